This design comes from an exercise in tuning for small area, a short achievable clock period and few clock cycles per item on the open sky130 flow, not from production work.
At most, simulation tests tie the RTL to the original design; equivalence was not proved.
Order is by start time. A run may have started before the one above it ended, and the first run may already hold edits.
The series may have gaps, and a smaller design here may also do less where the tests do not look.
For run 2, only the layout was checked, not whether the RTL still works.
Power figures rest on the tool's default switching activity, not on a simulated workload.

**run.sh**
```bash
#!/bin/bash
# synth_recipe.tcl (not shown) runs the flow's synth.tcl, then flattens the netlist and writes it again
# the make line also repeats each setting of config.mk as NAME=value (left out here)
make -C /OpenROAD-flow-scripts/flow DESIGN_CONFIG=/design/flow/config.mk WORK_HOME=/design/flow/orfs CLKGATE_MAP_FILE= SYNTH_SCRIPT=/design/flow/synth_recipe.tcl finish
```
**config.mk**
```make
export PLATFORM = sky130hd
export DESIGN_NAME = cle_top
export DESIGN_NICKNAME = cle_top
export VERILOG_FILES = /design/flow/design.v
export SDC_FILE = /design/flow/constraint.sdc
export NUM_CORES = 4
export LEC_CHECK = 0
export CAP_MARGIN = 20
export CORE_MARGIN = 2
export CORE_UTILIZATION = 40
export SLEW_MARGIN = 20
```
**constraint.sdc**
```tcl
create_clock -name core_clock -period 8.0 [get_ports {clk}]
set_input_delay 1.6000 -clock core_clock [delete_from_list [all_inputs] [get_ports {clk}]]
set_output_delay 1.6000 -clock core_clock [all_outputs]
set_load 0.01 [all_outputs]
```
**design.v**
```verilog
package cle_pkg;
    typedef struct packed {
        logic [5-1:0] row;
        logic [5-1:0] col;
    } pix_rc_t;
    typedef struct packed {
        logic [7-1:0] byte_addr;
        logic [3-1:0]  bit_pos;
    } pix_bb_t;
    typedef union packed {
        pix_rc_t rc;
        pix_bb_t bb;
    } pix_idx_u;
    typedef logic [8-1:0] label_t;
    typedef enum logic [2:0] {
        LEFT_UP, UP, RIGHT_UP, LEFT, RIGHT, LEFT_DOWN, DOWN, RIGHT_DOWN
    } dir_t;
endpackage
`timescale 1ns/100ps
module cle_top (
    input  logic       clk,
    input  logic       reset,
    input  logic [7:0] rom_q,
    output logic [6:0] rom_a,
    output logic [9:0] sram_a,
    output logic [7:0] sram_d,
    output logic       sram_wen,
    output logic       finish
);
    localparam int C = 64;
    localparam logic [2:0] PH_CLR  = 3'd0,
                           PH_P1   = 3'd1,
                           PH_RST  = 3'd2,
                           PH_PRE  = 3'd3,
                           PH_P2   = 3'd4,
                           PH_SAVE = 3'd5,
                           PH_FIN  = 3'd6;
    localparam logic [1:0] RS_INIT = 2'd0,
                           RS_R2   = 2'd1,
                           RS_IDLE = 2'd2;
    logic [2:0]  ph;
    logic        p1, p2;
    logic [7:0]  fa, flim;
    logic        iv1, iv2;
    logic [7:0]  fq [0:2];
    logic [1:0]  fcnt;
    logic        flush;
    logic        issue, push, pop;
    logic [7:0]  bc, blim;
    logic [7:0]  done8;
    logic [2:0]  jcnt;
    logic [31:0] prevB, curB;
    logic        hv;
    logic [7:0]  hbc;
    logic [1:0]  kk;
    logic        run0, emit, last_in_byte;
    logic [7:0]  rem, jlow, jsel;
    logic [31:0] ohn;
    logic        n_l, n_u, n_ul, n_ur, n_fg;
    logic [2:0]  jenc;
    logic        s1v;
    logic [31:0] s1oh;
    logic [4:0]  s1c, s1r;
    logic        s1fg, s1U, s1L, s1UL, s1UR;
    logic [31:0][8:0] up;
    logic [8:0]  rA, rB, rD;
    logic [31:0] match;
    logic [8:0]  tgt;
    logic [6:0]  cnt1;
    logic [6:0]  xid;
    logic        xfree;
    logic        ovf;
    logic [4:0]  rovf, rseg;
    logic [5:0]  endr;
    logic [8:0]  tab [0:C-1];
    logic [5:0]  ridx, rk;
    logic [8:0]  tdata;
    logic [1:0]  rs;
    logic [8:0]  e_q;
    logic [7:0]  pv_lab;
    logic        pv_root, pv_ok;
    logic [7:0]  cnt;
    logic        useA, useD, isStart;
    logic        mrgPos, merge, dlt;
    logic [8:0]  w, l;
    logic        untracked, p1start, hold_p1, alloc_t, alloc_x;
    logic [6:0]  xn;
    logic [8:0]  lab1;
    logic        p2fg, p2start, hold_p2, consume;
    logic [7:0]  startLab, lab2;
    logic        hold;
    logic        wen_u;
    logic [8:0]  wdat;
    logic        twe;
    logic [5:0]  twi;
    logic [8:0]  twd;
    logic        p1_done, p2_done, walk_end, pre_done;
    assign p1 = (ph == PH_P1);
    assign p2 = (ph == PH_P2);
    assign hv = (fcnt != 2'd0);
    always_comb begin
        for (int j = 0; j < 8; j++) hbc[j] = fq[0][7-j];
    end
    assign kk = bc[1:0];
    assign rem  = hbc & ~done8;
    assign jlow = rem & (~rem + 8'd1);
    assign jsel = p1 ? jlow : (8'd1 << jcnt);
    assign run0 = (p1 || p2) && hv && (bc < blim) && !hold;
    assign emit = run0 && (p1 ? (rem != 8'd0) : 1'b1);
    assign last_in_byte = p1 ? ((rem & ~jlow) == 8'd0) : (jcnt == 3'd7);
    assign pop  = (run0 && last_in_byte) || ((ph == PH_PRE) && hv && (bc < blim));
    assign ohn = {24'd0, jsel} << {kk, 3'd0};
    logic prevbit;
    always_comb begin
        case (kk)
            2'd1:    prevbit = curB[7];
            2'd2:    prevbit = curB[15];
            2'd3:    prevbit = curB[23];
            default: prevbit = 1'b0;
        endcase
        n_l  = (|(jsel[7:1] & hbc[6:0])) || (jsel[0] && prevbit);
        n_u  = |(prevB & ohn);
        n_ul = |(prevB[30:0] & ohn[31:1]);
        n_ur = |(prevB[31:1] & ohn[30:0]);
        n_fg = |(hbc & jsel);
        jenc = 3'd0;
        for (int j = 0; j < 8; j++) if (jsel[j]) jenc = 3'(j);
    end
    always_comb begin
        rA = '0;
        rB = '0;
        rD = '0;
        for (int x = 0; x < 32; x++) begin
            rB = rB | (up[x] & {9{s1oh[x]}});
            if (x < 31) begin
                rA = rA | (up[x]   & {9{s1oh[x+1]}});
                rD = rD | (up[x+1] & {9{s1oh[x]}});
            end
        end
    end
    assign useA    = !s1U && (s1L || s1UL);
    assign useD    = !s1U && !(s1L || s1UL) && s1UR;
    assign isStart = !(s1U || s1L || s1UL || s1UR);
    assign mrgPos = p1 && s1v && useA && s1UR;
    assign dlt    = (rD < rA);
    assign merge  = mrgPos && (rA != rD);
    assign w      = dlt ? rD : rA;
    assign l      = dlt ? rA : rD;
    assign untracked = cnt1[6];
    assign p1start   = p1 && s1v && isStart;
    assign hold_p1   = p1start && untracked && !xfree;
    assign alloc_t   = p1start && !untracked;
    assign alloc_x   = p1start && untracked && xfree;
    assign xn        = xid + {6'd0, (alloc_x || hold_p1)};
    always_comb begin
        if (s1U)       lab1 = rB;
        else if (useA) lab1 = mrgPos ? w : rA;
        else if (useD) lab1 = rD;
        else if (untracked) lab1 = {2'b11, xid};
        else           lab1 = {3'b100, cnt1[5:0]};
    end
    assign p2fg     = p2 && s1v && s1fg;
    assign p2start  = p2fg && isStart;
    assign hold_p2  = p2start && !pv_ok;
    assign consume  = p2start && pv_ok;
    assign startLab = pv_root ? (cnt + 8'd1) : pv_lab;
    always_comb begin
        if (s1U)       lab2 = rB[7:0];
        else if (useA) lab2 = rA[7:0];
        else if (useD) lab2 = rD[7:0];
        else           lab2 = startLab;
    end
    assign hold = hold_p1 || hold_p2;
    assign tgt = mrgPos ? l : {2'b11, xn};
    always_comb begin
        for (int x = 0; x < 32; x++) match[x] = (up[x] == tgt);
    end
    assign wen_u = (p1 && s1v && !hold) || (p2fg && !hold) || (ph == PH_RST);
    always_comb begin
        if (p1)      wdat = lab1;
        else if (p2) wdat = {1'b0, lab2};
        else         wdat = {1'b0, tdata[7:0]};
    end
    always_ff @(posedge clk) begin
        for (int x = 0; x < 32; x++) begin
            if (ph == PH_CLR)
                up[x] <= '0;
            else if (wen_u && s1oh[x])
                up[x] <= wdat;
            else if (merge && match[x])
                up[x] <= w;
        end
    end
    always_comb begin
        twe = 1'b0;
        twi = '0;
        twd = '0;
        if (alloc_t) begin
            twe = 1'b1;
            twi = cnt1[5:0];
            twd = {3'b000, cnt1[5:0]};
        end else if (merge && l[8:7] == 2'b10) begin
            twe = 1'b1;
            twi = l[5:0];
            twd = {~w[8], w[7:0]};
        end else if (consume) begin
            twe = 1'b1;
            twi = rk;
            twd = {1'b1, lab2};
        end else if (ph == PH_SAVE) begin
            twe = 1'b1;
            twi = {1'b0, s1c};
            twd = {1'b1, rB[7:0]};
        end
    end
    always_ff @(posedge clk) begin
        if (twe) tab[twi] <= twd;
    end
    always_comb begin
        if (ph == PH_RST)      ridx = {1'b0, s1c};
        else if (rs == RS_R2)  ridx = e_q[5:0];
        else if (rs == RS_INIT) ridx = rk;
        else                   ridx = rk + 6'd1;
    end
    assign tdata = tab[ridx];
    assign p1_done  = p1 && (bc == blim) && !s1v;
    assign p2_done  = p2 && (bc == blim) && !s1v;
    assign walk_end = (s1c == 5'd31);
    assign pre_done = (ph == PH_PRE) && (bc == blim);
    assign flush = (ph == PH_CLR) || p1_done || p2_done ||
                   (((ph == PH_RST) || (ph == PH_SAVE)) && walk_end) || pre_done;
    assign push  = iv2;
    assign issue = !flush && (p1 || p2 || (ph == PH_PRE)) && (fa < flim) &&
                   ({1'b0, fcnt} + {2'b0, iv1} + {2'b0, iv2} - {2'b0, pop} < 3'd3);
    always_ff @(posedge clk or posedge reset) begin
        if (reset) begin
            rom_a <= '0;
            iv1   <= 1'b0;
            iv2   <= 1'b0;
            fcnt  <= '0;
        end else begin
            iv1 <= issue;
            iv2 <= iv1 && !flush;
            if (issue) rom_a <= fa[6:0];
            if (flush) fcnt <= '0;
            else       fcnt <= fcnt + {1'b0, push} - {1'b0, pop};
        end
    end
    always_ff @(posedge clk) begin
        if (pop) begin
            fq[0] <= fq[1];
            fq[1] <= fq[2];
        end
        if (push) fq[fcnt - {1'b0, pop}] <= rom_q;
    end
    always_ff @(posedge clk) begin
        if (issue) fa <= fa + 8'd1;
        if (pop) begin
            curB[{kk, 3'd0} +: 8] <= hbc;
            if (kk == 2'd3) prevB <= {hbc, curB[23:0]};
            bc    <= bc + 8'd1;
            done8 <= '0;
            jcnt  <= '0;
        end else if (emit) begin
            done8 <= done8 | jsel;
            jcnt  <= jcnt + 3'd1;
        end
        if ((ph == PH_RST) || (ph == PH_SAVE)) begin
            s1oh <= {s1oh[30:0], 1'b0};
            s1c  <= s1c + 5'd1;
        end else if (!hold && emit) begin
            s1oh <= ohn;
            s1c  <= {kk, jenc};
            s1r  <= bc[6:2];
            s1fg <= n_fg;
            s1U  <= n_u;
            s1L  <= n_l;
            s1UL <= n_ul;
            s1UR <= n_ur;
        end
        case (ph)
            PH_CLR: begin
                bc    <= 8'd0;
                fa    <= 8'd0;
                flim  <= 8'd128;
                blim  <= 8'd128;
                prevB <= '0;
                done8 <= '0;
                cnt1  <= '0;
                ovf   <= 1'b0;
                rseg  <= '0;
            end
            PH_P1: begin
                if (p1_done) begin
                    endr <= ovf ? {1'b0, rovf} : 6'd32;
                    if (rseg == 5'd0) begin
                        bc    <= 8'd0;
                        fa    <= 8'd0;
                        flim  <= 8'd128;
                        blim  <= ovf ? {1'b0, rovf, 2'b00} : 8'd128;
                        prevB <= '0;
                        done8 <= '0;
                        jcnt  <= '0;
                        rk    <= 6'd0;
                    end else begin
                        s1oh <= 32'd1;
                        s1c  <= 5'd0;
                    end
                end else if (p1start && untracked && !ovf) begin
                    ovf  <= 1'b1;
                    rovf <= s1r;
                end
                if (alloc_t) cnt1 <= cnt1 + 7'd1;
            end
            PH_RST: begin
                if (walk_end) begin
                    bc   <= {1'b0, rseg - 5'd1, 2'b00};
                    fa   <= {1'b0, rseg - 5'd1, 2'b00};
                    flim <= {1'b0, rseg, 2'b00};
                    blim <= {1'b0, rseg, 2'b00};
                end
            end
            PH_PRE: begin
                if (pre_done) begin
                    fa    <= {1'b0, rseg, 2'b00};
                    flim  <= 8'd128;
                    blim  <= {endr, 2'b00};
                    done8 <= '0;
                    jcnt  <= '0;
                    rk    <= 6'd32;
                end
            end
            PH_P2: begin
                if (p2_done) begin
                    s1oh <= 32'd1;
                    s1c  <= 5'd0;
                end
                if (consume) rk <= rk + 6'd1;
            end
            PH_SAVE: begin
                if (walk_end) begin
                    rseg  <= endr[4:0];
                    bc    <= {endr, 2'b00};
                    fa    <= {endr, 2'b00};
                    flim  <= 8'd128;
                    blim  <= 8'd128;
                    done8 <= '0;
                    cnt1  <= 7'd32;
                    ovf   <= 1'b0;
                end
            end
            default: ;
        endcase
    end
    always_ff @(posedge clk) begin
        if (p2) begin
            case (rs)
                RS_INIT: e_q <= tdata;
                RS_R2: begin
                    pv_lab  <= e_q[8] ? e_q[7:0] : tdata[7:0];
                    pv_root <= !e_q[8] && (e_q[5:0] == rk);
                end
                default: if (consume) e_q <= tdata;
            endcase
        end
    end
    always_ff @(posedge clk or posedge reset) begin
        if (reset) begin
            ph       <= PH_CLR;
            s1v      <= 1'b0;
            rs       <= RS_INIT;
            pv_ok    <= 1'b0;
            cnt      <= '0;
            xid      <= '0;
            xfree    <= 1'b0;
            finish   <= 1'b0;
            sram_wen <= 1'b1;
        end else begin
            if (!hold) s1v <= emit;
            if (!mrgPos) xfree <= !(|match);
            xid <= xn;
            if (p2) begin
                case (rs)
                    RS_INIT: rs <= RS_R2;
                    RS_R2: begin
                        rs    <= RS_IDLE;
                        pv_ok <= 1'b1;
                    end
                    default: if (consume) begin
                        rs    <= RS_R2;
                        pv_ok <= 1'b0;
                    end
                endcase
            end else begin
                rs    <= RS_INIT;
                pv_ok <= 1'b0;
            end
            if (consume && pv_root) cnt <= cnt + 8'd1;
            sram_wen <= !(p2 && s1v && !hold);
            case (ph)
                PH_CLR: ph <= PH_P1;
                PH_P1: if (p1_done) ph <= (rseg == 5'd0) ? PH_P2 : PH_RST;
                PH_RST: if (walk_end) ph <= PH_PRE;
                PH_PRE: if (pre_done) ph <= PH_P2;
                PH_P2: if (p2_done) begin
                    if (endr == 6'd32) begin
                        ph     <= PH_FIN;
                        finish <= 1'b1;
                    end else begin
                        ph <= PH_SAVE;
                    end
                end
                PH_SAVE: if (walk_end) ph <= PH_P1;
                default: ph <= PH_FIN;
            endcase
        end
    end
    always_ff @(posedge clk) begin
        if (p2 && s1v && !hold) begin
            sram_a <= {s1r, s1c};
            sram_d <= s1fg ? lab2 : 8'd0;
        end
    end
endmodule
```
==> results of run 1 <==
[logic make-up (layout without fill, tap and decap cells)]
logic type               Yosys count  in the layout  share of synthesized area (%)
AO/OA/AOI/OAI                   1341           1341                           16.8
XOR/XNOR                         327            327                           4.85
adder cells (fa/ha/maj)           48             48                           1.04
buffers and inverters            550            631                           3.86
flip-flops                      1132           1132                           50.8
multiplexers                     457            457                           8.52
other                              0              5                              0
AND/OR/NAND/NOR                 1776           1776                           14.1
[how the worst min path moves through the flow]
stage | from | endpoint | slack [ns] | cells past startpoint
final | done8[4]$_DFF_P_ | done8[4]$_DFF_P_ | 0.47 | 1
after global placement | done8[4]$_DFF_P_ | done8[4]$_DFF_P_ | 0.44 | 1
after floorplan | s1r[0]$_DFFE_PP_ | rovf[0]$_DFFE_PP_ | 0.42 | 0
after CTS | done8[1]$_DFF_P_ | done8[1]$_DFF_P_ | 0.47 | 1
after global routing | done8[1]$_DFF_P_ | done8[1]$_DFF_P_ | 0.48 | 1
after detailed placement | done8[1]$_DFF_P_ | done8[1]$_DFF_P_ | 0.45 | 1
[worst reg2reg max path: cells and delay by family, from the launching register on]
kind	cells	cell delay, ns
flops	1	0.51
compound gates	7	2.31
fa+ha+maj	1	0.27
xor+xnor	1	0.18
buf+inv	5	1.28
simple gates	8	2.72
[power by group]
group / internal (µW) / switching [µW] / total [µW]
Combinational: 3470 / 5340 / 8810
Clock: 3220 / 2540 / 5760
Sequential: 7170 / 3260 / 10400
Total: 13900 / 11100 / 25000
[layer usage]
layer	global-route usage, %	vias to the layer above	share of wire, %
met5	0	-	0.021
met4	18.8	8	6.6
met3	7.83	713	9.9
met2	50.0	2933	43
met1	45.1	25000	40
li1	-	21300	-
[layout make-up]
type	instances	area [µm²]	share of cell area (%)
inverter	85	320	0.480
multi-input combinational	3949	27200	40.8
sequential	1132	30000	44.9
clock inverter	82	940	1.41
timing repair buffer	323	2780	4.16
clock buffer	141	3110	4.66
tap	1917	2400	3.59
antenna	5	12.5	0.0187
[stage by stage]
step,total power [µW],hold slack [ns],worst slack [ns],std cells
after CTS,24400,0.467,0.914,7628
after floorplan,13700,0.421,2.19,5631
after global routing,25400,0.480,0.754,7629
final,25000,0.465,0.665,7634
after detailed placement,18600,0.447,0.876,7405
after global placement,18700,0.440,0.540,7404
[flip-flops by register name (all words and copies together), names as in the netlist, 9 cells and up]
register  flops
e_q           9
curB         24
up          288
prevB        32
sram_a       10
s1oh         32
fq           24
tab         576
[cells in the mapped netlist (42+ instances only)]
library cell,n
o21ai_0,94
dfxtp_1,384
buf_1,42
a221oi_1,71
a21oi_1,119
ha_1,45
xnor2_1,228
and3_1,110
and2_1,47
a211oi_1,433
xor2_1,99
a22oi_1,308
nor2_1,661
inv_1,82
clkbuf_1,298
nor3_1,170
a311oi_1,77
mux2i_1,366
buf_2,106
edfxtp_1,712
mux2_2,57
nand4_1,99
nand2_1,396
a22o_1,49
nand3_1,101
==> metrics.md, run 1 <==
| Metric | Value |
|---|---|
| Post-Syn Nets | 5688 |
| Vias in the first global route | 46800 |
| Drt initial violations | 6673 |
| Sequential share of the synthesized area | approximately 51% |
| IO buf count | 36 |
| Req. time, crit path | approximately 8.7 ns |
| Slowest cell on crit path | a221o_1 |
| Vias per cell | ~6.5 |
| Layout cell share with drive strength beyond 1 | between 10% and 20% |
| Critical Path Fanout Max | 13 |
| Critical path class | reg2reg |
| Clock tree root buffer cell | clkbuf_16 |
| Gr ovfl total | 0 |
| Share of synthesized registers carrying an async set or reset | approximately 3.2% |
| Area delta synth->final | 13.1% |
| Yosys Warn Count | 1 |
| Fillers | 13600 |
| CP most frequent cell | buf_4 |
| CTS tree | built |
| Leading cell type in the layout, fill and taps excluded | edfxtp_1 |
| Worst-Margin Slew | approximately 1.2 ns |
| Row count | 140 |
| Mapped cell area | 59000 µm² |
| Clock Latency Late Sink | just over 0.8 ns |
| Die ar. | about 150000 µm² |
| Crit path buffers/inverters | 5 |
| Cell family with most CP delay | simple AND/OR/NAND/NOR gates |
| Tcrit/Tclk final | 91.7% |
| Crit path to | xfree$_DFFE_PP0N_ |
| # setup viols final | 0 |
| Leading area contributor after synthesis | edfxtp_1 |
| Crit start category | flop |
| Most frequent cells in the layout | 712 x edfxtp_1, 657 x nor2_1, 430 x a211oi_1 |
| Worst-path clk slew | around 0.080 ns |
| Max-cap violations | 0 |
| Avg WL per Cell | 34.2 µm |
| Status | timing/DRC/antenna clean |
| Routed vias | approximately 50000 |
| Residual DRC | 0 |
| Nets@finish | around 5700 |
| IO Pins | 37 |
| Synth Flop Type | edfxtp_1 |
| R2R cell count | 22 |
| Post-synth EDFFs | ~710 |
| Resized Gates After CTS | 0 |
| Dpl hpwl | between 150 and 200 mm |
| Layout Utilization | a little under half |
| Crit path launch | s1oh[27]$_DFF_P_ |
| Total negative setup slack | 0 ns |
| Final Hold Fails | 0 |
| Unrepaired setup endpoints after global routing | false |
| Cell count after synthesis | about 5600 |
| R2R setup slack | 0.66 ns |
| Post-synth top area share | 36.2% |
| R2R Path End | xfree$_DFFE_PP0N_ |
| Flops & latches, synth | 1132 |
| # hold bufs at CTS | 0 |
| Total leakage power | 0.0242 µW |
| Final WL | approximately 260 mm |
| Horiz. Die Dim | 388 µm |
| First-pass GRT wire length | approximately 370 mm |
| Final Skew | about 0.094 ns |
| CTS H-tree depth | 3 |
| CTS sink cnt | around 1100 |
| Post-route antenna net violation count | 0 |
| Starting Density | just over 40% |
| Critical path depth | 22 |
| Initial antenna violation count | 11 |
| Largest net degree at the start of global routing | 100 |
| Peak supply drop | about 0.23 mV |
| CP arrival | slightly above 8 ns |
| DIE HEIGHT | roughly 390 µm |
| Max Clock Freq | 136 MHz |
| CP cell instances | buf_4 -> a22o_1 -> a221oi_1 -> and4_1 -> nand2_1 -> inv_1 -> ha_1 -> o21ai_0 -> o21ai_1 -> a221o_1 -> and3_1 -> o21a_1 -> nor2_4 -> buf_4 -> xor2_1 -> nor2_1 -> and3b_1 -> nor4_1 -> buf_4 -> nand4_1 -> o31ai_1 -> buf_4 |
| Tightest Hold Check Type | reg2reg |
| DP Area | approximately 63000 µm² |
| RR Startpoint | s1oh[27]$_DFF_P_ |
| Core area | between 100000 and 150000 µm² |
| Fin area | approximately 67000 µm² |
| Delay of the slowest critical-path stage | a little under 0.7 ns |
| Clock Path Buffers | 3 |
| Critical Path End Type | flop |
| GPL Wtd Cong | around 1.1 |
| Yosys cell types | between 80 and 90 |
| First-pass DRT Iterations | 7 |
| CTS buffer count | roughly 120 |
| Setup bufs post-CTS | 0 |
| Dominant cells by area after synthesis | edfxtp_1 36%, dfxtp_1 13%, mux2i_1 6.2%, a211oi_1 5.5%, nor2_1 4.2% |
| Power Density | 374 nW/µm² |
| Rel. slew slack | 19.5% |
| Synthesized area per cell | 10.5 µm² |
| GRT Total Usage | 33.7% |
| Tmin final | between 7 and 8 ns |
| Final Max Slew Viols | 0 |
Testbench counts, summed over its fixed seeds: cycles 31,311, items 24.
==> inputs of run 2 (changes only) <==
==> design.v (replaced) <==
package cle_pkg;
    typedef struct packed {
        logic [5-1:0] row;
        logic [5-1:0] col;
    } pix_rc_t;
    typedef struct packed {
        logic [7-1:0] byte_addr;
        logic [3-1:0]  bit_pos;
    } pix_bb_t;
    typedef union packed {
        pix_rc_t rc;
        pix_bb_t bb;
    } pix_idx_u;
    typedef logic [8-1:0] label_t;
    typedef enum logic [2:0] {
        LEFT_UP, UP, RIGHT_UP, LEFT, RIGHT, LEFT_DOWN, DOWN, RIGHT_DOWN
    } dir_t;
endpackage
`timescale 1ns/100ps
module cle_top (
    input  logic       clk,
    input  logic       reset,
    input  logic [7:0] rom_q,
    output logic [6:0] rom_a,
    output logic [9:0] sram_a,
    output logic [7:0] sram_d,
    output logic       sram_wen,
    output logic       finish
);
    localparam int CW = 5;
    localparam int C  = 1 << CW;
    localparam logic [2:0] PH_CLR  = 3'd0,
                           PH_P1   = 3'd1,
                           PH_RST  = 3'd2,
                           PH_PRE  = 3'd3,
                           PH_P2   = 3'd4,
                           PH_SAVE = 3'd5,
                           PH_FIN  = 3'd6;
    localparam logic [1:0] RS_INIT = 2'd0,
                           RS_R2   = 2'd1,
                           RS_IDLE = 2'd2;
    logic [2:0]  ph, ph_n;
    logic        p1, p2, walk;
    logic [7:0]  fa, flim;
    logic        iv1, iv2;
    logic [7:0]  fq [0:2];
    logic [1:0]  fcnt;
    logic [2:0]  occ;
    logic        flush, issue, push, pop;
    logic [7:0]  bc, blim;
    logic [7:0]  done8;
    logic [2:0]  jcnt;
    logic [31:0] prevB, curB;
    logic        hv;
    logic [7:0]  hbc;
    logic [1:0]  kk;
    logic        skipb, rm, fresh, bm;
    logic        run0, emit, last_in_byte;
    logic [7:0]  rem, jlow, jsel;
    logic [31:0] ohn;
    logic        prevbit;
    logic        n_l, n_u, n_ul, n_ur, n_fg;
    logic [2:0]  jenc;
    logic        wdone;
    logic [31:0] wmask, wgt, wrem, wnext;
    logic [31:0] rstart, rend;
    logic        walk_fin;
    logic        pv;
    logic [31:0] poh;
    logic [4:0]  pc, pr;
    logic        pfg, pU, pL, pUL, pUR;
    logic        qv;
    logic [31:0] qoh;
    logic [4:0]  qc, qr;
    logic        qfg, qU, qL, qUL, qUR;
    logic [7:0]  qX, qD;
    logic [31:0][7:0] up;
    logic [31:0] posX;
    logic [7:0]  rdX, rdD, crX, crD;
    logic        hitX, hitD;
    logic [7:0]  opA;
    logic [31:0] mA, mD, relabel;
    logic [6:0]  cnt1;
    logic [6:0]  xid, xid_n;
    logic        xfree, xok, xstep, need_x;
    logic        ovf;
    logic [4:0]  rovf, rseg;
    logic [5:0]  endr;
    logic [4:0]  fri, nfr;
    logic [8:0]  tab [0:C-1];
    logic [CW-1:0] ridx, rk;
    logic [8:0]  tdata;
    logic [1:0]  rs;
    logic [8:0]  e_q;
    logic [7:0]  pv_lab;
    logic        pv_root, pv_ok;
    logic [7:0]  cnt;
    logic        useA, useD, isStart;
    logic        mrgPos, merge, dlt;
    logic [7:0]  w, l;
    logic        untracked, p1start, hold_p1, alloc_t, alloc_x;
    logic [7:0]  lab1;
    logic        p2fg, p2start, hold_p2, consume;
    logic [7:0]  startLab, lab2;
    logic        hold, adv;
    logic        wen_u;
    logic [7:0]  wdat;
    logic        twe;
    logic [CW-1:0] twi;
    logic [8:0]  twd;
    logic        p1_done, p2_done, pre_done;
    logic        bw_act, bw_req, bw_wr, bw_adv;
    logic [7:0]  bw_byte, bw_fa;
    logic [7:0]  bw_r, bw_low, bw_nb, bw_nbc;
    logic [2:0]  bw_j;
    logic        bw_v, bw_nv, bt1, bt2;
    assign hv = (fcnt != 2'd0);
    always_comb begin
        for (int j = 0; j < 8; j++) hbc[j] = fq[0][7-j];
    end
    assign kk = bc[1:0];
    assign skipb = (bc < bw_byte);
    assign fresh = (done8 == 8'd0) && (jcnt == 3'd0);
    assign rm    = p1 || (fresh ? skipb : bm);
    assign rem   = hbc & ~done8;
    assign jlow  = rem & (~rem + 8'd1);
    assign jsel  = rm ? jlow : (8'd1 << jcnt);
    assign run0 = (p1 || p2) && hv && (bc < blim) && adv;
    assign emit = run0 && (rm ? (rem != 8'd0) : 1'b1);
    assign last_in_byte = rm ? ((rem & ~jlow) == 8'd0) : (jcnt == 3'd7);
    assign pop  = (run0 && last_in_byte) || ((ph == PH_PRE) && hv && (bc < blim));
    assign ohn = {24'd0, jsel} << {kk, 3'd0};
    always_comb begin
        case (kk)
            2'd1:    prevbit = curB[7];
            2'd2:    prevbit = curB[15];
            2'd3:    prevbit = curB[23];
            default: prevbit = 1'b0;
        endcase
        n_l  = (|(jsel[7:1] & hbc[6:0])) || (jsel[0] && prevbit);
        n_u  = |(prevB & ohn);
        n_ul = |(prevB[30:0] & ohn[31:1]);
        n_ur = |(prevB[31:1] & ohn[30:0]);
        n_fg = |(hbc & jsel);
        jenc = 3'd0;
        for (int j = 0; j < 8; j++) if (jsel[j]) jenc = 3'(j);
    end
    assign rstart   = prevB & ~{prevB[30:0], 1'b0};
    assign rend     = prevB & ~{1'b0, prevB[31:1]};
    assign wmask    = prevB;
    assign wgt      = (poh == 32'd0) ? '1 : ~(poh | (poh - 32'd1));
    assign wrem     = wmask & wgt;
    assign wnext    = wrem & (~wrem + 32'd1);
    assign walk_fin = walk && wdone && !pv && !qv;
    assign posX = pU ? poh : {1'b0, poh[31:1]};
    always_comb begin
        rdX = '0;
        rdD = '0;
        for (int x = 0; x < 32; x++) begin
            rdX = rdX | (up[x] & {8{posX[x]}});
            if (x < 31) rdD = rdD | (up[x+1] & {8{poh[x]}});
        end
    end
    assign hitX = wen_u && |(posX & qoh);
    assign hitD = wen_u && |(poh[30:0] & qoh[31:1]);
    assign crX = hitX ? wdat : (merge && rdX == l) ? w : rdX;
    assign crD = hitD ? wdat : (merge && rdD == l) ? w : rdD;
    assign useA    = !qU && (qL || qUL);
    assign useD    = !qU && !(qL || qUL) && qUR;
    assign isStart = !(qU || qL || qUL || qUR);
    assign dlt    = (qD < qX);
    assign merge  = mrgPos && (qX != qD);
    assign w      = dlt ? qD : qX;
    assign l      = dlt ? qX : qD;
    assign untracked = cnt1[CW];
    assign p1start   = p1 && qv && isStart;
    assign need_x    = p1start && untracked;
    assign hold_p1   = need_x && !(xok && xfree);
    assign alloc_t   = p1start && !untracked;
    assign alloc_x   = need_x && xok && xfree;
    assign xstep     = alloc_x || (xok && !xfree);
    assign xid_n     = xstep ? (xid + 7'd1) : xid;
    always_comb begin
        if (qU)             lab1 = qX;
        else if (useA)      lab1 = mrgPos ? w : qX;
        else if (useD)      lab1 = qD;
        else if (untracked) lab1 = {1'b1, xid};
        else                lab1 = {3'b000, 5'(cnt1)};
    end
    assign p2fg     = p2 && qv && qfg;
    assign p2start  = p2fg && isStart;
    assign hold_p2  = p2start && !pv_ok;
    assign consume  = p2start && pv_ok;
    assign startLab = pv_root ? (cnt + 8'd1) : pv_lab;
    always_comb begin
        if (qU || useA) lab2 = qX;
        else if (useD)  lab2 = qD;
        else           lab2 = startLab;
    end
    assign hold = hold_p1 || hold_p2;
    assign adv  = !hold;
    always_comb begin
        for (int x = 0; x < 32; x++) begin
            mA[x] = (up[x] == opA);
            mD[x] = (up[x] == qD);
            relabel[x] = merge && (dlt ? mA[x] : mD[x]);
        end
    end
    assign wen_u = (p1 && qv && adv) || (p2fg && adv) || (walk && qv);
    always_comb begin
        if (p1)                 wdat = lab1;
        else if (p2)            wdat = lab2;
        else if (ph == PH_SAVE) wdat = {3'b000, fri};
        else                    wdat = tdata[7:0];
    end
    always_ff @(posedge clk) begin
        for (int x = 0; x < 32; x++) begin
            if (ph == PH_CLR)
                up[x] <= '0;
            else if (wen_u && qoh[x])
                up[x] <= wdat;
            else if (relabel[x])
                up[x] <= w;
        end
    end
    always_comb begin
        twe = 1'b0;
        twi = '0;
        twd = '0;
        if (alloc_t) begin
            twe = 1'b1;
            twi = CW'(cnt1);
            twd = {1'b0, 8'(cnt1)};
        end else if (merge && (dlt ? (!qX[7] && (qX[4:0] >= nfr)) : (!qD[7] && (qD[4:0] >= nfr)))) begin
            twe = 1'b1;
            twi = l[CW-1:0];
            twd = {1'b0, w};
        end else if (consume) begin
            twe = 1'b1;
            twi = rk;
            twd = {1'b1, lab2};
        end else if ((ph == PH_SAVE) && qv && qL) begin
            twe = 1'b1;
            twi = CW'(fri);
            twd = {1'b1, qX};
        end
    end
    always_ff @(posedge clk) begin
        if (twe) tab[twi] <= twd;
    end
    always_comb begin
        if (ph == PH_RST)       ridx = CW'(fri);
        else if (rs == RS_R2)   ridx = e_q[CW-1:0];
        else if (rs == RS_INIT) ridx = rk;
        else                    ridx = rk + 1'b1;
    end
    assign tdata = tab[ridx];
    always_ff @(posedge clk) begin
        if (walk) begin
            if (qv && qUR) fri <= fri + 5'd1;
        end else begin
            fri <= '0;
        end
    end
    assign p1_done  = p1 && (bc == blim) && !pv && !qv;
    assign p2_done  = p2 && (bc == blim) && !pv && !qv;
    assign pre_done = (ph == PH_PRE) && (bc == blim);
    assign flush = (ph == PH_CLR) || p1_done || p2_done || walk_fin || pre_done;
    assign push  = iv2;
    assign occ   = {1'b0, fcnt} + {2'b0, iv1} + {2'b0, iv2};
    assign issue = !flush && !bw_req && (p1 || p2 || (ph == PH_PRE)) && (fa < flim) &&
                   ((occ < 3'd3) || ((occ == 3'd3) && pop));
    always_ff @(posedge clk or posedge reset) begin
        if (reset) begin
            rom_a <= '0;
            bt1   <= 1'b0;
            bt2   <= 1'b0;
            iv1   <= 1'b0;
            iv2   <= 1'b0;
            fcnt  <= '0;
        end else begin
            iv1 <= issue;
            iv2 <= iv1 && !flush;
            bt1 <= bw_req;
            bt2 <= bt1;
            if (bw_req)     rom_a <= bw_fa[6:0];
            else if (issue) rom_a <= fa[6:0];
            if (flush) fcnt <= '0;
            else       fcnt <= fcnt + {1'b0, push} - {1'b0, pop};
        end
    end
    always_ff @(posedge clk) begin
        if (pop) begin
            fq[0] <= fq[1];
            fq[1] <= fq[2];
        end
        if (push) fq[fcnt - {1'b0, pop}] <= rom_q;
    end
    always_ff @(posedge clk) begin
        if (issue) fa <= fa + 8'd1;
        if (pop) begin
            curB[{kk, 3'd0} +: 8] <= hbc;
            if (kk == 2'd3) prevB <= {hbc, curB[23:0]};
            bc    <= bc + 8'd1;
            done8 <= '0;
            jcnt  <= '0;
        end else if (emit) begin
            done8 <= done8 | jsel;
            jcnt  <= jcnt + 3'd1;
        end
        if (emit) bm <= rm;
        if (walk) begin
            if (!wdone) begin
                poh <= wnext;
                pU  <= 1'b1;
                pL  <= |(rstart & wnext);
                pUR <= |(rend & wnext);
            end
        end else if (adv && emit) begin
            poh <= ohn;
            pc  <= {kk, jenc};
            pr  <= bc[6:2];
            pfg <= n_fg;
            pU  <= n_u;
            pL  <= n_l;
            pUL <= n_ul;
            pUR <= n_ur;
        end
        if (adv && pv) begin
            qoh <= poh;
            qc  <= pc;
            qr  <= pr;
            qfg <= pfg;
            qU  <= pU;
            qL  <= pL;
            qUL <= pUL;
            qUR <= pUR;
            qX  <= crX;
            qD  <= crD;
        end
        case (ph)
            PH_CLR: begin
                bc    <= 8'd0;
                fa    <= 8'd0;
                flim  <= 8'd128;
                blim  <= 8'd128;
                prevB <= '0;
                done8 <= '0;
                cnt1  <= '0;
                ovf   <= 1'b0;
                rseg  <= '0;
                nfr   <= '0;
            end
            PH_P1: begin
                if (p1_done) begin
                    endr <= ovf ? {1'b0, rovf} : 6'd32;
                    if (rseg == 5'd0) begin
                        bc    <= 8'd0;
                        fa    <= 8'd0;
                        flim  <= 8'd128;
                        blim  <= ovf ? {1'b0, rovf, 2'b00} : 8'd128;
                        prevB <= '0;
                        done8 <= '0;
                        jcnt  <= '0;
                        rk    <= '0;
                    end else begin
                        bc   <= {1'b0, rseg - 5'd1, 2'b00};
                        fa   <= {1'b0, rseg - 5'd1, 2'b00};
                        flim <= {1'b0, rseg, 2'b00};
                        blim <= {1'b0, rseg, 2'b00};
                    end
                end else if (p1start && untracked && !ovf) begin
                    ovf  <= 1'b1;
                    rovf <= qr;
                end
                if (alloc_t) cnt1 <= cnt1 + 7'd1;
            end
            PH_PRE: begin
                if (pre_done) begin
                    poh   <= '0;
                    wdone <= 1'b0;
                end
            end
            PH_RST: begin
                if (wnext == 32'd0) wdone <= 1'b1;
                if (walk_fin) begin
                    fa    <= {1'b0, rseg, 2'b00};
                    flim  <= 8'd128;
                    blim  <= {endr, 2'b00};
                    done8 <= '0;
                    jcnt  <= '0;
                    rk    <= CW'(nfr);
                end
            end
            PH_P2: begin
                if (p2_done) begin
                    poh   <= '0;
                    wdone <= 1'b0;
                end
                if (consume) rk <= rk + 1'b1;
            end
            PH_SAVE: begin
                if (wnext == 32'd0) wdone <= 1'b1;
                if (walk_fin) begin
                    rseg  <= endr[4:0];
                    bc    <= {endr, 2'b00};
                    fa    <= {endr, 2'b00};
                    flim  <= 8'd128;
                    blim  <= 8'd128;
                    done8 <= '0;
                    cnt1  <= 7'(fri);
                    nfr   <= fri;
                    ovf   <= 1'b0;
                end
            end
            default: ;
        endcase
    end
    always_ff @(posedge clk) begin
        if (p2) begin
            case (rs)
                RS_INIT: e_q <= tdata;
                RS_R2: begin
                    pv_lab  <= e_q[8] ? e_q[7:0] : tdata[7:0];
                    pv_root <= !e_q[8] && (e_q[CW-1:0] == rk);
                end
                default: if (consume) e_q <= tdata;
            endcase
        end
    end
    always_ff @(posedge clk or posedge reset) begin
        if (reset) begin
            ph       <= PH_CLR;
            pv       <= 1'b0;
            qv       <= 1'b0;
            rs       <= RS_INIT;
            pv_ok    <= 1'b0;
            cnt      <= '0;
            xid      <= '0;
            xfree    <= 1'b0;
            xok      <= 1'b0;
            p1       <= 1'b0;
            p2       <= 1'b0;
            walk     <= 1'b0;
            mrgPos   <= 1'b0;
            finish   <= 1'b0;
            sram_wen <= 1'b1;
        end else begin
            if (walk) begin
                if (!wdone) pv <= (wnext != 32'd0);
                else        pv <= 1'b0;
            end else if (pre_done || p2_done) begin
                pv <= 1'b0;
            end else if (adv) begin
                pv <= emit;
            end
            if (adv) qv <= pv;
            if (ph == PH_CLR) begin
                xok <= 1'b0;
            end else if (xstep) begin
                xok <= 1'b0;
            end else if (!mrgPos) begin
                xok   <= 1'b1;
                xfree <= !(|mA);
            end
            xid <= xid_n;
            if (adv) mrgPos <= p1 && pv && !pU && (pL || pUL) && pUR;
            if (p2) begin
                case (rs)
                    RS_INIT: rs <= RS_R2;
                    RS_R2: begin
                        rs    <= RS_IDLE;
                        pv_ok <= 1'b1;
                    end
                    default: if (consume) begin
                        rs    <= RS_R2;
                        pv_ok <= 1'b0;
                    end
                endcase
            end else begin
                rs    <= RS_INIT;
                pv_ok <= 1'b0;
            end
            if (consume && pv_root) cnt <= cnt + 8'd1;
            sram_wen <= !((p2 && qv && adv) || bw_wr);
            ph   <= ph_n;
            p1   <= (ph_n == PH_P1);
            p2   <= (ph_n == PH_P2);
            walk <= (ph_n == PH_RST) || (ph_n == PH_SAVE);
            if (ph_n == PH_FIN) finish <= 1'b1;
        end
    end
    always_comb begin
        ph_n = ph;
        case (ph)
            PH_CLR:  ph_n = PH_P1;
            PH_P1:   if (p1_done) ph_n = (rseg == 5'd0) ? PH_P2 : PH_PRE;
            PH_PRE:  if (pre_done) ph_n = PH_RST;
            PH_RST:  if (walk_fin) ph_n = PH_P2;
            PH_P2:   if (p2_done) ph_n = (endr == 6'd32) ? PH_FIN : PH_SAVE;
            PH_SAVE: if (walk_fin) ph_n = PH_P1;
            default: ph_n = PH_FIN;
        endcase
    end
    always_ff @(posedge clk) begin
        if (adv && pv && p1 && !pU && (pL || pUL) && pUR) opA <= crX;
        else                                              opA <= {1'b1, xid_n};
    end
    always_ff @(posedge clk) begin
        if (p2 && qv && adv) begin
            sram_a <= {qr, qc};
            sram_d <= qfg ? lab2 : 8'd0;
        end else if (bw_wr) begin
            sram_a <= {bw_byte[6:0], bw_j};
            sram_d <= 8'd0;
        end
    end
    assign bw_act = (ph == PH_P1) || (ph == PH_RST) || (ph == PH_PRE) || (ph == PH_SAVE) ||
                    (p2 && !(qv && adv) && !p2_done);
    assign bw_req = bw_act && !bt1 && !bt2 && !bw_nv && !bw_fa[7];
    assign bw_low = bw_r & (~bw_r + 8'd1);
    assign bw_wr  = bw_act && bw_v && (bw_r != 8'd0);
    assign bw_adv = bw_act && bw_v && ((bw_r & ~bw_low) == 8'd0);
    always_comb begin
        for (int j = 0; j < 8; j++) bw_nbc[j] = !bw_nb[7-j];
        bw_j = 3'd0;
        for (int j = 0; j < 8; j++) if (bw_low[j]) bw_j = 3'(j);
    end
    always_ff @(posedge clk) begin
        if (ph == PH_CLR) begin
            bw_byte <= '0;
            bw_fa   <= '0;
            bw_v    <= 1'b0;
            bw_nv   <= 1'b0;
        end else if (p2_done && (endr != 6'd32) && (bw_byte < {endr, 2'b00})) begin
            bw_byte <= {endr, 2'b00};
            bw_fa   <= {endr, 2'b00};
            bw_v    <= 1'b0;
            bw_nv   <= 1'b0;
        end else begin
            if (bw_req) bw_fa <= bw_fa + 8'd1;
            if (bw_adv) begin
                bw_byte <= bw_byte + 8'd1;
                bw_v    <= bw_nv;
                bw_r    <= bw_nbc;
                bw_nv   <= 1'b0;
            end else if (bw_act && !bw_v && bw_nv) begin
                bw_v  <= 1'b1;
                bw_r  <= bw_nbc;
                bw_nv <= 1'b0;
            end else if (bw_wr) begin
                bw_r <= bw_r & ~bw_low;
            end
            if (bt2) begin
                bw_nb <= rom_q;
                bw_nv <= 1'b1;
            end
        end
    end
endmodule
--- a/config.mk
+++ b/config.mk
@@ -7,5 +7,6 @@
 export LEC_CHECK = 0
 export CAP_MARGIN = 20
 export CORE_MARGIN = 2
-export CORE_UTILIZATION = 40
+export CORE_UTILIZATION = 55
+export SETUP_SLACK_MARGIN = 5
 export SLEW_MARGIN = 20
==> metrics.md, run 2 <==
| Metric | Value |
|---|---|
| Largest family of logic cells by synthesized area | compound AO/OA/AOI/OAI gates |
| Sequential share of the synthesized area | 43.1% (-7.7 points) |
| Flops & latches, synth | 936 (-17%) |
| IO Pins | 37 (unchanged) |
| Synthesized area per cell | 9.60 µm² (-8.4%) |
| Horiz. Die Dim | 323 µm (-17%) |
| Row count | 116 (-17%) |
| CTS buffer count | 100 (-16%) |
| Largest net degree at the start of global routing | 86 |
| Compound-gate portion of the synthesized area | 18.5% (+1.7 points) |
| Post-synth top area share | 27.6% (-8.6 points) |
| XOR/XNOR Fraction of Synth Area | 9.18% (+4.3 points) |
| CTS sink cnt | 936 (-17%) |
| Dominant cells by area after synthesis | edfxtp_1 28%, dfxtp_1 14%, xnor2_1 8.7%, mux2_2 4.0%, mux2i_1 3.5% |
| Post-Syn Nets | 5900 (+3.7%) |
| Yosys cell types | 116 (+30%) |
| Clock Path Buffers | 3 (unchanged) |
| Post-synth EDFFs | 514 (-28%) |
| Mux share of post-synthesis cell area | 7.55% (-0.97 points) |
| Gr ovfl total | roughly 420 |
| Count leader, synth | xnor2_1 |
| GRT Total Usage | between 70% and 80% |
| Simple-gate share of the synthesized area | 16.0% (+1.9 points) |
| Cell count after synthesis | 5823 (+3.4%) |
| Placed Instances | 6906 (-6.7%) |
| Status | stopped before the end |
| Clock tree root buffer cell | clkbuf_16 |
| Leading area contributor after synthesis | edfxtp_1 |
| Area share of fa/ha/maj cells after synthesis | 1.57% (+0.53 points) |
| Mapped cell area | 55900 µm² (-5.3%) |
| IO buf count | 36 (unchanged) |
| Top cells by count, synth | 557 x xnor2_1, 514 x edfxtp_1, 459 x nor2_1 |
| Yosys Warn Count | 1 (unchanged) |
| Synth Flop Type | edfxtp_1 |
| Failed at | 5_1_grt |
| Stop Error | [ERROR GRT-0232] Routing congestion too high. Check the congestion heatmap in the GUI. |
| Dpl hpwl | 171 mm (-6.1%) |
| Share of synthesized registers carrying an async set or reset | 4.70% (+1.5 points) |
| CTS H-tree depth | 3 (unchanged) |
| Starting Density | 55.7% (+15 points) |
| DIE HEIGHT | 323 µm (-17%) |
| GPL Wtd Cong | 1.09 (-2.2%) |
[run 2: cells by family after synthesis]
kind of cell,Yosys count
flip-flops,936
buffers and inverters,561
AO/OA/AOI/OAI,1452
adder cells (fa/ha/maj),70
XOR/XNOR,586
multiplexers,395
AND/OR/NAND/NOR,1823
[run 2: through the flow]
step | worst slack (ns) | power (µW) | hold WS (ns) | util (%) | instance area [µm²]
after detailed placement | 2.27 | 24100 | 0.372 | 58.2 | 58500
after floorplan | 3.89 | 18500 | 0.355 | - | 57400
after global placement | 2.40 | 23800 | 0.375 | 58.2 | 58500
after CTS | 4.30 | 36300 | 0.384 | 72.6 | 72900
[run 2: metal layers]
metal,overflow,global-route usage (%)
met5,3,40.5
met4,172,68.5
met3,14,67.9
met2,207,89.8
met1,22,82.5
[run 2: repair_timing]
item                        CTS
gates cloned                106
setup endpoints to repair  1221
hold buffers                  0
pin swaps                   302
resized for setup          1119
setup buffers               458
[run 2: how the worst max path moves through the flow]
stage / from / endpoint
2_1_floorplan: qU$_DFFE_PP_ / fq[1][0]$_DFFE_PP_
3_5_place_dp: ph[0]$_DFF_PP0_ / opA[2]$_DFF_P_
3_3_place_gp: ph[0]$_DFF_PP0_ / up[19]$_SDFFE_PP0P_
4_1_cts: pU$_SDFFCE_PP1P_ / opA[5]$_DFF_P_
[run 2: power groups by stage]
stage	clock, µW	combinational [µW]	sequential (µW)
floorplan	0	10600	7860
global placement	0	14500	9300
detailed placement	0	14800	9320
CTS	4970	22100	9240
==> inputs of run 3 (changes only) <==
--- a/design.v
+++ b/design.v
@@ -43,8 +43,10 @@
     logic        p1, p2, walk;
     logic [7:0]  fa, flim;
     logic        iv1, iv2;
-    logic [7:0]  fq [0:2];
-    logic [1:0]  fcnt;
+    logic [7:0]  fq [0:3];
+    logic [7:0]  fq_kp [0:3];
+    logic [7:0]  fq_sh [0:3];
+    logic [2:0]  fcnt;
     logic [2:0]  occ;
     logic        flush, issue, push, pop;
     logic [7:0]  bc, blim;
@@ -62,7 +64,7 @@
     logic        n_l, n_u, n_ul, n_ur, n_fg;
     logic [2:0]  jenc;
     logic        wdone;
-    logic [31:0] wmask, wgt, wrem, wnext;
+    logic [31:0] wnext;
     logic [31:0] rstart, rend;
     logic        walk_fin;
     logic        pv;
@@ -75,7 +77,9 @@
     logic        qfg, qU, qL, qUL, qUR;
     logic [7:0]  qX, qD;
     logic [31:0][7:0] up;
-    logic [31:0] posX;
+    logic [31:0] poX;
+    logic [9:0]  pbw;
+    logic        skip_r;
     logic [7:0]  rdX, rdD, crX, crD;
     logic        hitX, hitD;
     logic [7:0]  opA;
@@ -105,8 +109,8 @@
     logic        hold, adv;
     logic        wen_u;
     logic [7:0]  wdat;
-    logic        twe;
-    logic [CW-1:0] twi;
+    logic [C-1:0] twen;
+    logic        twm_x, twm_d, tw_sv;
     logic [8:0]  twd;
     logic        p1_done, p2_done, pre_done;
     logic        bw_act, bw_req, bw_wr, bw_adv;
@@ -114,13 +118,12 @@
     logic [7:0]  bw_r, bw_low, bw_nb, bw_nbc;
     logic [2:0]  bw_j;
     logic        bw_v, bw_nv, bt1, bt2;
-    assign hv = (fcnt != 2'd0);
+    assign hv = (fcnt != 3'd0);
     always_comb begin
         for (int j = 0; j < 8; j++) hbc[j] = fq[0][7-j];
     end
     assign kk = bc[1:0];
-    assign skipb = (bc < bw_byte);
-    assign fresh = (done8 == 8'd0) && (jcnt == 3'd0);
+    assign skipb = skip_r;
     assign rm    = p1 || (fresh ? skipb : bm);
     assign rem   = hbc & ~done8;
     assign jlow  = rem & (~rem + 8'd1);
@@ -138,33 +141,44 @@
             default: prevbit = 1'b0;
         endcase
         n_l  = (|(jsel[7:1] & hbc[6:0])) || (jsel[0] && prevbit);
-        n_u  = |(prevB & ohn);
-        n_ul = |(prevB[30:0] & ohn[31:1]);
-        n_ur = |(prevB[31:1] & ohn[30:0]);
+        case (kk)
+            2'd0:    pbw = {prevB[8],  prevB[7:0],   1'b0};
+            2'd1:    pbw = {prevB[16], prevB[15:8],  prevB[7]};
+            2'd2:    pbw = {prevB[24], prevB[23:16], prevB[15]};
+            default: pbw = {1'b0,      prevB[31:24], prevB[23]};
+        endcase
+        n_u  = |(jsel & pbw[8:1]);
+        n_ul = |(jsel & pbw[7:0]);
+        n_ur = |(jsel & pbw[9:2]);
         n_fg = |(hbc & jsel);
         jenc = 3'd0;
         for (int j = 0; j < 8; j++) if (jsel[j]) jenc = 3'(j);
     end
     assign rstart   = prevB & ~{prevB[30:0], 1'b0};
     assign rend     = prevB & ~{1'b0, prevB[31:1]};
-    assign wmask    = prevB;
-    assign wgt      = (poh == 32'd0) ? '1 : ~(poh | (poh - 32'd1));
-    assign wrem     = wmask & wgt;
-    assign wnext    = wrem & (~wrem + 32'd1);
+    logic [31:0] q;
+    always_comb begin
+        q = curB;
+        q = q | {q[30:0], 1'b0};
+        q = q | {q[29:0], 2'b0};
+        q = q | {q[27:0], 4'b0};
+        q = q | {q[23:0], 8'b0};
+        q = q | {q[15:0], 16'b0};
+        wnext = curB & ~{q[30:0], 1'b0};
+    end
     assign walk_fin = walk && wdone && !pv && !qv;
-    assign posX = pU ? poh : {1'b0, poh[31:1]};
     always_comb begin
         rdX = '0;
         rdD = '0;
         for (int x = 0; x < 32; x++) begin
-            rdX = rdX | (up[x] & {8{posX[x]}});
+            rdX = rdX | (up[x] & {8{poX[x]}});
             if (x < 31) rdD = rdD | (up[x+1] & {8{poh[x]}});
         end
     end
-    assign hitX = wen_u && |(posX & qoh);
+    assign hitX = wen_u && |(poX & qoh);
     assign hitD = wen_u && |(poh[30:0] & qoh[31:1]);
-    assign crX = hitX ? wdat : (merge && rdX == l) ? w : rdX;
-    assign crD = hitD ? wdat : (merge && rdD == l) ? w : rdD;
+    assign crX = hitX ? wdat : (merge && (dlt ? (rdX == qX) : (rdX == qD))) ? w : rdX;
+    assign crD = hitD ? wdat : (merge && (dlt ? (rdD == qX) : (rdD == qD))) ? w : rdD;
     assign useA    = !qU && (qL || qUL);
     assign useD    = !qU && !(qL || qUL) && qUR;
     assign isStart = !(qU || qL || qUL || qUR);
@@ -223,30 +237,23 @@
                 up[x] <= w;
         end
     end
+    assign twm_x = mrgPos && (qX != qD) && !qX[7] && (qX[4:0] >= nfr);
+    assign twm_d = mrgPos && (qX != qD) && !qD[7] && (qD[4:0] >= nfr);
+    assign tw_sv = (ph == PH_SAVE) && qv && qL;
     always_comb begin
-        twe = 1'b0;
-        twi = '0;
-        twd = '0;
-        if (alloc_t) begin
-            twe = 1'b1;
-            twi = CW'(cnt1);
-            twd = {1'b0, 8'(cnt1)};
-        end else if (merge && (dlt ? (!qX[7] && (qX[4:0] >= nfr)) : (!qD[7] && (qD[4:0] >= nfr)))) begin
-            twe = 1'b1;
-            twi = l[CW-1:0];
-            twd = {1'b0, w};
-        end else if (consume) begin
-            twe = 1'b1;
-            twi = rk;
-            twd = {1'b1, lab2};
-        end else if ((ph == PH_SAVE) && qv && qL) begin
-            twe = 1'b1;
-            twi = CW'(fri);
-            twd = {1'b1, qX};
+        if (alloc_t)      twd = {1'b0, 8'(cnt1)};
+        else if (consume) twd = {1'b1, lab2};
+        else if (tw_sv)   twd = {1'b1, qX};
+        else              twd = {1'b0, w};
+        for (int i = 0; i < C; i++) begin
+            twen[i] = (alloc_t && (cnt1[CW-1:0] == CW'(i))) ||
+                      (consume && (rk == CW'(i))) ||
+                      (tw_sv   && (fri[CW-1:0] == CW'(i))) ||
+                      (dlt ? (twm_x && (qX[CW-1:0] == CW'(i))) : (twm_d && (qD[CW-1:0] == CW'(i))));
         end
     end
     always_ff @(posedge clk) begin
-        if (twe) tab[twi] <= twd;
+        for (int i = 0; i < C; i++) if (twen[i]) tab[i] <= twd;
     end
     always_comb begin
         if (ph == PH_RST)       ridx = CW'(fri);
@@ -267,9 +274,16 @@
     assign pre_done = (ph == PH_PRE) && (bc == blim);
     assign flush = (ph == PH_CLR) || p1_done || p2_done || walk_fin || pre_done;
     assign push  = iv2;
-    assign occ   = {1'b0, fcnt} + {2'b0, iv1} + {2'b0, iv2};
+    assign occ   = fcnt + {2'b0, iv1} + {2'b0, iv2};
     assign issue = !flush && !bw_req && (p1 || p2 || (ph == PH_PRE)) && (fa < flim) &&
-                   ((occ < 3'd3) || ((occ == 3'd3) && pop));
+                   (occ < 3'd4);
+    always_comb begin
+        for (int i = 0; i < 4; i++) begin
+            fq_kp[i] = (push && fcnt == 3'(i)) ? rom_q : fq[i];
+            if (i < 3) fq_sh[i] = (push && fcnt == 3'(i + 1)) ? rom_q : fq[(i + 1) % 4];
+            else       fq_sh[i] = fq[i];
+        end
+    end
     always_ff @(posedge clk or posedge reset) begin
         if (reset) begin
             rom_a <= '0;
@@ -286,15 +300,11 @@
             if (bw_req)     rom_a <= bw_fa[6:0];
             else if (issue) rom_a <= fa[6:0];
             if (flush) fcnt <= '0;
-            else       fcnt <= fcnt + {1'b0, push} - {1'b0, pop};
+            else       fcnt <= fcnt + {2'b0, push} - {2'b0, pop};
         end
     end
     always_ff @(posedge clk) begin
-        if (pop) begin
-            fq[0] <= fq[1];
-            fq[1] <= fq[2];
-        end
-        if (push) fq[fcnt - {1'b0, pop}] <= rom_q;
+        for (int i = 0; i < 4; i++) fq[i] <= pop ? fq_sh[i] : fq_kp[i];
     end
     always_ff @(posedge clk) begin
         if (issue) fa <= fa + 8'd1;
@@ -309,15 +319,21 @@
             jcnt  <= jcnt + 3'd1;
         end
         if (emit) bm <= rm;
+        if (pop)       fresh <= 1'b1;
+        else if (emit) fresh <= 1'b0;
+        skip_r <= ((bc + 8'd1) < bw_byte);
         if (walk) begin
             if (!wdone) begin
                 poh <= wnext;
+                poX <= wnext;
+                curB <= curB & ~wnext;
                 pU  <= 1'b1;
                 pL  <= |(rstart & wnext);
                 pUR <= |(rend & wnext);
             end
-        end else if (adv && emit) begin
+        end else if (adv) begin
             poh <= ohn;
+            poX <= n_u ? ohn : {1'b0, ohn[31:1]};
             pc  <= {kk, jenc};
             pr  <= bc[6:2];
             pfg <= n_fg;
@@ -346,6 +362,7 @@
                 blim  <= 8'd128;
                 prevB <= '0;
                 done8 <= '0;
+                fresh <= 1'b1;
                 cnt1  <= '0;
                 ovf   <= 1'b0;
                 rseg  <= '0;
@@ -361,6 +378,7 @@
                         blim  <= ovf ? {1'b0, rovf, 2'b00} : 8'd128;
                         prevB <= '0;
                         done8 <= '0;
+                fresh <= 1'b1;
                         jcnt  <= '0;
                         rk    <= '0;
                     end else begin
@@ -377,6 +395,7 @@
             end
             PH_PRE: begin
                 if (pre_done) begin
+                    curB  <= prevB;
                     poh   <= '0;
                     wdone <= 1'b0;
                 end
@@ -388,12 +407,14 @@
                     flim  <= 8'd128;
                     blim  <= {endr, 2'b00};
                     done8 <= '0;
+                fresh <= 1'b1;
                     jcnt  <= '0;
                     rk    <= CW'(nfr);
                 end
             end
             PH_P2: begin
                 if (p2_done) begin
+                    curB  <= prevB;
                     poh   <= '0;
                     wdone <= 1'b0;
                 end
@@ -408,6 +429,7 @@
                     flim  <= 8'd128;
                     blim  <= 8'd128;
                     done8 <= '0;
+                fresh <= 1'b1;
                     cnt1  <= 7'(fri);
                     nfr   <= fri;
                     ovf   <= 1'b0;
--- a/config.mk
+++ b/config.mk
@@ -7,6 +7,6 @@
 export LEC_CHECK = 0
 export CAP_MARGIN = 20
 export CORE_MARGIN = 2
-export CORE_UTILIZATION = 55
+export CORE_UTILIZATION = 40
 export SETUP_SLACK_MARGIN = 5
 export SLEW_MARGIN = 20
==> metrics.md, run 3 <==
| Metric | Value |
|---|---|
| Biggest regs | tab: 288 flops, up: 256 flops |
| Final Hold Slack | roughly 0.38 ns |
| Yosys Warn Count | 5 (+4) |
| Mapped cell area | 55800 µm² (-0.18%) |
| DIE HEIGHT | 378 µm (+17%) |
| # hold bufs at CTS | 0 (unchanged) |
| Top cells by count, synth | 685 x nand2_1, 514 x edfxtp_1, 428 x dfxtp_1 |
| Layout cell share with drive strength beyond 1 | 27.8% |
| GRT Total Usage | 41.4% |
| Core area | 139000 µm² |
| Final WL | approximately 320 mm |
| Leading area contributor after synthesis | edfxtp_1 |
| Final Max Slew Viols | 0 |
| Most frequent cells in the layout | 628 x nand2_1, 514 x edfxtp_1, 477 x buf_4 |
| Vias per cell | approximately 6.9 |
| Count leader, synth | nand2_1 |
| Unrepaired setup endpoints after global routing | true |
| Starting Density | 40.2% (-16 points) |
| Tightest Hold Check Type | reg2reg |
| Dominant cells by area after synthesis | edfxtp_1 28%, dfxtp_1 15%, xnor2_1 4.9%, nand2_1 4.6%, xor2_1 4.5% |
| Max Clock Freq | 241 MHz |
| Final Skew | around 0.054 ns |
| CP arrival | between 4 and 5 ns |
| Req. time, crit path | between 8 and 9 ns |
| Routed vias | 57900 |
| Total Power | ~38000 µW |
| Synth Flop Type | edfxtp_1 |
| Post-synth EDFFs | 514 (unchanged) |
| Peak supply drop | 0.456 mV |
| Total leakage power | between 0.02 and 0.03 µW |
| Worst-path clk slew | roughly 0.060 ns |
| Total negative setup slack | 0 ns |
| Critical Path End Type | flop |
| Top reg by flops | tab |
| Post-route antenna net violation count | 0 |
| Synthesized area per cell | 9.48 µm² (-1.3%) |
| Dpl hpwl | 195 mm (+14%) |
| Avg WL per Cell | 37.9 µm |
| IO Pins | 37 (unchanged) |
| Critical Path Fanout Max | 8 |
| Leading cell type in the layout, fill and taps excluded | nand2_1 |
| Post-synth top area share | 27.6% (+0.049 points) |
| Tcrit/Tclk final | a little over 50% |
| Crit start category | flop |
| CTS buffer count | 110 (+10%) |
| Horiz. Die Dim | 378 µm (+17%) |
| Drt initial violations | approximately 10000 |
| Final Hold Fails | 0 |
| Die ar. | around 140000 µm² |
| CTS sink cnt | 987 (+5.4%) |
| Max-cap violations | 0 |
| Area delta synth->final | 33.7% |
| Flops & latches, synth | 987 (+5.4%) |
| Share of synthesized registers carrying an async set or reset | 4.56% (-0.14 points) |
| Gr ovfl total | 0 |
| Worst-Margin Slew | between 1 and 1.5 ns |
| Sequential share of the synthesized area | 45.0% (+1.9 points) |
| Nets@finish | about 6500 |
| Largest net degree at the start of global routing | 65 |
| Power Density | 511 nW/µm² |
| Max FFs per register | around 290 |
| Initial antenna violation count | 24 |
| Post-Syn Nets | 5980 (+1.4%) |
| Clock Path Buffers | 3 (unchanged) |
| # setup viols final | 0 |
| Vias in the first global route | 51800 |
| Tmin final | 4.15 ns |
| First-pass GRT wire length | about 420 mm |
| Yosys cell types | 111 (-4.3%) |
| GPL Wtd Cong | 1.09 (+0.72%) |
| Clock Latency Late Sink | slightly below 0.8 ns |
| IO buf count | 36 (unchanged) |
| Cell count after synthesis | 5889 (+1.1%) |
| Status | timing/DRC/antenna clean |
| CTS tree | built |
| Clock tree root buffer cell | clkbuf_16 |
| Critical path class | reg2reg |
| First-pass DRT Iterations | 10 |
| CTS H-tree depth | 3 (unchanged) |
| Rel. slew slack | roughly 24% |
| Row count | 137 (+18%) |
| Residual DRC | 0 |
## run 3: changes by cell type after synthesis, sizes merged, moves of 51 or more
cell / before / now
mux2: 200 / 43
a22o: 88 / 37
nor4: 38 / 96
a221oi: 125 / 47
o22ai: 23 / 292
a22oi: 157 / 310
or3: 110 / 13
xor2: 29 / 287
nand2: 413 / 685
nor2: 461 / 300
o2111ai: 135 / 15
xnor2: 557 / 311
## run 3: where the power goes
| part | internal [µW] | total [µW] | switching, µW |
|---|---|---|---|
| logic | 8880 | 22300 | 13400 |
| clock network | 3090 | 5400 | 2310 |
| registers | 7430 | 10400 | 3020 |
## run 3: what timing repair did
action | CTS | global route
gates resized for setup | 848 | 462
setup buffers | 402 | 190
setup endpoints to repair | 1274 | 1066
pin swaps | 217 | 163
gates cloned | 58 | 33
## run 3: final cells by class
cell class	count	area, µm²
Fill cell	11900	64400
Timing Repair inverter	2	15.0
Clock buffer	145	3000
Sequential cell	987	25200
Clock inverter	63	830
Tap cell	1876	2350
Antenna cell	9	22.5
Inverter	110	452
Timing Repair Buffer	825	9230
Multi-Input combinational cell	4361	33600
## run 3: worst max-delay path: stages (launching register included)
cell and delay [ns]:
edfxtp_1 0.44, ha_4 0.21, and3_4 0.18, ha_4 0.24
nand2b_4 0.16, o211ai_4 0.13, o32ai_4 0.16, buf_12 0.17
buf_12 0.13, a22oi_1 0.28, o2bb2ai_1 0.18, a2111oi_4 0.49
nand4_1 0.35, a21oi_2 0.26, nand2b_4 0.18, buf_12 0.16
buf_16 0.18, o22ai_1 0.10
## run 3: path summary, 6_finish.rpt
check	start	end	slack, ns	depth (start not counted)
min	bt1$_DFF_PP0_	bt2$_DFF_PP0_	0.38	0
min in group asynchronous	reset	rom_a[3]$_DFFE_PP0P_	1.31	3
max reg2reg	rk[0]$_DFFE_PP_	up[251]$_SDFFE_PP0P_	3.85	17
max	rk[0]$_DFFE_PP_	up[251]$_SDFFE_PP0P_	3.85	17
min reg2reg	bt1$_DFF_PP0_	bt2$_DFF_PP0_	0.38	0
max in group asynchronous	reset	ph[2]$_DFF_PP0_	6.10	3
## run 3: routing by layer
layer | track usage (%) | wire length (µm)
met1 | 53.9 | 118000
met2 | 60.2 | 129000
met3 | 14.6 | 46400
met5 | 0 | 319
met4 | 21.3 | 23700
## run 3: kinds of logic (layout without fill, tap and decap cells)
family,count (synthesis),after routing,synth area share (%)
adders and majority gates,84,84,1.88
AOI/OAI and AO/OA,1640,1645,20.1
DFF,987,987,45.0
and+or+nand+nor,1779,1809,15.1
xor gates and xnor gates,598,598,9.38
muxes,225,225,4.16
other,0,9,0
buffers and inverters,576,1145,4.32
## run 3: metrics by stage
step / area (µm²) / worst slack, ns / util (%) / std cells
2_1_floorplan: 56600 / 4.46 / - / 5889
3_3_place_gp: 58300 / 2.23 / 42.0 / 7477
3_5_place_dp: 58400 / 2.13 / 42.0 / 7478
4_1_cts: 70300 / 4.02 / 50.5 / 8146
5_1_grt: 74600 / 3.81 / 53.7 / 8370
6_report: 74600 / 3.85 / 53.7 / 8378
Testbench counts for the RTL of run 3, summed over its fixed seeds: cycles 25,364, items 24.
==> inputs of run 4 (changes only) <==
--- a/design.v
+++ b/design.v
@@ -66,7 +66,7 @@
     logic        wdone;
     logic [31:0] wnext;
     logic [31:0] rstart, rend;
-    logic        walk_fin;
+    logic        walk_fin, wbub;
     logic        pv;
     logic [31:0] poh;
     logic [4:0]  pc, pr;
@@ -94,6 +94,7 @@
     logic [8:0]  tab [0:C-1];
     logic [CW-1:0] ridx, rk;
     logic [8:0]  tdata;
+    logic [7:0]  tq;
     logic [1:0]  rs;
     logic [8:0]  e_q;
     logic [7:0]  pv_lab;
@@ -109,9 +110,9 @@
     logic        hold, adv;
     logic        wen_u;
     logic [7:0]  wdat;
-    logic [C-1:0] twen;
-    logic        twm_x, twm_d, tw_sv;
-    logic [8:0]  twd;
+    logic        twe, tw_v, tw_sv;
+    logic [CW-1:0] twi, tw_i;
+    logic [8:0]  twd, tw_d;
     logic        p1_done, p2_done, pre_done;
     logic        bw_act, bw_req, bw_wr, bw_adv;
     logic [7:0]  bw_byte, bw_fa;
@@ -167,6 +168,7 @@
         wnext = curB & ~{q[30:0], 1'b0};
     end
     assign walk_fin = walk && wdone && !pv && !qv;
+    assign wbub     = (ph == PH_RST) && pv && |(rend & poh);
     always_comb begin
         rdX = '0;
         rdD = '0;
@@ -177,8 +179,8 @@
     end
     assign hitX = wen_u && |(poX & qoh);
     assign hitD = wen_u && |(poh[30:0] & qoh[31:1]);
-    assign crX = hitX ? wdat : (merge && (dlt ? (rdX == qX) : (rdX == qD))) ? w : rdX;
-    assign crD = hitD ? wdat : (merge && (dlt ? (rdD == qX) : (rdD == qD))) ? w : rdD;
+    assign crX = hitX ? wdat : (merge && ((rdX == qX) || (rdX == qD))) ? w : rdX;
+    assign crD = hitD ? wdat : (merge && ((rdD == qX) || (rdD == qD))) ? w : rdD;
     assign useA    = !qU && (qL || qUL);
     assign useD    = !qU && !(qL || qUL) && qUR;
     assign isStart = !(qU || qL || qUL || qUR);
@@ -217,7 +219,7 @@
         for (int x = 0; x < 32; x++) begin
             mA[x] = (up[x] == opA);
             mD[x] = (up[x] == qD);
-            relabel[x] = merge && (dlt ? mA[x] : mD[x]);
+            relabel[x] = merge && (mA[x] || mD[x]);
         end
     end
     assign wen_u = (p1 && qv && adv) || (p2fg && adv) || (walk && qv);
@@ -225,7 +227,7 @@
         if (p1)                 wdat = lab1;
         else if (p2)            wdat = lab2;
         else if (ph == PH_SAVE) wdat = {3'b000, fri};
-        else                    wdat = tdata[7:0];
+        else                    wdat = tq;
     end
     always_ff @(posedge clk) begin
         for (int x = 0; x < 32; x++) begin
@@ -237,23 +239,28 @@
                 up[x] <= w;
         end
     end
-    assign twm_x = mrgPos && (qX != qD) && !qX[7] && (qX[4:0] >= nfr);
-    assign twm_d = mrgPos && (qX != qD) && !qD[7] && (qD[4:0] >= nfr);
     assign tw_sv = (ph == PH_SAVE) && qv && qL;
     always_comb begin
-        if (alloc_t)      twd = {1'b0, 8'(cnt1)};
-        else if (consume) twd = {1'b1, lab2};
-        else if (tw_sv)   twd = {1'b1, qX};
-        else              twd = {1'b0, w};
-        for (int i = 0; i < C; i++) begin
-            twen[i] = (alloc_t && (cnt1[CW-1:0] == CW'(i))) ||
-                      (consume && (rk == CW'(i))) ||
-                      (tw_sv   && (fri[CW-1:0] == CW'(i))) ||
-                      (dlt ? (twm_x && (qX[CW-1:0] == CW'(i))) : (twm_d && (qD[CW-1:0] == CW'(i))));
+        twe = 1'b1;
+        if (alloc_t) begin
+            twi = CW'(cnt1);
+            twd = {1'b0, 8'(cnt1)};
+        end else if (consume) begin
+            twi = rk;
+            twd = {1'b1, lab2};
+        end else if (tw_sv) begin
+            twi = CW'(fri);
+            twd = {1'b1, qX};
+        end else begin
+            twi = dlt ? qX[CW-1:0] : qD[CW-1:0];
+            twd = {1'b0, w};
+            twe = merge && (dlt ? (!qX[7] && (qX[4:0] >= nfr)) : (!qD[7] && (qD[4:0] >= nfr)));
         end
     end
     always_ff @(posedge clk) begin
-        for (int i = 0; i < C; i++) if (twen[i]) tab[i] <= twd;
+        tw_i <= twi;
+        tw_d <= twd;
+        if (tw_v) tab[tw_i] <= tw_d;
     end
     always_comb begin
         if (ph == PH_RST)       ridx = CW'(fri);
@@ -261,7 +268,8 @@
         else if (rs == RS_INIT) ridx = rk;
         else                    ridx = rk + 1'b1;
     end
-    assign tdata = tab[ridx];
+    assign tdata = (tw_v && (tw_i == ridx)) ? tw_d : tab[ridx];
+    always_ff @(posedge clk) tq <= tdata[7:0];
     always_ff @(posedge clk) begin
         if (walk) begin
             if (qv && qUR) fri <= fri + 5'd1;
@@ -323,13 +331,11 @@
         else if (emit) fresh <= 1'b0;
         skip_r <= ((bc + 8'd1) < bw_byte);
         if (walk) begin
-            if (!wdone) begin
+            if (!wdone && !wbub) begin
                 poh <= wnext;
                 poX <= wnext;
                 curB <= curB & ~wnext;
                 pU  <= 1'b1;
-                pL  <= |(rstart & wnext);
-                pUR <= |(rend & wnext);
             end
         end else if (adv) begin
             poh <= ohn;
@@ -348,9 +354,9 @@
             qr  <= pr;
             qfg <= pfg;
             qU  <= pU;
-            qL  <= pL;
+            qL  <= walk ? |(rstart & poh) : pL;
             qUL <= pUL;
-            qUR <= pUR;
+            qUR <= walk ? |(rend & poh) : pUR;
             qX  <= crX;
             qD  <= crD;
         end
@@ -461,6 +467,7 @@
             xid      <= '0;
             xfree    <= 1'b0;
             xok      <= 1'b0;
+            tw_v     <= 1'b0;
             p1       <= 1'b0;
             p2       <= 1'b0;
             walk     <= 1'b0;
@@ -469,8 +476,8 @@
             sram_wen <= 1'b1;
         end else begin
             if (walk) begin
-                if (!wdone) pv <= (wnext != 32'd0);
-                else        pv <= 1'b0;
+                if (!wdone && !wbub) pv <= (wnext != 32'd0);
+                else                 pv <= 1'b0;
             end else if (pre_done || p2_done) begin
                 pv <= 1'b0;
             end else if (adv) begin
@@ -486,6 +493,7 @@
                 xfree <= !(|mA);
             end
             xid <= xid_n;
+            tw_v <= twe;
             if (adv) mrgPos <= p1 && pv && !pU && (pL || pUL) && pUR;
             if (p2) begin
                 case (rs)
==> metrics.md, run 4 <==
| Metric | Value |
|---|---|
| Most frequent cells in the layout | 514 x edfxtp_1, 406 x dfxtp_1, 377 x nand2_1 |
| Total leakage power | 0.0262 µW (-3.2%) |
| Yosys cell types | 100 (-9.9%) |
| Post-route antenna net violation count | 0 (unchanged) |
| Vias in the first global route | 50900 (-1.8%) |
| Horiz. Die Dim | 382 µm (+1.0%) |
| Worst-path clk slew | 0.07 ns (about the same) |
| Int Power | 19900 µW (+2.5%) |
| R2R cell count | 12 (-5) |
| Fillers | 12400 (+4.1%) |
| Delay of the slowest critical-path stage | 0.49 ns (about the same) |
| Synth Flop Type | edfxtp_1 |
| Flops & latches, synth | 1010 (+2.3%) |
| Sequential share of the synthesized area | 44.9% (-0.12 points) |
| Crit path to | qX[2]$_DFFE_PP_ |
| Crit path launch | poX[4]$_DFFE_PP_ |
| Synthesized area per cell | 9.63 µm² (+1.6%) |
| Tightest Hold Check Type | reg2reg |
| Core area | 142000 µm² (+1.8%) |
| First-pass DRT Iterations | 9 (-1) |
| Tcrit/Tclk final | 47.4% (-4.5 points) |
| R2R Path End | qX[2]$_DFFE_PP_ |
| Area delta synth->final | 29.7% |
| Seq pwr share | 26.6% (-0.8 points) |
| Final Max Slew Viols | 0 (unchanged) |
| Starting Density | 40.3% (+0.11 points) |
| # setup viols final | 0 (unchanged) |
| Nets@finish | 6244 (-3.8%) |
| Cell count after synthesis | 5920 (+0.53%) |
| Share of synthesized registers carrying an async set or reset | 4.55% (-0.0048 points) |
| Dpl hpwl | 186 mm (-4.3%) |
| Top reg by flops | tab |
| Switching power | 20800 µW (+11%) |
| Clock network power share | 13.4% (-0.8 points) |
| Drt initial violations | 9454 (-5.9%) |
| Routed vias | 56900 (-1.7%) |
| Power Density | 550 nW/µm² (+7.7%) |
| Pre-CTS setup slack | 2.88 ns (+0.751 ns) |
| First-pass GRT wire length | 411 mm (-1.2%) |
| Vias per cell | 6.96 (+0.74%) |
| CTS tree | built |
| Initial antenna violation count | 27 (+13%) |
| Residual DRC | 0 (unchanged) |
| Leading cell type in the layout, fill and taps excluded | edfxtp_1 |
| Leading area contributor after synthesis | edfxtp_1 |
| Slowest cell on crit path | a22oi_2 |
| Combinational Power Share | 60.1% (+1.7 points) |
| IO buf count | 36 (unchanged) |
| RR Startpoint | poX[4]$_DFFE_PP_ |
| Final Hold Fails | 0 (unchanged) |
| DIE HEIGHT | 382 µm (+1.0%) |
| R2R setup slack | 4.21 ns (+0.36 ns) |
| Status | timing/DRC/antenna clean |
| Rel. slew slack | 22.5% (-1.9 points) |
| Tmin final | 3.79 ns (-0.356 ns) |
| Clock tree root buffer cell | clkbuf_16 |
| Max-cap violations | 0 (unchanged) |
| Final Skew | 0.0616 ns (+0.00793 ns) |
| Sw Share | 51.1% (+2.0 points) |
| Cell family with most CP delay | simple AND/OR/NAND/NOR gates |
| CTS sink cnt | 1010 (+2.3%) |
| GPL Wtd Cong | 1.10 (+0.43%) |
| Final WL | 317 mm (about the same) |
| Mapped cell area | 57000 µm² (+2.1%) |
| Crit path buffers/inverters | 3 (-1) |
| Clock Latency Late Sink | 0.80 ns (about the same) |
| Gr ovfl total | 0 (unchanged) |
| Row count | 138 (+0.73%) |
| Die ar. | 146000 µm² (+2.1%) |
| GRT Total Usage | 39.7% (-1.6 points) |
| Post-synth EDFFs | 514 (unchanged) |
| Largest net degree at the start of global routing | 172 (+160%) |
| Max Clock Freq | 264 MHz (+9.4%) |
| Post-Syn Nets | 5996 (+0.27%) |
| Critical path class | reg2reg |
| Req. time, crit path | 8.63 ns (about the same) |
| CP cell instances | buf_4 -> buf_4 -> a22oi_2 -> nand4_1 -> nor2_1 -> a21oi_1 -> nor4_1 -> nand4_1 -> a21oi_4 -> buf_12 -> mux2_4 -> mux2i_1 |
| Max FFs per register | 288 (unchanged) |
| Avg WL per Cell | 38.8 µm (+2.6%) |
| Unrepaired setup endpoints after global routing | true |
| Dominant cells by area after synthesis | edfxtp_1 27%, dfxtp_1 16%, xnor2_1 4.7%, mux2i_1 4.5%, xor2_1 4.5% |
| Total negative setup slack | 0 ns (unchanged) |
| Worst setup margin | 4.21 ns (+0.356 ns) |
| Layout cell share with drive strength beyond 1 | 26.5% (-1.3 points) |
| Critical Path Fanout Max | 9 (+1) |
| Yosys Warn Count | 4 (-1) |
| CP arrival | 4.42 ns (-0.35 ns) |
| Worst-Margin Slew | 1.16 ns (+0.0286 ns) |
| Area of the multi-input gates | 33200 µm² (-0.94%) |
| Clock Path Buffers | 3 (unchanged) |
| Post-synth top area share | 27.1% (-0.57 points) |
| CTS buffer count | 110 (unchanged) |
| CTS H-tree depth | 3 (unchanged) |
| IO Pins | 37 (unchanged) |
| Biggest regs | tab: 288 flops, up: 256 flops |
| Critical path depth | 12 (-5) |
| Top cells by count, synth | 514 x edfxtp_1, 469 x nand2_1, 450 x dfxtp_1 |
| Count leader, synth | edfxtp_1 |
| FF/Latch Area | 25700 µm² (+2.0%) |
| Critical Path End Type | flop |
| Crit start category | flop |
| Peak supply drop | 0.342 mV (-25%) |
==> run 4: cell types whose count changed in the layout (fill, tap and decap cells not counted), sizes merged, moves of 81 or more <==
cell	delta
o211ai	+287
o22ai	-249
a22oi	-81
buf	-198
o21ai	-144
a21oi	+195
nand2	-240
==> run 4: worst register-to-register path: cells and delay by family (launching register included) <==
family                 cells  cell delay (ns)
AO/OA/AOI/OAI              3             0.92
buffers and inverters      3             0.58
flip-flops                 1             0.36
multiplexers               2             0.49
AND/OR/NAND/NOR            4             1.31
==> run 4: timing repair <==
action | CTS | global route
endpoints found under the setup margin | 682 | 469
gates resized for setup | 783 | 595
setup buffers | 245 | 107
gates cloned | 55 | 40
pin swaps | 143 | 250
hold buffers | 0 | 0
hold endpoints to repair | 0 | 0
==> run 4: routing by layer <==
metal	global-route usage (%)	routed length (µm)	share of wire, %	vias up
met5	0	160	0.050	-
met4	25.2	28100	8.8	24
met3	13.0	44100	14	1511
met2	56.9	127000	40	4626
met1	51.5	118000	37	28000
li1	-	-	-	22700
==> run 4: cell families (layout without fill, tap and decap cells) <==
logic type,count (synthesis),count (layout),synth area share (%)
simple gates,1674,1677,14.4
compound gates,1593,1594,18.8
flops,1010,1010,44.9
buf+inv,613,952,4.22
xor+xnor,595,595,9.14
mux,367,369,7.00
fa+ha+maj,68,68,1.50
other cells,0,16,0
==> run 4: worst min path at each step <==
stage / start / to / slack, ns / cells after the start
final: bt1$_DFF_PP0_ / bt2$_DFF_PP0_ / 0.38 / 0
after global routing: bt1$_DFF_PP0_ / bt2$_DFF_PP0_ / 0.41 / 0
after CTS: bt1$_DFF_PP0_ / bt2$_DFF_PP0_ / 0.38 / 0
after detailed placement: bt1$_DFF_PP0_ / bt2$_DFF_PP0_ / 0.37 / 0
after global placement: bt1$_DFF_PP0_ / bt2$_DFF_PP0_ / 0.36 / 0
after floorplan: bt1$_DFF_PP0_ / bt2$_DFF_PP0_ / 0.35 / 0
==> run 4: final cells by class <==
| cell class | instances | share of cell area (%) |
|---|---|---|
| multi-input combinational | 4303 | 45.0 |
| sequential | 1010 | 34.8 |
| timing repair buffer | 639 | 11.3 |
| clock buffer | 132 | 3.88 |
| tap | 1890 | 3.20 |
| clock inverter | 77 | 1.28 |
| inverter | 103 | 0.569 |
| antenna | 16 | 0.0542 |
| timing repair inverter | 1 | 0.0102 |
==> run 4: power by group through the flow <==
stage	Sequential [µW]	Combinational, µW	Clock [µW]
2_1_floorplan	8780	9420	0
3_3_place_gp	10800	14200	0
3_5_place_dp	10800	14400	0
4_1_cts	10500	19300	5440
5_1_grt	10600	24700	5650
6_report	10800	24400	5430
==> run 4: stage by stage <==
step	instance area (µm²)	total power (µW)	hold slack, ns	utilization [%]	cells
after floorplan	57200	18200	0.355	-	5920
after detailed placement	59400	25200	0.365	42.0	7497
final	73900	40600	0.378	52.2	8171
after global routing	73900	40900	0.408	52.2	8156
after global placement	59400	25000	0.362	42.0	7497
after CTS	69600	35300	0.381	49.2	8006
Testbench counts for the RTL of run 4, summed over its fixed seeds: cycles 25,396, items 24.
==> inputs of run 5 (changes only) <==
--- a/config.mk
+++ b/config.mk
@@ -10,3 +10,4 @@
 export CORE_UTILIZATION = 40
 export SETUP_SLACK_MARGIN = 5
 export SLEW_MARGIN = 20
+export TNS_END_PERCENT = 0
==> metrics.md, run 5 <==
| Metric | Value |
|---|---|
| Status | timing/DRC/antenna clean |
| Max FFs per register | 288 (unchanged) |
| # setup viols final | 0 (unchanged) |
| R2R setup slack | 4.27 ns (+0.06 ns) |
| Fillers | 13300 (+7.5%) |
| Layout cell share with drive strength beyond 1 | 12.0% (-15 points) |
| Met2 wire len | 110 mm (-14%) |
| Leading area contributor after synthesis | edfxtp_1 |
| R2R cell count | 11 (-1) |
| Flops & latches, synth | 1010 (unchanged) |
| Worst-path clk slew | 0.06 ns (about the same) |
| Vias in the first global route | 48500 (-4.6%) |
| Final Hold Slack | 0.372 ns (-0.00562 ns) |
| # hold bufs at CTS | 0 (unchanged) |
| Final Hold Fails | 0 (unchanged) |
| Synth Flop Type | edfxtp_1 |
| Peak supply drop | 0.359 mV (+5.1%) |
| Crit start category | flop |
| Yosys cell types | 100 (unchanged) |
| Avg WL per Cell | 33.4 µm (-14%) |
| CTS tree | built |
| Power Density | 490 nW/µm² (-11%) |
| Core area | 142000 µm² (unchanged) |
| Clock Latency Late Sink | 0.81 ns (about the same) |
| Routed wl met3 | 29.3 mm (-33%) |
| First-pass DRT Iterations | 13 (+4) |
| Share of synthesized registers carrying an async set or reset | 4.55% (unchanged) |
| Vias per cell | 6.70 (-3.8%) |
| Wire length on met1 | 103 mm (-12%) |
| Final WL | 261 mm (-18%) |
| CTS H-tree depth | 3 (unchanged) |
| Final Skew | 0.0872 ns (+0.0256 ns) |
| Max Used Layer | met5 |
| Max-cap violations | 0 (unchanged) |
| Post-synth EDFFs | 514 (unchanged) |
| Cell count after synthesis | 5920 (unchanged) |
| Post-synth top area share | 27.1% (unchanged) |
| Tmin final | 3.73 ns (-0.0605 ns) |
| Post-route antenna net violation count | 0 (unchanged) |
| Critical Path Fanout Max | 9 (unchanged) |
| CTS sink cnt | 1010 (unchanged) |
| CTS buffer count | 108 (-1.8%) |
| Row count | 138 (unchanged) |
| Tightest Hold Check Type | reg2reg |
| Nets@finish | 5890 (-5.7%) |
| Critical path class | reg2reg |
| Gr ovfl total | 0 (unchanged) |
| Count leader, synth | edfxtp_1 |
| Req. time, crit path | 8.66 ns (+0.03 ns) |
| Final Max Slew Viols | 0 (unchanged) |
| Synthesized area per cell | 9.63 µm² (unchanged) |
| First-pass GRT wire length | 368 mm (-10%) |
| Dpl hpwl | 177 mm (-4.7%) |
| Crit path to | opA[2]$_DFF_P_ |
| Post-Syn Nets | 5996 (unchanged) |
| Horiz. Die Dim | 382 µm (unchanged) |
| Mapped cell area | 57000 µm² (unchanged) |
| Top cells by count, synth | 514 x edfxtp_1, 469 x nand2_1, 450 x dfxtp_1 |
| Routed vias | 52300 (-8.2%) |
| Max Clock Freq | 268 MHz (+1.6%) |
| DIE HEIGHT | 382 µm (unchanged) |
| Leading cell type in the layout, fill and taps excluded | edfxtp_1 |
| Residual DRC | 0 (unchanged) |
| Total negative setup slack | 0 ns (unchanged) |
| Biggest regs | tab: 288 flops, up: 256 flops |
| Die ar. | 146000 µm² (unchanged) |
| GRT Total Usage | 34.7% (-5.0 points) |
| Starting Density | 40.3% (unchanged) |
| Top reg by flops | tab |
| Area delta synth->final | 13.6% |
| Initial antenna violation count | 9 (-67%) |
| Clock Path Buffers | 3 (unchanged) |
| Rel. slew slack | 17.4% (-5.1 points) |
| IO buf count | 36 (unchanged) |
| GPL Wtd Cong | 1.12 (+1.5%) |
| Crit path launch | poX[0]$_DFFE_PP_ |
| Sequential share of the synthesized area | 44.9% (unchanged) |
| R2R Path End | opA[2]$_DFF_P_ |
| Drt initial violations | 8040 (-15%) |
| Dominant cells by area after synthesis | edfxtp_1 27%, dfxtp_1 16%, xnor2_1 4.7%, mux2i_1 4.5%, xor2_1 4.5% |
| Clock tree root buffer cell | clkbuf_16 |
| Yosys Warn Count | 4 (unchanged) |
| Most frequent cells in the layout | 514 x edfxtp_1, 465 x nand2_1, 436 x dfxtp_1 |
| RR Startpoint | poX[0]$_DFFE_PP_ |
| IO Pins | 37 (unchanged) |
| Tcrit/Tclk final | 46.7% (-0.76 points) |
| CP arrival | 4.39 ns (-0.03 ns) |
| Unrepaired setup endpoints after global routing | true |
| Worst-Margin Slew | 1.24 ns (+0.0801 ns) |
| Total leakage power | 0.0221 µW (-16%) |
| Critical Path End Type | flop |
| Largest net degree at the start of global routing | 170 (-1.2%) |
==> run 5: cell counts after synthesis <==
No cell type changed its count.
==> run 5: kinds of logic after synthesis <==
logic type / Yosys count / synth area share [%]
AO/OA/AOI/OAI: 1593 / 18.8
XOR/XNOR: 595 / 9.14
adder cells (fa/ha/maj): 68 / 1.50
buffers and inverters: 613 / 4.22
flip-flops: 1010 / 44.9
multiplexers: 367 / 7.00
AND/OR/NAND/NOR: 1674 / 14.4
==> run 5: final cells by class <==
type | count | area (µm²) | area share [%]
clock inverters | 55 | 614 | 0.949
inverters | 103 | 400 | 0.618
well taps | 1890 | 2360 | 3.65
clock buffers | 150 | 3040 | 4.70
repair buffers | 294 | 2750 | 4.24
flip-flops and latches | 1010 | 25600 | 39.6
multi-input cells | 4297 | 29900 | 46.2
diodes | 1 | 2.50 | 0.00387
==> run 5: worst min-delay path by stage <==
stage          cells past startpoint  slack [ns]       endpoint           from
3_3_place_gp                       0        0.36  bt2$_DFF_PP0_  bt1$_DFF_PP0_
5_1_grt                            0        0.41  bt2$_DFF_PP0_  bt1$_DFF_PP0_
6_report                           0        0.37  bt2$_DFF_PP0_  bt1$_DFF_PP0_
3_5_place_dp                       0        0.36  bt2$_DFF_PP0_  bt1$_DFF_PP0_
2_1_floorplan                      0        0.35  bt2$_DFF_PP0_  bt1$_DFF_PP0_
4_1_cts                            0        0.38  bt2$_DFF_PP0_  bt1$_DFF_PP0_
==> run 5: worst max-delay path, cell delays in order (launching register included) <==
cell	delay, ns
edfxtp_1	0.37
buf_4	0.23
a22oi_1	0.70
nand4_1	0.18
nor2_1	0.58
a21oi_1	0.15
nor4_1	0.29
nand4_1	0.20
a21oi_4	0.20
buf_12	0.15
mux2_1	0.35
o221ai_1	0.20
==> run 5: metal layers <==
| layer | GRT usage, % | up-vias |
|---|---|---|
| met5 | 0 | - |
| met4 | 19.4 | 10 |
| met3 | 9.22 | 928 |
| met2 | 51.1 | 3730 |
| met1 | 46.1 | 25600 |
| li1 | - | 22000 |
==> run 5: repair_timing <==
action	4_1_cts	5_1_grt
endpoints found under the hold margin	0	0
gates resized for setup	184	1
cloned	8	0
endpoints found under the setup margin	710	681
pin swaps	29	1
setup buffers	94	2
==> run 5: where the power goes <==
group / total, µW / internal (µW) / switching [µW]
registers: 10800 / 7380 / 3430
clock network: 5180 / 2900 / 2280
logic: 15700 / 5470 / 10300
total: 31700 / 15800 / 16000
==> run 5: through the flow <==
| stage | power [µW] | setup WS (ns) | util (%) | std cells | area, µm² |
|---|---|---|---|---|---|
| final | 31700 | 4.27 | 45.7 | 7800 | 64700 |
| after global routing | 32600 | 4.24 | 45.7 | 7799 | 64700 |
| after CTS | 30700 | 4.61 | 45.7 | 7796 | 64700 |
| after detailed placement | 24800 | 2.90 | 41.9 | 7489 | 59300 |
| after global placement | 24600 | 2.98 | 41.9 | 7488 | 59300 |
| after floorplan | 18100 | 4.59 | - | 5920 | 57000 |
==> inputs of run 6 (changes only) <==
--- a/design.v
+++ b/design.v
@@ -81,7 +81,7 @@
     logic [9:0]  pbw;
     logic        skip_r;
     logic [7:0]  rdX, rdD, crX, crD;
-    logic        hitX, hitD;
+    logic        hitX, hitD, relX, relD;
     logic [7:0]  opA;
     logic [31:0] mA, mD, relabel;
     logic [6:0]  cnt1;
@@ -109,7 +109,7 @@
     logic [7:0]  startLab, lab2;
     logic        hold, adv;
     logic        wen_u;
-    logic [7:0]  wdat;
+    logic [7:0]  wdat, wdatN;
     logic        twe, tw_v, tw_sv;
     logic [CW-1:0] twi, tw_i;
     logic [8:0]  twd, tw_d;
@@ -179,13 +179,17 @@
     end
     assign hitX = wen_u && |(poX & qoh);
     assign hitD = wen_u && |(poh[30:0] & qoh[31:1]);
-    assign crX = hitX ? wdat : (merge && ((rdX == qX) || (rdX == qD))) ? w : rdX;
-    assign crD = hitD ? wdat : (merge && ((rdD == qX) || (rdD == qD))) ? w : rdD;
+    assign relX = |(relabel & poX);
+    assign relD = |(relabel[31:1] & poh[30:0]);
+    assign crX = dlt ? (hitX ? (mrgPos ? qD : wdatN) : relX ? qD : rdX)
+                     : (hitX ? (mrgPos ? qX : wdatN) : relX ? qX : rdX);
+    assign crD = dlt ? (hitD ? (mrgPos ? qD : wdatN) : relD ? qD : rdD)
+                     : (hitD ? (mrgPos ? qX : wdatN) : relD ? qX : rdD);
     assign useA    = !qU && (qL || qUL);
     assign useD    = !qU && !(qL || qUL) && qUR;
     assign isStart = !(qU || qL || qUL || qUR);
     assign dlt    = (qD < qX);
-    assign merge  = mrgPos && (qX != qD);
+    assign merge  = mrgPos;
     assign w      = dlt ? qD : qX;
     assign l      = dlt ? qX : qD;
     assign untracked = cnt1[CW];
@@ -228,6 +232,15 @@
         else if (p2)            wdat = lab2;
         else if (ph == PH_SAVE) wdat = {3'b000, fri};
         else                    wdat = tq;
+        if (p1) begin
+            if (qU || useA)         wdatN = qX;
+            else if (useD)          wdatN = qD;
+            else if (untracked)     wdatN = {1'b1, xid};
+            else                    wdatN = {3'b000, 5'(cnt1)};
+        end
+        else if (p2)            wdatN = lab2;
+        else if (ph == PH_SAVE) wdatN = {3'b000, fri};
+        else                    wdatN = tq;
     end
     always_ff @(posedge clk) begin
         for (int x = 0; x < 32; x++) begin
@@ -339,7 +352,7 @@
             end
         end else if (adv) begin
             poh <= ohn;
-            poX <= n_u ? ohn : {1'b0, ohn[31:1]};
+            poX <= (ohn & prevB) | {1'b0, ohn[31:1] & ~prevB[31:1]};
             pc  <= {kk, jenc};
             pr  <= bc[6:2];
             pfg <= n_fg;
@@ -407,7 +420,7 @@
                 end
             end
             PH_RST: begin
-                if (wnext == 32'd0) wdone <= 1'b1;
+                if (pv && (poh == 32'd0)) wdone <= 1'b1;
                 if (walk_fin) begin
                     fa    <= {1'b0, rseg, 2'b00};
                     flim  <= 8'd128;
@@ -427,7 +440,7 @@
                 if (consume) rk <= rk + 1'b1;
             end
             PH_SAVE: begin
-                if (wnext == 32'd0) wdone <= 1'b1;
+                if (pv && (poh == 32'd0)) wdone <= 1'b1;
                 if (walk_fin) begin
                     rseg  <= endr[4:0];
                     bc    <= {endr, 2'b00};
@@ -476,7 +489,7 @@
             sram_wen <= 1'b1;
         end else begin
             if (walk) begin
-                if (!wdone && !wbub) pv <= (wnext != 32'd0);
+                if (!wdone && !wbub) pv <= 1'b1;
                 else                 pv <= 1'b0;
             end else if (pre_done || p2_done) begin
                 pv <= 1'b0;
==> metrics.md, run 6 <==
| Metric | Value |
|---|---|
| Residual DRC | 0 (unchanged) |
| Leading area contributor after synthesis | edfxtp_1 |
| Post-synth EDFFs | 514 (unchanged) |
| Total negative setup slack | 0 ns (unchanged) |
| Crit start category | flop |
| Die ar. | 145000 µm² (about the same) |
| Dpl hpwl | 192 mm (+8.3%) |
| Final Hold Slack | 0.380 ns (+0.00796 ns) |
| Final Hold Fails | 0 (unchanged) |
| Flops & latches, synth | 1010 (unchanged) |
| Top cells by count, synth | 717 x nand2_1, 554 x a21oi_1, 553 x xnor2_1 |
| Combinational Power Share | 50.1% (+0.5 points) |
| CTS sink cnt | 1010 (unchanged) |
| Most frequent cells in the layout | 702 x nand2_1, 551 x xnor2_1, 536 x a21oi_1 |
| Yosys Warn Count | 4 (unchanged) |
| Biggest regs | tab: 288 flops, up: 256 flops |
| Clock Path Buffers | 3 (unchanged) |
| Req. time, crit path | 8.55 ns (-0.11 ns) |
| Mapped cell area | 57000 µm² (about the same) |
| Dominant cells by area after synthesis | edfxtp_1 27%, dfxtp_1 16%, xnor2_1 8.5%, a21oi_1 4.9%, nand2_1 4.7% |
| Yosys cell types | 95 (-5.0%) |
| Critical Path End Type | flop |
| Nets@finish | 6252 (+6.1%) |
| Horiz. Die Dim | 381 µm (about the same) |
| Fin area | 66200 µm² (+2.3%) |
| Sw Share | 49.9% (-0.50 points) |
| Unrepaired setup endpoints after global routing | true |
| Sequential share of the synthesized area | 44.9% (about the same) |
| Clock network power share | 16.8% (+0.5 points) |
| Cell count after synthesis | 6208 (+4.9%) |
| CP arrival | 3.99 ns (-0.40 ns) |
| First-pass DRT Iterations | 8 (-5) |
| Max FFs per register | 288 (unchanged) |
| Post-route antenna net violation count | 0 (unchanged) |
| Vias in the first global route | 50100 (+3.4%) |
| CTS H-tree depth | 3 (unchanged) |
| Avg WL per Cell | 34.7 µm (+3.7%) |
| Worst-Margin Slew | 1.30 ns (+0.0569 ns) |
| Count leader, synth | nand2_1 |
| DIE HEIGHT | 381 µm (about the same) |
| Total leakage power | 0.0241 µW (+9.1%) |
| Status | timing/DRC/antenna clean |
| R2R setup slack | 4.55 ns (+0.29 ns) |
| Tightest Hold Check Type | reg2reg |
| Clock Latency Late Sink | 0.81 ns (about the same) |
| Clock tree root buffer cell | clkbuf_16 |
| Pre-CTS setup slack | 3.43 ns (+0.533 ns) |
| Layout cell share with drive strength beyond 1 | 12.6% (+0.61 points) |
| Power Density | 501 nW/µm² (+2.1%) |
| Share of synthesized registers carrying an async set or reset | 4.55% (unchanged) |
| IO Pins | 37 (unchanged) |
| Synthesized area per cell | 9.18 µm² (-4.7%) |
| Area delta synth->final | 16.3% |
| DP Area | 59100 µm² (-0.30%) |
| Post-synth top area share | 27.1% (about the same) |
| Critical Path Fanout Max | 9 (unchanged) |
| Final Max Slew Viols | 0 (unchanged) |
| Starting Density | 40.3% (about the same) |
| Synth Flop Type | edfxtp_1 |
| Fillers | 13200 (-0.71%) |
| Int Power | 16600 µW (+5.6%) |
| Final Skew | 0.0995 ns (+0.0123 ns) |
| Max Clock Freq | 290 MHz (+8.4%) |
| Row count | 138 (unchanged) |
| Critical path class | reg2reg |
| # hold bufs at CTS | 0 (unchanged) |
| Leading cell type in the layout, fill and taps excluded | nand2_1 |
| Worst-path clk slew | 0.06 ns (about the same) |
| GRT Total Usage | 37.3% (+2.6 points) |
| Peak supply drop | 0.395 mV (+9.9%) |
| Core area | 141000 µm² (-0.12%) |
| CTS tree | built |
| CTS buffer count | 111 (+2.8%) |
| Post-Syn Nets | 6283 (+4.8%) |
| Seq pwr share | 33.1% (-0.9 points) |
| Worst setup margin | 4.55 ns (+0.288 ns) |
| GPL Wtd Cong | 1.15 (+3.4%) |
| # setup viols final | 0 (unchanged) |
| Vias per cell | 6.65 (-0.67%) |
| Gr ovfl total | 0 (unchanged) |
| Largest net degree at the start of global routing | 78 (-54%) |
| Tmin final | 3.45 ns (-0.288 ns) |
| Rel. slew slack | 13.6% (-3.8 points) |
| Initial antenna violation count | 24 (+15) |
| Top reg by flops | tab |
| First-pass GRT wire length | 390 mm (+6.0%) |
| Final WL | 283 mm (+8.7%) |
| Drt initial violations | 8033 (-0.087%) |
| IO buf count | 36 (unchanged) |
| Max-cap violations | 0 (unchanged) |
| Tcrit/Tclk final | 43.1% (-3.6 points) |
| Switching power | 16500 µW (+3.5%) |
| Layout Utilization | 46.8% (+1.1 points) |
| Routed vias | 54400 (+4.1%) |
-- run 6: cell types whose count changed in the layout (fill, tap and decap cells not counted), moves of 60 or more --
cell	change
nand2_1	+237
o2bb2ai_1	+62
xnor2_1	+248
nor2_1	+65
nor4_1	-67
a21oi_1	+112
nand3_1	-101
mux2_2	-60
xor2_1	-255
nand2b_1	+181
o211ai_1	-110
mux2i_1	-149
-- run 6: cell families after synthesis --
kind of cell    Yosys count  synth area share, %
mux                     137                 2.47
buf+inv                 623                 4.31
fa+ha+maj                67                 1.48
simple gates           2010                 16.9
flops                  1010                 44.9
xor+xnor                590                 9.07
compound gates         1771                 20.8
-- run 6: timing repair --
| action | 4_1_cts | 5_1_grt |
|---|---|---|
| pin swaps | 25 | 39 |
| endpoints found under the hold margin | 0 | 0 |
| cloned | 16 | 7 |
| endpoints found under the setup margin | 671 | 620 |
| gates resized for setup | 256 | 116 |
| setup buffers | 84 | 64 |
-- run 6: layout make-up --
| class | count | area, µm² | share of cell area (%) |
|---|---|---|---|
| antenna | 9 | 22.5 | 0.0340 |
| clock buffer | 154 | 3290 | 4.97 |
| clock inverter | 56 | 723 | 1.09 |
| inverter | 118 | 458 | 0.691 |
| multi-input combinational | 4584 | 30200 | 45.6 |
| sequential | 1010 | 25700 | 38.7 |
| tap | 1890 | 2360 | 3.57 |
| timing repair buffer | 352 | 3520 | 5.32 |
-- run 6: worst paths after layout --
kind / startpoint / end / depth (start not counted)
setup / recovery: poh[3]$_DFF_P_ / qD[5]$_DFFE_PP_ / 7
hold / removal: bt1$_DFF_PP0_ / bt2$_DFF_PP0_ / 0
setup reg to reg: poh[3]$_DFF_P_ / qD[5]$_DFFE_PP_ / 7
hold reg to reg: bt1$_DFF_PP0_ / bt2$_DFF_PP0_ / 0
max in group asynchronous: reset / mrgPos$_DFFE_PP0P_ / 3
min in group asynchronous: reset / rom_a[1]$_DFFE_PP0P_ / 3
-- run 6: layer usage --
layer	vias to the layer above	wire, µm	share of wire [%]	GRT usage, %
met5	-	176	0.062	0
met4	26	20400	7.2	20.7
met3	989	32100	11	10.5
met2	3754	122000	43	56.6
met1	26800	109000	38	47.9
li1	22800	-	-	-
-- run 6: power groups by stage --
stage	Sequential, µW	Combinational, µW	Clock [µW]
4_1_cts	10700	15300	5640
5_1_grt	10800	17300	5830
6_report	11000	16600	5590
3_3_place_gp	10900	13900	0
3_5_place_dp	10900	14000	0
2_1_floorplan	8630	9350	0
-- run 6: per-stage QoR --
stage                     std cells  power (µW)
after floorplan                6208       18000
after global placement         7781       24800
after detailed placement       7783       24900
after CTS                      8093       31500
after global routing           8164       33900
final                          8173       33200
-- run 6: critical path: stages (launching register included) --
cell and delay [ns]:
dfxtp_1 0.48, buf_4 0.30, a222oi_1 1.02, nand3_1 0.18
or4_1 0.71, nand2_1 0.12, o31ai_1 0.07, a211o_1 0.33
Testbench counts for the RTL of run 6, summed over its fixed seeds: cycles 25,419, items 24.
==> inputs of run 7 (changes only) <==
--- a/design.v
+++ b/design.v
@@ -81,7 +81,7 @@
     logic [9:0]  pbw;
     logic        skip_r;
     logic [7:0]  rdX, rdD, crX, crD;
-    logic        hitX, hitD, relX, relD;
+    logic        hitX, hitD;
     logic [7:0]  opA;
     logic [31:0] mA, mD, relabel;
     logic [6:0]  cnt1;
@@ -92,7 +92,8 @@
     logic [5:0]  endr;
     logic [4:0]  fri, nfr;
     logic [8:0]  tab [0:C-1];
-    logic [CW-1:0] ridx, rk;
+    logic [CW-1:0] ridx, rk, rk1;
+    logic        tfwd;
     logic [8:0]  tdata;
     logic [7:0]  tq;
     logic [1:0]  rs;
@@ -107,9 +108,9 @@
     logic [7:0]  lab1;
     logic        p2fg, p2start, hold_p2, consume;
     logic [7:0]  startLab, lab2;
-    logic        hold, adv;
+    logic        hold, adv, padv;
     logic        wen_u;
-    logic [7:0]  wdat, wdatN;
+    logic [7:0]  wdat;
     logic        twe, tw_v, tw_sv;
     logic [CW-1:0] twi, tw_i;
     logic [8:0]  twd, tw_d;
@@ -129,7 +130,7 @@
     assign rem   = hbc & ~done8;
     assign jlow  = rem & (~rem + 8'd1);
     assign jsel  = rm ? jlow : (8'd1 << jcnt);
-    assign run0 = (p1 || p2) && hv && (bc < blim) && adv;
+    assign run0 = (p1 || p2) && hv && (bc < blim) && padv;
     assign emit = run0 && (rm ? (rem != 8'd0) : 1'b1);
     assign last_in_byte = rm ? ((rem & ~jlow) == 8'd0) : (jcnt == 3'd7);
     assign pop  = (run0 && last_in_byte) || ((ph == PH_PRE) && hv && (bc < blim));
@@ -179,12 +180,8 @@
     end
     assign hitX = wen_u && |(poX & qoh);
     assign hitD = wen_u && |(poh[30:0] & qoh[31:1]);
-    assign relX = |(relabel & poX);
-    assign relD = |(relabel[31:1] & poh[30:0]);
-    assign crX = dlt ? (hitX ? (mrgPos ? qD : wdatN) : relX ? qD : rdX)
-                     : (hitX ? (mrgPos ? qX : wdatN) : relX ? qX : rdX);
-    assign crD = dlt ? (hitD ? (mrgPos ? qD : wdatN) : relD ? qD : rdD)
-                     : (hitD ? (mrgPos ? qX : wdatN) : relD ? qX : rdD);
+    assign crX = hitX ? wdat : rdX;
+    assign crD = hitD ? wdat : rdD;
     assign useA    = !qU && (qL || qUL);
     assign useD    = !qU && !(qL || qUL) && qUR;
     assign isStart = !(qU || qL || qUL || qUR);
@@ -219,6 +216,7 @@
     end
     assign hold = hold_p1 || hold_p2;
     assign adv  = !hold;
+    assign padv = adv && !mrgPos;
     always_comb begin
         for (int x = 0; x < 32; x++) begin
             mA[x] = (up[x] == opA);
@@ -232,15 +230,6 @@
         else if (p2)            wdat = lab2;
         else if (ph == PH_SAVE) wdat = {3'b000, fri};
         else                    wdat = tq;
-        if (p1) begin
-            if (qU || useA)         wdatN = qX;
-            else if (useD)          wdatN = qD;
-            else if (untracked)     wdatN = {1'b1, xid};
-            else                    wdatN = {3'b000, 5'(cnt1)};
-        end
-        else if (p2)            wdatN = lab2;
-        else if (ph == PH_SAVE) wdatN = {3'b000, fri};
-        else                    wdatN = tq;
     end
     always_ff @(posedge clk) begin
         for (int x = 0; x < 32; x++) begin
@@ -276,12 +265,21 @@
         if (tw_v) tab[tw_i] <= tw_d;
     end
     always_comb begin
-        if (ph == PH_RST)       ridx = CW'(fri);
-        else if (rs == RS_R2)   ridx = e_q[CW-1:0];
-        else if (rs == RS_INIT) ridx = rk;
-        else                    ridx = rk + 1'b1;
+        if (ph == PH_RST) begin
+            ridx = CW'(fri);
+            tfwd = (tw_i == CW'(fri));
+        end else if (rs == RS_R2) begin
+            ridx = e_q[CW-1:0];
+            tfwd = (tw_i == e_q[CW-1:0]);
+        end else if (rs == RS_INIT) begin
+            ridx = rk;
+            tfwd = (tw_i == rk);
+        end else begin
+            ridx = rk1;
+            tfwd = (tw_i == rk1);
+        end
     end
-    assign tdata = (tw_v && (tw_i == ridx)) ? tw_d : tab[ridx];
+    assign tdata = (tw_v && tfwd) ? tw_d : tab[ridx];
     always_ff @(posedge clk) tq <= tdata[7:0];
     always_ff @(posedge clk) begin
         if (walk) begin
@@ -350,7 +348,7 @@
                 curB <= curB & ~wnext;
                 pU  <= 1'b1;
             end
-        end else if (adv) begin
+        end else if (padv) begin
             poh <= ohn;
             poX <= (ohn & prevB) | {1'b0, ohn[31:1] & ~prevB[31:1]};
             pc  <= {kk, jenc};
@@ -361,7 +359,7 @@
             pUL <= n_ul;
             pUR <= n_ur;
         end
-        if (adv && pv) begin
+        if (padv && pv) begin
             qoh <= poh;
             qc  <= pc;
             qr  <= pr;
@@ -400,6 +398,7 @@
                 fresh <= 1'b1;
                         jcnt  <= '0;
                         rk    <= '0;
+                        rk1   <= CW'(1);
                     end else begin
                         bc   <= {1'b0, rseg - 5'd1, 2'b00};
                         fa   <= {1'b0, rseg - 5'd1, 2'b00};
@@ -429,6 +428,7 @@
                 fresh <= 1'b1;
                     jcnt  <= '0;
                     rk    <= CW'(nfr);
+                    rk1   <= CW'(nfr + 5'd1);
                 end
             end
             PH_P2: begin
@@ -437,7 +437,10 @@
                     poh   <= '0;
                     wdone <= 1'b0;
                 end
-                if (consume) rk <= rk + 1'b1;
+                if (consume) begin
+                    rk  <= rk1;
+                    rk1 <= rk1 + 1'b1;
+                end
             end
             PH_SAVE: begin
                 if (pv && (poh == 32'd0)) wdone <= 1'b1;
@@ -493,10 +496,10 @@
                 else                 pv <= 1'b0;
             end else if (pre_done || p2_done) begin
                 pv <= 1'b0;
-            end else if (adv) begin
+            end else if (padv) begin
                 pv <= emit;
             end
-            if (adv) qv <= pv;
+            if (adv) qv <= padv && pv;
             if (ph == PH_CLR) begin
                 xok <= 1'b0;
             end else if (xstep) begin
@@ -507,7 +510,7 @@
             end
             xid <= xid_n;
             tw_v <= twe;
-            if (adv) mrgPos <= p1 && pv && !pU && (pL || pUL) && pUR;
+            if (adv) mrgPos <= padv && p1 && pv && !pU && (pL || pUL) && pUR;
             if (p2) begin
                 case (rs)
                     RS_INIT: rs <= RS_R2;
@@ -546,7 +549,7 @@
         endcase
     end
     always_ff @(posedge clk) begin
-        if (adv && pv && p1 && !pU && (pL || pUL) && pUR) opA <= crX;
+        if (padv && pv && p1 && !pU && (pL || pUL) && pUR) opA <= crX;
         else                                              opA <= {1'b1, xid_n};
     end
     always_ff @(posedge clk) begin
==> metrics.md, run 7 <==
| Metric | Value |
|---|---|
| Status | timing/DRC/antenna clean |
| Peak supply drop | 0.341 mV (-14%) |
| CP arrival | 4.14 ns (+0.15 ns) |
| GPL Wtd Cong | 1.12 (-2.5%) |
| Yosys Warn Count | 4 (unchanged) |
| Die ar. | 140000 µm² (-3.7%) |
| Crit path buffers/inverters | 1 (unchanged) |
| Final WL | 250 mm (-12%) |
| Critical Path End Type | flop |
| Total Power | 29600 µW (-11%) |
| Flops & latches, synth | 1015 (+0.50%) |
| Largest net degree at the start of global routing | 68 (-13%) |
| Horiz. Die Dim | 374 µm (-1.9%) |
| Synth Flop Type | edfxtp_1 |
| GR Util met3 | 8.36% (-2.1 points) |
| Post-route antenna net violation count | 0 (unchanged) |
| Area delta synth->final | 13.1% |
| Fillers | 12900 (-2.8%) |
| Final Max Slew Viols | 0 (unchanged) |
| Max Clock Freq | 286 MHz (-1.3%) |
| Mapped cell area | 54900 µm² (-3.7%) |
| Cell family with most CP delay | simple AND/OR/NAND/NOR gates |
| Starting Density | 40.4% (+0.11 points) |
| Dpl hpwl | 167 mm (-13%) |
| Worst-path clk slew | 0.06 ns (about the same) |
| Share of synthesized registers carrying an async set or reset | 4.53% (-0.022 points) |
| Critical Path Fanout Max | 20 (+11) |
| GRT busiest layer | met2 |
| Nets@finish | 5565 (-11%) |
| Residual DRC | 0 (unchanged) |
| Post-synth EDFFs | 519 (+0.97%) |
| First-pass GRT wire length | 349 mm (-11%) |
| Sequential share of the synthesized area | 46.9% (+2.0 points) |
| Power Density | 477 nW/µm² (-4.8%) |
| IO Pins | 37 (unchanged) |
| Delay of the slowest critical-path stage | 0.75 ns (-0.27 ns) |
| Tcrit/Tclk final | 43.6% (+0.58 points) |
| Row count | 135 (-2.2%) |
| Critical path class | reg2reg |
| XOR/XNOR Fraction of Synth Area | 9.37% (+0.30 points) |
| Gr ovfl total | 0 (unchanged) |
| CTS tree | built |
| R2R setup slack | 4.51 ns (-0.05 ns) |
| CP most frequent cell | nand4_1 |
| Simple-gate share of the synthesized area | 13.9% (-3.0 points) |
| Layout cell share with drive strength beyond 1 | 10.4% (-2.2 points) |
| Fin area | 62100 µm² (-6.3%) |
| GR Layer Usage met1 | 45.2% (-2.7 points) |
| Post-synth top area share | 28.4% (+1.3 points) |
| Drt initial violations | 7580 (-5.6%) |
| Core area | 136000 µm² (-4.0%) |
| Clock Latency Late Sink | 0.80 ns (about the same) |
| Compound-gate portion of the synthesized area | 17.4% (-3.4 points) |
| Final Skew | 0.0624 ns (-0.0371 ns) |
| Initial antenna violation count | 5 (-79%) |
| # setup viols final | 0 (unchanged) |
| Clock tree root buffer cell | clkbuf_16 |
| Leading cell type in the layout, fill and taps excluded | nand2_1 |
| Avg WL per Cell | 33.9 µm (-2.1%) |
| Most frequent cells in the layout | 565 x nand2_1, 559 x xnor2_1, 519 x edfxtp_1 |
| Met2 GRT Util | 51.1% (-5.4 points) |
| Cell count after synthesis | 5534 (-11%) |
| Routed vias | 49600 (-8.8%) |
| Count leader, synth | nand2_1 |
| Top cells by count, synth | 572 x nand2_1, 560 x xnor2_1, 519 x edfxtp_1 |
| Vias in the first global route | 46000 (-8.3%) |
| Crit start category | flop |
| Worst-Margin Slew | 1.18 ns (-0.121 ns) |
| CTS buffer count | 110 (-0.90%) |
| CTS sink cnt | 1015 (+0.50%) |
| Slowest cell on crit path | dfxtp_2 |
| Synthesized area per cell | 9.91 µm² (+8.0%) |
| Area of the multi-input gates | 27700 µm² (-8.3%) |
| Dominant cells by area after synthesis | edfxtp_1 28%, dfxtp_1 16%, xnor2_1 8.9%, mux2i_1 5.9%, nand2_1 3.9% |
| Tightest Hold Check Type | reg2reg |
| FF/Latch Area | 25800 µm² (+0.48%) |
| Post-Syn Nets | 5609 (-11%) |
| Leading area contributor after synthesis | edfxtp_1 |
| Yosys cell types | 98 (+3.2%) |
| Total leakage power | 0.0233 µW (-3.4%) |
| CP cell instances | buf_4 -> xnor2_1 -> nand4_1 -> nor2_2 -> nor4_2 -> nand4_1 -> o41ai_1 |
| First-pass DRT Iterations | 8 (unchanged) |
| Clock Path Buffers | 3 (unchanged) |
| Tmin final | 3.49 ns (+0.0462 ns) |
| Area share of fa/ha/maj cells after synthesis | 1.53% (+0.057 points) |
| Mux share of post-synthesis cell area | 6.95% (+4.5 points) |
| Layout Utilization | 45.7% (-1.1 points) |
| Rel. slew slack | 21.4% (+7.8 points) |
| Unrepaired setup endpoints after global routing | true |
| GRT Total Usage | 34.2% (-3.1 points) |
| Max FFs per register | 288 (unchanged) |
| Total negative setup slack | 0 ns (unchanged) |
| # hold bufs at CTS | 0 (unchanged) |
| Largest family of logic cells by synthesized area | compound AO/OA/AOI/OAI gates |
| DIE HEIGHT | 374 µm (-1.9%) |
| DP Area | 57000 µm² (-3.6%) |
| Final Hold Fails | 0 (unchanged) |
| IO buf count | 36 (unchanged) |
| CTS H-tree depth | 3 (unchanged) |
| Max-cap violations | 0 (unchanged) |
| Req. time, crit path | 8.65 ns (+0.10 ns) |
| Biggest regs | tab: 288 flops, up: 256 flops |
| Top reg by flops | tab |
| Vias per cell | 6.73 (+1.2%) |
run 7: worst register-to-register path, cell delays in order, from the launching register on:
cell and delay, ns:
dfxtp_2 0.75, buf_4 0.55, xnor2_1 0.15, nand4_1 0.10, nor2_2 0.12, nor4_2 0.58
nand4_1 0.63, o41ai_1 0.50
run 7: layout make-up:
class | count | share of cell area, %
antenna | 1 | 0.00403
clock buffer | 152 | 4.85
clock inverter | 55 | 0.978
inverter | 119 | 0.730
multi-input combinational | 4004 | 44.6
sequential | 1015 | 41.6
tap | 1781 | 3.59
timing repair buffer | 240 | 3.67
run 7: stage by stage:
| stage | std cells | hold WS, ns | setup slack, ns |
|---|---|---|---|
| 2_1_floorplan | 5534 | 0.355 | 4.53 |
| 3_3_place_gp | 7075 | 0.370 | 3.54 |
| 3_5_place_dp | 7076 | 0.370 | 3.56 |
| 4_1_cts | 7322 | 0.383 | 4.74 |
| 5_1_grt | 7366 | 0.406 | 4.69 |
| 6_report | 7367 | 0.382 | 4.51 |
run 7: routing by layer:
metal | up-vias | wire length (µm)
li1 | 20800 | -
met4 | 2 | 16900
met2 | 3329 | 107000
met5 | - | 13
met1 | 24600 | 99000
met3 | 859 | 27100
run 7: final timing paths:
path                            cells after the start              start           endpoint
min in group asynchronous                           3              reset  fcnt[1]$_DFF_PP0_
worst min register to register                      0      bt1$_DFF_PP0_      bt2$_DFF_PP0_
worst max-delay path                                7  opA[7]$_SDFF_PN1_  xfree$_DFFE_PP0P_
worst min-delay path                                0      bt1$_DFF_PP0_      bt2$_DFF_PP0_
max in group asynchronous                           3              reset    ph[0]$_DFF_PP0_
worst max register to register                      7  opA[7]$_SDFF_PN1_  xfree$_DFFE_PP0P_
run 7: repair_timing:
| action | 4_1_cts | 5_1_grt |
|---|---|---|
| pin swaps | 14 | 17 |
| resized for setup | 122 | 63 |
| cloned | 9 | 4 |
| setup buffers | 30 | 37 |
| setup endpoints to repair | 700 | 626 |
run 7: logic make-up after synthesis:
| logic type | after synthesis |
|---|---|
| flops | 1015 |
| simple gates | 1590 |
| compound gates | 1380 |
| buf+inv | 521 |
| fa+ha+maj | 67 |
| mux | 374 |
| xor+xnor | 587 |
run 7: power by group:
group / internal (µW) / switching, µW
Sequential: 7370 / 3350
Clock: 2850 / 2310
Combinational: 4980 / 8700
Testbench counts for the RTL of run 7, summed over its fixed seeds: cycles 25,568, items 24.
==> inputs of run 8 (changes only) <==
--- a/config.mk
+++ b/config.mk
@@ -10,4 +10,4 @@
 export CORE_UTILIZATION = 40
 export SETUP_SLACK_MARGIN = 5
 export SLEW_MARGIN = 20
-export TNS_END_PERCENT = 0
+export TNS_END_PERCENT = 10
==> metrics.md, run 8 <==
| Metric | Value |
|---|---|
| Status | timing/DRC/antenna clean |
| Placed Instances | 7076 (unchanged) |
| Nets@finish | 5628 (+1.1%) |
| Dpl hpwl | 167 mm (unchanged) |
| Leading cell type in the layout, fill and taps excluded | nand2_1 |
| GPL Wtd Cong | 1.12 (unchanged) |
| Switching power | 14900 µW (+4.0%) |
| Starting Density | 40.4% (unchanged) |
| Synth Flop Type | edfxtp_1 |
| Tcrit/Tclk final | 41.5% (-2.1 points) |
| Row count | 135 (unchanged) |
| Crit path buffers/inverters | 1 (unchanged) |
| Avg WL per Cell | 34.4 µm (+1.4%) |
| Post-route antenna net violation count | 0 (unchanged) |
| Residual DRC | 0 (unchanged) |
| Max Clock Freq | 301 MHz (+5.1%) |
| Post-synth top area share | 28.4% (unchanged) |
| Tmin final | 3.32 ns (-0.170 ns) |
| Initial antenna violation count | 15 (+10) |
| Clock tree root buffer cell | clkbuf_16 |
| Rel. slew slack | 18.6% (-2.8 points) |
| Final WL | 256 mm (+2.3%) |
| CTS sink cnt | 1015 (unchanged) |
| Delay of the slowest critical-path stage | 0.69 ns (-0.06 ns) |
| DP Area | 57000 µm² (unchanged) |
| Final Skew | 0.0619 ns (-0.000505 ns) |
| Gr ovfl total | 0 (unchanged) |
| First-pass DRT Iterations | 7 (-1) |
| Count leader, synth | nand2_1 |
| CP cell instances | buf_4 -> xnor2_1 -> nand4_1 -> nor2_1 -> nor4_1 -> nand4_1 -> o41ai_1 |
| Slowest cell on crit path | nand4_1 |
| Critical Path Fanout Max | 32 (+60%) |
| Total leakage power | 0.0238 µW (+2.4%) |
| Routed vias | 50100 (+1.0%) |
| Tightest Hold Check Type | reg2reg |
| Final Hold Fails | 0 (unchanged) |
| Post-Syn Nets | 5609 (unchanged) |
| Combinational Power Share | 48.5% (+2.2 points) |
| Biggest regs | tab: 288 flops, up: 256 flops |
| Worst setup margin | 4.68 ns (+0.170 ns) |
| CTS H-tree depth | 3 (unchanged) |
| DIE HEIGHT | 374 µm (unchanged) |
| Unrepaired setup endpoints after global routing | true |
| Vias in the first global route | 46200 (+0.56%) |
| CP arrival | 3.97 ns (-0.17 ns) |
| CP most frequent cell | nand4_1 |
| Req. time, crit path | 8.65 ns (about the same) |
| Die ar. | 140000 µm² (unchanged) |
| Leading area contributor after synthesis | edfxtp_1 |
| Seq pwr share | 34.8% (-1.5 points) |
| Largest net degree at the start of global routing | 68 (unchanged) |
| Core area | 136000 µm² (unchanged) |
| Non-Filler Instances | 7436 (+0.94%) |
| Area delta synth->final | 15.4% |
| Dominant cells by area after synthesis | edfxtp_1 28%, dfxtp_1 16%, xnor2_1 8.9%, mux2i_1 5.9%, nand2_1 3.9% |
| Final Max Slew Viols | 0 (unchanged) |
| Cell count after synthesis | 5534 (unchanged) |
| Share of synthesized registers carrying an async set or reset | 4.53% (unchanged) |
| Max-cap violations | 0 (unchanged) |
| Critical path class | reg2reg |
| Critical Path End Type | flop |
| Power Density | 488 nW/µm² (+2.4%) |
| Sw Share | 48.4% (-0.22 points) |
| Sequential share of the synthesized area | 46.9% (unchanged) |
| First-pass GRT wire length | 352 mm (+0.86%) |
| Total negative setup slack | 0 ns (unchanged) |
| Yosys Warn Count | 4 (unchanged) |
| Clock Path Buffers | 3 (unchanged) |
| Synthesized area per cell | 9.91 µm² (unchanged) |
| Crit start category | flop |
| Post-synth EDFFs | 519 (unchanged) |
| Most frequent cells in the layout | 563 x nand2_1, 559 x xnor2_1, 519 x edfxtp_1 |
| GRT Total Usage | 34.6% (+0.38 points) |
| Int Power | 16000 µW (+4.9%) |
| Clock Latency Late Sink | 0.80 ns (about the same) |
| # setup viols final | 0 (unchanged) |
| Fin area | 63300 µm² (+2.0%) |
| Worst-path clk slew | 0.06 ns (about the same) |
| Pre-CTS setup slack | 3.56 ns (unchanged) |
| Flops & latches, synth | 1015 (unchanged) |
| Horiz. Die Dim | 374 µm (unchanged) |
| Worst-Margin Slew | 1.22 ns (+0.0461 ns) |
| IO buf count | 36 (unchanged) |
| CTS tree | built |
| Top cells by count, synth | 572 x nand2_1, 560 x xnor2_1, 519 x edfxtp_1 |
| Peak supply drop | 0.483 mV (+42%) |
| Cell family with most CP delay | simple AND/OR/NAND/NOR gates |
| Max FFs per register | 288 (unchanged) |
| Mapped cell area | 54900 µm² (unchanged) |
| IO Pins | 37 (unchanged) |
| Top reg by flops | tab |
| Yosys cell types | 98 (unchanged) |
| Layout cell share with drive strength beyond 1 | 12.2% (+1.7 points) |
| Clock network power share | 16.7% (-0.8 points) |
| CTS buffer count | 110 (unchanged) |
| Drt initial violations | 7529 (-0.67%) |
| Vias per cell | 6.74 (about the same) |
run 8: timing repair:
action,CTS,global route
pin swaps,30,36
resized for setup,171,107
endpoints found under the hold margin,0,0
setup buffers,56,61
cloned,16,11
setup endpoints to repair,700,551
hold buffers,0,0
run 8: final timing paths:
path,startpoint,to,slack (ns),depth (start not counted)
min,bt1$_DFF_PP0_,bt2$_DFF_PP0_,0.38,0
max,opA[4]$_DFF_P_,xfree$_DFFE_PP0P_,4.68,7
max reg2reg,opA[4]$_DFF_P_,xfree$_DFFE_PP0P_,4.68,7
max in group asynchronous,reset,ph[0]$_DFF_PP0_,6.06,3
min reg2reg,bt1$_DFF_PP0_,bt2$_DFF_PP0_,0.38,0
min in group asynchronous,reset,fcnt[1]$_DFF_PP0_,1.35,3
run 8: cell families after synthesis:
kind of cell / Yosys count / share of synthesized area (%)
AO/OA/AOI/OAI: 1380 / 17.4
XOR/XNOR: 587 / 9.37
adder cells (fa/ha/maj): 67 / 1.53
buffers and inverters: 521 / 3.87
flip-flops: 1015 / 46.9
multiplexers: 374 / 6.95
AND/OR/NAND/NOR: 1590 / 13.9
run 8: area by class of cell:
cell class / count / area (µm²)
clock inverters: 55 / 607
inverters: 119 / 477
fillers: 12700 / 72500
repair buffers: 300 / 3240
repair inverters: 1 / 11.3
diodes: 7 / 17.5
well taps: 1781 / 2230
clock buffers: 152 / 3010
flip-flops and latches: 1015 / 25800
multi-input cells: 4006 / 27900
run 8: power by group through the flow:
stage / logic, µW / registers, µW / clock network (µW)
floorplan: 8400 / 8730 / 0
global placement: 12200 / 10600 / 0
detailed placement: 12400 / 10600 / 0
CTS: 13400 / 10400 / 5200
global route: 15500 / 10600 / 5410
finish: 15000 / 10800 / 5160
run 8: metal layers:
metal / part of all wire [%] / track usage (%) / wire, µm / vias up
li1: - / - / - / 20900
met1: 39 / 45.2 / 99800 / 24700
met2: 42 / 51.7 / 109000 / 3537
met3: 12 / 9.24 / 29400 / 936
met4: 7.0 / 19.3 / 18000 / 14
met5: 0.031 / 0 / 80 / -
run 8: through the flow:
stage | util [%] | total power (µW) | hold slack (ns)
after global placement | 42.0 | 22800 | 0.370
after detailed placement | 42.0 | 23000 | 0.370
after CTS | 45.7 | 29000 | 0.383
final | 46.6 | 30900 | 0.382
after global routing | 46.6 | 31500 | 0.406
after floorplan | - | 17100 | 0.355
==> inputs of run 9 (changes only) <==
--- a/design.v
+++ b/design.v
@@ -86,7 +86,8 @@
     logic [31:0] mA, mD, relabel;
     logic [6:0]  cnt1;
     logic [6:0]  xid, xid_n;
-    logic        xfree, xok, xstep, need_x;
+    logic        xfree, xok, xstep, need_x, xchk;
+    logic [3:0]  xpart;
     logic        ovf;
     logic [4:0]  rovf, rseg;
     logic [5:0]  endr;
@@ -260,6 +261,9 @@
         end
     end
     always_ff @(posedge clk) begin
+        xpart <= {|mA[31:24], |mA[23:16], |mA[15:8], |mA[7:0]};
+    end
+    always_ff @(posedge clk) begin
         tw_i <= twi;
         tw_d <= twd;
         if (tw_v) tab[tw_i] <= tw_d;
@@ -483,6 +487,7 @@
             xid      <= '0;
             xfree    <= 1'b0;
             xok      <= 1'b0;
+            xchk     <= 1'b0;
             tw_v     <= 1'b0;
             p1       <= 1'b0;
             p2       <= 1'b0;
@@ -500,13 +505,14 @@
                 pv <= emit;
             end
             if (adv) qv <= padv && pv;
+            xchk  <= (ph != PH_CLR) && !mrgPos && !xstep;
             if (ph == PH_CLR) begin
                 xok <= 1'b0;
             end else if (xstep) begin
                 xok <= 1'b0;
-            end else if (!mrgPos) begin
+            end else if (xchk) begin
                 xok   <= 1'b1;
-                xfree <= !(|mA);
+                xfree <= (xpart == 4'd0);
             end
             xid <= xid_n;
             tw_v <= twe;
--- a/config.mk
+++ b/config.mk
@@ -10,4 +10,4 @@
 export CORE_UTILIZATION = 40
 export SETUP_SLACK_MARGIN = 5
 export SLEW_MARGIN = 20
-export TNS_END_PERCENT = 10
+export TNS_END_PERCENT = 0
==> metrics.md, run 9 <==
| Metric | Value |
|---|---|
| Vias in the first global route | 46800 (+1.3%) |
| Max Clock Freq | 298 MHz (-1.0%) |
| Fillers | 12900 (+1.2%) |
| R2R setup slack | 4.64 ns (-0.03 ns) |
| Worst-Margin Slew | 1.08 ns (-0.146 ns) |
| First-pass GRT wire length | 367 mm (+4.5%) |
| XOR/XNOR Fraction of Synth Area | 9.24% (-0.13 points) |
| DIE HEIGHT | 378 µm (+0.88%) |
| Compound-gate portion of the synthesized area | 17.1% (-0.31 points) |
| Avg WL per Cell | 35.3 µm (+2.5%) |
| Yosys Warn Count | 4 (unchanged) |
| Row count | 137 (+1.5%) |
| Post-route antenna net violation count | 0 (unchanged) |
| GPL Wtd Cong | 1.09 (-2.6%) |
| Slowest cell on crit path | edfxtp_1 |
| Clock tree root buffer cell | clkbuf_16 |
| Rel. slew slack | 28.3% (+9.7 points) |
| Area share of fa/ha/maj cells after synthesis | 1.51% (-0.027 points) |
| CTS H-tree depth | 3 (unchanged) |
| Unrepaired setup endpoints after global routing | true |
| Yosys cell types | 104 (+6.1%) |
| Final WL | 267 mm (+4.4%) |
| Worst-path clk slew | 0.06 ns (about the same) |
| CTS tree | built |
| Critical Path Fanout Max | 16 (-50%) |
| Dpl hpwl | 180 mm (+7.8%) |
| Status | timing/DRC/antenna clean |
| Sequential share of the synthesized area | 46.3% (-0.64 points) |
| Req. time, crit path | 8.67 ns (+0.02 ns) |
| CP cell instances | a221oi_1 -> nand4_1 -> o31a_2 -> nor4_4 -> a21oi_1 -> mux2_2 |
| GRT Total Usage | 36.2% (+1.6 points) |
| Synth Flop Type | edfxtp_1 |
| Power Density | 494 nW/µm² (+1.2%) |
| Final Hold Slack | 0.378 ns (-0.00361 ns) |
| Tmin final | 3.36 ns (+0.0347 ns) |
| Post-synth top area share | 27.9% (-0.50 points) |
| Most frequent cells in the layout | 557 x xnor2_1, 519 x edfxtp_1, 487 x nor2_1 |
| Total negative setup slack | 0 ns (unchanged) |
| Gr ovfl total | 0 (unchanged) |
| IO buf count | 36 (unchanged) |
| Horiz. Die Dim | 378 µm (+0.88%) |
| Post-synth EDFFs | 519 (unchanged) |
| Nets@finish | 5667 (+0.69%) |
| Cell family with most CP delay | compound AO/OA/AOI/OAI gates |
| Top cells by count, synth | 557 x xnor2_1, 519 x edfxtp_1, 501 x nor2_1 |
| Count leader, synth | xnor2_1 |
| Top reg by flops | tab |
| Area delta synth->final | 15.6% |
| Residual DRC | 0 (unchanged) |
| Largest family of logic cells by synthesized area | compound AO/OA/AOI/OAI gates |
| # hold bufs at CTS | 0 (unchanged) |
| Leading area contributor after synthesis | edfxtp_1 |
| Leading cell type in the layout, fill and taps excluded | xnor2_1 |
| Routed vias | 50400 (+0.63%) |
| Critical Path End Type | flop |
| Peak supply drop | 0.445 mV (-7.9%) |
| # setup viols final | 0 (unchanged) |
| Biggest regs | tab: 288 flops, up: 256 flops |
| CTS buffer count | 111 (+0.91%) |
| Max-cap violations | 0 (unchanged) |
| Core area | 139000 µm² (+2.4%) |
| Tcrit/Tclk final | 42.0% (+0.43 points) |
| FF/Latch Area | 25900 µm² (+0.34%) |
| Mapped cell area | 55800 µm² (+1.8%) |
| IO Pins | 37 (unchanged) |
| Drt initial violations | 7854 (+4.3%) |
| Post-Syn Nets | 5646 (+0.66%) |
| Clock Path Buffers | 3 (unchanged) |
| Simple-gate share of the synthesized area | 13.3% (-0.56 points) |
| CTS sink cnt | 1020 (+0.49%) |
| Synthesized area per cell | 10.0 µm² (+1.1%) |
| CP arrival | 4.03 ns (+0.06 ns) |
| Area of the multi-input gates | 28800 µm² (+3.1%) |
| Max FFs per register | 288 (unchanged) |
| Initial antenna violation count | 12 (-3) |
| Die ar. | 143000 µm² (+1.8%) |
| Share of synthesized registers carrying an async set or reset | 4.61% (+0.076 points) |
| Vias per cell | 6.66 (-1.2%) |
| Mux share of post-synthesis cell area | 8.65% (+1.7 points) |
| Final Skew | 0.107 ns (+0.0456 ns) |
| Starting Density | 40.2% (-0.22 points) |
| Delay of the slowest critical-path stage | 0.80 ns (+0.11 ns) |
| Critical path class | reg2reg |
| Crit path buffers/inverters | 0 (-1) |
| Flops & latches, synth | 1020 (+0.49%) |
| Tightest Hold Check Type | reg2reg |
| Dominant cells by area after synthesis | edfxtp_1 28%, dfxtp_1 16%, xnor2_1 8.7%, mux2i_1 4.6%, nor2_1 3.4% |
| Final Hold Fails | 0 (unchanged) |
| Total leakage power | 0.0237 µW (-0.33%) |
| Crit start category | flop |
| First-pass DRT Iterations | 13 (+6) |
| Clock Latency Late Sink | 0.80 ns (about the same) |
| Layout cell share with drive strength beyond 1 | 14.6% (+2.4 points) |
| Final Max Slew Viols | 0 (unchanged) |
| Cell count after synthesis | 5571 (+0.67%) |
| Largest net degree at the start of global routing | 72 (+5.9%) |
==> run 9: cell count changes in the layout (fill, tap and decap cells not counted), sizes merged, moves of 38 or more <==
cell and delta:
o22ai -96, a21oi +106, o21ai +38, mux2i -69, nand2 -172, nor2 +174
mux2 +88
==> run 9: through the flow <==
stage	instances	utilization (%)	power [µW]	area (µm²)	setup WS (ns)
final	7571	46.4	31900	64500	4.64
after global routing	7568	46.4	32600	64500	4.64
after CTS	7539	46.0	30500	64000	4.79
after detailed placement	7220	41.9	24100	58200	3.25
after global placement	7218	41.8	23900	58100	3.41
after floorplan	5571	-	17700	55800	4.46
==> run 9: logic make-up after synthesis <==
group,Yosys count
AO/OA/AOI/OAI,1401
XOR/XNOR,589
adder cells (fa/ha/maj),67
buffers and inverters,504
flip-flops,1020
multiplexers,425
AND/OR/NAND/NOR,1565
==> run 9: final cells by class <==
type                    instances  share of cell area [%]
well taps                    1876                    3.64
inverters                      86                   0.562
clock inverters                58                    1.21
clock buffers                 153                    4.87
diodes                          5                  0.0194
flip-flops and latches       1020                    40.1
repair inverters                2                  0.0213
repair buffers                321                    4.96
multi-input cells            4050                    44.6
==> run 9: worst paths after layout <==
check,startpoint,end,cells past startpoint
min in group asynchronous,reset,rom_a[6]$_DFFE_PP0P_,3
max reg2reg,poX[18]$_DFFE_PP_,opA[5]$_DFF_P_,6
max in group asynchronous,reset,ph[2]$_DFF_PP0_,3
min,pc[4]$_DFFE_PP_,qc[4]$_DFFE_PP_,0
min reg2reg,pc[4]$_DFFE_PP_,qc[4]$_DFFE_PP_,0
max,poX[18]$_DFFE_PP_,opA[5]$_DFF_P_,6
==> run 9: layer usage <==
| metal | global-route usage, % | share of wire [%] | vias up |
|---|---|---|---|
| met2 | 52.4 | 41 | 3543 |
| met4 | 18.1 | 5.9 | 14 |
| met1 | 49.2 | 41 | 25000 |
| met3 | 10.3 | 12 | 830 |
| li1 | - | - | 21000 |
| met5 | 0.172 | 0.073 | - |
==> run 9: timing repair <==
action,in CTS,in global routing
hold endpoints to repair,0,0
resized for setup,214,50
cloned,16,8
endpoints found under the setup margin,749,576
pin swaps,31,7
setup buffers,92,18
==> run 9: power by group <==
part	switching, µW	total, µW	internal (µW)
Clock	2340	5530	3190
Sequential	3790	11300	7470
Combinational	9500	15100	5600
Total	15600	31900	16300
Testbench counts for the RTL of run 9, summed over its fixed seeds: cycles 25,664, items 24.
==> inputs of run 10 (changes only) <==
--- a/config.mk
+++ b/config.mk
@@ -10,4 +10,4 @@
 export CORE_UTILIZATION = 40
 export SETUP_SLACK_MARGIN = 5
 export SLEW_MARGIN = 20
-export TNS_END_PERCENT = 0
+export TNS_END_PERCENT = 20
==> metrics.md, run 10 <==
| Metric | Value |
|---|---|
| Starting Density | 40.2% (unchanged) |
| Unrepaired setup endpoints after global routing | true |
| Tcrit/Tclk final | 40.0% (-1.9 points) |
| Drt initial violations | 8039 (+2.4%) |
| Layout Utilization | 47.1% (+0.68 points) |
| Rel. slew slack | 22.5% (-5.8 points) |
| Clock tree root buffer cell | clkbuf_16 |
| Worst-Margin Slew | 1.15 ns (+0.0759 ns) |
| Top reg by flops | tab |
| Leading area contributor after synthesis | edfxtp_1 |
| Row count | 137 (unchanged) |
| Power Density | 494 nW/µm² (about the same) |
| Sequential share of the synthesized area | 46.3% (unchanged) |
| Biggest regs | tab: 288 flops, up: 256 flops |
| Residual DRC | 0 (unchanged) |
| Count leader, synth | xnor2_1 |
| Mapped cell area | 55800 µm² (unchanged) |
| Synthesized area per cell | 10.0 µm² (unchanged) |
| Post-synth EDFFs | 519 (unchanged) |
| Most frequent cells in the layout | 555 x xnor2_1, 519 x edfxtp_1, 476 x nor2_1 |
| CTS tree | built |
| Total leakage power | 0.0241 µW (+1.4%) |
| Slowest cell on crit path | edfxtp_1 |
| Yosys Warn Count | 4 (unchanged) |
| Yosys cell types | 104 (unchanged) |
| Req. time, crit path | 6.40 ns (-2.27 ns) |
| # setup viols final | 0 (unchanged) |
| Dpl hpwl | 170 mm (-5.2%) |
| Total negative setup slack | 0 ns (unchanged) |
| Fin area | 65500 µm² (+1.5%) |
| Clock Latency Late Sink | 0.77 ns (-0.03 ns) |
| Layout cell share with drive strength beyond 1 | 16.8% (+2.2 points) |
| Final WL | 261 mm (-2.4%) |
| DIE HEIGHT | 378 µm (unchanged) |
| Core area | 139000 µm² (unchanged) |
| CP arrival | 1.60 ns (-2.43 ns) |
| Largest family of logic cells by synthesized area | compound AO/OA/AOI/OAI gates |
| Die ar. | 143000 µm² (unchanged) |
| Post-Syn Nets | 5646 (unchanged) |
| Crit start category | flop |
| CTS sink cnt | 1020 (unchanged) |
| Cell family with most CP delay | flip-flops |
| CP cell instances | clkdlybuf4s15_2 |
| Largest net degree at the start of global routing | 72 (unchanged) |
| Critical path depth | 1 (-5) |
| Peak supply drop | 0.780 mV (+75%) |
| Max FFs per register | 288 (unchanged) |
| Tightest Hold Check Type | reg2reg |
| Clock Path Buffers | 3 (unchanged) |
| Critical path class | reg2out |
| Delay of the slowest critical-path stage | 0.56 ns (-0.24 ns) |
| Top cells by count, synth | 557 x xnor2_1, 519 x edfxtp_1, 501 x nor2_1 |
| Total Power | 32300 µW (+1.4%) |
| Non-Filler Instances | 7623 (+0.69%) |
| Vias in the first global route | 46300 (-1.1%) |
| Gr ovfl total | 0 (unchanged) |
| Placed Instances | 7194 (-0.36%) |
| Final Skew | 0.0830 ns (-0.0245 ns) |
| Crit path buffers/inverters | 1 (+1) |
| GPL Wtd Cong | 1.11 (+1.1%) |
| Vias per cell | 6.70 (+0.57%) |
| Final Max Slew Viols | 0 (unchanged) |
| XOR/XNOR Fraction of Synth Area | 9.24% (unchanged) |
| # hold bufs at CTS | 0 (unchanged) |
| Compound-gate portion of the synthesized area | 17.1% (unchanged) |
| CTS H-tree depth | 3 (unchanged) |
| R2R cell count | 9 (+3) |
| First-pass DRT Iterations | 10 (-3) |
| Area delta synth->final | 17.3% |
| Horiz. Die Dim | 378 µm (unchanged) |
| Max-cap violations | 0 (unchanged) |
| IO buf count | 36 (unchanged) |
| Simple-gate share of the synthesized area | 13.3% (unchanged) |
| Hold depth | 0 (unchanged) |
| Mux share of post-synthesis cell area | 8.65% (unchanged) |
| IO Pins | 37 (unchanged) |
| Worst-path clk slew | 0.06 ns (about the same) |
| Avg WL per Cell | 34.2 µm (-3.0%) |
| CTS buffer count | 109 (-1.8%) |
| Cell count after synthesis | 5571 (unchanged) |
| Post-synth top area share | 27.9% (unchanged) |
| Dominant cells by area after synthesis | edfxtp_1 28%, dfxtp_1 16%, xnor2_1 8.7%, mux2i_1 4.6%, nor2_1 3.4% |
| Initial antenna violation count | 12 (unchanged) |
| First-pass GRT wire length | 356 mm (-3.2%) |
| Nets@finish | 5726 (+1.0%) |
| Status | timing/DRC/antenna clean |
| Leading cell type in the layout, fill and taps excluded | xnor2_1 |
| Critical Path End Type | output pin |
| Post-route antenna net violation count | 0 (unchanged) |
| Max Clock Freq | 312 MHz (+4.8%) |
| Final Hold Fails | 0 (unchanged) |
| Synth Flop Type | edfxtp_1 |
| Flops & latches, synth | 1020 (unchanged) |
| Area share of fa/ha/maj cells after synthesis | 1.51% (unchanged) |
| Critical Path Fanout Max | 1 (-15) |
| DP Area | 57900 µm² (-0.40%) |
| Tmin final | 3.20 ns (-0.152 ns) |
| Share of synthesized registers carrying an async set or reset | 4.61% (unchanged) |
| GRT Total Usage | 34.8% (-1.4 points) |
| Routed vias | 51000 (+1.3%) |
==> run 10: cell type report <==
class                           instances  area [µm²]
Timing Repair inverter                  3        16.3
Clock inverter                         57         657
Fill cell                           12700       73500
Tap cell                             1876        2350
Timing Repair Buffer                  377        3880
Multi-Input combinational cell       4054       29300
Sequential cell                      1020       25900
Antenna cell                            3        7.51
Inverter                               86         352
Clock buffer                          147        2990
==> run 10: logic make-up (layout without fill, tap and decap cells) <==
kind of cell / after synthesis / count (layout)
xor+xnor: 589 / 589
other cells: 0 / 3
simple gates: 1565 / 1570
compound gates: 1401 / 1403
flops: 1020 / 1020
mux: 425 / 425
buf+inv: 504 / 670
fa+ha+maj: 67 / 67
==> run 10: path summary, 6_finish.rpt <==
| check | from | endpoint | slack, ns |
|---|---|---|---|
| setup / recovery | sram_a[4]$_DFFE_PN_ | sram_a[4] | 4.80 |
| hold / removal | bt1$_DFF_PP0_ | bt2$_DFF_PP0_ | 0.38 |
| setup reg to reg | ph[2]$_DFF_PP0_ | pv_lab[5]$_DFFE_PP_ | 4.80 |
| hold reg to reg | bt1$_DFF_PP0_ | bt2$_DFF_PP0_ | 0.38 |
| max in group asynchronous | reset | cnt[2]$_DFFE_PP0P_ | 6.05 |
| min in group asynchronous | reset | rom_a[0]$_DFFE_PP0P_ | 1.35 |
==> run 10: per-stage QoR <==
stage / worst slack [ns] / hold slack (ns)
3_3_place_gp: 2.88 / 0.365
6_report: 4.80 / 0.385
5_1_grt: 4.71 / 0.402
2_1_floorplan: 4.75 / 0.355
4_1_cts: 4.78 / 0.387
3_5_place_dp: 2.56 / 0.365
==> run 10: repair_timing <==
item,CTS,global route
setup buffers,109,77
endpoints found under the setup margin,760,530
pin swaps,42,59
gates cloned,23,12
gates resized for setup,274,157
==> run 10: power by group <==
part	switching [µW]	internal, µW
Clock	2280	2960
Combinational	9810	6090
Sequential	3730	7470
==> run 10: routing by layer <==
| metal | vias up | share of wire [%] | track usage [%] |
|---|---|---|---|
| li1 | 21100 | - | - |
| met1 | 25200 | 39 | 47.1 |
| met2 | 3771 | 41 | 50.2 |
| met3 | 951 | 13 | 9.66 |
| met4 | 8 | 6.4 | 18.5 |
| met5 | - | 0.021 | 0 |
==> inputs of run 11 (changes only) <==
--- a/config.mk
+++ b/config.mk
@@ -10,4 +10,4 @@
 export CORE_UTILIZATION = 40
 export SETUP_SLACK_MARGIN = 5
 export SLEW_MARGIN = 20
-export TNS_END_PERCENT = 20
+export TNS_END_PERCENT = 10
==> metrics.md, run 11 <==
| Metric | Value |
|---|---|
| Status | timing/DRC/antenna clean |
| Vias per cell | 6.68 (-0.20%) |
| Final Hold Fails | 0 (unchanged) |
| Unrepaired setup endpoints after global routing | true |
| Vias in the first global route | 46900 (+1.3%) |
| HP Start | pc[4]$_DFFE_PP_ |
| Clock Latency Late Sink | 0.80 ns (+0.03 ns) |
| CP arrival | 3.87 ns (+2.27 ns) |
| Starting Density | 40.2% (unchanged) |
| Routed vias | 51100 (+0.15%) |
| Leading area contributor after synthesis | edfxtp_1 |
| IO buf count | 36 (unchanged) |
| GPL Wtd Cong | 1.09 (-1.1%) |
| Slowest cell on crit path | edfxtp_1 |
| Top reg by flops | tab |
| Tightest Hold Check Type | reg2reg |
| Final Max Slew Viols | 0 (unchanged) |
| Post-synth top area share | 27.9% (unchanged) |
| Worst setup margin | 4.64 ns (-0.160 ns) |
| CP most frequent cell | o21a_1 |
| Final WL | 271 mm (+4.0%) |
| Area delta synth->final | 17.7% |
| Critical Path End Type | flop |
| Yosys Warn Count | 4 (unchanged) |
| Req. time, crit path | 8.51 ns (+2.11 ns) |
| Hold-critical path endpoint | qc[4]$_DFFE_PP_ |
| IO Pins | 37 (unchanged) |
| Post-route antenna net violation count | 0 (unchanged) |
| Dominant cells by area after synthesis | edfxtp_1 28%, dfxtp_1 16%, xnor2_1 8.7%, mux2i_1 4.6%, nor2_1 3.4% |
| R2R setup slack | 4.64 ns (-0.16 ns) |
| Drt initial violations | 7642 (-4.9%) |
| Total negative setup slack | 0 ns (unchanged) |
| Rel. slew slack | 25.8% (+3.3 points) |
| Sequential share of the synthesized area | 46.3% (unchanged) |
| Hold depth | 0 (unchanged) |
| Largest net degree at the start of global routing | 72 (unchanged) |
| Power Density | 499 nW/µm² (+1.0%) |
| DIE HEIGHT | 378 µm (unchanged) |
| Peak supply drop | 0.532 mV (-32%) |
| Max FFs per register | 288 (unchanged) |
| RR Startpoint | qX[7]$_DFFE_PP_ |
| Total leakage power | 0.0243 µW (+1.0%) |
| Synthesized area per cell | 10.0 µm² (unchanged) |
| Count leader, synth | xnor2_1 |
| Flops & latches, synth | 1020 (unchanged) |
| Horiz. Die Dim | 378 µm (unchanged) |
| Critical Path Fanout Max | 17 (+16) |
| Tcrit/Tclk final | 42.1% (+2.0 points) |
| Gr ovfl total | 0 (unchanged) |
| CTS tree | built |
| Final Skew | 0.108 ns (+0.0252 ns) |
| Total Power | 32800 µW (+1.3%) |
| Yosys cell types | 104 (unchanged) |
| Mapped cell area | 55800 µm² (unchanged) |
| # setup viols final | 0 (unchanged) |
| Final Hold Slack | 0.372 ns (-0.0126 ns) |
| Critical path class | reg2reg |
| Tmin final | 3.36 ns (+0.160 ns) |
| R2R Path End | qX[7]$_DFFE_PP_ |
| Post-Syn Nets | 5646 (unchanged) |
| Crit start category | flop |
| Clock Path Buffers | 3 (unchanged) |
| R2R cell count | 14 (+5) |
| Die ar. | 143000 µm² (unchanged) |
| Worst-path clk slew | 0.06 ns (about the same) |
| First-pass GRT wire length | 370 mm (+3.9%) |
| Post-synth EDFFs | 519 (unchanged) |
| Avg WL per Cell | 35.4 µm (+3.6%) |
| Leading cell type in the layout, fill and taps excluded | xnor2_1 |
| First-pass DRT Iterations | 6 (-4) |
| GRT Total Usage | 36.4% (+1.6 points) |
| Nets@finish | 5740 (+0.24%) |
| CTS H-tree depth | 3 (unchanged) |
| Core area | 139000 µm² (unchanged) |
| Delay of the slowest critical-path stage | 0.45 ns (-0.11 ns) |
| CTS buffer count | 111 (+1.8%) |
| Synth Flop Type | edfxtp_1 |
| Clock tree root buffer cell | clkbuf_16 |
| Worst-Margin Slew | 1.11 ns (-0.0393 ns) |
| Cell count after synthesis | 5571 (unchanged) |
| Dpl hpwl | 180 mm (+5.4%) |
| Biggest regs | tab: 288 flops, up: 256 flops |
| Most frequent cells in the layout | 557 x xnor2_1, 519 x edfxtp_1, 485 x nor2_1 |
| CTS sink cnt | 1020 (unchanged) |
| Max Clock Freq | 297 MHz (-4.8%) |
| Initial antenna violation count | 18 (+6) |
| Top cells by count, synth | 557 x xnor2_1, 519 x edfxtp_1, 501 x nor2_1 |
| Layout cell share with drive strength beyond 1 | 16.2% (-0.68 points) |
| Max-cap violations | 0 (unchanged) |
| CP cell instances | inv_2 -> ha_4 -> a211o_1 -> a21oi_4 -> o21a_1 -> buf_6 -> o21ai_4 -> a21boi_4 -> mux2i_1 -> o311a_4 -> buf_12 -> clkbuf_16 -> o21a_1 -> nor2_1 |
| Row count | 137 (unchanged) |
| Share of synthesized registers carrying an async set or reset | 4.61% (unchanged) |
| Pre-CTS setup slack | 3.25 ns (+0.696 ns) |
| Residual DRC | 0 (unchanged) |
==> run 11: area by class of cell <==
cell class | count | area (µm²)
fillers | 12700 | 73300
well taps | 1876 | 2350
multi-input cells | 4051 | 29000
repair buffers | 393 | 4100
flip-flops and latches | 1020 | 25900
clock buffers | 153 | 3140
clock inverters | 58 | 782
diodes | 11 | 27.5
repair inverters | 2 | 13.8
inverters | 86 | 364
==> run 11: metal layers <==
layer | wire, µm | vias up | track usage [%]
met5 | 92 | - | 0
met4 | 16400 | 14 | 18.2
met3 | 33000 | 882 | 10.4
met2 | 112000 | 3696 | 52.8
met1 | 109000 | 25300 | 49.4
li1 | - | 21200 | -
==> run 11: where the power goes <==
part | total, µW | switching [µW] | internal [µW]
sequential | 11200 | 3770 | 7460
clock | 5530 | 2340 | 3190
combinational | 16000 | 9870 | 6140
==> run 11: worst max path at each step <==
stage | startpoint | endpoint | slack, ns
final | qX[7]$_DFFE_PP_ | qX[7]$_DFFE_PP_ | 4.64
after global placement | qU$_DFFE_PP_ | poh[31]$_DFF_P_ | 3.41
after detailed placement | qU$_DFFE_PP_ | poh[31]$_DFF_P_ | 3.25
after CTS | ph[0]$_DFF_PP0_ | pv_lab[6]$_DFFE_PP_ | 4.79
after floorplan | bc[1]$_DFF_P_ | sram_a[0]$_DFFE_PN_ | 4.46
after global routing | qX[7]$_DFFE_PP_ | qX[7]$_DFFE_PP_ | 4.61
==> run 11: critical path: cells and delay by family, from the launching register on <==
kind	cells	cell delay, ns
adders and majority gates	1	0.20
and+or+nand+nor	1	0.05
muxes	1	0.26
AOI/OAI and AO/OA	7	1.46
buffers and inverters	4	0.64
DFF	1	0.45
==> run 11: repair_timing <==
action / CTS / global route
gates resized for setup: 243 / 95
setup buffers: 107 / 66
pin swaps: 38 / 41
hold buffers: 0 / 0
gates cloned: 21 / 13
setup endpoints to repair: 749 / 515
==> run 11: cells by family (layout without fill, tap and decap cells) <==
| logic type | Yosys count | in the layout | share of synthesized area, % |
|---|---|---|---|
| simple gates | 1565 | 1568 | 13.3 |
| compound gates | 1401 | 1401 | 17.1 |
| flops | 1020 | 1020 | 46.3 |
| xor+xnor | 589 | 589 | 9.24 |
| buf+inv | 504 | 692 | 3.83 |
| mux | 425 | 426 | 8.65 |
| fa+ha+maj | 67 | 67 | 1.51 |
| other cells | 0 | 11 | 0 |
==> run 11: stage by stage <==
stage / std cells / util [%] / area (µm²)
floorplan: 5571 / - / 55800
global placement: 7218 / 41.8 / 58100
detailed placement: 7220 / 41.9 / 58200
CTS: 7559 / 46.3 / 64400
global route: 7639 / 47.2 / 65700
finish: 7650 / 47.3 / 65700
==> inputs of run 12 (changes only) <==
--- a/config.mk
+++ b/config.mk
@@ -7,7 +7,7 @@
 export LEC_CHECK = 0
 export CAP_MARGIN = 20
 export CORE_MARGIN = 2
-export CORE_UTILIZATION = 40
+export CORE_UTILIZATION = 50
 export SETUP_SLACK_MARGIN = 5
 export SLEW_MARGIN = 20
-export TNS_END_PERCENT = 10
+export TNS_END_PERCENT = 20
==> metrics.md, run 12 <==
| Metric | Value |
|---|---|
| Clock Path Buffers | 3 (unchanged) |
| Drt initial violations | 8268 (+8.2%) |
| Unrepaired setup endpoints after global routing | true |
| Max-cap violations | 0 (unchanged) |
| Critical Path End Type | flop |
| Layout cell share with drive strength beyond 1 | 17.5% (+1.3 points) |
| Fillers | 9318 (-27%) |
| CTS tree | built |
| Sequential share of the synthesized area | 46.3% (unchanged) |
| Int Power | 16800 µW (about the same) |
| Sw Share | 48.5% (-0.28 points) |
| Dpl hpwl | 169 mm (-5.6%) |
| HP Start | bt1$_DFF_PP0_ |
| Wire length on met1 | 99.2 mm (-9.3%) |
| Critical Path Fanout Max | 6 (-11) |
| Power Density | 497 nW/µm² (-0.41%) |
| CTS sink cnt | 1020 (unchanged) |
| Worst-Margin Slew | 1.17 ns (+0.0572 ns) |
| GRT Total Usage | 43.0% (+6.6 points) |
| IO buf count | 36 (unchanged) |
| DIE HEIGHT | 338 µm (-10%) |
| Tightest Hold Check Type | reg2reg |
| Dominant cells by area after synthesis | edfxtp_1 28%, dfxtp_1 16%, xnor2_1 8.7%, mux2i_1 4.6%, nor2_1 3.4% |
| Simple-gate share of the synthesized area | 13.3% (unchanged) |
| Largest net degree at the start of global routing | 72 (unchanged) |
| Hold depth | 0 (unchanged) |
| Final WL | 259 mm (-4.3%) |
| Mux share of post-synthesis cell area | 8.65% (unchanged) |
| Compound-gate portion of the synthesized area | 17.1% (unchanged) |
| Biggest regs | tab: 288 flops, up: 256 flops |
| Tmin final | 3.31 ns (-0.0571 ns) |
| # hold bufs at CTS | 0 (unchanged) |
| Tcrit/Tclk final | 41.3% (-0.71 points) |
| Yosys cell types | 104 (unchanged) |
| Row count | 122 (-11%) |
| Leading cell type in the layout, fill and taps excluded | xnor2_1 |
| Residual DRC | 0 (unchanged) |
| Count leader, synth | xnor2_1 |
| Worst setup margin | 4.69 ns (+0.0571 ns) |
| Routed vias | 51600 (+0.92%) |
| First-pass GRT wire length | 356 mm (-3.7%) |
| Area share of fa/ha/maj cells after synthesis | 1.51% (unchanged) |
| Routed wl met3 | 34.2 mm (+3.6%) |
| Share of synthesized registers carrying an async set or reset | 4.61% (unchanged) |
| Met2 wire len | 107 mm (-4.8%) |
| GPL Wtd Cong | 1.13 (+3.6%) |
| Post-synth EDFFs | 519 (unchanged) |
| Seq pwr share | 34.1% (-0.2 points) |
| Die ar. | 114000 µm² (-20%) |
| Cell count after synthesis | 5571 (unchanged) |
| Gr ovfl total | 0 (unchanged) |
| Mapped cell area | 55800 µm² (unchanged) |
| Switching power | 15800 µW (-1.2%) |
| R2R setup slack | 4.69 ns (+0.06 ns) |
| Total leakage power | 0.0243 µW (about the same) |
| Most frequent cells in the layout | 557 x xnor2_1, 519 x edfxtp_1, 487 x nor2_1 |
| Combinational Power Share | 49.9% (+1.1 points) |
| Synthesized area per cell | 10.0 µm² (unchanged) |
| # setup viols final | 0 (unchanged) |
| Area delta synth->final | 17.4% |
| Post-route antenna net violation count | 0 (unchanged) |
| XOR/XNOR Fraction of Synth Area | 9.24% (unchanged) |
| Total negative setup slack | 0 ns (unchanged) |
| Nets@finish | 5746 (+0.10%) |
| First-pass DRT Iterations | 8 (+2) |
| CTS H-tree depth | 3 (unchanged) |
| Post-synth top area share | 27.9% (unchanged) |
| Final Skew | 0.0457 ns (-0.0626 ns) |
| RR Startpoint | ph[2]$_DFF_PP0_ |
| Starting Density | 50.5% (+10 points) |
| Peak supply drop | 0.479 mV (-10%) |
| Hold-critical path endpoint | bt2$_DFF_PP0_ |
| Top reg by flops | tab |
| Status | timing/DRC/antenna clean |
| Top cells by count, synth | 557 x xnor2_1, 519 x edfxtp_1, 501 x nor2_1 |
| IO Pins | 37 (unchanged) |
| Vias in the first global route | 47400 (+1.0%) |
| Max Used Layer | met5 |
| Vias per cell | 7.11 (+6.4%) |
| Largest family of logic cells by synthesized area | compound AO/OA/AOI/OAI gates |
| Max Clock Freq | 302 MHz (+1.7%) |
| Leading area contributor after synthesis | edfxtp_1 |
| Post-Syn Nets | 5646 (unchanged) |
| Avg WL per Cell | 35.7 µm (+0.88%) |
| Clock Latency Late Sink | 0.75 ns (-0.05 ns) |
| Rel. slew slack | 21.8% (-4.0 points) |
| Flops & latches, synth | 1020 (unchanged) |
| Horiz. Die Dim | 338 µm (-10%) |
| R2R Path End | pv_lab[1]$_DFFE_PP_ |
| Initial antenna violation count | 9 (-9) |
| Clock network power share | 16.0% (-0.9 points) |
| Crit start category | flop |
| Clock tree root buffer cell | clkbuf_16 |
| CP arrival | 3.81 ns (-0.06 ns) |
| Final Max Slew Viols | 0 (unchanged) |
| Synth Flop Type | edfxtp_1 |
| Pre-CTS setup slack | 2.65 ns (-0.603 ns) |
| R2R cell count | 12 (-2) |
| Max FFs per register | 288 (unchanged) |
| Core area | 111000 µm² (-20%) |
| Req. time, crit path | 8.51 ns (about the same) |
| Final Hold Fails | 0 (unchanged) |
| Worst-path clk slew | 0.07 ns (about the same) |
| CTS buffer count | 109 (-1.8%) |
| Critical path class | reg2reg |
| Yosys Warn Count | 4 (unchanged) |
[run 12: worst max path at each step]
stage,startpoint,end,slack (ns),cells past startpoint
2_1_floorplan,fq[0][6]$_DFFE_PP_,fcnt[2]$_DFF_PP0_,4.75,15
3_3_place_gp,qU$_DFFE_PP_,poh[31]$_DFF_P_,2.74,9
3_5_place_dp,qU$_DFFE_PP_,poh[31]$_DFF_P_,2.65,9
4_1_cts,sram_a[8]$_DFFE_PN_,sram_a[8],4.75,1
5_1_grt,ph[2]$_DFF_PP0_,pv_lab[0]$_DFFE_PP_,4.69,12
6_report,ph[2]$_DFF_PP0_,pv_lab[1]$_DFFE_PP_,4.69,12
[run 12: cell families after synthesis]
group,after synthesis
buf+inv,504
mux,425
simple gates,1565
fa+ha+maj,67
xor+xnor,589
compound gates,1401
flops,1020
[run 12: power by group through the flow]
stage	clock network (µW)	registers (µW)	logic, µW
floorplan	0	8910	8780
global placement	0	10900	12800
detailed placement	0	10900	13000
CTS	5250	10700	14400
global route	5440	10900	16800
finish	5220	11100	16200
[run 12: critical path, stage by stage, from the launching register on]
cell      delay, ns
dfrtp_4        0.51
nor3b_4        0.37
nand2_2        0.14
o21ai_4        0.10
buf_12         0.18
buf_12         0.12
buf_16         0.11
mux4_2         0.48
a22o_1         0.25
a221oi_4       0.33
and4_4         0.32
o21ai_2        0.06
o31a_1         0.13
[run 12: layout make-up]
type,count,area (µm²),share of cell area (%)
repair inverters,2,10.0,0.0153
multi-input cells,4053,29500,45.0
flip-flops and latches,1020,25900,39.5
inverters,86,358,0.546
repair buffers,399,4240,6.47
clock inverters,55,533,0.813
clock buffers,152,3140,4.78
diodes,4,10.0,0.0153
well taps,1488,1860,2.84
[run 12: routing by layer]
metal | GRT usage (%) | vias up
met2 | 61.9 | 3852
met5 | 0.250 | -
met3 | 13.1 | 1107
li1 | - | 21200
met1 | 57.4 | 25500
met4 | 24.2 | 8
[run 12: stage by stage]
stage | power (µW) | utilization (%) | hold slack, ns | cell area (µm²) | std cells
floorplan | 17700 | - | 0.355 | 55800 | 5571
global placement | 23700 | 51.9 | 0.365 | 57500 | 6807
detailed placement | 23900 | 52.0 | 0.372 | 57500 | 6809
CTS | 30400 | 57.7 | 0.386 | 63900 | 7167
global route | 33200 | 59.2 | 0.402 | 65500 | 7256
finish | 32600 | 59.2 | 0.383 | 65600 | 7259
[run 12: what timing repair did]
item / in CTS / in global routing
cloned: 20 / 14
endpoints found under the setup margin: 763 / 563
resized for setup: 267 / 177
endpoints found under the hold margin: 0 / 0
setup buffers: 131 / 74
pin swaps: 46 / 70
==> inputs of run 13 (changes only) <==
--- a/config.mk
+++ b/config.mk
@@ -7,7 +7,7 @@
 export LEC_CHECK = 0
 export CAP_MARGIN = 20
 export CORE_MARGIN = 2
-export CORE_UTILIZATION = 50
+export CORE_UTILIZATION = 40
 export SETUP_SLACK_MARGIN = 5
 export SLEW_MARGIN = 20
-export TNS_END_PERCENT = 20
+export TNS_END_PERCENT = 35
==> metrics.md, run 13 <==
| Metric | Value |
|---|---|
| Hold-critical path endpoint | bt2$_DFF_PP0_ |
| Horiz. Die Dim | 378 µm (+12%) |
| Peak supply drop | 0.854 mV (+78%) |
| Mapped cell area | 55800 µm² (unchanged) |
| Flops & latches, synth | 1020 (unchanged) |
| # hold bufs at CTS | 0 (unchanged) |
| Top cells by count, synth | 557 x xnor2_1, 519 x edfxtp_1, 501 x nor2_1 |
| R2R cell count | 9 (-3) |
| Pre-CTS setup slack | 2.56 ns (-0.0929 ns) |
| Post-synth EDFFs | 519 (unchanged) |
| CP arrival | 3.76 ns (-0.05 ns) |
| Worst-Margin Slew | 1.25 ns (+0.0838 ns) |
| Total negative setup slack | 0 ns (unchanged) |
| Row count | 137 (+12%) |
| Vias per cell | 6.68 (-6.0%) |
| CTS sink cnt | 1020 (unchanged) |
| Max FFs per register | 288 (unchanged) |
| First-pass DRT Iterations | 10 (+2) |
| Synthesized area per cell | 10.0 µm² (unchanged) |
| Routed wl met3 | 33.5 mm (-1.9%) |
| Post-route antenna net violation count | 0 (unchanged) |
| Tmin final | 3.25 ns (-0.0600 ns) |
| Most frequent cells in the layout | 555 x xnor2_1, 519 x edfxtp_1, 478 x nor2_1 |
| DP Area | 57900 µm² (+0.76%) |
| DIE HEIGHT | 378 µm (+12%) |
| CTS H-tree depth | 3 (unchanged) |
| CTS buffer count | 109 (unchanged) |
| Largest net degree at the start of global routing | 72 (unchanged) |
| Core area | 139000 µm² (+26%) |
| Fillers | 12700 (+36%) |
| Nets@finish | 5769 (+0.40%) |
| Leading cell type in the layout, fill and taps excluded | xnor2_1 |
| Max Used Layer | met5 |
| Vias in the first global route | 46300 (-2.3%) |
| Die ar. | 143000 µm² (+25%) |
| R2R Path End | pv_lab[6]$_DFFE_PP_ |
| Total leakage power | 0.0244 µW (+0.21%) |
| Tightest Hold Check Type | reg2reg |
| Clock Latency Late Sink | 0.78 ns (+0.03 ns) |
| Layout cell share with drive strength beyond 1 | 17.8% (+0.35 points) |
| Area of the multi-input gates | 29400 µm² (-0.17%) |
| Post-synth top area share | 27.9% (unchanged) |
| Tcrit/Tclk final | 40.6% (-0.75 points) |
| Dominant cells by area after synthesis | edfxtp_1 28%, dfxtp_1 16%, xnor2_1 8.7%, mux2i_1 4.6%, nor2_1 3.4% |
| Max-cap violations | 0 (unchanged) |
| Worst setup margin | 4.75 ns (+0.0600 ns) |
| Dpl hpwl | 170 mm (+0.51%) |
| Gr ovfl total | 0 (unchanged) |
| CTS tree | built |
| Final Hold Fails | 0 (unchanged) |
| IO buf count | 36 (unchanged) |
| HP Start | bt1$_DFF_PP0_ |
| IO Pins | 37 (unchanged) |
| Share of synthesized registers carrying an async set or reset | 4.61% (unchanged) |
| Final Max Slew Viols | 0 (unchanged) |
| GPL Wtd Cong | 1.11 (-2.4%) |
| Avg WL per Cell | 34.1 µm (-4.5%) |
| Final WL | 262 mm (+0.82%) |
| Req. time, crit path | 8.52 ns (about the same) |
| Synth Flop Type | edfxtp_1 |
| Unrepaired setup endpoints after global routing | true |
| Residual DRC | 0 (unchanged) |
| Top reg by flops | tab |
| FF/Latch Area | 25900 µm² (about the same) |
| Power Density | 497 nW/µm² (about the same) |
| Fin area | 66100 µm² (+0.80%) |
| Initial antenna violation count | 15 (+6) |
| RR Startpoint | ph[1]$_DFF_PP0_ |
| Wire length on met1 | 103 mm (+3.9%) |
| Drt initial violations | 7928 (-4.1%) |
| Clock Path Buffers | 3 (unchanged) |
| Starting Density | 40.2% (-10 points) |
| Max Clock Freq | 308 MHz (+1.8%) |
| Routed vias | 51200 (-0.79%) |
| Met2 wire len | 108 mm (+1.4%) |
| # setup viols final | 0 (unchanged) |
| GRT Total Usage | 34.8% (-8.2 points) |
| Status | timing/DRC/antenna clean |
| R2R setup slack | 4.75 ns (+0.06 ns) |
| Post-Syn Nets | 5646 (unchanged) |
| Sequential share of the synthesized area | 46.3% (unchanged) |
| Critical path class | reg2reg |
| Worst-path clk slew | 0.06 ns (about the same) |
| First-pass GRT wire length | 356 mm (about the same) |
| Final Skew | 0.0879 ns (+0.0423 ns) |
| Cell count after synthesis | 5571 (unchanged) |
| Layout Utilization | 47.5% (-12 points) |
| Rel. slew slack | 16.5% (-5.3 points) |
| Area delta synth->final | 18.3% |
| Yosys cell types | 104 (unchanged) |
| Critical Path Fanout Max | 14 (+8) |
| Hold depth | 0 (unchanged) |
| Leading area contributor after synthesis | edfxtp_1 |
| Critical Path End Type | flop |
| Biggest regs | tab: 288 flops, up: 256 flops |
| Count leader, synth | xnor2_1 |
| Clock tree root buffer cell | clkbuf_16 |
| Crit start category | flop |
| Yosys Warn Count | 4 (unchanged) |
## run 13: cell counts after synthesis
No cell type changed its count.
## run 13: worst max-delay path by stage
stage	startpoint	to	cells past startpoint
floorplan	fq[0][6]$_DFFE_PP_	fcnt[2]$_DFF_PP0_	15
global placement	qU$_DFFE_PP_	poh[31]$_DFF_P_	9
detailed placement	qU$_DFFE_PP_	poh[31]$_DFF_P_	9
CTS	ph[0]$_DFF_PP0_	pv_lab[3]$_DFFE_PP_	12
global route	ph[2]$_DFF_PP0_	pv_lab[3]$_DFFE_PP_	12
finish	ph[1]$_DFF_PP0_	pv_lab[6]$_DFFE_PP_	9
## run 13: cell type report
class,instances,area share (%)
diodes,1,0.00379
clock buffers,147,4.53
well taps,1876,3.55
multi-input cells,4053,44.6
repair inverters,3,0.0246
flip-flops and latches,1020,39.2
repair buffers,421,6.58
inverters,86,0.543
clock inverters,57,0.994
## run 13: stage by stage
step / hold WS, ns / total power (µW) / std cells
floorplan: 0.355 / 17700 / 5571
global placement: 0.365 / 23700 / 7191
detailed placement: 0.365 / 23900 / 7194
CTS: 0.387 / 30700 / 7537
global route: 0.402 / 33400 / 7663
finish: 0.386 / 32800 / 7664
## run 13: cell families (layout without fill, tap and decap cells)
kind of cell               after synthesis  count (layout)  synth area share (%)
other                                    0               1                     0
buffers and inverters                  504             714                  3.83
xor gates and xnor gates               589             589                  9.24
muxes                                  425             425                  8.65
adders and majority gates               67              67                  1.51
AOI/OAI and AO/OA                     1401            1403                  17.1
and+or+nand+nor                       1565            1569                  13.3
DFF                                   1020            1020                  46.3
## run 13: per-layer routing
| layer | GRT usage [%] | vias to the layer above |
|---|---|---|
| li1 | - | 21200 |
| met1 | 47.3 | 25200 |
| met2 | 50.3 | 3799 |
| met3 | 9.37 | 971 |
| met4 | 18.5 | 14 |
| met5 | 0 | - |
## run 13: what timing repair did
action / 4_1_cts / 5_1_grt
gates cloned: 25 / 16
pin swaps: 57 / 72
endpoints found under the setup margin: 760 / 528
gates resized for setup: 302 / 171
setup buffers: 114 / 109
## run 13: power by group
part	internal (µW)	switching (µW)
clock	2960	2280
sequential	7470	3730
combinational	6400	9980
## run 13: worst max-delay path, stage by stage, from the launching register on
cell and delay (ns):
dfrtp_4 0.49, nor3b_4 0.17, buf_4 0.14, buf_12 0.13, and2_2 0.31, a222oi_1 0.61
a221o_1 0.33, nand4_1 0.11, o32a_1 0.39, mux2_2 0.30
==> inputs of run 14 (changes only) <==
--- a/design.v
+++ b/design.v
@@ -234,12 +234,8 @@
     end
     always_ff @(posedge clk) begin
         for (int x = 0; x < 32; x++) begin
-            if (ph == PH_CLR)
-                up[x] <= '0;
-            else if (wen_u && qoh[x])
-                up[x] <= wdat;
-            else if (relabel[x])
-                up[x] <= w;
+            if ((ph == PH_CLR) || (wen_u && qoh[x]) || relabel[x])
+                up[x] <= (ph == PH_CLR) ? 8'd0 : wdat;
         end
     end
     assign tw_sv = (ph == PH_SAVE) && qv && qL;
--- a/config.mk
+++ b/config.mk
@@ -10,4 +10,4 @@
 export CORE_UTILIZATION = 40
 export SETUP_SLACK_MARGIN = 5
 export SLEW_MARGIN = 20
-export TNS_END_PERCENT = 35
+export TNS_END_PERCENT = 20
==> metrics.md, run 14 <==
| Metric | Value |
|---|---|
| Status | timing/DRC/antenna clean |
| Tightest Hold Check Type | reg2reg |
| Tmin final | 3.22 ns (-0.0248 ns) |
| Tcrit/Tclk final | 40.3% (-0.31 points) |
| Synthesized area per cell | 10.9 µm² (+8.3%) |
| CTS buffer count | 111 (+1.8%) |
| Pre-CTS setup slack | 3.45 ns (+0.893 ns) |
| Top reg by flops | tab |
| Most frequent cells in the layout | 775 x edfxtp_1, 376 x nand2_1, 305 x xnor2_1 |
| Biggest regs | tab: 288 flops, up: 256 flops |
| Clock tree root buffer cell | clkbuf_16 |
| Flops & latches, synth | 1020 (unchanged) |
| Delay of the slowest critical-path stage | 0.72 ns (+0.11 ns) |
| Vias per cell | 6.76 (+1.2%) |
| GPL Wtd Cong | 1.05 (-5.4%) |
| # setup viols final | 0 (unchanged) |
| Post-synth EDFFs | 775 (+49%) |
| Synth Flop Type | edfxtp_1 |
| Starting Density | 40.4% (+0.28 points) |
| Post-route antenna net violation count | 0 (unchanged) |
| Seq pwr share | 40.8% (+6.7 points) |
| Dpl hpwl | 171 mm (+0.25%) |
| # hold bufs at CTS | 0 (unchanged) |
| Worst-Margin Slew | 1.20 ns (-0.0488 ns) |
| Final WL | 255 mm (-2.6%) |
| Critical Path End Type | flop |
| Max-cap violations | 0 (unchanged) |
| Nets@finish | 5141 (-11%) |
| Hold depth | 0 (unchanged) |
| Top cells by count, synth | 775 x edfxtp_1, 387 x nand2_1, 319 x nor2_1 |
| Fillers | 12200 (-3.8%) |
| Routed vias | 46900 (-8.5%) |
| Max FFs per register | 288 (unchanged) |
| CTS tree | built |
| Residual DRC | 0 (unchanged) |
| Cell count after synthesis | 4986 (-11%) |
| Gr ovfl total | 0 (unchanged) |
| IO Pins | 37 (unchanged) |
| CTS sink cnt | 1020 (unchanged) |
| Max Clock Freq | 310 MHz (+0.77%) |
| GRT Total Usage | 35.9% (+1.0 points) |
| Leading cell type in the layout, fill and taps excluded | edfxtp_1 |
| Core area | 134000 µm² (-3.8%) |
| First-pass DRT Iterations | 7 (-3) |
| CTS H-tree depth | 3 (unchanged) |
| Combinational Power Share | 40.2% (-9.7 points) |
| First-pass GRT wire length | 349 mm (-1.8%) |
| Drt initial violations | 6535 (-18%) |
| Total negative setup slack | 0 ns (unchanged) |
| Mapped cell area | 54100 µm² (-3.1%) |
| Post-Syn Nets | 5061 (-10%) |
| Largest net degree at the start of global routing | 67 (-6.9%) |
| Final Skew | 0.102 ns (+0.0144 ns) |
| IO buf count | 36 (unchanged) |
| Die ar. | 138000 µm² (-3.1%) |
| Yosys cell types | 110 (+5.8%) |
| Final Hold Fails | 0 (unchanged) |
| Critical Path Fanout Max | 9 (-5) |
| Leading area contributor after synthesis | edfxtp_1 |
| DIE HEIGHT | 372 µm (-1.5%) |
| Vias in the first global route | 44100 (-4.7%) |
| Total leakage power | 0.0221 µW (-9.3%) |
| Initial antenna violation count | 16 (+1) |
| CP cell instances | a22o_1 -> a221oi_1 -> nand3_1 -> or4_1 -> mux2_2 |
| Total Power | 27200 µW (-17%) |
| Share of synthesized registers carrying an async set or reset | 4.61% (unchanged) |
| Final Max Slew Viols | 0 (unchanged) |
| Layout cell share with drive strength beyond 1 | 15.3% (-2.6 points) |
| Sw Share | 45.5% (-3.2 points) |
| Power Density | 431 nW/µm² (-13%) |
| Area delta synth->final | 16.5% |
| CP arrival | 3.67 ns (-0.09 ns) |
| Clock network power share | 19.1% (+3.2 points) |
| Rel. slew slack | 19.7% (+3.3 points) |
| Req. time, crit path | 8.45 ns (-0.07 ns) |
| R2R cell count | 5 (-4) |
| Crit start category | flop |
| Int Power | 14800 µW (-12%) |
| Post-synth top area share | 43.0% (+15 points) |
| Worst setup margin | 4.78 ns (+0.0248 ns) |
| Clock Path Buffers | 3 (unchanged) |
| Avg WL per Cell | 36.8 µm (+7.7%) |
| Clock Latency Late Sink | 0.80 ns (+0.02 ns) |
| Dominant cells by area after synthesis | edfxtp_1 43%, dfxtp_1 7.3%, xnor2_1 5.0%, xor2_1 4.5%, a22oi_1 2.7% |
| Switching power | 12400 µW (-23%) |
| Yosys Warn Count | 4 (unchanged) |
| Critical path class | reg2reg |
| Horiz. Die Dim | 372 µm (-1.5%) |
| Slowest cell on crit path | edfxtp_1 |
| Sequential share of the synthesized area | 52.5% (+6.2 points) |
| Count leader, synth | edfxtp_1 |
| Row count | 134 (-2.2%) |
| Unrepaired setup endpoints after global routing | true |
| Worst-path clk slew | 0.06 ns (about the same) |
| Peak supply drop | 0.323 mV (-62%) |
==> run 14: what timing repair did <==
action	4_1_cts	5_1_grt
setup buffers	96	52
pin swaps	53	30
gates cloned	15	9
setup endpoints to repair	990	613
gates resized for setup	288	92
==> run 14: layer usage <==
metal | up-vias | GRT usage, % | wire length (µm)
li1 | 19200 | - | -
met1 | 23400 | 48.5 | 101000
met2 | 3442 | 53.5 | 109000
met3 | 831 | 9.36 | 30400
met4 | 22 | 16.9 | 14600
met5 | - | 0 | 198
==> run 14: cell families (layout without fill, tap and decap cells) <==
family	Yosys count	in the layout	share of synthesized area, %
mux	156	156	3.01
other cells	0	2	0
fa+ha+maj	67	67	1.56
xor+xnor	586	586	9.48
compound gates	1224	1226	16.4
buf+inv	484	654	3.60
simple gates	1449	1455	13.4
flops	1020	1020	52.5
==> run 14: final cells by class <==
| cell class | count | area (µm²) | share of cell area (%) |
|---|---|---|---|
| flip-flops and latches | 1020 | 28500 | 45.2 |
| multi-input cells | 3490 | 25000 | 39.7 |
| repair buffers | 323 | 3180 | 5.05 |
| clock buffers | 142 | 2930 | 4.65 |
| well taps | 1768 | 2210 | 3.51 |
| clock inverters | 69 | 718 | 1.14 |
| inverters | 119 | 468 | 0.742 |
| repair inverters | 1 | 5.00 | 0.00794 |
| diodes | 2 | 5.00 | 0.00794 |
==> run 14: worst paths after layout <==
path | start | slack [ns] | endpoint
max | poX[25]$_DFFE_PP_ | 4.78 | qX[6]$_DFFE_PP_
min | bt1$_DFF_PP0_ | 0.38 | bt2$_DFF_PP0_
max reg2reg | poX[25]$_DFFE_PP_ | 4.78 | qX[6]$_DFFE_PP_
min reg2reg | bt1$_DFF_PP0_ | 0.38 | bt2$_DFF_PP0_
max in group asynchronous | reset | 6.04 | ph[2]$_DFF_PP0_
min in group asynchronous | reset | 1.34 | rom_a[5]$_DFFE_PP0P_
==> run 14: critical path, delay by kind of cell, from the launching register on <==
family	cells	cell delay [ns]
AND/OR/NAND/NOR	2	0.93
multiplexers	1	0.31
flip-flops	1	0.72
AO/OA/AOI/OAI	2	0.94
==> run 14: metrics by stage <==
stage	cell area [µm²]	hold slack (ns)	std cells	utilization, %
after floorplan	54200	0.355	4986	-
final	63100	0.377	6934	47.1
after global routing	63100	0.392	6932	47.1
after global placement	56300	0.368	6546	42.1
after CTS	62000	0.382	6870	46.3
after detailed placement	56300	0.374	6548	42.1
==> run 14: power by group through the flow <==
stage	clock, µW	combinational, µW	sequential, µW
floorplan	0	6350	9130
global placement	0	9520	11100
detailed placement	0	9590	11100
CTS	5230	10200	10900
global route	5420	11400	11000
finish	5180	10900	11100
Testbench counts for the RTL of run 14, summed over its fixed seeds: cycles 25,664, items 24.
==> inputs of run 15 (changes only) <==
--- a/design.v
+++ b/design.v
@@ -41,6 +41,7 @@
                            RS_IDLE = 2'd2;
     logic [2:0]  ph, ph_n;
     logic        p1, p2, walk;
+    logic        clrp, rstp, savp, prep;    
     logic [7:0]  fa, flim;
     logic        iv1, iv2;
     logic [7:0]  fq [0:3];
@@ -83,7 +84,7 @@
     logic [7:0]  rdX, rdD, crX, crD;
     logic        hitX, hitD;
     logic [7:0]  opA;
-    logic [31:0] mA, mD, relabel;
+    logic [31:0] mA, relabel;
     logic [6:0]  cnt1;
     logic [6:0]  xid, xid_n;
     logic        xfree, xok, xstep, need_x, xchk;
@@ -103,7 +104,8 @@
     logic        pv_root, pv_ok;
     logic [7:0]  cnt;
     logic        useA, useD, isStart;
-    logic        mrgPos, merge, dlt;
+    logic        mrgPos, mph, mrg1, dlt, lok_r;
+    logic [7:0]  l_r, w_r;
     logic [7:0]  w, l;
     logic        untracked, p1start, hold_p1, alloc_t, alloc_x;
     logic [7:0]  lab1;
@@ -134,7 +136,7 @@
     assign run0 = (p1 || p2) && hv && (bc < blim) && padv;
     assign emit = run0 && (rm ? (rem != 8'd0) : 1'b1);
     assign last_in_byte = rm ? ((rem & ~jlow) == 8'd0) : (jcnt == 3'd7);
-    assign pop  = (run0 && last_in_byte) || ((ph == PH_PRE) && hv && (bc < blim));
+    assign pop  = (run0 && last_in_byte) || (prep && hv && (bc < blim));
     assign ohn = {24'd0, jsel} << {kk, 3'd0};
     always_comb begin
         case (kk)
@@ -170,7 +172,7 @@
         wnext = curB & ~{q[30:0], 1'b0};
     end
     assign walk_fin = walk && wdone && !pv && !qv;
-    assign wbub     = (ph == PH_RST) && pv && |(rend & poh);
+    assign wbub     = rstp && pv && |(rend & poh);
     always_comb begin
         rdX = '0;
         rdD = '0;
@@ -186,8 +188,8 @@
     assign useA    = !qU && (qL || qUL);
     assign useD    = !qU && !(qL || qUL) && qUR;
     assign isStart = !(qU || qL || qUL || qUR);
+    assign mrg1   = mrgPos && !mph;
     assign dlt    = (qD < qX);
-    assign merge  = mrgPos;
     assign w      = dlt ? qD : qX;
     assign l      = dlt ? qX : qD;
     assign untracked = cnt1[CW];
@@ -200,7 +202,7 @@
     assign xid_n     = xstep ? (xid + 7'd1) : xid;
     always_comb begin
         if (qU)             lab1 = qX;
-        else if (useA)      lab1 = mrgPos ? w : qX;
+        else if (useA)      lab1 = mrgPos ? w_r : qX;
         else if (useD)      lab1 = qD;
         else if (untracked) lab1 = {1'b1, xid};
         else                lab1 = {3'b000, 5'(cnt1)};
@@ -216,29 +218,28 @@
         else           lab2 = startLab;
     end
     assign hold = hold_p1 || hold_p2;
-    assign adv  = !hold;
+    assign adv  = !hold && !mrg1;
     assign padv = adv && !mrgPos;
     always_comb begin
         for (int x = 0; x < 32; x++) begin
             mA[x] = (up[x] == opA);
-            mD[x] = (up[x] == qD);
-            relabel[x] = merge && (mA[x] || mD[x]);
+            relabel[x] = mph && mA[x];
         end
     end
     assign wen_u = (p1 && qv && adv) || (p2fg && adv) || (walk && qv);
     always_comb begin
         if (p1)                 wdat = lab1;
         else if (p2)            wdat = lab2;
-        else if (ph == PH_SAVE) wdat = {3'b000, fri};
+        else if (savp)          wdat = {3'b000, fri};
         else                    wdat = tq;
     end
     always_ff @(posedge clk) begin
         for (int x = 0; x < 32; x++) begin
-            if ((ph == PH_CLR) || (wen_u && qoh[x]) || relabel[x])
-                up[x] <= (ph == PH_CLR) ? 8'd0 : wdat;
+            if (clrp || (wen_u && qoh[x]) || relabel[x])
+                up[x] <= clrp ? 8'd0 : wdat;
         end
     end
-    assign tw_sv = (ph == PH_SAVE) && qv && qL;
+    assign tw_sv = savp && qv && qL;
     always_comb begin
         twe = 1'b1;
         if (alloc_t) begin
@@ -251,9 +252,9 @@
             twi = CW'(fri);
             twd = {1'b1, qX};
         end else begin
-            twi = dlt ? qX[CW-1:0] : qD[CW-1:0];
-            twd = {1'b0, w};
-            twe = merge && (dlt ? (!qX[7] && (qX[4:0] >= nfr)) : (!qD[7] && (qD[4:0] >= nfr)));
+            twi = l_r[CW-1:0];
+            twd = {1'b0, w_r};
+            twe = mph && lok_r;
         end
     end
     always_ff @(posedge clk) begin
@@ -265,7 +266,7 @@
         if (tw_v) tab[tw_i] <= tw_d;
     end
     always_comb begin
-        if (ph == PH_RST) begin
+        if (rstp) begin
             ridx = CW'(fri);
             tfwd = (tw_i == CW'(fri));
         end else if (rs == RS_R2) begin
@@ -290,11 +291,11 @@
     end
     assign p1_done  = p1 && (bc == blim) && !pv && !qv;
     assign p2_done  = p2 && (bc == blim) && !pv && !qv;
-    assign pre_done = (ph == PH_PRE) && (bc == blim);
-    assign flush = (ph == PH_CLR) || p1_done || p2_done || walk_fin || pre_done;
+    assign pre_done = prep && (bc == blim);
+    assign flush = clrp || p1_done || p2_done || walk_fin || pre_done;
     assign push  = iv2;
     assign occ   = fcnt + {2'b0, iv1} + {2'b0, iv2};
-    assign issue = !flush && !bw_req && (p1 || p2 || (ph == PH_PRE)) && (fa < flim) &&
+    assign issue = !flush && !bw_req && (p1 || p2 || prep) && (fa < flim) &&
                    (occ < 3'd4);
     always_comb begin
         for (int i = 0; i < 4; i++) begin
@@ -488,7 +489,12 @@
             p1       <= 1'b0;
             p2       <= 1'b0;
             walk     <= 1'b0;
+            clrp     <= 1'b1;
+            rstp     <= 1'b0;
+            savp     <= 1'b0;
+            prep     <= 1'b0;
             mrgPos   <= 1'b0;
+            mph      <= 1'b0;
             finish   <= 1'b0;
             sram_wen <= 1'b1;
         end else begin
@@ -501,7 +507,7 @@
                 pv <= emit;
             end
             if (adv) qv <= padv && pv;
-            xchk  <= (ph != PH_CLR) && !mrgPos && !xstep;
+            xchk  <= (ph != PH_CLR) && !mph && !xstep;
             if (ph == PH_CLR) begin
                 xok <= 1'b0;
             end else if (xstep) begin
@@ -513,6 +519,7 @@
             xid <= xid_n;
             tw_v <= twe;
             if (adv) mrgPos <= padv && p1 && pv && !pU && (pL || pUL) && pUR;
+            mph <= mrg1;
             if (p2) begin
                 case (rs)
                     RS_INIT: rs <= RS_R2;
@@ -535,6 +542,10 @@
             p1   <= (ph_n == PH_P1);
             p2   <= (ph_n == PH_P2);
             walk <= (ph_n == PH_RST) || (ph_n == PH_SAVE);
+            clrp <= (ph_n == PH_CLR);
+            rstp <= (ph_n == PH_RST);
+            savp <= (ph_n == PH_SAVE);
+            prep <= (ph_n == PH_PRE);
             if (ph_n == PH_FIN) finish <= 1'b1;
         end
     end
@@ -551,8 +562,14 @@
         endcase
     end
     always_ff @(posedge clk) begin
-        if (padv && pv && p1 && !pU && (pL || pUL) && pUR) opA <= crX;
-        else                                              opA <= {1'b1, xid_n};
+        if (mrg1) begin
+            opA   <= l;
+            l_r   <= l;
+            w_r   <= w;
+            lok_r <= !l[7] && (l[4:0] >= nfr);
+        end else begin
+            opA <= {1'b1, xid_n};
+        end
     end
     always_ff @(posedge clk) begin
         if (p2 && qv && adv) begin
@@ -563,7 +580,7 @@
             sram_d <= 8'd0;
         end
     end
-    assign bw_act = (ph == PH_P1) || (ph == PH_RST) || (ph == PH_PRE) || (ph == PH_SAVE) ||
+    assign bw_act = p1 || walk || prep ||
                     (p2 && !(qv && adv) && !p2_done);
     assign bw_req = bw_act && !bt1 && !bt2 && !bw_nv && !bw_fa[7];
     assign bw_low = bw_r & (~bw_r + 8'd1);
==> metrics.md, run 15 <==
| Metric | Value |
|---|---|
| Cell count after synthesis | 4762 (-4.5%) |
| IO Pins | 37 (unchanged) |
| DIE HEIGHT | 369 µm (-0.84%) |
| CTS tree | built |
| Gr ovfl total | 0 (unchanged) |
| Peak supply drop | 0.263 mV (-19%) |
| Yosys cell types | 94 (-15%) |
| GPL Wtd Cong | 1.08 (+2.9%) |
| First-pass GRT wire length | 317 mm (-9.4%) |
| Wire length on met1 | 88.8 mm (-12%) |
| Req. time, crit path | 8.49 ns (+0.04 ns) |
| CTS sink cnt | 1039 (+1.9%) |
| Tightest Hold Check Type | reg2reg |
| Routed vias | 44300 (-5.4%) |
| Core area | 132000 µm² (-1.5%) |
| # setup viols final | 0 (unchanged) |
| Horiz. Die Dim | 369 µm (-0.84%) |
| XOR/XNOR Fraction of Synth Area | 5.45% (-4.0 points) |
| R2R cell count | 4 (-1) |
| Leading area contributor after synthesis | edfxtp_1 |
| Avg WL per Cell | 33.9 µm (-7.9%) |
| Final Max Slew Viols | 0 (unchanged) |
| Synth Flop Type | edfxtp_1 |
| Sequential share of the synthesized area | 54.4% (+1.9 points) |
| Critical Path Fanout Max | 9 (unchanged) |
| Total leakage power | 0.0215 µW (-2.6%) |
| Initial antenna violation count | 9 (-7) |
| Critical path class | reg2reg |
| Post-synth top area share | 44.5% (+1.5 points) |
| Top cells by count, synth | 789 x edfxtp_1, 353 x nand2_1, 311 x nor2_1 |
| Clock tree root buffer cell | clkbuf_16 |
| Clock Path Buffers | 3 (unchanged) |
| Yosys Warn Count | 4 (unchanged) |
| Starting Density | 40.4% (-0.083 points) |
| Hold depth | 0 (unchanged) |
| Critical Path End Type | flop |
| Largest family of logic cells by synthesized area | compound AO/OA/AOI/OAI gates |
| Row count | 133 (-0.75%) |
| Post-Syn Nets | 4832 (-4.5%) |
| Final Hold Slack | 0.383 ns (+0.00510 ns) |
| Slowest cell on crit path | a22oi_1 |
| Tmin final | 3.27 ns (+0.0465 ns) |
| Area share of fa/ha/maj cells after synthesis | 1.46% (-0.093 points) |
| Met2 wire len | 99.2 mm (-8.6%) |
| Biggest regs | tab: 288 flops, up: 256 flops |
| Rel. slew slack | 21.9% (+2.2 points) |
| Leading cell type in the layout, fill and taps excluded | edfxtp_1 |
| First-pass DRT Iterations | 8 (+1) |
| Mux share of post-synthesis cell area | 6.65% (+3.6 points) |
| Dpl hpwl | 151 mm (-11%) |
| Dominant cells by area after synthesis | edfxtp_1 45%, dfxtp_1 7.5%, xnor2_1 4.9%, mux2i_1 4.9%, nand2_1 2.5% |
| Flops & latches, synth | 1039 (+1.9%) |
| Residual DRC | 0 (unchanged) |
| Count leader, synth | edfxtp_1 |
| Final Skew | 0.0275 ns (-0.0749 ns) |
| Worst-Margin Slew | 1.17 ns (-0.0372 ns) |
| # hold bufs at CTS | 0 (unchanged) |
| Vias per cell | 6.63 (-1.9%) |
| Status | timing/DRC/antenna clean |
| CP cell instances | a22oi_1 -> nand4_1 -> or4_1 -> mux2_2 |
| Total Power | 21400 µW (-21%) |
| Crit start category | flop |
| Synthesized area per cell | 11.2 µm² (+2.9%) |
| Tcrit/Tclk final | 40.9% (+0.58 points) |
| Unrepaired setup endpoints after global routing | true |
| Routed wl met3 | 24.0 mm (-21%) |
| IO buf count | 36 (unchanged) |
| Max Clock Freq | 306 MHz (-1.4%) |
| Delay of the slowest critical-path stage | 0.80 ns (+0.08 ns) |
| Final WL | 226 mm (-11%) |
| CP arrival | 3.75 ns (+0.08 ns) |
| Clock Latency Late Sink | 0.76 ns (-0.04 ns) |
| Mapped cell area | 53200 µm² (-1.7%) |
| Total negative setup slack | 0 ns (unchanged) |
| Largest net degree at the start of global routing | 80 (+19%) |
| CTS H-tree depth | 3 (unchanged) |
| Post-synth EDFFs | 789 (+1.8%) |
| CTS buffer count | 112 (+0.90%) |
| Post-route antenna net violation count | 0 (unchanged) |
| Power Density | 344 nW/µm² (-20%) |
| Nets@finish | 4905 (-4.6%) |
| Most frequent cells in the layout | 789 x edfxtp_1, 346 x nand2_1, 299 x xnor2_1 |
| Worst-path clk slew | 0.07 ns (about the same) |
| Vias in the first global route | 41300 (-6.3%) |
| Final Hold Fails | 0 (unchanged) |
| Max FFs per register | 288 (unchanged) |
| Top reg by flops | tab |
| Compound-gate portion of the synthesized area | 17.1% (+0.64 points) |
| Max-cap violations | 0 (unchanged) |
| Max Used Layer | met5 |
| Share of synthesized registers carrying an async set or reset | 5.00% (+0.40 points) |
| Area delta synth->final | 16.6% |
| Simple-gate share of the synthesized area | 11.6% (-1.9 points) |
| Layout cell share with drive strength beyond 1 | 15.3% (+0.059 points) |
| Drt initial violations | 6519 (-0.24%) |
| GRT Total Usage | 32.2% (-3.6 points) |
| Die ar. | 136000 µm² (-1.7%) |
==> run 15: changes by cell type after synthesis, sizes merged, moves of 46 or more <==
cell    previous run  this run
xor2             280        32
a211oi           102        40
nor4              99        51
mux2i            115       261
nand4            170       124
a21oi            169       228
o22ai             41       131
==> run 15: through the flow <==
stage	cell area (µm²)	util, %	setup WS (ns)	cells
final	62100	47.1	4.73	6689
after global routing	62000	47.1	4.66	6684
after CTS	61100	46.3	4.66	6619
after detailed placement	55400	42.1	3.65	6318
after global placement	55400	42.0	3.68	6317
after floorplan	53200	-	4.48	4762
==> run 15: logic make-up after synthesis <==
group	Yosys count
buffers and inverters	449
and+or+nand+nor	1257
AOI/OAI and AO/OA	1290
xor gates and xnor gates	331
other	1
DFF	1039
adders and majority gates	62
muxes	333
==> run 15: area by class of cell <==
| class | instances | area [µm²] |
|---|---|---|
| Antenna cell | 5 | 12.5 |
| Clock buffer | 154 | 3190 |
| Clock inverter | 54 | 495 |
| Fill cell | 12000 | 69700 |
| Inverter | 93 | 390 |
| Multi-Input combinational cell | 3286 | 23700 |
| Sequential cell | 1039 | 29000 |
| Tap cell | 1755 | 2200 |
| Timing Repair Buffer | 303 | 3080 |
==> run 15: path summary, 6_finish.rpt <==
check / startpoint / end / slack [ns]
max in group asynchronous: reset / p1$_DFF_PP0_ / 5.91
min reg2reg: bt1$_DFF_PP0_ / bt2$_DFF_PP0_ / 0.38
max reg2reg: poX[6]$_DFFE_PP_ / qX[1]$_DFFE_PP_ / 4.73
min in group asynchronous: reset / rom_a[5]$_DFFE_PP0P_ / 1.39
max: poX[6]$_DFFE_PP_ / qX[1]$_DFFE_PP_ / 4.73
min: bt1$_DFF_PP0_ / bt2$_DFF_PP0_ / 0.38
==> run 15: critical path: cells and delay by family, from the launching register on <==
kind	cells	cell delay (ns)
multiplexers	1	0.32
AND/OR/NAND/NOR	2	1.18
AO/OA/AOI/OAI	1	0.80
flip-flops	1	0.72
==> run 15: report_power, final <==
part | switching (µW) | internal [µW]
clock network | 2270 | 2980
registers | 2010 | 7280
logic | 4220 | 2600
total | 8500 | 12900
==> run 15: metal layers <==
metal  track usage [%]  up-vias
met5                 0        -
met4              16.4       10
met3              7.64      696
met2              48.8     2937
met1              43.1    22100
li1                  -    18600
==> run 15: repair_timing <==
item,4_1_cts,5_1_grt
endpoints found under the setup margin,927,663
resized for setup,229,79
endpoints found under the hold margin,0,0
pin swaps,30,19
gates cloned,20,4
setup buffers,73,60
Testbench counts for the RTL of run 15, summed over its fixed seeds: cycles 25,854, items 24.
==> inputs of run 16 (changes only) <==
--- a/config.mk
+++ b/config.mk
@@ -10,4 +10,4 @@
 export CORE_UTILIZATION = 40
 export SETUP_SLACK_MARGIN = 5
 export SLEW_MARGIN = 20
-export TNS_END_PERCENT = 20
+export TNS_END_PERCENT = 0
==> metrics.md, run 16 <==
| Metric | Value |
|---|---|
| Top cells by count, synth | 789 x edfxtp_1, 353 x nand2_1, 311 x nor2_1 |
| Most frequent cells in the layout | 789 x edfxtp_1, 349 x nand2_1, 299 x xnor2_1 |
| Yosys Warn Count | 4 (unchanged) |
| Synthesized area per cell | 11.2 µm² (unchanged) |
| Cell count after synthesis | 4762 (unchanged) |
| Switching power | 8370 µW (-1.5%) |
| Clock network power share | 24.9% (+0.3 points) |
| Sequential share of the synthesized area | 54.4% (unchanged) |
| Share of synthesized registers carrying an async set or reset | 5.00% (unchanged) |
| Leading cell type in the layout, fill and taps excluded | edfxtp_1 |
| Post-synth top area share | 44.5% (unchanged) |
| Flops & latches, synth | 1039 (unchanged) |
| Mapped cell area | 53200 µm² (unchanged) |
| Tightest Hold Check Type | reg2reg |
| Starting Density | 40.4% (unchanged) |
| Post-synth EDFFs | 789 (unchanged) |
| CTS sink cnt | 1039 (unchanged) |
| Clock Path Buffers | 3 (unchanged) |
| Leading area contributor after synthesis | edfxtp_1 |
| Top reg by flops | tab |
| Avg WL per Cell | 33.5 µm (-1.0%) |
| DIE HEIGHT | 369 µm (unchanged) |
| Layout cell share with drive strength beyond 1 | 12.3% (-3.0 points) |
| DP Area | 55400 µm² (unchanged) |
| Peak supply drop | 0.262 mV (-0.18%) |
| GPL Wtd Cong | 1.08 (unchanged) |
| CTS buffer count | 112 (unchanged) |
| Final Max Slew Viols | 0 (unchanged) |
| Fin area | 60500 µm² (-2.5%) |
| Max-cap violations | 0 (unchanged) |
| Crit start category | flop |
| First-pass DRT Iterations | 7 (-1) |
| Final Hold Fails | 0 (unchanged) |
| Residual DRC | 0 (unchanged) |
| Final Skew | 0.0254 ns (-0.00205 ns) |
| Total negative setup slack | 0 ns (unchanged) |
| Req. time, crit path | 8.36 ns (-0.13 ns) |
| Core area | 132000 µm² (unchanged) |
| First-pass GRT wire length | 311 mm (-1.7%) |
| Fillers | 12200 (+1.3%) |
| Vias per cell | 6.61 (-0.35%) |
| Critical path class | reg2reg |
| Drt initial violations | 6331 (-2.9%) |
| Biggest regs | tab: 288 flops, up: 256 flops |
| Critical Path End Type | flop |
| Dpl hpwl | 151 mm (unchanged) |
| Seq pwr share | 44.0% (+0.5 points) |
| IO Pins | 37 (unchanged) |
| Status | timing/DRC/antenna clean |
| Combinational Power Share | 31.1% (-0.8 points) |
| R2R setup slack | 4.67 ns (-0.06 ns) |
| Post-route antenna net violation count | 0 (unchanged) |
| GRT Total Usage | 31.6% (-0.61 points) |
| Yosys cell types | 94 (unchanged) |
| CTS H-tree depth | 3 (unchanged) |
| Row count | 133 (unchanged) |
| Gr ovfl total | 0 (unchanged) |
| # setup viols final | 0 (unchanged) |
| Post-Syn Nets | 4832 (unchanged) |
| Die ar. | 136000 µm² (unchanged) |
| Count leader, synth | edfxtp_1 |
| Area delta synth->final | 13.7% |
| Max Clock Freq | 300 MHz (-1.8%) |
| Worst-Margin Slew | 1.12 ns (-0.0448 ns) |
| Power Density | 348 nW/µm² (+1.2%) |
| Hold depth | 0 (unchanged) |
| CTS tree | built |
| CP arrival | 3.69 ns (-0.06 ns) |
| Largest net degree at the start of global routing | 80 (unchanged) |
| Sw Share | 39.7% (-0.072 points) |
| Total leakage power | 0.0207 µW (-3.7%) |
| Synth Flop Type | edfxtp_1 |
| Clock tree root buffer cell | clkbuf_16 |
| Dominant cells by area after synthesis | edfxtp_1 45%, dfxtp_1 7.5%, xnor2_1 4.9%, mux2i_1 4.9%, nand2_1 2.5% |
| Max FFs per register | 288 (unchanged) |
| Rel. slew slack | 24.9% (+3.0 points) |
| Vias in the first global route | 40700 (-1.6%) |
| Tcrit/Tclk final | 41.6% (+0.76 points) |
| Worst-path clk slew | 0.06 ns (about the same) |
| Tmin final | 3.33 ns (+0.0608 ns) |
| Horiz. Die Dim | 369 µm (unchanged) |
| Final WL | 221 mm (-2.4%) |
| Routed vias | 43600 (-1.7%) |
| R2R cell count | 9 (+5) |
| Int Power | 12700 µW (-1.3%) |
| IO buf count | 36 (unchanged) |
| Critical Path Fanout Max | 56 (+47) |
| Initial antenna violation count | 7 (-2) |
| Clock Latency Late Sink | 0.75 ns (about the same) |
| Unrepaired setup endpoints after global routing | true |
| Nets@finish | 4818 (-1.8%) |
[run 16: cells by family after synthesis]
group | after synthesis | share of synthesized area (%)
AND/OR/NAND/NOR | 1257 | 11.6
flip-flops | 1039 | 54.4
AO/OA/AOI/OAI | 1290 | 17.1
multiplexers | 333 | 6.65
buffers and inverters | 449 | 3.35
XOR/XNOR | 331 | 5.45
other | 1 | 0.00705
adder cells (fa/ha/maj) | 62 | 1.46
[run 16: final timing paths]
path | startpoint | endpoint
max | prevB[30]$_DFF_P_ | poX[1]$_DFFE_PP_
min | bt1$_DFF_PP0_ | bt2$_DFF_PP0_
max reg2reg | prevB[30]$_DFF_P_ | poX[1]$_DFFE_PP_
min reg2reg | bt1$_DFF_PP0_ | bt2$_DFF_PP0_
max in group asynchronous | reset | p1$_DFF_PP0_
min in group asynchronous | reset | rom_a[5]$_DFFE_PP0P_
[run 16: power groups by stage]
stage	registers, µW	clock network [µW]	logic (µW)
global placement	9270	0	5940
finish	9280	5250	6540
detailed placement	9250	0	5980
CTS	9130	5300	6140
global route	9240	5510	6920
floorplan	8050	0	3970
[run 16: area by class of cell]
type                            count  area [µm²]  area share [%]
Multi-Input combinational cell   3284       23200            38.3
Timing Repair Buffer              218        2060            3.41
Sequential cell                  1039       29000            47.9
Antenna cell                        3        7.51          0.0124
Clock buffer                      154        3190            5.27
Clock inverter                     54         495           0.819
Inverter                           93         369           0.610
Tap cell                         1755        2200            3.63
[run 16: what timing repair did]
| item | 4_1_cts | 5_1_grt |
|---|---|---|
| setup buffers | 20 | 36 |
| pin swaps | 7 | 10 |
| hold buffers | 0 | 0 |
| endpoints found under the hold margin | 0 | 0 |
| endpoints found under the setup margin | 927 | 896 |
| gates cloned | 11 | 1 |
| gates resized for setup | 105 | 58 |
[run 16: through the flow]
step | util, % | cells | power (µW) | hold slack (ns) | worst slack, ns
2_1_floorplan | - | 4762 | 12000 | 0.346 | 4.48
3_3_place_gp | 42.0 | 6317 | 15200 | 0.367 | 3.68
3_5_place_dp | 42.1 | 6318 | 15200 | 0.367 | 3.65
4_1_cts | 45.4 | 6557 | 20600 | 0.381 | 4.66
5_1_grt | 45.9 | 6597 | 21700 | 0.384 | 4.65
6_report | 45.9 | 6600 | 21100 | 0.384 | 4.67
[run 16: metal layers]
| layer | GRT usage, % | share of wire (%) | up-vias | wire length (µm) |
|---|---|---|---|---|
| met1 | 42.6 | 40 | 21800 | 88000 |
| met5 | 0 | 0.025 | - | 56 |
| met3 | 7.51 | 10 | 586 | 23100 |
| li1 | - | - | 18400 | - |
| met4 | 14.7 | 5.6 | 8 | 12400 |
| met2 | 48.1 | 44 | 2818 | 97600 |
[run 16: worst max-delay path, cell delays in order, from the launching register on]
cell       delay, ns
dfxtp_1         0.62
nand3b_1        0.19
o2111ai_1       0.15
nor4_2          0.51
a211oi_2        0.21
nor2_4          0.12
buf_6           0.38
nand2_1         0.17
buf_4           0.27
o21ai_4         0.27
==> inputs of run 17 (changes only) <==
--- a/config.mk
+++ b/config.mk
@@ -7,7 +7,7 @@
 export LEC_CHECK = 0
 export CAP_MARGIN = 20
 export CORE_MARGIN = 2
-export CORE_UTILIZATION = 40
+export CORE_UTILIZATION = 45
 export SETUP_SLACK_MARGIN = 5
 export SLEW_MARGIN = 20
-export TNS_END_PERCENT = 0
+export TNS_END_PERCENT = 20
==> metrics.md, run 17 <==
| Metric | Value |
|---|---|
| Crit path buffers/inverters | 0 (-2) |
| Max FFs per register | 288 (unchanged) |
| CTS buffer count | 112 (unchanged) |
| XOR/XNOR Fraction of Synth Area | 5.45% (unchanged) |
| Initial antenna violation count | 8 (+1) |
| Avg WL per Cell | 34.8 µm (+3.9%) |
| Unrepaired setup endpoints after global routing | true |
| HP Start | bt1$_DFF_PP0_ |
| CTS H-tree depth | 3 (unchanged) |
| Count leader, synth | edfxtp_1 |
| Top reg by flops | tab |
| CTS sink cnt | 1039 (unchanged) |
| Slowest cell on crit path | or4_1 |
| Sequential share of the synthesized area | 54.4% (unchanged) |
| Leading area contributor after synthesis | edfxtp_1 |
| IO buf count | 36 (unchanged) |
| Yosys Warn Count | 4 (unchanged) |
| Top cells by count, synth | 789 x edfxtp_1, 353 x nand2_1, 311 x nor2_1 |
| Worst setup margin | 4.69 ns (+0.0177 ns) |
| Clock Path Buffers | 3 (unchanged) |
| GPL Wtd Cong | 1.10 (+2.3%) |
| Share of synthesized registers carrying an async set or reset | 5.00% (unchanged) |
| Synthesized area per cell | 11.2 µm² (unchanged) |
| Worst-Margin Slew | 1.21 ns (+0.0843 ns) |
| Post-Syn Nets | 4832 (unchanged) |
| Non-Filler Instances | 6455 (-2.2%) |
| R2R Path End | qX[4]$_DFFE_PP_ |
| Starting Density | 45.2% (+4.9 points) |
| Largest net degree at the start of global routing | 91 (+14%) |
| Total negative setup slack | 0 ns (unchanged) |
| Mux share of post-synthesis cell area | 6.65% (unchanged) |
| Max Clock Freq | 302 MHz (+0.53%) |
| Core area | 118000 µm² (-11%) |
| Status | timing/DRC/antenna clean |
| Mapped cell area | 53200 µm² (unchanged) |
| Largest family of logic cells by synthesized area | compound AO/OA/AOI/OAI gates |
| Worst-path clk slew | 0.06 ns (about the same) |
| Vias in the first global route | 41300 (+1.6%) |
| Delay of the slowest critical-path stage | 0.75 ns (+0.13 ns) |
| Biggest regs | tab: 288 flops, up: 256 flops |
| Clock tree root buffer cell | clkbuf_16 |
| Post-synth EDFFs | 789 (unchanged) |
| Req. time, crit path | 8.48 ns (+0.12 ns) |
| Area share of fa/ha/maj cells after synthesis | 1.46% (unchanged) |
| Routed vias | 44600 (+2.2%) |
| Total leakage power | 0.0216 µW (+3.9%) |
| Critical Path Fanout Max | 9 (-84%) |
| Layout Utilization | 52.6% (+6.7 points) |
| Tcrit/Tclk final | 41.4% (-0.22 points) |
| Placed Instances | 6096 (-3.5%) |
| Simple-gate share of the synthesized area | 11.6% (unchanged) |
| Final Skew | 0.0345 ns (+0.00914 ns) |
| CTS tree | built |
| Gr ovfl total | 0 (unchanged) |
| CP cell instances | a22o_1 -> a221oi_1 -> nand3_1 -> or4_1 -> mux2_2 |
| Layout cell share with drive strength beyond 1 | 15.1% (+2.8 points) |
| Dominant cells by area after synthesis | edfxtp_1 45%, dfxtp_1 7.5%, xnor2_1 4.9%, mux2i_1 4.9%, nand2_1 2.5% |
| Flops & latches, synth | 1039 (unchanged) |
| RR Startpoint | poX[7]$_DFFE_PP_ |
| Most frequent cells in the layout | 789 x edfxtp_1, 343 x nand2_1, 299 x xnor2_1 |
| Cell family with most CP delay | compound AO/OA/AOI/OAI gates |
| Dpl hpwl | 148 mm (-2.4%) |
| Tmin final | 3.31 ns (-0.0177 ns) |
| FF/Latch Area | 29000 µm² (about the same) |
| Critical path class | reg2reg |
| R2R setup slack | 4.69 ns (+0.02 ns) |
| Cell count after synthesis | 4762 (unchanged) |
| # hold bufs at CTS | 0 (unchanged) |
| Row count | 126 (-5.3%) |
| First-pass DRT Iterations | 10 (+3) |
| Horiz. Die Dim | 348 µm (-5.7%) |
| Yosys cell types | 94 (unchanged) |
| Fillers | 10100 (-17%) |
| Synth Flop Type | edfxtp_1 |
| First-pass GRT wire length | 313 mm (+0.67%) |
| GRT Total Usage | 35.9% (+4.3 points) |
| Rel. slew slack | 18.8% (-6.1 points) |
| Final WL | 225 mm (+1.6%) |
| Pre-CTS setup slack | 3.35 ns (-0.297 ns) |
| Max-cap violations | 0 (unchanged) |
| Compound-gate portion of the synthesized area | 17.1% (unchanged) |
| Area of the multi-input gates | 23800 µm² (+2.5%) |
| Residual DRC | 0 (unchanged) |
| R2R cell count | 5 (-4) |
| Critical path depth | 5 (-4) |
| Tightest Hold Check Type | reg2reg |
| Nets@finish | 4891 (+1.5%) |
| Post-synth top area share | 44.5% (unchanged) |
| Area delta synth->final | 16.3% |
| CP arrival | 3.80 ns (+0.11 ns) |
| Post-route antenna net violation count | 0 (unchanged) |
| Vias per cell | 6.90 (+4.5%) |
| Leading cell type in the layout, fill and taps excluded | edfxtp_1 |
| Total Power | 21600 µW (+2.4%) |
| Final Max Slew Viols | 0 (unchanged) |
| Crit start category | flop |
| Hold-critical path endpoint | bt2$_DFF_PP0_ |
| Hold depth | 0 (unchanged) |
| Peak supply drop | 0.249 mV (-4.9%) |
| Die ar. | 121000 µm² (-11%) |
| IO Pins | 37 (unchanged) |
| Power Density | 349 nW/µm² (+0.10%) |
| Drt initial violations | 6408 (+1.2%) |
| Clock Latency Late Sink | 0.74 ns (about the same) |
| DIE HEIGHT | 348 µm (-5.7%) |
| # setup viols final | 0 (unchanged) |
| Final Hold Fails | 0 (unchanged) |
| Critical Path End Type | flop |
run 17: metal layers:
metal,up-vias,wire (µm),GRT usage (%),share of wire (%)
li1,18500,-,-,-
met1,22200,87100,47.7,39
met2,3083,97800,54.7,44
met3,785,24300,7.91,11
met4,10,15300,19.7,6.8
met5,-,110,0.240,0.049
run 17: kinds of logic (layout without fill, tap and decap cells):
| group | count (synthesis) | count (layout) |
|---|---|---|
| adders and majority gates | 62 | 62 |
| and+or+nand+nor | 1257 | 1262 |
| buffers and inverters | 449 | 593 |
| AOI/OAI and AO/OA | 1290 | 1294 |
| xor gates and xnor gates | 331 | 331 |
| DFF | 1039 | 1039 |
| muxes | 333 | 333 |
| other | 1 | 5 |
run 17: repair_timing:
action | in CTS | in global routing
endpoints found under the setup margin | 896 | 679
cloned | 18 | 2
setup buffers | 86 | 40
pin swaps | 26 | 12
resized for setup | 235 | 81
run 17: through the flow:
stage / hold slack, ns / instance area (µm²)
floorplan: 0.346 / 53200
global placement: 0.355 / 55100
detailed placement: 0.361 / 55100
CTS: 0.389 / 61100
global route: 0.405 / 61800
finish: 0.383 / 61800
run 17: power breakdown:
group	switching [µW]	internal (µW)	leakage [µW]
sequential	1940	7280	0.00999
clock	2300	3060	0.00186
combinational	4360	2630	0.00971
total	8600	13000	0.0216
run 17: final cells by class:
class | count | share of cell area, %
sequential | 1039 | 46.9
multi-input combinational | 3283 | 38.4
clock buffer | 139 | 4.93
timing repair buffer | 292 | 4.83
tap | 1536 | 3.11
clock inverter | 69 | 1.17
inverter | 93 | 0.613
antenna | 4 | 0.0162
run 17: worst register-to-register path, stage by stage (launching register included):
cell,delay (ns)
edfxtp_1,0.73
a22o_1,0.38
a221oi_1,0.67
nand3_1,0.18
or4_1,0.75
mux2_2,0.35
run 17: how the worst max path moves through the flow:
stage	startpoint	end	slack [ns]
after CTS	sram_d[0]$_SDFFCE_PN0N_	sram_d[0]	4.62
after floorplan	qfg$_DFFE_PP_	pU$_SDFFCE_PP1P_	4.48
final	poX[7]$_DFFE_PP_	qX[4]$_DFFE_PP_	4.69
after global routing	bc[0]$_DFF_P_	pUR$_DFFE_PP_	4.73
after global placement	rstp$_DFF_PP0_	pv_lab[2]$_DFFE_PP_	3.50
after detailed placement	rstp$_DFF_PP0_	e_q[4]$_DFFE_PP_	3.35

[re-timing with driven ports]
How much do the figures lean on ideal ports? The routed layouts below were timed once more, with nothing changed but the port constraints.
Step 1 assumes that a clkbuf_16 drives the clock port and a buf_2 every other input.
Step 2, shift: input delay + t, output delay - t, t = (earliest + latest rising clock arrival at the registers) / 2. This alone moves slack from input paths to output paths.
a / b / c = ideal / step 1 / step 2; a / b = the first two.
run | t, ns | slack for setup (ns) | worst register clock-pin slew, ns
run 1 | 0.857 | 0.665 / 0.665 / 0.665 | 0.08 / 0.08
run 3 | 0.845 | 3.850 / 3.850 / 3.850 | 0.07 / 0.07
run 4 | 0.850 | 4.206 / 4.206 / 4.206 | 0.08 / 0.08
run 5 | 0.854 | 4.267 / 4.267 / 4.267 | 0.07 / 0.07
run 6 | 0.843 | 4.555 / 4.555 / 4.555 | 0.08 / 0.08
run 7 | 0.849 | 4.508 / 4.508 / 4.508 | 0.08 / 0.08
run 8 | 0.847 | 4.678 / 4.678 / 4.678 | 0.08 / 0.08
run 9 | 0.836 | 4.644 / 4.644 / 4.644 | 0.07 / 0.07
run 10 | 0.817 | 4.796 / 4.711 / 4.798 | 0.07 / 0.07
run 11 | 0.844 | 4.636 / 4.636 / 4.636 | 0.07 / 0.07
run 12 | 0.807 | 4.693 / 4.693 / 4.693 | 0.07 / 0.07
run 13 | 0.821 | 4.753 / 4.743 / 4.753 | 0.07 / 0.07
run 14 | 0.826 | 4.778 / 4.760 / 4.778 | 0.07 / 0.07
run 15 | 0.824 | 4.731 / 4.706 / 4.731 | 0.07 / 0.07
run 16 | 0.819 | 4.671 / 4.615 / 4.671 | 0.07 / 0.07
run 17 | 0.797 | 4.688 / 4.688 / 4.688 | 0.07 / 0.07
After both steps every run listed still meets setup and hold.
